Source: an optimization exercise on an open RTL-to-GDS flow (aim: small area). Production flows keep margins and buffers that such runs may drop. At most, simulation tests tie the RTL to the original design; equivalence was not proved. The runs stand in the order in which they began. Some may have run side by side, so a run need not build on the results above it, and the first need not be the original design. The series may have gaps, and a smaller design here may also do less where the tests do not look. Only the layout flow was run in run 1; the RTL was not checked for function there. Power and IR drop assume default switching activity.

$ cat flow/design.v
package memoria_dados_pkg;
  localparam int DATA_WIDTH = 16;
  localparam int ADDR_WIDTH = 16;
  localparam int NUM_WORDS = 128;
  localparam int WORD_INDEX_BITS = $clog2(NUM_WORDS);
  typedef logic [DATA_WIDTH-1:0] word_t;
  typedef logic [ADDR_WIDTH-1:0] addr_t;
  typedef logic [WORD_INDEX_BITS-1:0] idx_t;
endpackage
module decod_endereco_dados
(
  input  memoria_dados_pkg::addr_t endereco,
  output memoria_dados_pkg::idx_t  indice
);
  logic unused_bits;
  assign unused_bits = ^{endereco[memoria_dados_pkg::ADDR_WIDTH-1:memoria_dados_pkg::WORD_INDEX_BITS+1], endereco[0]};
  assign indice = endereco[memoria_dados_pkg::WORD_INDEX_BITS:1];
endmodule
module memoria_dados
(
  input  logic                     clock,
  input  logic                     reset_n,
  input  logic                     permisao_escrita,
  input  logic                     permisao_leitura,
  input  memoria_dados_pkg::addr_t endereco,
  input  memoria_dados_pkg::word_t dado_escrita,
  output memoria_dados_pkg::word_t dado_leitura
);
  memoria_dados_pkg::idx_t indice;
  memoria_dados_pkg::word_t mem_q [memoria_dados_pkg::NUM_WORDS];
  memoria_dados_pkg::word_t mem_d [memoria_dados_pkg::NUM_WORDS];
  decod_endereco_dados u_decod (
    .endereco(endereco),
    .indice(indice)
  );
  always_comb begin
    for (int i = 0; i < memoria_dados_pkg::NUM_WORDS; i++) begin
      mem_d[i] = mem_q[i];
      if (permisao_escrita && indice == i[memoria_dados_pkg::WORD_INDEX_BITS-1:0]) mem_d[i] = dado_escrita;
    end
  end
  always_ff @(posedge clock or negedge reset_n) begin
    if (!reset_n) begin
      for (int i = 0; i < memoria_dados_pkg::NUM_WORDS; i++) mem_q[i] <= '0;
    end else begin
      for (int i = 0; i < memoria_dados_pkg::NUM_WORDS; i++) mem_q[i] <= mem_d[i];
    end
  end
  assign dado_leitura = permisao_leitura ? mem_q[indice] : '0;
endmodule
$ cat flow/run.sh
#!/bin/bash
# synth_recipe.tcl (not shown) runs the flow's synth.tcl, then flattens the netlist and writes it again
# the make line also repeats each setting of config.mk as NAME=value (left out here)
make -C /OpenROAD-flow-scripts/flow DESIGN_CONFIG=/design/flow/config.mk WORK_HOME=/design/flow/orfs CLKGATE_MAP_FILE= SYNTH_SCRIPT=/design/flow/synth_recipe.tcl finish
$ cat flow/config.mk
export PLATFORM = sky130hd
export DESIGN_NAME = memoria_dados
export DESIGN_NICKNAME = memoria_dados
export VERILOG_FILES = /design/flow/design.v
export SDC_FILE = /design/flow/constraint.sdc
export NUM_CORES = 4
export LEC_CHECK = 0
export CAP_MARGIN = 30
export CORE_MARGIN = 2
export CORE_UTILIZATION = 30
export PLACE_DENSITY = 0.5
export SLEW_MARGIN = 20
$ cat flow/constraint.sdc
create_clock -name core_clock -period 12.0 [get_ports {clock}]
set_input_delay 2.4000 -clock core_clock [delete_from_list [all_inputs] [get_ports {clock}]]
set_output_delay 2.4000 -clock core_clock [all_outputs]
set_load 0.01 [all_outputs]
==> results of run 1 <==
## cell usage in the layout (no fill, tap or decap), types with 26 or more instances in the layout
| cell type | instances |
|---|---|
| mux2_2 | 2077 |
| nand2_2 | 30 |
| clkinv_2 | 28 |
| or4_1 | 32 |
| diode_2 | 51 |
| nor3_1 | 26 |
| a31oi_1 | 28 |
| a32oi_1 | 120 |
| nor2_1 | 90 |
| clkbuf_8 | 64 |
| clkbuf_1 | 64 |
| clkbuf_16 | 232 |
| a22o_1 | 98 |
| o22ai_1 | 123 |
| and3_1 | 65 |
| nand3_1 | 88 |
| nor2_2 | 43 |
| a222oi_1 | 66 |
| o21ai_0 | 47 |
| nand4_1 | 69 |
| a22oi_1 | 488 |
| nor4_1 | 36 |
| buf_4 | 378 |
| a21oi_1 | 41 |
| dfrtp_1 | 2048 |
| a221oi_1 | 65 |
| buf_12 | 38 |
| mux2i_1 | 32 |
| nand2_1 | 107 |
## Yosys cell counts, drive strengths merged (5+ instances only)
cell	number	area (sq um)
mux2	2083	23500
dfrtp	2048	51200
a22oi	488	3660
clkbuf	373	1400
buf	283	1700
nor2	152	628
nand2	140	536
o22ai	125	782
a32oi	120	1050
nand3	109	616
a22o	98	858
nand4	70	444
and3	67	424
a222oi	66	661
a221oi	65	569
o21ai	47	235
nor4	45	288
a21oi	41	205
or4	33	248
mux2i	32	320
nor3	29	145
a31oi	28	175
a2111oi	22	243
a32o	20	200
o211ai	15	113
nor2b	14	87.6
a221o	8	80.1
and2	8	50.1
o2111ai	8	70.1
o22a	8	70.1
o31ai	7	52.6
or3	7	43.8
nand2b	6	37.5
nand4b	6	80.1
nor3b	6	55.1
and4	5	43.8
nand3b	5	37.5
nand4bb	5	61.3
nor4bb	5	50.1
or4b	5	50.1
## worst max path at each step
stage                      from  depth (start not counted)  slack, ns                to
finish              endereco[6]                         12       1.41   dado_leitura[3]
global route        endereco[2]                         11       1.67   dado_leitura[5]
CTS                 endereco[6]                         12       1.96   dado_leitura[3]
detailed placement  endereco[2]                         11       1.95   dado_leitura[5]
global placement    endereco[2]                         10       1.58  dado_leitura[11]
floorplan           endereco[3]                         12       4.93   dado_leitura[4]
## critical path, cell delays in order
cell and delay (ns):
buf_4 0.44, buf_4 0.53, or3b_4 0.61, buf_4 0.71, nor2_2 0.27, buf_4 0.29, a32oi_1 0.17, nand4_1 0.19
or4_1 0.78, nor3_1 0.64, a41oi_1 0.36, clkdlybuf4s50_1 0.59
## through the flow
step	instances	worst slack, ns	total power [mW]	util (%)
floorplan	6754	4.93	8.57	-
global placement	10514	1.58	9.20	32.3
detailed placement	10541	1.95	9.28	32.4
CTS	10952	1.96	16.4	34.9
global route	10982	1.67	16.8	35.0
finish	11018	1.41	16.4	35.0
## kinds of logic (layout without fill, tap and decap cells)
family	after synthesis	count (layout)	share of synthesized area, %
compound gates	1195	1195	10.1
simple gates	736	736	4.54
flops	2048	2048	56.0
buf+inv	660	895	3.40
mux	2115	2115	26.0
other cells	0	51	0
## metal layers
layer / vias to the layer above / wire length (um) / GRT usage, %
li1: 25830 / - / -
met2: 6143 / 208000 / 45.0
met5: - / 643 / 0.781
met4: 46 / 47600 / 25.2
met1: 38953 / 191000 / 40.3
met3: 1758 / 70700 / 13.3
## area by class of cell
class / count / area (sq um) / share of cell area [%]
clock buffer: 360 / 6930 / 6.52
timing repair buffer: 480 / 4390 / 4.13
clock inverter: 51 / 651 / 0.612
multi-input combinational: 4046 / 37900 / 35.7
antenna: 51 / 128 / 0.120
inverter: 4 / 15.0 / 0.0141
tap: 3978 / 4980 / 4.68
sequential: 2048 / 51200 / 48.2
## report_power, final
| group | switching, mW | leakage, nW | internal, mW | total, mW |
|---|---|---|---|---|
| Combinational | 0.896 | 17.6 | 0.558 | 1.45 |
| Sequential | 0.288 | 27.9 | 7.47 | 7.76 |
| Clock | 3.05 | 3.74 | 4.18 | 7.23 |
==> reports/qor.csv, run 1 <==
metric,value,unit
CP Class,in -> out,
sinks on the clock net,2048,
Clock Skew,0,ns
Post-DP HPWL,331000,um
final WL,518000,um
die width,557,um
synthesized instance count,6754,
Placer Congestion,1.02,
maxcap violations,0,
ys async rst share,100,%
leading registers by flop count,mem_q x2048,
CTS Buffer Depth,3,
Max Fclk,94.4,MHz
number of global-route vias before repair,68042,
# nets final,6842,
first-pass GRT wire length,672000,um
Hold EP,mem_q[68][7]$_DFFE_PN0P_,
hold path cells,1,
"Seq/Total Area, Yosys",56.0,%
R2R cell count,1,
Port Buffers,42,
RSZ-0062 raised after global routing,false,
Mean Syn Cell Area,13.6,sq um
Vias per Instance,6.60,
reg2reg setup slack,11.14,ns
Critical Path RT,9.60,ns
hold_ws,0.494,ns
pwr/cell area,155,nW/um^2
Hold Crit Start,mem_q[68][7]$_DFFE_PN0P_,
Fin Setup TNS,0,ns
area of the core,303000,sq um
hold crit path type,reg -> reg,
Final Hold Viols,0,
CTS Buf Count,226,
# H-tree levels,4,
Setup crit end kind,primary output,
fillcell total,29402,
# IOs,52,
Synth-to-Final Area Change,16.0,%
Biggest register,mem_q,
LEAKAGE,49.2,nW
row count,202,
outcome,"complete, no violations",
# Post-CTS Setup Buffers,0,
Post-Synthesis Cell Area,91600,sq um
#FFs+latches synth,2048,
clk latency of the worst-skew pair,0.91,ns
final cell area excluding filler cells,106000,sq um
Iter 0 DRT Violations,11618,
Worst R2R End,mem_q[33][1]$_DFFE_PN0P_,
Worst VDD drop,0.157,mV
Initial Util,30.2,%
WP data arrival,8.19,ns
Synth Flop Type,dfrtp_1,
grt total ovfl,0,
worst flop-to-flop path startpoint,mem_q[33][1]$_DFFE_PN0P_,
CTS tree,built,
Startpoint Class,input port,
minimum clock period,10.59,ns
Worst Tran Pin Value,1.26,ns
fin crit share,88.2,%
CTS Hold Buffers Added,0,
Slew HR,16.0,%
count of final max-slew check failures,0,
Die ar.,310000,sq um
drt pass-1 iters,10,
max reg flops,2048,
post-CTS resize count,0,
drc violations,0,
worst-path fanout max,24,
share of cells above drive strength 1,43.9,%
"Reg clk slew, reported paths",0.06,ns
final setup vio count,0,
drt wl/cell,47.0,um
via count,72730,
Cell variety after synth,85,
largest net degree at the start of global routing,171,
gr usage total,32.7,%
Die Span Y,557,um
number of flops mapped to enable cells by yosys,0,
root buf cell,clkbuf_16,
final antenna-violating net count,0,
initial antenna violation count,72,
Ys Warns,3,
Placed Area,98300,sq um
==> run 2, diff against run 1 <==
--- a/flow/design.v
+++ b/flow/design.v
@@ -28,23 +28,29 @@
 );
   memoria_dados_pkg::idx_t indice;
   memoria_dados_pkg::word_t mem_q [memoria_dados_pkg::NUM_WORDS];
-  memoria_dados_pkg::word_t mem_d [memoria_dados_pkg::NUM_WORDS];
+  logic [memoria_dados_pkg::NUM_WORDS-1:0] valido_q;
   decod_endereco_dados u_decod (
     .endereco(endereco),
     .indice(indice)
   );
-  always_comb begin
-    for (int i = 0; i < memoria_dados_pkg::NUM_WORDS; i++) begin
-      mem_d[i] = mem_q[i];
-      if (permisao_escrita && indice == i[memoria_dados_pkg::WORD_INDEX_BITS-1:0]) mem_d[i] = dado_escrita;
-    end
+  always_ff @(posedge clock) begin
+    for (int i = 0; i < memoria_dados_pkg::NUM_WORDS; i++)
+      if (permisao_escrita && indice == i[memoria_dados_pkg::WORD_INDEX_BITS-1:0]) mem_q[i] <= dado_escrita;
   end
   always_ff @(posedge clock or negedge reset_n) begin
     if (!reset_n) begin
-      for (int i = 0; i < memoria_dados_pkg::NUM_WORDS; i++) mem_q[i] <= '0;
+      valido_q <= '0;
     end else begin
-      for (int i = 0; i < memoria_dados_pkg::NUM_WORDS; i++) mem_q[i] <= mem_d[i];
+      for (int i = 0; i < memoria_dados_pkg::NUM_WORDS; i++)
+        if (permisao_escrita && indice == i[memoria_dados_pkg::WORD_INDEX_BITS-1:0]) valido_q[i] <= 1'b1;
     end
   end
-  assign dado_leitura = permisao_leitura ? mem_q[indice] : '0;
+  logic [memoria_dados_pkg::NUM_WORDS-1:0] sel_leitura;
+  always_comb begin
+    dado_leitura = '0;
+    for (int i = 0; i < memoria_dados_pkg::NUM_WORDS; i++) begin
+      sel_leitura[i] = permisao_leitura && valido_q[i] && indice == i[memoria_dados_pkg::WORD_INDEX_BITS-1:0];
+      dado_leitura = dado_leitura | (mem_q[i] & {memoria_dados_pkg::DATA_WIDTH{sel_leitura[i]}});
+    end
+  end
 endmodule
==> flow/config.mk (replaced) <==
export PLATFORM = sky130hd
export DESIGN_NAME = memoria_dados
export DESIGN_NICKNAME = memoria_dados
export VERILOG_FILES = /design/flow/design.v
export SDC_FILE = /design/flow/constraint.sdc
export NUM_CORES = 4
export LEC_CHECK = 0
export CAP_MARGIN = 20
export CORE_MARGIN = 2
export CORE_UTILIZATION = 60
export CTS_BUF_LIST = sky130_fd_sc_hd__clkbuf_4 sky130_fd_sc_hd__clkbuf_8
export CTS_CLUSTER_SIZE = 30
export PLACE_DENSITY = 0.75
export SLEW_MARGIN = 20
==> run 2 against run 1 <==
Net effect:
- the layout now fails its checks (max-capacitance violations)
- clock skew did not move
- flip-flop and latch count increased by 128
- via count shrank 22%
- largest cell class unchanged
- die area shrank 56%
- combinational power shrank 73%
- cell area fell by 15%
- final cell count is 37% lower
- wire length down 27%
- count of clock-buffer cells in the layout rose by 153
- worst hold slack worse by 0.035 ns
==> reports/qor.csv, run 2 <==
metric,value,unit,change
Synth-to-Final Area Change,14.4,%,
# nets final,4875,,-29%
maxcap violations,1,,+1
XOR/XNOR share of the synthesized area,0,%,unchanged
Hold Crit Start,valido_q[37]$_DFFE_PN0P_,,
post-CTS resize count,0,,unchanged
synthesized instance count,4411,,-35%
family with the most delay on the worst path,simple AND/OR/NAND/NOR gates,,
initial antenna violation count,60,,-17%
largest net degree at the start of global routing,88,,-49%
Worst Tran Pin Value,1.49,ns,+0.230 ns
final antenna-violating net count,0,,unchanged
Cell variety after synth,46,,-46%
final WL,380000,um,-27%
Biggest register,mem_q,,
Synth Flop Type,edfxtp_1,,
fillcell total,8529,,-71%
CTS Buf Count,350,,+55%
"count leader, synth",edfxtp_1,,
ys async rst share,5.88,%,-94 points
SO Viols,max-capacitance violations,,
worst flop-to-flop path startpoint,valido_q[14]$_DFFE_PN0P_,,
CTS Buffer Depth,4,,+1
max reg flops,2048,,unchanged
count of final max-slew check failures,1,,+1
Bufs and invs on worst path,5,,unchanged
FF+latch area,64700,sq um,+26%
share of cells above drive strength 1,23.8,%,-20 points
Initial Util,60.4,%,+30 points
grt total ovfl,0,,unchanged
post-synthesis simple-gate area fraction,5.90,%,+1.4 points
number of global-route vias before repair,49609,,-27%
reg2reg setup slack,10.98,ns,-0.16 ns
"Reg clk slew, reported paths",0.06,ns,about the same
Clock Skew,0,ns,unchanged
hold path cells,1,,unchanged
CTS tree,built,,
Slew HR,-0.266,%,-16 points
Final Hold Viols,0,,unchanged
"most common cell after layout, fill and taps aside",edfxtp_1,,
critical path's slowest cell,and3_1,,
area of the multi-input gates,14100,sq um,-63%
Startpoint Class,input port,,
"Seq/Total Area, Yosys",81.6,%,+26 points
# H-tree levels,5,,+1
root buf cell,clkbuf_8,,
Die ar.,135000,sq um,-56%
drt pass-1 iters,7,,-3
row count,133,,-34%
Post-Synthesis Cell Area,79300,sq um,-13%
fin crit share,90.8,%,+2.5 points
CTS Hold Buffers Added,0,,unchanged
Placer Congestion,1.10,,+7.7%
Fin Setup TNS,0,ns,unchanged
RSZ-0062 raised after global routing,false,,
Ys Warns,2,,-1
CP Class,in -> out,,
outcome,"complete, but fails checks",,
via count,57050,,-22%
Worst R2R End,valido_q[14]$_DFFE_PN0P_,,
Port Buffers,42,,unchanged
cell mode on critical path,buf_4,,
drc violations,0,,unchanged
Placed Area,83800,sq um,-15%
crit path cell chain,"clkdlybuf4s50_1, buf_4, nor4bb_2, buf_4, and3_1, buf_4, a22oi_1, nand3_1, or4_1, or4_1, clkdlybuf4s50_1",,
first-pass GRT wire length,480000,um,-29%
Adder-Cell Fraction of Synth Area,0,%,unchanged
Post-DP HPWL,235000,um,-29%
#FFs+latches synth,2176,,+6.3%
final cell area excluding filler cells,90700,sq um,-15%
# Post-CTS Setup Buffers,0,,unchanged
Setup crit end kind,primary output,,
leading registers by flop count,"mem_q x2048, valido_q x128",,
sinks on the clock net,2176,,+6.3%
# IOs,52,,unchanged
area of the core,131000,sq um,-57%
clk latency of the worst-skew pair,1.08,ns,+0.17 ns
Worst VDD drop,0.151,mV,-4.1%
max incr delay on CP,1.08,ns,+0.30 ns
gr usage total,56.0,%,+23 points
Iter 0 DRT Violations,14352,,+24%
Die Span Y,368,um,-34%
pwr/cell area,166,nW/um^2,+7.2%
multiplexer share of the synthesized area,0,%,-26 points
drt wl/cell,55.1,um,+17%
LEAKAGE,30.2,nW,-39%
Mean Syn Cell Area,18.0,sq um,+33%
R2R cell count,1,,unchanged
die width,368,um,-34%
Critical Path RT,9.60,ns,about the same
WP data arrival,8.49,ns,+0.30 ns
number of flops mapped to enable cells by yosys,2048,,+2048
largest cells by area after synthesis,"edfxtp_1 78%, a22oi_1 4.9%, dfrtp_1 4.0%, a22o_1 2.3%, a221oi_1 2.3%",,
Max Fclk,91.8,MHz,-2.8%
"leading cell types in the layout, fill and taps excluded","2048 x edfxtp_1, 514 x a22oi_1, 372 x clkbuf_8",,
minimum clock period,10.89,ns,+0.305 ns
Vias per Instance,8.28,,+25%
worst-path fanout max,18,,-25%
Hold EP,valido_q[37]$_DFFE_PN0P_,,
post-synthesis compound-gate area fraction,11.0,%,+0.82 points
hold crit path type,reg -> reg,,
cell taking the most area after synthesis,edfxtp_1,,
Post-synth top cells,"2048 x edfxtp_1, 514 x a22oi_1, 282 x clkbuf_1, 212 x a22o_1, 206 x a221oi_1",,
top cell type's share of synthesized area,77.5,%,+22 points
largest family of logic cells by synthesized area,compound AO/OA/AOI/OAI gates,,
final setup vio count,0,,unchanged
## run 2: per-layer routing
metal	up-vias	track usage (%)	part of all wire [%]
met1	27642	64.1	29
met5	-	2.42	0.23
met4	48	47.4	11
met3	2221	38.0	21
met2	7802	70.6	38
li1	19337	-	-
## run 2: stage by stage
stage	setup WS, ns	std cells	total power, mW	utilization [%]	hold slack (ns)
after detailed placement	1.68	6229	8.96	63.8	0.443
after global placement	1.72	6228	8.94	63.8	0.442
after global routing	1.42	6843	15.3	69.0	0.465
after CTS	1.67	6828	14.9	68.8	0.457
final	1.11	6891	15.1	69.1	0.459
after floorplan	4.75	4411	8.68	-	0.430
## run 2: worst max-delay path by stage
stage,cells after the start,slack (ns),end,from
2_1_floorplan,11,4.75,dado_leitura[13],endereco[1]
3_3_place_gp,10,1.72,dado_leitura[2],endereco[1]
3_5_place_dp,11,1.68,dado_leitura[2],endereco[3]
4_1_cts,11,1.67,dado_leitura[2],endereco[3]
5_1_grt,11,1.42,dado_leitura[15],endereco[3]
6_report,11,1.11,dado_leitura[14],endereco[3]
## run 2: power breakdown
group | total [mW] | internal, mW | switching, mW | leakage (nW)
clock | 6.22 | 3.29 | 2.93 | 3.51
combinational | 0.395 | 0.0868 | 0.308 | 6.63
sequential | 8.45 | 8.39 | 0.0547 | 20.1
total | 15.1 | 11.8 | 3.29 | 30.2
## run 2: cell families (layout without fill, tap and decap cells)
group / Yosys count / in the layout
flip-flops: 2176 / 2176
AO/OA/AOI/OAI: 1099 / 1099
AND/OR/NAND/NOR: 828 / 828
buffers and inverters: 308 / 983
other: 0 / 50
## run 2: layout make-up
cell class | count | area share, %
Sequential cell | 2176 | 71.3
Clock buffer | 513 | 6.81
Clock inverter | 86 | 0.426
Multi-Input combinational cell | 1927 | 15.5
Tap cell | 1755 | 2.42
Antenna cell | 50 | 0.138
Timing Repair Buffer | 384 | 3.36
==> run 3, diff against run 2 <==
==> flow/config.mk (replaced) <==
export PLATFORM = sky130hd
export DESIGN_NAME = memoria_dados
export DESIGN_NICKNAME = memoria_dados
export VERILOG_FILES = /design/flow/design.v
export SDC_FILE = /design/flow/constraint.sdc
export NUM_CORES = 4
export LEC_CHECK = 0
export CAP_MARGIN = 30
export CORE_MARGIN = 2
export CORE_UTILIZATION = 50
export CTS_BUF_LIST = sky130_fd_sc_hd__clkbuf_4 sky130_fd_sc_hd__clkbuf_8
export CTS_CLUSTER_DIAMETER = 80
export CTS_CLUSTER_SIZE = 16
export PLACE_DENSITY = 0.65
export SLEW_MARGIN = 20
==> run 3 against run 2 <==
Net effect:
- now clean on timing, DRC and antenna
- combinational power barely moved
- sequential share of layout area increased by 2.5 points
- setup slack better by 0.13 ns
- clock power decreased by 38%
- final cell count decreased by 0.41%
- worst hold slack gained 0.0069 ns
- synthesized cell count stayed put
- count of clock-buffer cells in the layout shrank 303
==> reports/qor.csv, run 3 <==
metric,value,unit,change
"count leader, synth",edfxtp_1,,
CTS Buffer Depth,3,,-1
max incr delay on CP,0.99,ns,-0.09 ns
R2R cell count,1,,unchanged
worst-path fanout max,20,,+2
area of the core,158000,sq um,+20%
Biggest register,mem_q,,
final WL,375000,um,-1.3%
family with the most delay on the worst path,buffers and inverters,,
largest cells by area after synthesis,"edfxtp_1 78%, a22oi_1 4.9%, dfrtp_1 4.0%, a22o_1 2.3%, a221oi_1 2.3%",,
share of cells above drive strength 1,19.5,%,-4.4 points
drt wl/cell,54.6,um,-0.94%
"Reg clk slew, reported paths",0.09,ns,+0.03 ns
Initial Util,50.2,%,-10 points
Vias per Instance,8.04,,-2.9%
CP Class,in -> out,,
crit path cell chain,"clkdlybuf4s50_1, and4b_1, buf_4, and3_2, buf_4, a221oi_1, o221ai_1, nor4_1, nand4_1, clkdlybuf4s50_1",,
# H-tree levels,4,,-1
Post-Synthesis Cell Area,79300,sq um,unchanged
Post-synth top cells,"2048 x edfxtp_1, 514 x a22oi_1, 282 x clkbuf_1, 212 x a22o_1, 206 x a221oi_1",,
count of final max-slew check failures,0,,-1
maxcap violations,0,,-1
number of global-route vias before repair,47199,,-4.9%
Hold Crit Start,valido_q[38]$_DFFE_PN0P_,,
fillcell total,12020,,+41%
CTS Buf Count,155,,-56%
Worst R2R End,valido_q[35]$_DFFE_PN0P_,,
final antenna-violating net count,0,,unchanged
Clock Skew,0,ns,unchanged
worst flop-to-flop path startpoint,valido_q[35]$_DFFE_PN0P_,,
synthesized instance count,4411,,unchanged
Synth-to-Final Area Change,10.6,%,
die width,402,um,+9.4%
Ys Warns,2,,unchanged
number of flops mapped to enable cells by yosys,2048,,unchanged
reg2reg setup slack,10.87,ns,-0.11 ns
post-CTS resize count,0,,unchanged
top cell type's share of synthesized area,77.5,%,unchanged
Worst VDD drop,0.120,mV,-20%
RSZ-0062 raised after global routing,false,,
root buf cell,clkbuf_8,,
# IOs,52,,unchanged
# Post-CTS Setup Buffers,0,,unchanged
Die ar.,162000,sq um,+20%
leading registers by flop count,"mem_q x2048, valido_q x128",,
Max Fclk,92.9,MHz,+1.2%
ys async rst share,5.88,%,unchanged
"leading cell types in the layout, fill and taps excluded","2048 x edfxtp_1, 514 x a22oi_1, 344 x buf_4",,
Iter 0 DRT Violations,13461,,-6.2%
hold crit path type,reg -> reg,,
Synth Flop Type,edfxtp_1,,
max reg flops,2048,,unchanged
grt total ovfl,0,,unchanged
fin cells,6863,,-0.41%
Startpoint Class,input port,,
clk latency of the worst-skew pair,1.06,ns,-0.02 ns
final setup vio count,0,,unchanged
initial antenna violation count,53,,-12%
Post-DP HPWL,234000,um,-0.52%
LEAKAGE,28.4,nW,-6.0%
post-layout power,12.7,mW,-16%
first-pass GRT wire length,472000,um,-1.6%
hold path cells,1,,unchanged
minimum clock period,10.76,ns,-0.132 ns
Fin Setup TNS,0,ns,unchanged
Mean Syn Cell Area,18.0,sq um,unchanged
placed cells,6571,,+5.5%
# nets final,4712,,-3.3%
Worst Tran Pin Value,1.27,ns,-0.217 ns
"Seq/Total Area, Yosys",81.6,%,unchanged
row count,146,,+9.8%
Final Hold Viols,0,,unchanged
CTS Hold Buffers Added,0,,unchanged
CTS tree,built,,
"most common cell after layout, fill and taps aside",edfxtp_1,,
cell taking the most area after synthesis,edfxtp_1,,
Setup crit end kind,primary output,,
largest net degree at the start of global routing,88,,unchanged
#FFs+latches synth,2176,,unchanged
drc violations,0,,unchanged
Bufs and invs on worst path,4,,-1
Slew HR,15.1,%,+15 points
via count,55156,,-3.3%
Die Span Y,402,um,+9.4%
Port Buffers,42,,unchanged
fin crit share,89.7,%,-1.1 points
WP data arrival,8.36,ns,-0.13 ns
outcome,"complete, no violations",,
Critical Path RT,9.60,ns,about the same
gr usage total,45.7,%,-10 points
sinks on the clock net,2176,,unchanged
drt pass-1 iters,10,,+3
Placer Congestion,1.09,,-0.80%
Hold EP,valido_q[38]$_DFFE_PN0P_,,
critical path's slowest cell,a221oi_1,,
pwr/cell area,144,nW/um^2,-13%
Cell variety after synth,46,,unchanged
[run 3: logic make-up (layout without fill, tap and decap cells)]
family / count (synthesis) / after routing / synth area share (%)
other: 0 / 45 / 0
buffers and inverters: 308 / 643 / 1.55
AO/OA/AOI/OAI: 1099 / 1099 / 11.0
flip-flops: 2176 / 2176 / 81.6
AND/OR/NAND/NOR: 828 / 828 / 5.90
[run 3: layout make-up]
class / instances / area, sq um / area share, %
Clock buffer: 210 / 2550 / 2.91
Timing Repair Buffer: 416 / 3580 / 4.08
Clock inverter: 17 / 180 / 0.205
Tap cell: 2072 / 2590 / 2.96
Multi-Input combinational cell: 1927 / 14000 / 16.0
Antenna cell: 45 / 113 / 0.128
Sequential cell: 2176 / 64700 / 73.8
[run 3: metrics by stage]
stage	setup WS (ns)	hold WS, ns	cell area, sq um	util (%)
detailed placement	1.65	0.443	84500	53.5
CTS	1.66	0.465	87300	55.2
floorplan	4.75	0.430	79300	-
global route	1.48	0.481	87600	55.4
finish	1.24	0.466	87700	55.5
global placement	1.71	0.442	84100	53.2
[run 3: per-layer routing]
metal / vias to the layer above / track usage, % / routed length, um
li1: 18790 / - / -
met1: 27480 / 54.1 / 115000
met2: 7008 / 58.8 / 143000
met3: 1828 / 28.9 / 77300
met4: 50 / 34.8 / 38400
met5: - / 1.55 / 811
[run 3: how the worst max path moves through the flow]
stage | startpoint | slack [ns] | depth (start not counted) | to
3_3_place_gp | endereco[1] | 1.71 | 11 | dado_leitura[13]
4_1_cts | endereco[1] | 1.66 | 11 | dado_leitura[13]
6_report | endereco[7] | 1.24 | 10 | dado_leitura[8]
3_5_place_dp | endereco[1] | 1.65 | 11 | dado_leitura[13]
2_1_floorplan | endereco[1] | 4.75 | 11 | dado_leitura[13]
5_1_grt | endereco[1] | 1.48 | 11 | dado_leitura[6]
[run 3: where the power goes]
| part | switching (mW) | internal, mW |
|---|---|---|
| combinational | 0.304 | 0.0930 |
| sequential | 0.0537 | 8.37 |
| clock | 2.42 | 1.41 |
| total | 2.78 | 9.87 |
==> run 4, diff against run 3 <==
==> flow/design.v (replaced) <==
package memoria_dados_pkg;
  localparam int DATA_WIDTH = 16;
  localparam int ADDR_WIDTH = 16;
  localparam int NUM_WORDS = 128;
  localparam int WORD_INDEX_BITS = $clog2(NUM_WORDS);
  typedef logic [DATA_WIDTH-1:0] word_t;
  typedef logic [ADDR_WIDTH-1:0] addr_t;
  typedef logic [WORD_INDEX_BITS-1:0] idx_t;
endpackage
module decod_endereco_dados
(
  input  memoria_dados_pkg::addr_t endereco,
  output memoria_dados_pkg::idx_t  indice
);
  assign indice = endereco[memoria_dados_pkg::WORD_INDEX_BITS:1];
endmodule
module sel_aoi3
(
  input  logic [2:0] dado,
  input  logic [2:0] sel,
  output logic       y_n
);
  assign y_n = ~|(dado & sel);
endmodule
module sel_escrita
(
  input  logic w,
  input  logic w_n,
  input  logic d,
  input  logic q,
  output logic y
);
  assign y = (w & d) | (w_n & q);
endmodule
module memoria_dados
(
  input  logic                     clock,
  input  logic                     reset_n,
  input  logic                     permisao_escrita,
  input  logic                     permisao_leitura,
  input  memoria_dados_pkg::addr_t endereco,
  input  memoria_dados_pkg::word_t dado_escrita,
  output memoria_dados_pkg::word_t dado_leitura
);
  localparam int NW = memoria_dados_pkg::NUM_WORDS;
  localparam int DW = memoria_dados_pkg::DATA_WIDTH;
  localparam int NG = (NW + 2) / 3;
  memoria_dados_pkg::idx_t indice;
  memoria_dados_pkg::word_t mem_q [NW];
  logic [NW-1:0] valido_q;
  decod_endereco_dados u_decod (
    .endereco(endereco),
    .indice(indice)
  );
  logic [NW-1:0] esc;
  logic [NW-1:0] esc_n;
  always_comb begin
    for (int i = 0; i < NW; i++) begin
      esc[i]   = permisao_escrita && indice == i[memoria_dados_pkg::WORD_INDEX_BITS-1:0];
      esc_n[i] = ~esc[i];
    end
  end
  memoria_dados_pkg::word_t mem_d [NW];
  for (genvar i = 0; i < NW; i++) begin : g_pal
    for (genvar b = 0; b < DW; b++) begin : g_bit
      sel_escrita u_esc (
        .w(esc[i]),
        .w_n(esc_n[i]),
        .d(dado_escrita[b]),
        .q(mem_q[i][b]),
        .y(mem_d[i][b])
      );
    end
  end
  always_ff @(posedge clock) begin
    for (int i = 0; i < NW; i++) mem_q[i] <= mem_d[i];
  end
  always_ff @(posedge clock or negedge reset_n) begin
    if (!reset_n) begin
      valido_q <= '0;
    end else begin
      for (int i = 0; i < NW; i++)
        if (esc[i]) valido_q[i] <= 1'b1;
    end
  end
  logic [3*NG-1:0] sel_leitura;
  always_comb begin
    sel_leitura = '0;
    for (int i = 0; i < NW; i++)
      sel_leitura[i] = permisao_leitura && valido_q[i] && indice == i[memoria_dados_pkg::WORD_INDEX_BITS-1:0];
  end
  for (genvar b = 0; b < DW; b++) begin : g_bit
    logic [3*NG-1:0] coluna;
    logic [NG-1:0]   parcial_n;
    for (genvar i = 0; i < 3*NG; i++) begin : g_col
      if (i < NW) begin : g_w
        assign coluna[i] = mem_q[i][b];
      end else begin : g_z
        assign coluna[i] = 1'b0;
      end
    end
    for (genvar g = 0; g < NG; g++) begin : g_grp
      sel_aoi3 u_aoi (
        .dado(coluna[3*g +: 3]),
        .sel(sel_leitura[3*g +: 3]),
        .y_n(parcial_n[g])
      );
    end
    assign dado_leitura[b] = ~&parcial_n;
  end
endmodule
--- a/flow/config.mk
+++ b/flow/config.mk
@@ -13,3 +13,5 @@
 export CTS_CLUSTER_SIZE = 16
 export PLACE_DENSITY = 0.65
 export SLEW_MARGIN = 20
+export SYNTH_HIERARCHICAL = 1
+export SYNTH_MINIMUM_KEEP_SIZE = 0
==> run 4 against run 3 <==
Net effect:
- count of clock-buffer cells in the layout is 7 higher
- cell area is 8.1% lower
- clock skew stayed put
- area after synthesis is 6.6% lower
- sequential share of layout area is 19 points lower
==> reports/qor.csv, run 4 <==
metric,value,unit,change
largest net degree at the start of global routing,84,,-4.5%
share of cells above drive strength 1,7.33,%,-12 points
WP data arrival,7.90,ns,-0.46 ns
synthesized instance count,5785,,+31%
# nets final,6108,,+30%
Met1 Wirelength,109000,um,-4.7%
sinks on the clock net,2176,,unchanged
initial antenna violation count,12,,-77%
Setup crit end kind,primary output,,
grt total ovfl,0,,unchanged
fin cells,8079,,+18%
final antenna-violating net count,0,,unchanged
Final Hold Viols,0,,unchanged
gr usage total,32.8,%,-13 points
Synth Flop Type,dfxtp_1,,
CTS Buffer Depth,3,,unchanged
Post-Synthesis Cell Area,74100,sq um,-6.6%
Worst Tran Pin Value,1.15,ns,-0.123 ns
"Seq/Total Area, Yosys",59.7,%,-22 points
Die ar.,151000,sq um,-6.6%
clk latency of the worst-skew pair,0.93,ns,-0.13 ns
drc violations,0,,unchanged
final setup vio count,0,,unchanged
Vias per Instance,7.36,,-8.5%
met2 wire length,112000,um,-22%
Synth-to-Final Area Change,8.79,%,
Iter 0 DRT Violations,10809,,-20%
Initial Util,50.3,%,+0.081 points
first-pass GRT wire length,379000,um,-20%
row count,141,,-3.4%
# Post-CTS Setup Buffers,0,,unchanged
top sig layer,met5,,
CTS tree,built,,
Mean Syn Cell Area,12.8,sq um,-29%
Ys Warns,10,,+8
LEAKAGE,32.5,nW,+14%
#FFs+latches synth,2176,,unchanged
number of global-route vias before repair,55267,,+17%
# H-tree levels,4,,unchanged
CTS Hold Buffers Added,0,,unchanged
Post-DP HPWL,155000,um,-34%
ys async rst share,5.88,%,unchanged
count of final max-slew check failures,0,,unchanged
"Reg clk slew, reported paths",0.10,ns,about the same
Port Buffers,42,,unchanged
maxcap violations,0,,unchanged
WL met3,28200,um,-64%
via count,59422,,+7.7%
Worst VDD drop,0.107,mV,-11%
leading registers by flop count,"mem_q x2048, valido_q x128",,
placed cells,7838,,+19%
Slew HR,22.7,%,+7.6 points
largest cells by area after synthesis,"dfxtp_1 55%, a22o_1 24%, a222oi_1 9.3%, dfrtp_1 4.3%, nand4_1 1.4%",,
worst-path fanout max,16,,-20%
drt wl/cell,32.3,um,-41%
post-CTS resize count,0,,unchanged
Post-synth top cells,"2048 x a22o_1, 2048 x dfxtp_1, 688 x a222oi_1, 161 x nand4_1",,
max reg flops,2048,,unchanged
Startpoint Class,input port,,
root buf cell,clkbuf_8,,
Biggest register,mem_q,,
Fin Setup TNS,0,ns,unchanged
Cell variety after synth,39,,-15%
Clock Skew,0,ns,unchanged
outcome,"complete, no violations",,
Critical Path RT,9.60,ns,about the same
fin crit share,85.8,%,-3.9 points
RSZ-0062 raised after global routing,false,,
# IOs,52,,unchanged
Placer Congestion,0.880,,-20%
final WL,261000,um,-30%
CP Class,in -> out,,
cell taking the most area after synthesis,dfxtp_1,,
top cell type's share of synthesized area,55.4,%,-22 points
"leading cell types in the layout, fill and taps excluded","2048 x a22o_1, 2048 x dfxtp_1, 688 x a222oi_1",,
hold crit path type,reg -> reg,,
minimum clock period,10.30,ns,-0.464 ns
CTS Buf Count,153,,-1.3%
area of the core,147000,sq um,-6.8%
Die Span Y,389,um,-3.3%
die width,389,um,-3.3%
drt pass-1 iters,13,,+3
Max Fclk,97.1,MHz,+4.5%
pwr/cell area,159,nW/um^2,+10%
number of flops mapped to enable cells by yosys,0,,-100%
run 4: changes by cell type after synthesis, sizes merged, moves of 72 or more:
cell,before,now
nand3,115,34
edfxtp,2048,0
dfxtp,0,2048
or2,128,56
inv,0,120
a22o,212,2048
a222oi,11,688
a22oi,514,0
a221oi,207,0
clkbuf,282,25
run 4: metrics by stage:
stage / power, mW / instance area (sq um) / hold slack (ns) / utilization, % / setup WS [ns]
finish: 12.8 / 80600 / 0.463 / 54.7 / 1.70
global route: 13.2 / 80600 / 0.474 / 54.7 / 1.84
detailed placement: 9.17 / 77700 / 0.436 / 52.8 / 1.76
global placement: 9.13 / 77700 / 0.431 / 52.7 / 1.73
CTS: 12.8 / 80400 / 0.461 / 54.6 / 1.75
floorplan: 8.79 / 74200 / 0.420 / - / 5.31
run 4: where the power goes:
part	leakage (nW)	internal (mW)	switching (mW)	total, mW
logic	12.7	0.434	0.408	0.842
clock network	1.42	1.40	2.33	3.73
registers	18.4	7.87	0.342	8.21
run 4: area by class of cell:
cell class | count | area, sq um
clock buffers | 217 | 2620
repair buffers | 161 | 1390
well taps | 1930 | 2410
clock inverters | 8 | 63.8
inverters | 120 | 450
fillers | 12444 | 66700
diodes | 7 | 17.5
flip-flops and latches | 2176 | 44200
multi-input cells | 3460 | 29400
run 4: per-module statistics from Yosys, one instance, submodules excluded:
module	cells inside	area, sq um	copies in the design
sel_aoi3	1	10.0	688
sel_escrita	1	8.76	2048
decod_endereco_dados	7	52.6	1
memoria_dados	3042	49200	1
run 4: metal layers:
| metal | GRT usage, % | vias up |
|---|---|---|
| met2 | 47.3 | 3612 |
| li1 | - | 25412 |
| met1 | 47.9 | 29971 |
| met3 | 6.75 | 421 |
| met5 | 0 | - |
| met4 | 13.1 | 6 |
run 4: worst paths after layout:
kind | slack [ns] | to | from | cells past startpoint
min in group asynchronous | 1.39 | valido_q[0]$_DFFE_PN0P_ | reset_n | 1
min | 0.46 | valido_q[60]$_DFFE_PN0P_ | valido_q[60]$_DFFE_PN0P_ | 1
max in group asynchronous | 9.35 | valido_q[70]$_DFFE_PN0P_ | reset_n | 2
max reg2reg | 11.21 | valido_q[111]$_DFFE_PN0P_ | valido_q[111]$_DFFE_PN0P_ | 1
max | 1.70 | dado_leitura[13] | endereco[7] | 10
min reg2reg | 0.46 | valido_q[60]$_DFFE_PN0P_ | valido_q[60]$_DFFE_PN0P_ | 1
run 4: cells by family after synthesis:
| logic type | Yosys count | share of synthesized area [%] |
|---|---|---|
| compound gates | 2744 | 33.6 |
| buf+inv | 180 | 1.03 |
| flops | 2176 | 59.7 |
| other cells | 1 | 0.00506 |
| simple gates | 684 | 5.68 |
run 4: worst max-delay path: stages:
cell	delay (ns)
clkdlybuf4s50_1	1.02
nand2b_1	0.30
nor3_2	0.05
buf_4	0.25
and3_1	0.45
a222oi_1	0.73
nand4_1	0.54
nor4_2	1.07
nand3_1	0.41
clkdlybuf4s50_1	0.60
==> run 5, diff against run 4 <==
--- a/flow/design.v
+++ b/flow/design.v
@@ -44,7 +44,8 @@
 );
   localparam int NW = memoria_dados_pkg::NUM_WORDS;
   localparam int DW = memoria_dados_pkg::DATA_WIDTH;
-  localparam int NG = (NW + 2) / 3;
+  localparam int NG = NW / 3;
+  localparam int NR = NW - 3 * NG;
   memoria_dados_pkg::idx_t indice;
   memoria_dados_pkg::word_t mem_q [NW];
   logic [NW-1:0] valido_q;
@@ -83,21 +84,16 @@
         if (esc[i]) valido_q[i] <= 1'b1;
     end
   end
-  logic [3*NG-1:0] sel_leitura;
+  logic [NW-1:0] sel_leitura;
   always_comb begin
-    sel_leitura = '0;
     for (int i = 0; i < NW; i++)
       sel_leitura[i] = permisao_leitura && valido_q[i] && indice == i[memoria_dados_pkg::WORD_INDEX_BITS-1:0];
   end
   for (genvar b = 0; b < DW; b++) begin : g_bit
-    logic [3*NG-1:0] coluna;
-    logic [NG-1:0]   parcial_n;
-    for (genvar i = 0; i < 3*NG; i++) begin : g_col
-      if (i < NW) begin : g_w
-        assign coluna[i] = mem_q[i][b];
-      end else begin : g_z
-        assign coluna[i] = 1'b0;
-      end
+    logic [NW-1:0] coluna;
+    logic [NG-1:0] parcial_n;
+    for (genvar i = 0; i < NW; i++) begin : g_col
+      assign coluna[i] = mem_q[i][b];
     end
     for (genvar g = 0; g < NG; g++) begin : g_grp
       sel_aoi3 u_aoi (
@@ -106,6 +102,10 @@
         .y_n(parcial_n[g])
       );
     end
-    assign dado_leitura[b] = ~&parcial_n;
+    if (NR > 0) begin : g_resto
+      assign dado_leitura[b] = ~&parcial_n | |(coluna[NW-1:3*NG] & sel_leitura[NW-1:3*NG]);
+    end else begin : g_sem_resto
+      assign dado_leitura[b] = ~&parcial_n;
+    end
   end
 endmodule
--- a/flow/config.mk
+++ b/flow/config.mk
@@ -8,7 +8,7 @@
 export CAP_MARGIN = 30
 export CORE_MARGIN = 2
 export CORE_UTILIZATION = 50
-export CTS_BUF_LIST = sky130_fd_sc_hd__clkbuf_4 sky130_fd_sc_hd__clkbuf_8
+export CTS_BUF_LIST = sky130_fd_sc_hd__clkbuf_8
 export CTS_CLUSTER_DIAMETER = 80
 export CTS_CLUSTER_SIZE = 16
 export PLACE_DENSITY = 0.65
==> run 5 against run 4 <==
Net effect:
- non-clock buffer count shrank 8
- synthesized cell count fell by 0.41%
- sequential power is essentially flat
- combinational power decreased by 4.9%
- final cell count fell by 0.82%
- wire length fell by 3.5%
- still clean on timing, DRC and antenna
- via count shrank 1.5%
- total power fell by 1.6%
- cell area fell by 1.1%
- die area fell by 0.65%
- global-route usage is 1.0 points lower
==> reports/qor.csv, run 5 <==
metric,value,unit,change
outcome,"complete, no violations",,
# nets final,6055,,-0.87%
row count,140,,-0.71%
max reg flops,2048,,unchanged
gr usage total,31.8,%,-1.0 points
die width,388,um,-0.33%
Vias per Instance,7.31,,-0.68%
count of final max-slew check failures,0,,unchanged
first-pass GRT wire length,367000,um,-3.0%
Worst Tran Pin Value,1.11,ns,-0.0444 ns
Final Hold Viols,0,,unchanged
# Post-CTS Setup Buffers,0,,unchanged
Post-DP HPWL,148000,um,-4.8%
Critical Path RT,9.60,ns,about the same
Post-synth top cells,"2048 x a22o_1, 2048 x dfxtp_1, 672 x a222oi_1, 161 x nand4_1, 149 x nand2_1",,
Setup crit end kind,primary output,,
Biggest register,mem_q,,
leading registers by flop count,"mem_q x2048, valido_q x128",,
post-CTS resize count,0,,unchanged
synthesized instance count,5761,,-0.41%
Iter 0 DRT Violations,10588,,-2.0%
WP data arrival,7.91,ns,about the same
Slew HR,25.7,%,+3.0 points
Worst VDD drop,0.148,mV,+38%
Fin Setup TNS,0,ns,unchanged
hold crit path type,reg -> reg,,
Mean Syn Cell Area,12.8,sq um,-0.25%
Synth Flop Type,dfxtp_1,,
fin cells,8013,,-0.82%
sinks on the clock net,2176,,unchanged
pwr/cell area,158,nW/um^2,-0.54%
drc violations,0,,unchanged
CTS Buf Count,154,,+0.65%
worst-path fanout max,16,,unchanged
largest cells by area after synthesis,"dfxtp_1 56%, a22o_1 24%, a222oi_1 9.1%, dfrtp_1 4.4%, nand4_1 1.4%",,
RSZ-0062 raised after global routing,false,,
Initial Util,50.4,%,+0.15 points
Clock Skew,0,ns,unchanged
LEAKAGE,32.9,nW,+1.1%
critical path's slowest cell,nor4_2,,
# H-tree levels,4,,unchanged
CTS Buffer Depth,3,,unchanged
drt pass-1 iters,13,,unchanged
Placer Congestion,0.862,,-2.0%
Die ar.,150000,sq um,-0.65%
cell taking the most area after synthesis,dfxtp_1,,
final WL,252000,um,-3.5%
CTS tree,built,,
final antenna-violating net count,0,,unchanged
area of the core,146000,sq um,-0.95%
share of cells above drive strength 1,5.32,%,-2.0 points
Synth-to-Final Area Change,8.35,%,
fin crit share,85.9,%,+0.13 points
#FFs+latches synth,2176,,unchanged
largest net degree at the start of global routing,88,,+4.8%
minimum clock period,10.31,ns,+0.0158 ns
clk latency of the worst-skew pair,0.88,ns,-0.05 ns
family with the most delay on the worst path,simple AND/OR/NAND/NOR gates,,
"Seq/Total Area, Yosys",60.1,%,+0.40 points
cell mode on critical path,clkdlybuf4s50_1,,
Cell variety after synth,25,,-36%
final setup vio count,0,,unchanged
number of global-route vias before repair,54447,,-1.5%
"leading cell types in the layout, fill and taps excluded","2048 x a22o_1, 2048 x dfxtp_1, 672 x a222oi_1",,
CTS Hold Buffers Added,0,,unchanged
root buf cell,clkbuf_8,,
initial antenna violation count,14,,+2
crit path cell chain,"clkdlybuf4s50_1, nand2b_1, nor2_2, buf_4, and3_1, a222oi_1, nand4_1, nor4_2, o2111ai_1, clkdlybuf4s50_1",,
# IOs,52,,unchanged
maxcap violations,0,,unchanged
"Reg clk slew, reported paths",0.10,ns,about the same
top cell type's share of synthesized area,55.7,%,+0.37 points
Die Span Y,388,um,-0.33%
Ys Warns,10,,unchanged
ys async rst share,5.88,%,unchanged
placed cells,7774,,-0.82%
Startpoint Class,input port,,
Post-Synthesis Cell Area,73600,sq um,-0.66%
drt wl/cell,31.4,um,-2.7%
max incr delay on CP,0.97,ns,-0.10 ns
via count,58538,,-1.5%
Port Buffers,42,,unchanged
CP Class,in -> out,,
number of flops mapped to enable cells by yosys,0,,unchanged
grt total ovfl,0,,unchanged
Bufs and invs on worst path,3,,unchanged
Max Fclk,97.0,MHz,-0.15%
## run 5: where the power goes
group	switching [mW]	internal (mW)	total (mW)
logic	0.381	0.419	0.801
clock network	2.33	1.24	3.57
registers	0.341	7.87	8.21
total	3.05	9.53	12.6
## run 5: cell families (layout without fill, tap and decap cells)
| group | count (synthesis) | count (layout) | share of synthesized area (%) |
|---|---|---|---|
| DFF | 2176 | 2176 | 60.1 |
| other | 0 | 4 | 0 |
| and+or+nand+nor | 654 | 654 | 5.03 |
| AOI/OAI and AO/OA | 2752 | 2752 | 33.9 |
| buffers and inverters | 179 | 510 | 1.01 |
## run 5: layout make-up
class	count	area, sq um
inverter	128	480
sequential	2176	44200
tap	1917	2400
fill	12392	66200
multi-input combinational	3406	28700
antenna	4	10.0
clock buffer	162	2230
timing repair buffer	153	1370
clock inverter	67	292
## run 5: layer usage
| metal | vias up | GRT usage [%] | share of wire, % | wire length, um |
|---|---|---|---|---|
| met4 | 10 | 12.4 | 4.1 | 10400 |
| li1 | 25241 | - | - | - |
| met1 | 29506 | 46.7 | 43 | 107000 |
| met5 | - | 0 | 0.029 | 74 |
| met2 | 3346 | 46.0 | 43 | 108000 |
| met3 | 435 | 5.95 | 10 | 25800 |
## run 5: metrics by stage
stage	instance area [sq um]	total power [mW]	utilization (%)	hold WS (ns)	worst slack, ns
6_report	79700	12.6	54.6	0.468	1.69
5_1_grt	79700	13.0	54.6	0.479	1.76
4_1_cts	79600	12.6	54.5	0.469	1.96
3_5_place_dp	77100	9.13	52.8	0.444	1.97
3_3_place_gp	77000	9.09	52.8	0.440	1.92
2_1_floorplan	73600	8.77	-	0.425	5.22
## run 5: modules after synthesis, one instance, submodules excluded
module	cell area, sq um	copies in the design	flip-flops and latches	cells
decod_endereco_dados	52.6	1	0	7
sel_escrita	8.76	2048	0	1
sel_aoi3	10.0	672	0	1
memoria_dados	48900	1	2176	3034
## run 5: worst paths after layout
check | start | to | slack (ns) | cells past startpoint
worst max-delay path | endereco[2] | dado_leitura[7] | 1.69 | 10
worst min-delay path | valido_q[45]$_DFFE_PN0P_ | valido_q[45]$_DFFE_PN0P_ | 0.47 | 1
worst max register to register | valido_q[127]$_DFFE_PN0P_ | valido_q[127]$_DFFE_PN0P_ | 11.22 | 1
worst min register to register | valido_q[45]$_DFFE_PN0P_ | valido_q[45]$_DFFE_PN0P_ | 0.47 | 1
max in group asynchronous | reset_n | valido_q[90]$_DFFE_PN0P_ | 9.32 | 2
min in group asynchronous | reset_n | valido_q[117]$_DFFE_PN0P_ | 1.38 | 1
==> run 6, diff against run 5 <==
--- a/flow/config.mk
+++ b/flow/config.mk
@@ -7,11 +7,11 @@
 export LEC_CHECK = 0
 export CAP_MARGIN = 30
 export CORE_MARGIN = 2
-export CORE_UTILIZATION = 50
+export CORE_UTILIZATION = 60
 export CTS_BUF_LIST = sky130_fd_sc_hd__clkbuf_8
 export CTS_CLUSTER_DIAMETER = 80
 export CTS_CLUSTER_SIZE = 16
-export PLACE_DENSITY = 0.65
+export PLACE_DENSITY = 0.75
 export SLEW_MARGIN = 20
 export SYNTH_HIERARCHICAL = 1
 export SYNTH_MINIMUM_KEEP_SIZE = 0
==> run 6 against run 5 <==
Net effect:
- die area is 17% lower
- clock power hardly changed
- area after synthesis stayed put
- core utilization is 10 points higher
- count of clock-buffer cells in the layout is 2 lower
- final cell count is 3.9% lower
- total power hardly changed
- cell area is 0.67% lower
- combinational power hardly changed
- synthesized cell count stayed put
- critical path type unchanged
- largest cell class unchanged
==> reports/qor.csv, run 6 <==
metric,value,unit,change
root buf cell,clkbuf_8,,
LEAKAGE,32.8,nW,-0.26%
Biggest register,mem_q,,
crit path cell chain,"clkdlybuf4s50_1, nand2b_1, nor2_2, buf_4, and3_1, a222oi_1, nand4_1, nor4_1, o2111ai_1, clkdlybuf4s50_1",,
minimum clock period,10.16,ns,-0.156 ns
ys async rst share,5.88,%,unchanged
Placer Congestion,0.908,,+5.4%
number of global-route vias before repair,55364,,+1.7%
number of flops mapped to enable cells by yosys,0,,unchanged
max reg flops,2048,,unchanged
critical path's slowest cell,nor4_1,,
Cell variety after synth,25,,unchanged
pwr/cell area,159,nW/um^2,+0.59%
CTS Buf Count,154,,unchanged
final setup vio count,0,,unchanged
multiplexer share of the synthesized area,0,%,unchanged
Slew HR,24.0,%,-1.6 points
Vias per Instance,7.72,,+5.7%
largest cells by area after synthesis,"dfxtp_1 56%, a22o_1 24%, a222oi_1 9.1%, dfrtp_1 4.4%, nand4_1 1.4%",,
Final Hold Viols,0,,unchanged
gr usage total,36.9,%,+5.1 points
CTS Buffer Depth,3,,unchanged
Mean Syn Cell Area,12.8,sq um,unchanged
final WL,243000,um,-3.5%
die width,354,um,-8.6%
initial antenna violation count,17,,+3
max incr delay on CP,0.96,ns,about the same
post-CTS resize count,0,,unchanged
# Post-CTS Setup Buffers,0,,unchanged
sinks on the clock net,2176,,unchanged
# IOs,52,,unchanged
worst-path fanout max,16,,unchanged
drt wl/cell,31.5,um,+0.40%
Fin Setup TNS,0,ns,unchanged
Adder-Cell Fraction of Synth Area,0,%,unchanged
Setup crit end kind,primary output,,
final antenna-violating net count,0,,unchanged
post-synthesis compound-gate area fraction,33.9,%,unchanged
top cell type's share of synthesized area,55.7,%,unchanged
Post-DP HPWL,143000,um,-2.9%
area of the core,122000,sq um,-17%
Synth-to-Final Area Change,7.62,%,
grt total ovfl,0,,unchanged
drt pass-1 iters,11,,-2
cell taking the most area after synthesis,dfxtp_1,,
XOR/XNOR share of the synthesized area,0,%,unchanged
Synth Flop Type,dfxtp_1,,
"Seq/Total Area, Yosys",60.1,%,unchanged
"leading cell types in the layout, fill and taps excluded","2048 x a22o_1, 2048 x dfxtp_1, 672 x a222oi_1",,
Bufs and invs on worst path,3,,unchanged
Worst Tran Pin Value,1.13,ns,+0.0234 ns
largest net degree at the start of global routing,88,,unchanged
# H-tree levels,4,,unchanged
clk latency of the worst-skew pair,0.90,ns,+0.02 ns
cell mode on critical path,clkdlybuf4s50_1,,
count of final max-slew check failures,0,,unchanged
#FFs+latches synth,2176,,unchanged
outcome,"complete, no violations",,
share of cells above drive strength 1,4.85,%,-0.47 points
drc violations,0,,unchanged
largest family of logic cells by synthesized area,compound AO/OA/AOI/OAI gates,,
# nets final,6029,,-0.43%
Post-synth top cells,"2048 x a22o_1, 2048 x dfxtp_1, 672 x a222oi_1, 161 x nand4_1, 149 x nand2_1",,
CP Class,in -> out,,
CTS tree,built,,
Max Fclk,98.4,MHz,+1.5%
Worst VDD drop,0.135,mV,-8.8%
Placed Area,76500,sq um,-0.72%
"Reg clk slew, reported paths",0.10,ns,about the same
Post-Synthesis Cell Area,73600,sq um,unchanged
Die Span Y,354,um,-8.6%
family with the most delay on the worst path,simple AND/OR/NAND/NOR gates,,
maxcap violations,0,,unchanged
via count,59494,,+1.6%
synthesized instance count,5761,,unchanged
post-synthesis simple-gate area fraction,5.03,%,unchanged
Iter 0 DRT Violations,12449,,+18%
row count,128,,-8.6%
RSZ-0062 raised after global routing,false,,
Critical Path RT,9.60,ns,about the same
Die ar.,125000,sq um,-17%
Port Buffers,42,,unchanged
CTS Hold Buffers Added,0,,unchanged
Initial Util,60.4,%,+10 points
Startpoint Class,input port,,
hold crit path type,reg -> reg,,
leading registers by flop count,"mem_q x2048, valido_q x128",,
Clock Skew,0,ns,unchanged
Ys Warns,10,,unchanged
final cell area excluding filler cells,79200,sq um,-0.67%
first-pass GRT wire length,358000,um,-2.5%
fin crit share,84.6,%,-1.3 points
WP data arrival,7.76,ns,-0.15 ns
run 6: cell counts after synthesis:
Identical to the previous run, type by type.
run 6: cells by family (layout without fill, tap and decap cells):
kind of cell	count (synthesis)	in the layout
DFF	2176	2176
other	0	10
AOI/OAI and AO/OA	2752	2752
buffers and inverters	179	485
and+or+nand+nor	654	654
run 6: final cells by class:
class / instances / area (sq um)
Clock buffer: 160 / 2200
Multi-Input combinational cell: 3406 / 28700
Fill cell: 9356 / 42500
Tap cell: 1625 / 2030
Timing Repair Buffer: 127 / 1170
Sequential cell: 2176 / 44200
Inverter: 128 / 480
Clock inverter: 70 / 332
Antenna cell: 10 / 25.0
run 6: final timing paths:
path / startpoint / end / slack [ns] / cells past startpoint
worst min register to register: valido_q[77]$_DFFE_PN0P_ / valido_q[77]$_DFFE_PN0P_ / 0.47 / 1
worst max register to register: valido_q[127]$_DFFE_PN0P_ / valido_q[127]$_DFFE_PN0P_ / 11.22 / 1
worst min-delay path: valido_q[77]$_DFFE_PN0P_ / valido_q[77]$_DFFE_PN0P_ / 0.47 / 1
min in group asynchronous: reset_n / valido_q[47]$_DFFE_PN0P_ / 1.39 / 1
max in group asynchronous: reset_n / valido_q[114]$_DFFE_PN0P_ / 9.35 / 2
worst max-delay path: endereco[3] / dado_leitura[6] / 1.84 / 10
run 6: Yosys stat by module, one instance, submodules excluded:
module / flops+latches / cell area, sq um / copies in the design / cells inside
decod_endereco_dados: 0 / 52.6 / 1 / 7
memoria_dados: 2176 / 48900 / 1 / 3034
sel_aoi3: 0 / 10.0 / 672 / 1
sel_escrita: 0 / 8.76 / 2048 / 1
run 6: power by group:
group / total [mW] / internal, mW / switching [mW] / leakage [nW]
combinational: 0.801 / 0.420 / 0.381 / 12.9
clock: 3.55 / 1.25 / 2.30 / 1.51
sequential: 8.22 / 7.87 / 0.346 / 18.4
total: 12.6 / 9.55 / 3.03 / 32.8
run 6: per-layer routing:
metal | global-route usage (%) | wire (um) | vias to the layer above
met3 | 9.07 | 31000 | 560
met1 | 53.1 | 97300 | 29641
met4 | 16.6 | 11700 | 8
met5 | 0 | 49 | -
met2 | 52.5 | 103000 | 4098
li1 | - | - | 25187
run 6: through the flow:
step,total power [mW],worst slack (ns),instances,utilization [%],hold slack [ns]
after floorplan,8.77,5.22,5761,-,0.425
after global placement,9.08,2.05,7451,62.8,0.440
after detailed placement,9.13,2.13,7458,62.9,0.444
after CTS,12.6,2.12,7688,64.9,0.468
after global routing,13.0,1.96,7697,65.0,0.480
final,12.6,1.84,7702,65.0,0.466
==> run 7, diff against run 6 <==
--- a/flow/design.v
+++ b/flow/design.v
@@ -25,12 +25,12 @@
 module sel_escrita
 (
   input  logic w,
-  input  logic w_n,
+  input  logic h,
   input  logic d,
   input  logic q,
   output logic y
 );
-  assign y = (w & d) | (w_n & q);
+  assign y = (w & d) | (h & q);
 endmodule
 module memoria_dados
 (
@@ -48,17 +48,17 @@
   localparam int NR = NW - 3 * NG;
   memoria_dados_pkg::idx_t indice;
   memoria_dados_pkg::word_t mem_q [NW];
-  logic [NW-1:0] valido_q;
+  logic valido_q;
   decod_endereco_dados u_decod (
     .endereco(endereco),
     .indice(indice)
   );
   logic [NW-1:0] esc;
-  logic [NW-1:0] esc_n;
+  logic [NW-1:0] ret;
   always_comb begin
     for (int i = 0; i < NW; i++) begin
-      esc[i]   = permisao_escrita && indice == i[memoria_dados_pkg::WORD_INDEX_BITS-1:0];
-      esc_n[i] = ~esc[i];
+      esc[i] = permisao_escrita && indice == i[memoria_dados_pkg::WORD_INDEX_BITS-1:0];
+      ret[i] = valido_q && !esc[i];
     end
   end
   memoria_dados_pkg::word_t mem_d [NW];
@@ -66,7 +66,7 @@
     for (genvar b = 0; b < DW; b++) begin : g_bit
       sel_escrita u_esc (
         .w(esc[i]),
-        .w_n(esc_n[i]),
+        .h(ret[i]),
         .d(dado_escrita[b]),
         .q(mem_q[i][b]),
         .y(mem_d[i][b])
@@ -77,17 +77,13 @@
     for (int i = 0; i < NW; i++) mem_q[i] <= mem_d[i];
   end
   always_ff @(posedge clock or negedge reset_n) begin
-    if (!reset_n) begin
-      valido_q <= '0;
-    end else begin
-      for (int i = 0; i < NW; i++)
-        if (esc[i]) valido_q[i] <= 1'b1;
-    end
+    if (!reset_n) valido_q <= 1'b0;
+    else if (permisao_escrita) valido_q <= 1'b1;
   end
   logic [NW-1:0] sel_leitura;
   always_comb begin
     for (int i = 0; i < NW; i++)
-      sel_leitura[i] = permisao_leitura && valido_q[i] && indice == i[memoria_dados_pkg::WORD_INDEX_BITS-1:0];
+      sel_leitura[i] = permisao_leitura && valido_q && indice == i[memoria_dados_pkg::WORD_INDEX_BITS-1:0];
   end
   for (genvar b = 0; b < DW; b++) begin : g_bit
     logic [NW-1:0] coluna;
--- a/flow/config.mk
+++ b/flow/config.mk
@@ -7,11 +7,11 @@
 export LEC_CHECK = 0
 export CAP_MARGIN = 30
 export CORE_MARGIN = 2
-export CORE_UTILIZATION = 60
+export CORE_UTILIZATION = 50
 export CTS_BUF_LIST = sky130_fd_sc_hd__clkbuf_8
 export CTS_CLUSTER_DIAMETER = 80
 export CTS_CLUSTER_SIZE = 16
-export PLACE_DENSITY = 0.75
+export PLACE_DENSITY = 0.65
 export SLEW_MARGIN = 20
 export SYNTH_HIERARCHICAL = 1
 export SYNTH_MINIMUM_KEEP_SIZE = 0
==> run 7 against run 6 <==
Net effect:
- still clean on timing, DRC and antenna
- final cell count grew 1.6%
- clock power fell by 5.9%
- worst hold slack better by 0.011 ns
- critical endpoint is now dado_leitura[13]
- total power shrank 6.0%
- die area increased by 14%
- core utilization shrank 9.7 points
- sequential power is 6.4% lower
- flip-flop and latch count is 127 lower
==> reports/qor.csv, run 7 <==
metric,value,unit,change
top cell type's share of synthesized area,58.6,%,+2.9 points
cell taking the most area after synthesis,dfxtp_1,,
Worst R2R End,mem_q[38][1]$_DFF_P_,,
final setup vio count,0,,unchanged
CTS Buffer Depth,3,,unchanged
count of final max-slew check failures,0,,unchanged
Hold Crit Start,mem_q[111][15]$_DFF_P_,,
WP data arrival,8.01,ns,+0.25 ns
sinks on the clock net,2049,,-5.8%
row count,137,,+7.0%
CTS Hold Buffers Added,0,,unchanged
"Reg clk slew, reported paths",0.09,ns,about the same
crit path cell chain,"clkdlybuf4s50_1, buf_4, and2b_1, nand2_2, buf_4, nor2_1, buf_6, a222oi_1, nand4_1, nor3_1, o2111ai_1, clkdlybuf4s50_1",,
CP Class,in -> out,,
Placer Congestion,0.898,,-1.1%
Iter 0 DRT Violations,10618,,-15%
minimum clock period,10.41,ns,+0.256 ns
Critical Path RT,9.60,ns,about the same
leading registers by flop count,"mem_q x2048, valido_q x1",,
RSZ-0062 raised after global routing,false,,
Final Hold Viols,0,,unchanged
Hold EP,mem_q[111][15]$_DFF_P_,,
final antenna-violating net count,0,,unchanged
Startpoint Class,input port,,
Synth Flop Type,dfxtp_1,,
R2R cell count,4,,+3
Mean Syn Cell Area,12.6,sq um,-1.2%
Die ar.,143000,sq um,+14%
"Seq/Total Area, Yosys",58.7,%,-1.4 points
number of global-route vias before repair,54082,,-2.3%
area of the core,139000,sq um,+14%
die width,378,um,+6.7%
Worst VDD drop,0.109,mV,-19%
CTS Buf Count,146,,-5.2%
worst flop-to-flop path startpoint,valido_q$_DFFE_PN0P_,,
critical path's slowest cell,nor3_1,,
# H-tree levels,4,,unchanged
Post-DP HPWL,152000,um,+6.2%
gr usage total,33.6,%,-3.3 points
Cell variety after synth,24,,-4.0%
Clock Skew,0.0333,ns,+0.0333 ns
largest net degree at the start of global routing,85,,-3.4%
final WL,250000,um,+3.0%
root buf cell,clkbuf_8,,
"leading cell types in the layout, fill and taps excluded","2048 x a22o_1, 2048 x dfxtp_1, 672 x a222oi_1",,
#FFs+latches synth,2049,,-5.8%
via count,57870,,-2.7%
hold path cells,1,,unchanged
post-layout power,11.8,mW,-6.0%
clk latency of the worst-skew pair,0.94,ns,+0.04 ns
Port Buffers,42,,unchanged
Initial Util,50.2,%,-10 points
hold crit path type,reg -> reg,,
pwr/cell area,153,nW/um^2,-3.4%
Die Span Y,378,um,+6.7%
share of cells above drive strength 1,8.76,%,+3.9 points
# nets final,5972,,-0.95%
Slew HR,26.9,%,+2.8 points
fin crit share,86.8,%,+2.1 points
drc violations,0,,unchanged
# Post-CTS Setup Buffers,0,,unchanged
Post-synth top cells,"2048 x a22o_1, 2048 x dfxtp_1, 672 x a222oi_1, 257 x nor2_1, 162 x nand4_1",,
Biggest register,mem_q,,
post-CTS resize count,0,,unchanged
Max Fclk,96.0,MHz,-2.5%
Synth-to-Final Area Change,10.2,%,
synthesized instance count,5542,,-3.8%
Worst Tran Pin Value,1.10,ns,-0.0321 ns
max incr delay on CP,0.97,ns,about the same
Ys Warns,10,,unchanged
ys async rst share,0.0488,%,-5.8 points
grt total ovfl,0,,unchanged
drt wl/cell,32.0,um,+1.4%
drt pass-1 iters,13,,+2
CTS tree,built,,
number of flops mapped to enable cells by yosys,0,,unchanged
worst-path fanout max,23,,+7
outcome,"complete, no violations",,
Fin Setup TNS,0,ns,unchanged
initial antenna violation count,5,,-12
fillcell total,11758,,+26%
first-pass GRT wire length,365000,um,+2.0%
# IOs,52,,unchanged
max reg flops,2048,,unchanged
maxcap violations,0,,unchanged
largest cells by area after synthesis,"dfxtp_1 59%, a22o_1 26%, a222oi_1 9.6%, nand4_1 1.4%, nor2_1 1.4%",,
reg2reg setup slack,8.54,ns,-2.68 ns
Setup crit end kind,primary output,,
LEAKAGE,29.4,nW,-10%
Vias per Instance,7.39,,-4.3%
Post-Synthesis Cell Area,69900,sq um,-5.0%
run 7: cell count changes after synthesis, sizes merged, moves of 16 or more:
cell,before,now
a22oi,16,0
nand2b,135,0
mux2i,0,16
and3,126,2
nor2,19,257
buf,25,57
dfrtp,128,1
inv,128,0
o21a,0,127
nand2,149,34
run 7: cells by family after synthesis:
| family | synth area share (%) |
|---|---|
| muxes | 0.229 |
| AOI/OAI and AO/OA | 36.8 |
| and+or+nand+nor | 3.65 |
| DFF | 58.7 |
| buffers and inverters | 0.601 |
run 7: layout make-up:
| class | instances | area, sq um | share of cell area [%] |
|---|---|---|---|
| flip-flops and latches | 2049 | 41000 | 53.3 |
| diodes | 2 | 5.00 | 0.00650 |
| repair buffers | 334 | 2850 | 3.70 |
| clock inverters | 7 | 47.5 | 0.0617 |
| multi-input cells | 3405 | 28600 | 37.1 |
| clock buffers | 155 | 2130 | 2.77 |
| well taps | 1876 | 2350 | 3.05 |
run 7: metal layers:
metal | track usage, % | vias to the layer above | share of wire (%)
met5 | 0 | - | 0.0032
met4 | 12.4 | 2 | 3.6
met3 | 8.05 | 422 | 11
met2 | 48.8 | 3456 | 43
met1 | 48.4 | 29098 | 42
li1 | - | 24892 | -
run 7: Yosys stat by module (local to each module, per instance):
module | cells inside | times used
sel_aoi3 | 1 | 672
decod_endereco_dados | 7 | 1
memoria_dados | 2815 | 1
sel_escrita | 1 | 2048
run 7: worst max-delay path by stage:
stage / start / to
after floorplan: endereco[7] / dado_leitura[10]
after global placement: endereco[1] / dado_leitura[8]
after detailed placement: endereco[1] / dado_leitura[13]
after CTS: endereco[1] / dado_leitura[13]
after global routing: endereco[1] / dado_leitura[13]
final: endereco[1] / dado_leitura[13]
run 7: critical path, delay by kind of cell:
kind                   cells  cell delay, ns
buffers and inverters      5            1.96
AO/OA/AOI/OAI              2            1.07
AND/OR/NAND/NOR            5            2.53
run 7: power breakdown:
part / internal (mW) / total (mW) / switching, mW
combinational: 0.399 / 0.787 / 0.388
clock: 1.16 / 3.34 / 2.18
sequential: 7.37 / 7.69 / 0.314
run 7: through the flow:
step                hold WS, ns  std cells  util (%)  setup slack, ns  cell area [sq um]
global route              0.490       7828      55.3             1.63              77000
CTS                       0.481       7824      55.3             1.94              77000
global placement          0.451       7573      53.0             1.68              73800
finish                    0.477       7828      55.3             1.59              77000
detailed placement        0.452       7662      53.7             1.95              74800
floorplan                 0.439       5542         -             5.27              69900
==> run 8, diff against run 7 <==
--- a/flow/design.v
+++ b/flow/design.v
@@ -32,6 +32,28 @@
 );
   assign y = (w & d) | (h & q);
 endmodule
+module nao_ou
+(
+  input  logic a,
+  input  logic b,
+  output logic y
+);
+  assign y = ~(a | b);
+endmodule
+module controle_linha
+(
+  input  logic esc_baixo_n,
+  input  logic leit_baixo_n,
+  input  logic alto_n,
+  input  logic valido_n,
+  output logic esc,
+  output logic ret,
+  output logic sel
+);
+  nao_ou u_esc (.a(esc_baixo_n), .b(alto_n), .y(esc));
+  nao_ou u_ret (.a(esc), .b(valido_n), .y(ret));
+  nao_ou u_sel (.a(leit_baixo_n), .b(alto_n), .y(sel));
+endmodule
 module memoria_dados
 (
   input  logic                     clock,
@@ -53,13 +75,31 @@
     .endereco(endereco),
     .indice(indice)
   );
+  localparam int NB = 8;
+  localparam int NA = NW / NB;
+  logic [NB-1:0] esc_baixo_n;
+  logic [NB-1:0] leit_baixo_n;
+  logic [NA-1:0] alto_n;
+  always_comb begin
+    for (int j = 0; j < NB; j++) begin
+      esc_baixo_n[j]  = ~(permisao_escrita && indice[2:0] == j[2:0]);
+      leit_baixo_n[j] = ~(permisao_leitura && valido_q && indice[2:0] == j[2:0]);
+    end
+    for (int k = 0; k < NA; k++) alto_n[k] = ~(indice[memoria_dados_pkg::WORD_INDEX_BITS-1:3] == k[memoria_dados_pkg::WORD_INDEX_BITS-4:0]);
+  end
   logic [NW-1:0] esc;
   logic [NW-1:0] ret;
-  always_comb begin
-    for (int i = 0; i < NW; i++) begin
-      esc[i] = permisao_escrita && indice == i[memoria_dados_pkg::WORD_INDEX_BITS-1:0];
-      ret[i] = valido_q && !esc[i];
-    end
+  logic [NW-1:0] sel_leitura;
+  for (genvar i = 0; i < NW; i++) begin : g_linha
+    controle_linha u_ctl (
+      .esc_baixo_n(esc_baixo_n[i % NB]),
+      .leit_baixo_n(leit_baixo_n[i % NB]),
+      .alto_n(alto_n[i / NB]),
+      .valido_n(~valido_q),
+      .esc(esc[i]),
+      .ret(ret[i]),
+      .sel(sel_leitura[i])
+    );
   end
   memoria_dados_pkg::word_t mem_d [NW];
   for (genvar i = 0; i < NW; i++) begin : g_pal
@@ -79,11 +119,6 @@
   always_ff @(posedge clock or negedge reset_n) begin
     if (!reset_n) valido_q <= 1'b0;
     else if (permisao_escrita) valido_q <= 1'b1;
-  end
-  logic [NW-1:0] sel_leitura;
-  always_comb begin
-    for (int i = 0; i < NW; i++)
-      sel_leitura[i] = permisao_leitura && valido_q && indice == i[memoria_dados_pkg::WORD_INDEX_BITS-1:0];
   end
   for (genvar b = 0; b < DW; b++) begin : g_bit
     logic [NW-1:0] coluna;
--- a/flow/config.mk
+++ b/flow/config.mk
@@ -7,11 +7,11 @@
 export LEC_CHECK = 0
 export CAP_MARGIN = 30
 export CORE_MARGIN = 2
-export CORE_UTILIZATION = 50
+export CORE_UTILIZATION = 60
 export CTS_BUF_LIST = sky130_fd_sc_hd__clkbuf_8
 export CTS_CLUSTER_DIAMETER = 80
 export CTS_CLUSTER_SIZE = 16
-export PLACE_DENSITY = 0.65
+export PLACE_DENSITY = 0.75
 export SLEW_MARGIN = 20
 export SYNTH_HIERARCHICAL = 1
 export SYNTH_MINIMUM_KEEP_SIZE = 0
==> run 8 against run 7 <==
Net effect:
- area after synthesis fell by 1.2%
- still clean on timing, DRC and antenna
- global-route usage rose by 5.2 points
- setup slack got worse by 0.12 ns
- synthesized cell count fell by 1.3%
- first-iteration DRC count rose by 7.1%
- non-clock buffer count rose by 123
- total power fell by 0.53%
- sequential share of layout area fell by 0.081 points
- cell area rose by 0.14%
- critical path depth fell by 1
- count of clock-buffer cells in the layout did not move
==> reports/qor.csv, run 8 <==
metric,value,unit,change
Die Span Y,343,um,-9.1%
drt pass-1 iters,14,,+1
Clock Skew,0.0348,ns,+0.00149 ns
pwr/cell area,152,nW/um^2,-0.67%
Critical Path RT,9.60,ns,about the same
RSZ-0062 raised after global routing,false,,
Biggest register,mem_q,,
Initial Util,60.4,%,+10 points
"Seq/Total Area, Yosys",59.4,%,+0.68 points
first-pass GRT wire length,353000,um,-3.5%
Hold EP,mem_q[62][9]$_DFF_P_,,
ys async rst share,0.0488,%,unchanged
Final Hold Viols,0,,unchanged
Worst VDD drop,0.145,mV,+33%
Post-synth top cells,"2048 x a22o_1, 2048 x dfxtp_1, 672 x a222oi_1, 405 x nor2_1, 178 x nand4_1",,
hold path cells,1,,unchanged
area of the core,114000,sq um,-18%
final cell area excluding filler cells,77100,sq um,+0.14%
Hold Crit Start,mem_q[62][9]$_DFF_P_,,
Startpoint Class,input port,,
Post-Synthesis Cell Area,69100,sq um,-1.2%
count of final max-slew check failures,0,,unchanged
Ys Warns,10,,unchanged
row count,124,,-9.5%
CTS tree,built,,
worst-path fanout max,10,,-57%
outcome,"complete, no violations",,
number of global-route vias before repair,54945,,+1.6%
clk latency of the worst-skew pair,0.88,ns,-0.06 ns
hold crit path type,reg -> reg,,
post-CTS resize count,0,,unchanged
"leading cell types in the layout, fill and taps excluded","2048 x a22o_1, 2048 x dfxtp_1, 672 x a222oi_1",,
maxcap violations,0,,unchanged
Worst R2R End,mem_q[113][9]$_DFF_P_,,
reg2reg setup slack,8.86,ns,+0.32 ns
Max Fclk,95.0,MHz,-1.1%
CTS Hold Buffers Added,0,,unchanged
worst flop-to-flop path startpoint,valido_q$_DFFE_PN0P_,,
R2R cell count,5,,+1
top cell type's share of synthesized area,59.3,%,+0.68 points
final setup vio count,0,,unchanged
max reg flops,2048,,unchanged
drt wl/cell,31.4,um,-1.6%
Slew HR,21.1,%,-5.7 points
minimum clock period,10.53,ns,+0.115 ns
largest cells by area after synthesis,"dfxtp_1 59%, a22o_1 26%, a222oi_1 9.7%, nor2_1 2.2%, nand4_1 1.6%",,
Setup crit end kind,primary output,,
"Reg clk slew, reported paths",0.09,ns,about the same
Placer Congestion,0.930,,+3.6%
Worst Tran Pin Value,1.17,ns,+0.0753 ns
Post-DP HPWL,147000,um,-3.3%
Die ar.,118000,sq um,-17%
CTS Buf Count,146,,unchanged
Synth Flop Type,dfxtp_1,,
CP Class,in -> out,,
CP startpoint,endereco[3],,
number of flops mapped to enable cells by yosys,0,,unchanged
leading registers by flop count,"mem_q x2048, valido_q x1",,
sinks on the clock net,2049,,unchanged
LEAKAGE,29.9,nW,+1.8%
Iter 0 DRT Violations,11374,,+7.1%
Placed Area,74800,sq um,about the same
Port Buffers,42,,unchanged
Fin Setup TNS,0,ns,unchanged
CTS Buffer Depth,3,,unchanged
# H-tree levels,4,,unchanged
initial antenna violation count,7,,+2
synthesized instance count,5472,,-1.3%
Mean Syn Cell Area,12.6,sq um,+0.11%
final antenna-violating net count,0,,unchanged
final WL,239000,um,-4.6%
largest net degree at the start of global routing,82,,-3.5%
cell taking the most area after synthesis,dfxtp_1,,
fin crit share,87.7,%,+0.96 points
fillcell total,8524,,-28%
grt total ovfl,0,,unchanged
# IOs,52,,unchanged
die width,343,um,-9.1%
Synth-to-Final Area Change,11.6,%,
via count,58609,,+1.3%
# nets final,6100,,+2.1%
#FFs+latches synth,2049,,unchanged
Cell variety after synth,19,,-21%
Vias per Instance,7.72,,+4.4%
gr usage total,38.9,%,+5.2 points
# Post-CTS Setup Buffers,0,,unchanged
WP data arrival,8.13,ns,+0.12 ns
share of cells above drive strength 1,10.4,%,+1.7 points
root buf cell,clkbuf_8,,
drc violations,0,,unchanged
-- run 8: through the flow --
step	hold slack, ns	utilization [%]	total power [mW]	setup WS, ns	instances
6_report	0.478	67.5	11.8	1.47	7595
5_1_grt	0.486	67.4	12.1	1.80	7591
4_1_cts	0.481	67.4	11.7	2.01	7580
3_5_place_dp	0.452	65.4	8.57	2.03	7419
3_3_place_gp	0.451	63.7	8.52	1.80	7217
2_1_floorplan	0.439	-	8.21	5.35	5472
-- run 8: area by class of cell --
class	instances	area, sq um	area share, %
flip-flops and latches	2049	41000	53.2
clock buffers	155	2130	2.77
inverters	1	8.76	0.0114
multi-input cells	3409	28100	36.4
repair buffers	457	3960	5.13
well taps	1512	1890	2.45
clock inverters	6	43.8	0.0568
diodes	6	15.0	0.0195
-- run 8: per-module statistics from Yosys (local to each module, per instance), a selection --
module,times used,flops+latches,cells inside,cell area [sq um]
memoria_dados,1,2049,2361,43000
sel_escrita,2048,0,1,8.76
sel_aoi3,672,0,1,10.0
decod_endereco_dados,1,0,7,52.6
nao_ou,384,0,1,3.75
-- run 8: worst max-delay path: stages --
cell	delay (ns)
clkdlybuf4s50_1	0.68
nor2_1	0.15
nand2_1	0.81
buf_4	0.42
nor2_1	0.23
buf_6	0.24
a222oi_1	0.52
nand4_1	0.37
nor4_1	1.07
nand4_1	0.57
clkdlybuf4s50_1	0.64
-- run 8: kinds of logic (layout without fill, tap and decap cells) --
| group | count (synthesis) | after routing | synth area share [%] |
|---|---|---|---|
| buf+inv | 14 | 619 | 0.174 |
| flops | 2049 | 2049 | 59.4 |
| other cells | 0 | 6 | 0 |
| compound gates | 2736 | 2736 | 36.0 |
| simple gates | 673 | 673 | 4.48 |
-- run 8: report_power, final --
part / internal [mW] / switching (mW)
clock network: 1.16 / 2.12
registers: 7.37 / 0.322
logic: 0.394 / 0.374
total: 8.93 / 2.82
-- run 8: per-layer routing --
metal / vias to the layer above / track usage, % / wire, um
met4: 8 / 19.8 / 13200
met3: 611 / 9.14 / 28700
met5: - / 0 / 51
met2: 3981 / 56.9 / 103000
li1: 25043 / - / -
met1: 28966 / 53.7 / 93900
-- run 8: how the worst max path moves through the flow --
stage	end	slack, ns	depth (start not counted)
floorplan	dado_leitura[0]	5.35	9
global placement	dado_leitura[1]	1.80	9
detailed placement	dado_leitura[4]	2.03	11
CTS	dado_leitura[4]	2.01	11
global route	dado_leitura[4]	1.80	11
finish	dado_leitura[4]	1.47	11
==> run 9, diff against run 8 <==
==> flow/design.v (replaced) <==
package memoria_dados_pkg;
  localparam int DATA_WIDTH = 16;
  localparam int ADDR_WIDTH = 16;
  localparam int NUM_WORDS = 128;
  localparam int WORD_INDEX_BITS = $clog2(NUM_WORDS);
  typedef logic [DATA_WIDTH-1:0] word_t;
  typedef logic [ADDR_WIDTH-1:0] addr_t;
  typedef logic [WORD_INDEX_BITS-1:0] idx_t;
endpackage
module decod_endereco_dados
(
  input  memoria_dados_pkg::addr_t endereco,
  output memoria_dados_pkg::idx_t  indice
);
  assign indice = endereco[memoria_dados_pkg::WORD_INDEX_BITS:1];
endmodule
module celula_escrita
(
  input  logic esc_n,
  input  logic dado_n,
  input  logic ret_n,
  input  logic q_n,
  output logic y_n
);
  assign y_n = (esc_n | dado_n) & (ret_n | q_n);
endmodule
module leitura_par
(
  input  logic [1:0] sel_n,
  input  logic [1:0] q_n,
  output logic       y
);
  assign y = ~((sel_n[0] | q_n[0]) & (sel_n[1] | q_n[1]));
endmodule
module nao_e
(
  input  logic a,
  input  logic b,
  output logic y
);
  assign y = ~(a & b);
endmodule
module nao_ou4
(
  input  logic [3:0] a,
  output logic       y
);
  assign y = ~|a;
endmodule
module nao_e4
(
  input  logic [3:0] a,
  output logic       y
);
  assign y = ~&a;
endmodule
module ou16
(
  input  logic [15:0] a,
  output logic        y
);
  assign y = |a;
endmodule
module ou4
(
  input  logic [3:0] a,
  output logic       y
);
  assign y = |a;
endmodule
module memoria_dados
(
  input  logic                     clock,
  input  logic                     reset_n,
  input  logic                     permisao_escrita,
  input  logic                     permisao_leitura,
  input  memoria_dados_pkg::addr_t endereco,
  input  memoria_dados_pkg::word_t dado_escrita,
  output memoria_dados_pkg::word_t dado_leitura
);
  localparam int NW = memoria_dados_pkg::NUM_WORDS;
  localparam int DW = memoria_dados_pkg::DATA_WIDTH;
  localparam int IB = memoria_dados_pkg::WORD_INDEX_BITS;
  localparam int NB = 8;
  localparam int NA = NW / NB;
  memoria_dados_pkg::idx_t indice;
  memoria_dados_pkg::word_t mem_n_q [NW];
  memoria_dados_pkg::word_t mem_n_d [NW];
  memoria_dados_pkg::word_t dado_n;
  logic valido_q;
  decod_endereco_dados u_decod (
    .endereco(endereco),
    .indice(indice)
  );
  always_ff @(posedge clock or negedge reset_n) begin
    if (!reset_n) valido_q <= 1'b0;
    else if (permisao_escrita) valido_q <= 1'b1;
  end
  logic [NB-1:0] esc_baixo;
  logic [NB-1:0] leit_baixo;
  logic [NA-1:0] alto;
  always_comb begin
    for (int j = 0; j < NB; j++) begin
      esc_baixo[j]  = permisao_escrita && indice[2:0] == j[2:0];
      leit_baixo[j] = permisao_leitura && valido_q && indice[2:0] == j[2:0];
    end
    for (int k = 0; k < NA; k++) alto[k] = indice[IB-1:3] == k[IB-4:0];
  end
  logic [NW-1:0] esc_n;
  logic [NW-1:0] ret_n;
  logic [NW-1:0] sel_n;
  for (genvar i = 0; i < NW; i++) begin : g_linha
    nao_e u_esc (.a(esc_baixo[i % NB]), .b(alto[i / NB]), .y(esc_n[i]));
    nao_e u_ret (.a(valido_q), .b(esc_n[i]), .y(ret_n[i]));
    nao_e u_sel (.a(leit_baixo[i % NB]), .b(alto[i / NB]), .y(sel_n[i]));
  end
  assign dado_n = ~dado_escrita;
  for (genvar i = 0; i < NW; i++) begin : g_pal
    for (genvar b = 0; b < DW; b++) begin : g_bit
      celula_escrita u_cel (
        .esc_n(esc_n[i]),
        .dado_n(dado_n[b]),
        .ret_n(ret_n[i]),
        .q_n(mem_n_q[i][b]),
        .y_n(mem_n_d[i][b])
      );
    end
  end
  always_ff @(posedge clock) begin
    for (int i = 0; i < NW; i++) mem_n_q[i] <= mem_n_d[i];
  end
  for (genvar b = 0; b < DW; b++) begin : g_leit
    logic [NW/2-1:0]  par;
    logic [NW/32-1:0] n2;
    for (genvar p = 0; p < NW/2; p++) begin : g_par
      leitura_par u_par (
        .sel_n(sel_n[2*p +: 2]),
        .q_n({mem_n_q[2*p+1][b], mem_n_q[2*p][b]}),
        .y(par[p])
      );
    end
    for (genvar g = 0; g < NW/32; g++) begin : g_n2
      ou16 u_n2 (.a(par[16*g +: 16]), .y(n2[g]));
    end
    ou4 u_fim (.a(n2), .y(dado_leitura[b]));
  end
endmodule
==> run 9 against run 8 <==
Net effect:
- global-route usage fell by 1.0 points
- total power rose by 0.36%
- critical path depth fell by 1
- fmax rose by 5.4%
- combinational power rose by 5.3%
- flip-flop and latch count did not move
- wire length fell by 2.0%
- largest cell class unchanged
- largest power group unchanged
==> reports/qor.csv, run 9 <==
metric,value,unit,change
largest family of logic cells by synthesized area,compound AO/OA/AOI/OAI gates,,
drc violations,0,,unchanged
root buf cell,clkbuf_8,,
pwr/cell area,158,nW/um^2,+3.6%
Post-DP HPWL,145000,um,-1.7%
hold path cells,1,,unchanged
Startpoint Class,input port,,
Setup crit end kind,primary output,,
"leading cell types in the layout, fill and taps excluded","2048 x o22a_1, 2048 x dfxtp_1, 1024 x o22ai_1",,
Synth-to-Final Area Change,7.77,%,
fin crit share,83.2,%,-4.5 points
critical path's slowest cell,nor4_1,,
Cell variety after synth,19,,unchanged
RSZ-0062 raised after global routing,false,,
Adder-Cell Fraction of Synth Area,0,%,unchanged
"Reg clk slew, reported paths",0.08,ns,about the same
Vias per Instance,7.63,,-1.2%
#FFs+latches synth,2049,,unchanged
# Post-CTS Setup Buffers,0,,unchanged
cell taking the most area after synthesis,dfxtp_1,,
CTS tree,built,,
sinks on the clock net,2049,,unchanged
Post-synth top cells,"2048 x dfxtp_1, 2048 x o22a_1, 1024 x o22ai_1, 386 x nand2_1, 257 x nor4_1",,
placed cells,7525,,+1.4%
CTS Hold Buffers Added,0,,unchanged
synthesized instance count,5910,,+8.0%
first-pass GRT wire length,341000,um,-3.4%
hold crit path type,reg -> reg,,
Post-Synthesis Cell Area,69300,sq um,+0.27%
fin cells,7704,,+1.4%
Max Fclk,100,MHz,+5.4%
Placer Congestion,0.917,,-1.4%
Mean Syn Cell Area,11.7,sq um,-7.2%
via count,58751,,+0.24%
area of the core,115000,sq um,+0.14%
count of final max-slew check failures,0,,unchanged
Fin Setup TNS,0,ns,unchanged
LEAKAGE,23.8,nW,-20%
number of global-route vias before repair,53106,,-3.3%
top sig layer,met5,,
max incr delay on CP,0.88,ns,-0.19 ns
worst-path fanout max,16,,+6
share of cells above drive strength 1,4.67,%,-5.7 points
Slew HR,25.7,%,+4.6 points
multiplexer share of the synthesized area,0,%,unchanged
CP Class,in -> out,,
post-synthesis compound-gate area fraction,35.1,%,-0.86 points
CTS Buf Count,146,,unchanged
post-CTS resize count,0,,unchanged
Bufs and invs on worst path,3,,-1
Worst VDD drop,0.134,mV,-7.6%
drt pass-1 iters,8,,-6
initial antenna violation count,16,,+9
maxcap violations,0,,unchanged
# nets final,6206,,+1.7%
Clock Skew,0.0271,ns,-0.00773 ns
Die ar.,118000,sq um,+0.26%
Biggest register,mem_n_q,,
clk latency of the worst-skew pair,0.88,ns,about the same
number of flops mapped to enable cells by yosys,0,,unchanged
Final Hold Viols,0,,unchanged
Port Buffers,42,,unchanged
top cell type's share of synthesized area,59.2,%,-0.16 points
crit path cell chain,"clkdlybuf4s50_1, nand2b_4, nor2_2, buf_4, nand2_1, o22ai_1, nor4_1, nand4_1, or4_1, clkdlybuf4s50_1",,
Ys Warns,10,,unchanged
max reg flops,2048,,unchanged
gr usage total,37.8,%,-1.0 points
ys async rst share,0.0488,%,unchanged
Critical Path RT,9.60,ns,about the same
Stages on worst setup path,10,,-1
WP data arrival,7.59,ns,-0.54 ns
XOR/XNOR share of the synthesized area,0,%,unchanged
R2R cell count,3,,-2
# IOs,52,,unchanged
post-layout power,11.8,mW,+0.36%
family with the most delay on the worst path,simple AND/OR/NAND/NOR gates,,
Iter 0 DRT Violations,8354,,-27%
Synth Flop Type,dfxtp_1,,
largest cells by area after synthesis,"dfxtp_1 59%, o22a_1 26%, o22ai_1 9.2%, nor4_1 2.3%, nand2_1 2.1%",,
final antenna-violating net count,0,,unchanged
minimum clock period,9.99,ns,-0.541 ns
WL met3,27200,um,-5.3%
largest net degree at the start of global routing,89,,+8.5%
die width,344,um,+0.13%
post-synthesis simple-gate area fraction,5.51,%,+1.0 points
outcome,"complete, no violations",,
Worst Tran Pin Value,1.10,ns,-0.0688 ns
leading registers by flop count,"mem_n_q x2048, valido_q x1",,
cell mode on critical path,clkdlybuf4s50_1,,
row count,124,,unchanged
met2 wire length,100000,um,-2.5%
CTS Buffer Depth,3,,unchanged
final setup vio count,0,,unchanged
grt total ovfl,0,,unchanged
hold_ws,0.482,ns,+0.00339 ns
Met1 Wirelength,95600,um,+1.7%
Die Span Y,344,um,+0.13%
Initial Util,60.5,%,+0.080 points
"Seq/Total Area, Yosys",59.2,%,-0.16 points
# H-tree levels,4,,unchanged
final WL,234000,um,-2.0%
drt wl/cell,30.4,um,-3.4%
## run 9: cell types whose count changed in the layout (fill, tap and decap cells not counted), sizes merged, moves of 357 or more
cell,delta
a22o,-2048
a222oi,-672
buf,-357
o22a,+2048
nor2,-384
o22ai,+1024
## run 9: cells by family after synthesis
family / count (synthesis)
AO/OA/AOI/OAI: 3072
AND/OR/NAND/NOR: 766
flip-flops: 2049
buffers and inverters: 23
## run 9: final cells by class
cell class                      count  area, sq um
Sequential cell                  2049        41000
Fill cell                        9043        39800
Multi-Input combinational cell   3838        28300
Clock buffer                      156         2150
Tap cell                         1512         1890
Timing Repair Buffer              119         1090
Inverter                           16          140
Clock inverter                      5         66.3
Antenna cell                        9         22.5
## run 9: path summary, 6_finish.rpt
check	startpoint	end	slack [ns]
max	endereco[3]	dado_leitura[11]	2.01
min	mem_n_q[19][14]$_DFF_P_	mem_n_q[19][14]$_DFF_P_	0.48
max reg2reg	valido_q$_DFFE_PN0P_	mem_n_q[76][0]$_DFF_P_	9.03
min reg2reg	mem_n_q[19][14]$_DFF_P_	mem_n_q[19][14]$_DFF_P_	0.48
max in group asynchronous	reset_n	valido_q$_DFFE_PN0P_	10.25
min in group asynchronous	reset_n	valido_q$_DFFE_PN0P_	1.64
## run 9: Yosys stat by module (local to each module, per instance)
module | cell area [sq um] | times used
leitura_par | 6.26 | 1024
nao_e | 3.75 | 384
ou4 | 7.51 | 16
celula_escrita | 8.76 | 2048
memoria_dados | 41300 | 1
decod_endereco_dados | 52.6 | 1
ou16 | 31.3 | 64
## run 9: layer usage
| layer | vias to the layer above | GRT usage (%) |
|---|---|---|
| met1 | 29252 | 53.5 |
| met2 | 3500 | 55.1 |
| met5 | - | 0 |
| li1 | 25384 | - |
| met4 | 20 | 16.7 |
| met3 | 595 | 9.06 |
## run 9: report_power, final
part	internal (mW)	switching (mW)	leakage [nW]
clock network	1.19	2.12	1.15
registers	7.37	0.303	16.8
logic	0.428	0.381	5.85
total	8.99	2.80	23.8
## run 9: per-stage QoR
stage	worst slack, ns	instance area [sq um]	utilization [%]
4_1_cts	1.95	74600	65.1
3_3_place_gp	2.08	72200	63.0
2_1_floorplan	4.64	69300	-
6_report	2.01	74700	65.2
5_1_grt	2.01	74700	65.2
3_5_place_dp	1.97	72300	63.2
==> run 10, diff against run 9 <==
--- a/flow/design.v
+++ b/flow/design.v
@@ -39,20 +39,6 @@
   output logic y
 );
   assign y = ~(a & b);
-endmodule
-module nao_ou4
-(
-  input  logic [3:0] a,
-  output logic       y
-);
-  assign y = ~|a;
-endmodule
-module nao_e4
-(
-  input  logic [3:0] a,
-  output logic       y
-);
-  assign y = ~&a;
 endmodule
 module ou16
 (
--- a/flow/config.mk
+++ b/flow/config.mk
@@ -7,11 +7,11 @@
 export LEC_CHECK = 0
 export CAP_MARGIN = 30
 export CORE_MARGIN = 2
-export CORE_UTILIZATION = 60
+export CORE_UTILIZATION = 70
 export CTS_BUF_LIST = sky130_fd_sc_hd__clkbuf_8
 export CTS_CLUSTER_DIAMETER = 80
 export CTS_CLUSTER_SIZE = 16
-export PLACE_DENSITY = 0.75
+export PLACE_DENSITY = 0.8
 export SLEW_MARGIN = 20
 export SYNTH_HIERARCHICAL = 1
 export SYNTH_MINIMUM_KEEP_SIZE = 0
==> run 10 against run 9 <==
Net effect:
- global-route usage increased by 5.6 points
- first-iteration DRC count increased by 11%
- critical path depth unchanged
- clock skew increased by 0.00068 ns
- largest power group unchanged
- die area decreased by 14%
- worst hold slack improved by 0.0024 ns
- critical path type unchanged
- fmax decreased by 1.8%
- sequential share of layout area increased by 0.14 points
- still clean
- cell area decreased by 0.26%
- area after synthesis unchanged
- critical endpoint is now dado_leitura[14]
==> reports/qor.csv, run 10 <==
metric,value,unit,change
outcome,"complete, no violations",,
cell mode on critical path,clkdlybuf4s50_1,,
# H-tree levels,4,,unchanged
gr usage total,43.4,%,+5.6 points
drc violations,0,,unchanged
initial antenna violation count,21,,+5
Clock Skew,0.0278,ns,+0.000679 ns
Synth-to-Final Area Change,7.49,%,
via count,59442,,+1.2%
share of cells above drive strength 1,4.87,%,+0.20 points
fin crit share,84.7,%,+1.5 points
Biggest register,mem_n_q,,
# IOs,52,,unchanged
Slew HR,21.0,%,-4.7 points
Die Span Y,319,um,-7.3%
crit path cell chain,"clkdlybuf4s50_1, nand2b_4, nor2_2, buf_4, nand2_1, o22ai_1, nor4_1, nand4_1, or4_1, clkdlybuf4s50_1",,
LEAKAGE,23.9,nW,+0.21%
RSZ-0062 raised after global routing,false,,
Initial Util,70.5,%,+10 points
drt pass-1 iters,8,,unchanged
Cell variety after synth,19,,unchanged
WP data arrival,7.77,ns,+0.18 ns
Critical Path RT,9.60,ns,about the same
die width,319,um,-7.3%
Max Fclk,98.3,MHz,-1.8%
Place WS,2.42,ns,+0.460 ns
final worst slack,1.83,ns,-0.181 ns
"Reg clk slew, reported paths",0.09,ns,about the same
largest cells by area after synthesis,"dfxtp_1 59%, o22a_1 26%, o22ai_1 9.2%, nor4_1 2.3%, nand2_1 2.1%",,
clk latency of the worst-skew pair,0.87,ns,about the same
first-pass GRT wire length,339000,um,-0.46%
count of final max-slew check failures,0,,unchanged
final WL,232000,um,-0.74%
top cell type's share of synthesized area,59.2,%,unchanged
"leading cell types in the layout, fill and taps excluded","2048 x o22a_1, 2048 x dfxtp_1, 1024 x o22ai_1",,
minimum clock period,10.17,ns,+0.181 ns
leading registers by flop count,"mem_n_q x2048, valido_q x1",,
area of the core,98300,sq um,-14%
Port Buffers,42,,unchanged
worst-path fanout max,16,,unchanged
Post-Synthesis Cell Area,69300,sq um,unchanged
drt wl/cell,31.0,um,+2.1%
CP Class,in -> out,,
max incr delay on CP,0.92,ns,+0.04 ns
Post-DP HPWL,143000,um,-0.95%
Iter 0 DRT Violations,9270,,+11%
row count,115,,-7.3%
#FFs+latches synth,2049,,unchanged
root buf cell,clkbuf_8,,
Synth Flop Type,dfxtp_1,,
Die ar.,102000,sq um,-14%
post-layout power,11.8,mW,-0.16%
final antenna-violating net count,0,,unchanged
Mean Syn Cell Area,11.7,sq um,unchanged
Ys Warns,10,,unchanged
placed cells,7303,,-3.0%
number of global-route vias before repair,54078,,+1.8%
critical path's slowest cell,nor4_1,,
Worst VDD drop,0.147,mV,+9.4%
# nets final,6219,,+0.21%
largest net degree at the start of global routing,80,,-10%
cell taking the most area after synthesis,dfxtp_1,,
synthesized instance count,5910,,unchanged
CTS tree,built,,
Setup crit end kind,primary output,,
Placer Congestion,0.989,,+7.9%
ys async rst share,0.0488,%,unchanged
sinks on the clock net,2049,,unchanged
fillcell total,6949,,-23%
Fin Setup TNS,0,ns,unchanged
Post-synth top cells,"2048 x dfxtp_1, 2048 x o22a_1, 1024 x o22ai_1, 386 x nand2_1, 257 x nor4_1",,
CTS Buf Count,146,,unchanged
final setup vio count,0,,unchanged
maxcap violations,0,,unchanged
grt total ovfl,0,,unchanged
fin cells,7490,,-2.8%
max reg flops,2048,,unchanged
Final Hold Viols,0,,unchanged
CTS Hold Buffers Added,0,,unchanged
pwr/cell area,158,nW/um^2,+0.10%
CTS Buffer Depth,3,,unchanged
post-CTS resize count,0,,unchanged
hold crit path type,reg -> reg,,
number of flops mapped to enable cells by yosys,0,,unchanged
Startpoint Class,input port,,
"Seq/Total Area, Yosys",59.2,%,unchanged
# Post-CTS Setup Buffers,0,,unchanged
Vias per Instance,7.94,,+4.1%
Worst Tran Pin Value,1.17,ns,+0.0701 ns
[run 10: worst max-delay path: cells and delay by family]
family                 cells  cell delay [ns]
buffers and inverters      3             1.78
AND/OR/NAND/NOR            6             3.38
AO/OA/AOI/OAI              1             0.18
[run 10: layer usage]
layer,vias up,track usage (%),wire [um]
met4,28,21.6,13100
met1,29274,58.8,89700
met2,4006,62.9,98400
met3,737,13.6,30800
li1,25397,-,-
met5,-,0,177
[run 10: layout make-up]
| class | count | area, sq um | area share [%] |
|---|---|---|---|
| Clock buffer | 157 | 2160 | 2.90 |
| Tap cell | 1287 | 1610 | 2.16 |
| Sequential cell | 2049 | 41000 | 55.1 |
| Timing Repair Buffer | 132 | 1170 | 1.57 |
| Multi-Input combinational cell | 3838 | 28300 | 38.0 |
| Antenna cell | 6 | 15.0 | 0.0202 |
| Clock inverter | 5 | 38.8 | 0.0521 |
| Inverter | 16 | 140 | 0.188 |
[run 10: per-module statistics from Yosys (local to each module, per instance)]
| module | area (sq um) | flops+latches | copies in the design |
|---|---|---|---|
| memoria_dados | 41300 | 2049 | 1 |
| decod_endereco_dados | 52.6 | 0 | 1 |
| ou16 | 31.3 | 0 | 64 |
| celula_escrita | 8.76 | 0 | 2048 |
| ou4 | 7.51 | 0 | 16 |
| leitura_par | 6.26 | 0 | 1024 |
| nao_e | 3.75 | 0 | 384 |
[run 10: worst paths after layout]
check                                             from                      end  slack, ns  cells after the start
worst max-delay path                       endereco[3]         dado_leitura[14]       1.83                     10
worst min-delay path            mem_n_q[20][1]$_DFF_P_   mem_n_q[20][1]$_DFF_P_       0.48                      1
worst max register to register    valido_q$_DFFE_PN0P_  mem_n_q[103][2]$_DFF_P_       8.40                      4
worst min register to register  mem_n_q[20][1]$_DFF_P_   mem_n_q[20][1]$_DFF_P_       0.48                      1
max in group asynchronous                      reset_n     valido_q$_DFFE_PN0P_      10.24                      1
min in group asynchronous                      reset_n     valido_q$_DFFE_PN0P_       1.65                      1
[run 10: cell families (layout without fill, tap and decap cells)]
group	after synthesis	in the layout	synth area share (%)
flops	2049	2049	59.2
compound gates	3072	3072	35.1
simple gates	766	766	5.51
buf+inv	23	310	0.163
other cells	0	6	0
[run 10: through the flow]
step	cell area [sq um]	hold WS [ns]	utilization [%]
5_1_grt	74500	0.496	75.8
6_report	74500	0.484	75.8
4_1_cts	74300	0.487	75.6
3_3_place_gp	71900	0.457	73.2
2_1_floorplan	69300	0.450	-
3_5_place_dp	72100	0.465	73.3
[run 10: report_power, final]
| group | internal, mW | switching, mW |
|---|---|---|
| logic | 0.429 | 0.382 |
| registers | 7.37 | 0.308 |
| clock network | 1.18 | 2.11 |
==> run 11, diff against run 10 <==
--- a/flow/config.mk
+++ b/flow/config.mk
@@ -7,11 +7,12 @@
 export LEC_CHECK = 0
 export CAP_MARGIN = 30
 export CORE_MARGIN = 2
-export CORE_UTILIZATION = 70
+export CORE_UTILIZATION = 60
 export CTS_BUF_LIST = sky130_fd_sc_hd__clkbuf_8
 export CTS_CLUSTER_DIAMETER = 80
 export CTS_CLUSTER_SIZE = 16
-export PLACE_DENSITY = 0.8
+export GPL_TIMING_DRIVEN = 0
+export PLACE_DENSITY = 0.75
 export SLEW_MARGIN = 20
 export SYNTH_HIERARCHICAL = 1
 export SYNTH_MINIMUM_KEEP_SIZE = 0
==> run 11 against run 10 <==
Net effect:
- still clean on timing, DRC and antenna
- setup slack improved by 0.17 ns
- total power increased by 0.31%
- fmax increased by 1.7%
- area after synthesis unchanged
- sequential power about the same
- critical path depth increased by 2
- largest cell class unchanged
- die area increased by 16%
- sequential share of layout area decreased by 0.69 points
- clock power about the same
- combinational power increased by 2.8%
- cell area increased by 1.3%
- wire length increased by 1.9%
==> reports/qor.csv, run 11 <==
metric,value,unit,change
#FFs+latches synth,2049,,unchanged
synthesized instance count,5910,,unchanged
outcome,"complete, no violations",,
Slew HR,15.5,%,-5.5 points
via count,58597,,-1.4%
Final Hold Viols,0,,unchanged
FF+latch area,41000,sq um,unchanged
share of cells above drive strength 1,5.10,%,+0.23 points
"leading cell types in the layout, fill and taps excluded","2048 x o22a_1, 2048 x dfxtp_1, 1024 x o22ai_1",,
hold crit path type,reg -> reg,,
cell taking the most area after synthesis,dfxtp_1,,
number of flops mapped to enable cells by yosys,0,,unchanged
fin cells,7718,,+3.0%
max reg flops,2048,,unchanged
gr usage total,38.2,%,-5.3 points
WP data arrival,7.60,ns,-0.17 ns
final antenna-violating net count,0,,unchanged
Die Span Y,344,um,+7.9%
Critical Path RT,9.60,ns,about the same
fillcell total,8915,,+28%
placed cells,7539,,+3.2%
Placed Area,73200,sq um,+1.5%
final cell area excluding filler cells,75400,sq um,+1.3%
grt total ovfl,0,,unchanged
LEAKAGE,24.1,nW,+1.1%
largest cells by area after synthesis,"dfxtp_1 59%, o22a_1 26%, o22ai_1 9.2%, nor4_1 2.3%, nand2_1 2.1%",,
RSZ-0062 raised after global routing,false,,
final WL,237000,um,+1.9%
row count,124,,+7.8%
CP Class,in -> out,,
drt pass-1 iters,8,,unchanged
die width,344,um,+7.9%
count of final max-slew check failures,0,,unchanged
clk latency of the worst-skew pair,0.89,ns,+0.02 ns
Vias per Instance,7.59,,-4.3%
Setup crit end kind,primary output,,
Post-synth top cells,"2048 x dfxtp_1, 2048 x o22a_1, 1024 x o22ai_1, 386 x nand2_1, 257 x nor4_1",,
largest net degree at the start of global routing,91,,+14%
Initial Util,60.5,%,-10 points
worst-path fanout max,16,,unchanged
# Post-CTS Setup Buffers,0,,unchanged
Mean Syn Cell Area,11.7,sq um,unchanged
top cell type's share of synthesized area,59.2,%,unchanged
reg2reg setup slack,9.70,ns,+1.30 ns
# nets final,6218,,-0.016%
"Seq/Total Area, Yosys",59.2,%,unchanged
Post-Synthesis Cell Area,69300,sq um,unchanged
final setup vio count,0,,unchanged
first-pass GRT wire length,343000,um,+1.1%
area of the core,115000,sq um,+17%
leading registers by flop count,"mem_n_q x2048, valido_q x1",,
Fin Setup TNS,0,ns,unchanged
root buf cell,clkbuf_8,,
Die ar.,118000,sq um,+16%
Post-DP HPWL,150000,um,+4.4%
CTS tree,built,,
Cell variety after synth,19,,unchanged
CTS Buf Count,146,,unchanged
# IOs,52,,unchanged
hold_ws,0.484,ns,-0.000348 ns
post-layout power,11.8,mW,+0.31%
initial antenna violation count,22,,+4.8%
pwr/cell area,157,nW/um^2,-0.96%
Worst Tran Pin Value,1.26,ns,+0.0818 ns
Synth Flop Type,dfxtp_1,,
number of global-route vias before repair,53727,,-0.65%
Biggest register,mem_n_q,,
post-CTS resize count,0,,unchanged
minimum clock period,10.00,ns,-0.169 ns
drc violations,0,,unchanged
maxcap violations,0,,unchanged
CTS Buffer Depth,3,,unchanged
Ys Warns,10,,unchanged
Synth-to-Final Area Change,8.86,%,
Port Buffers,35,,-17%
Max Fclk,100,MHz,+1.7%
# H-tree levels,4,,unchanged
fin crit share,83.3,%,-1.4 points
Startpoint Class,input port,,
ys async rst share,0.0488,%,unchanged
area of the multi-input gates,28400,sq um,+0.13%
Clock Skew,0.0475,ns,+0.0198 ns
drt wl/cell,30.7,um,-1.1%
Worst VDD drop,0.106,mV,-28%
Placer Congestion,0.953,,-3.7%
"Reg clk slew, reported paths",0.09,ns,about the same
Iter 0 DRT Violations,7848,,-15%
CTS Hold Buffers Added,0,,unchanged
sinks on the clock net,2049,,unchanged
run 11: per-module statistics from Yosys (local to each module, per instance):
module	cell area, sq um	copies in the design
nao_e	3.75	384
ou16	31.3	64
leitura_par	6.26	1024
decod_endereco_dados	52.6	1
ou4	7.51	16
celula_escrita	8.76	2048
memoria_dados	41300	1
run 11: cell type report:
cell class | count | share of cell area, %
plain buffers | 7 | 0.0697
flip-flops and latches | 2049 | 54.4
repair buffers | 124 | 2.24
diodes | 9 | 0.0299
inverters | 16 | 0.239
well taps | 1512 | 2.51
clock buffers | 158 | 2.88
multi-input cells | 3838 | 37.6
clock inverters | 5 | 0.0481
run 11: through the flow:
step	util (%)	setup WS (ns)
2_1_floorplan	-	4.64
3_3_place_gp	62.5	-4.83
3_5_place_dp	63.9	2.33
4_1_cts	65.8	2.32
5_1_grt	65.9	2.14
6_report	65.9	2.00
run 11: worst max-delay path, cell delays in order:
cell             delay (ns)
clkdlybuf4s50_1        0.48
nand3b_1               0.37
nor3_2                 0.22
buf_4                  0.25
buf_6                  0.16
buf_4                  0.18
nand2_1                0.45
o22ai_1                0.20
nor4_1                 0.95
nand4_1                0.63
or4_1                  0.74
clkdlybuf4s50_1        0.54
run 11: path summary, 6_finish.rpt:
| check | start | cells after the start | to |
|---|---|---|---|
| max | permisao_leitura | 12 | dado_leitura[8] |
| min | mem_n_q[18][4]$_DFF_P_ | 1 | mem_n_q[18][4]$_DFF_P_ |
| max reg2reg | valido_q$_DFFE_PN0P_ | 4 | mem_n_q[67][8]$_DFF_P_ |
| min reg2reg | mem_n_q[18][4]$_DFF_P_ | 1 | mem_n_q[18][4]$_DFF_P_ |
| max in group asynchronous | reset_n | 1 | valido_q$_DFFE_PN0P_ |
| min in group asynchronous | reset_n | 1 | valido_q$_DFFE_PN0P_ |
run 11: logic make-up (layout without fill, tap and decap cells):
kind of cell / after synthesis / count (layout) / share of synthesized area (%)
compound gates: 3072 / 3072 / 35.1
buf+inv: 23 / 310 / 0.163
flops: 2049 / 2049 / 59.2
other cells: 0 / 9 / 0
simple gates: 766 / 766 / 5.51
run 11: layer usage:
layer  track usage [%]  part of all wire, %  up-vias
met5                 0                 0.10        -
met4              19.4                  5.6       34
met3              9.45                   11      715
met2              56.3                   43     3447
met1              52.0                   40    28971
li1                  -                    -    25430
run 11: power by group:
group	leakage [nW]	switching [mW]	internal (mW)	total, mW
logic	6.14	0.390	0.444	0.834
registers	16.8	0.304	7.37	7.68
clock network	1.16	2.12	1.18	3.30
==> run 12, diff against run 11 <==
==> flow/flow/run.sh (new file) <==
#!/bin/bash
# The standard layout (standard.sh: standard synthesis, floorplan,
# placement, CTS, routing), with two changes:
#  - port buffers are buf_1 cells instead of the resizer's default choice;
#  - CTS keeps the clustering of config.mk but inserts no dummy loads.
# Each tool's full output stays in the ORFS logs under orfs/logs; make's own
# output goes to standard.log in this folder.
set -euo pipefail
export BUFFER_PORTS_ARGS="-buffer_cell sky130_fd_sc_hd__buf_1"
export CTS_ARGS="-sink_clustering_enable -repair_clock_nets -sink_clustering_size 16 -sink_clustering_max_diameter 80 -buf_list sky130_fd_sc_hd__clkbuf_8 -dont_use_dummy_load"
bash standard.sh finish > standard.log 2>&1
==> flow/standard.sh (new file) <==
#!/bin/bash
# synth_recipe.tcl (not shown) runs the flow's synth.tcl, then flattens the netlist and writes it again
# the make line also repeats each setting of config.mk as NAME=value (left out here)
make -C /OpenROAD-flow-scripts/flow DESIGN_CONFIG=/design/flow/config.mk WORK_HOME=/design/flow/orfs CLKGATE_MAP_FILE= SYNTH_SCRIPT=/design/flow/synth_recipe.tcl "${@:-finish}"
--- a/flow/config.mk
+++ b/flow/config.mk
@@ -11,7 +11,6 @@
 export CTS_BUF_LIST = sky130_fd_sc_hd__clkbuf_8
 export CTS_CLUSTER_DIAMETER = 80
 export CTS_CLUSTER_SIZE = 16
-export GPL_TIMING_DRIVEN = 0
 export PLACE_DENSITY = 0.75
 export SLEW_MARGIN = 20
 export SYNTH_HIERARCHICAL = 1
removed: flow/run.sh
==> run 12 against run 11 <==
Net effect:
- still clean
- via count rose by 0.32%
- non-clock buffer count down 10
- sequential share of layout area up 0.90 points
- critical path depth is 2 lower
- critical endpoint is now dado_leitura[6]
- largest cell class unchanged
==> reports/qor.csv, run 12 <==
metric,value,unit,change
"Seq/Total Area, Yosys",59.2,%,unchanged
number of global-route vias before repair,52878,,-1.6%
Net Sw Power,2.76,mW,-1.9%
Die ar.,118000,sq um,unchanged
Critical Path RT,9.60,ns,about the same
drt pass-1 iters,10,,+2
clk latency of the worst-skew pair,0.88,ns,about the same
Worst VDD drop,0.112,mV,+5.8%
gr usage total,37.9,%,-0.28 points
via count,58787,,+0.32%
Stages on worst setup path,10,,-2
hold path cells,1,,unchanged
Post-Synthesis Cell Area,69300,sq um,unchanged
"leading cell types in the layout, fill and taps excluded","2048 x o22a_1, 2048 x dfxtp_1, 1024 x o22ai_1",,
number of flops mapped to enable cells by yosys,0,,unchanged
row count,124,,unchanged
internal cell power,8.89,mW,-1.3%
# Post-CTS Setup Buffers,0,,unchanged
final setup vio count,0,,unchanged
grt total ovfl,0,,unchanged
Max Fclk,106,MHz,+6.2%
Place WS,3.00,ns,+0.667 ns
Worst Tran Pin Value,1.26,ns,+0.00538 ns
drt wl/cell,30.6,um,-0.34%
largest net degree at the start of global routing,86,,-5.5%
final cell area excluding filler cells,74200,sq um,-1.6%
Iter 0 DRT Violations,8674,,+11%
outcome,"complete, no violations",,
sequential cell fraction of total power,65.9,%,+0.9 points
Cell variety after synth,19,,unchanged
die width,344,um,unchanged
RSZ-0062 raised after global routing,false,,
CTS Buffer Depth,3,,unchanged
max reg flops,2048,,unchanged
cell taking the most area after synthesis,dfxtp_1,,
share of cells above drive strength 1,4.44,%,-0.66 points
Clock Skew,0.0955,ns,+0.0480 ns
Mean Syn Cell Area,11.7,sq um,unchanged
Fin Setup TNS,0,ns,unchanged
first-pass GRT wire length,341000,um,-0.60%
initial antenna violation count,25,,+14%
# H-tree levels,4,,unchanged
hold crit path type,reg -> reg,,
maxcap violations,0,,unchanged
# nets final,6208,,-0.16%
#FFs+latches synth,2049,,unchanged
Ys Warns,10,,unchanged
fin crit share,78.4,%,-4.9 points
final WL,235000,um,-0.61%
cell mode on critical path,buf_1,,
minimum clock period,9.41,ns,-0.587 ns
Die Span Y,344,um,unchanged
post-CTS resize count,0,,unchanged
final worst slack,2.59,ns,+0.587 ns
drc violations,0,,unchanged
fillcell total,9039,,+1.4%
Post-DP HPWL,144000,um,-3.8%
CTS Buf Count,146,,unchanged
Setup crit end kind,primary output,,
critical path's slowest cell,nor4_1,,
top cell type's share of synthesized area,59.2,%,unchanged
R2R cell count,3,,-1
Placer Congestion,0.957,,+0.39%
root buf cell,clkbuf_8,,
global route hottest layer,met2,,
CTS Hold Buffers Added,0,,unchanged
family with the most delay on the worst path,simple AND/OR/NAND/NOR gates,,
Global Route met2 Usage,54.8,%,-1.5 points
crit path cell chain,"buf_1, nand2b_4, nor2_4, buf_4, nand2_1, o22ai_1, nor4_1, nand4_1, or4_1, buf_1",,
leading registers by flop count,"mem_n_q x2048, valido_q x1",,
Synth-to-Final Area Change,7.09,%,
Initial Util,60.5,%,unchanged
Vias per Instance,7.64,,+0.60%
met1 Use GR,52.5,%,+0.44 points
max incr delay on CP,1.05,ns,+0.10 ns
Placed Area,72100,sq um,-1.5%
Port Buffers,42,,+20%
area of the core,115000,sq um,unchanged
LEAKAGE,23.6,nW,-2.2%
Final Hold Viols,0,,unchanged
CTS tree,built,,
# IOs,52,,unchanged
synthesized instance count,5910,,unchanged
post-layout power,11.6,mW,-1.4%
Startpoint Class,input port,,
ys async rst share,0.0488,%,unchanged
Post-synth top cells,"2048 x dfxtp_1, 2048 x o22a_1, 1024 x o22ai_1, 386 x nand2_1, 257 x nor4_1",,
Bufs and invs on worst path,3,,-2
pwr/cell area,157,nW/um^2,+0.22%
Slew HR,15.2,%,-0.36 points
largest cells by area after synthesis,"dfxtp_1 59%, o22a_1 26%, o22ai_1 9.2%, nor4_1 2.3%, nand2_1 2.1%",,
CP Class,in -> out,,
WP data arrival,7.01,ns,-0.59 ns
fin util,64.8,%,-1.1 points
Biggest register,mem_n_q,,
Sw Share,23.7,%,-0.11 points
worst-path fanout max,16,,unchanged
met3 Use GR,10.7,%,+1.3 points
Synth Flop Type,dfxtp_1,,
clock network power share,27.3,%,-0.7 points
sinks on the clock net,2049,,unchanged
Logic pwr share,6.8,%,-0.3 points
final antenna-violating net count,0,,unchanged
count of final max-slew check failures,0,,unchanged
"Reg clk slew, reported paths",0.04,ns,-0.05 ns
[run 12: cell counts after synthesis]
No cell type changed its count.
[run 12: final cells by class]
type / count / area [sq um] / share of cell area, %
Sequential cell: 2049 / 41000 / 55.3
Inverter: 16 / 140 / 0.189
Clock buffer: 146 / 2010 / 2.71
Timing Repair Buffer: 121 / 806 / 1.09
Tap cell: 1512 / 1890 / 2.55
Antenna cell: 15 / 37.5 / 0.0506
Multi-Input combinational cell: 3838 / 28300 / 38.1
[run 12: power groups by stage]
stage | sequential, mW | combinational (mW) | clock [mW]
2_1_floorplan | 7.74 | 0.566 | 0
3_3_place_gp | 7.79 | 0.732 | 0
3_5_place_dp | 7.82 | 0.775 | 0
4_1_cts | 7.66 | 0.776 | 3.19
5_1_grt | 7.73 | 0.838 | 3.44
6_report | 7.68 | 0.795 | 3.18
[run 12: per-layer routing]
metal / part of all wire [%] / vias up
met5: 0.077 / -
met4: 5.0 / 28
met3: 12 / 634
met2: 42 / 3623
met1: 40 / 29091
li1: - / 25411
[run 12: path summary, 6_finish.rpt]
path | from | end | slack, ns
worst max-delay path | endereco[1] | dado_leitura[6] | 2.59
worst min-delay path | mem_n_q[109][14]$_DFF_P_ | mem_n_q[109][14]$_DFF_P_ | 0.48
worst max register to register | valido_q$_DFFE_PN0P_ | mem_n_q[50][10]$_DFF_P_ | 9.16
worst min register to register | mem_n_q[109][14]$_DFF_P_ | mem_n_q[109][14]$_DFF_P_ | 0.48
max in group asynchronous | reset_n | valido_q$_DFFE_PN0P_ | 10.63
min in group asynchronous | reset_n | valido_q$_DFFE_PN0P_ | 1.26
[run 12: worst reg2reg max path, cell delays in order, from the launching register on]
cell     delay (ns)
dfrtp_4        0.77
buf_4          0.78
nand2_1        0.81
o22a_1         0.35
[run 12: Yosys stat by module, one instance, submodules excluded]
module | cell area, sq um | cells
ou16 | 31.3 | 5
celula_escrita | 8.76 | 1
leitura_par | 6.26 | 1
nao_e | 3.75 | 1
memoria_dados | 41300 | 2111
ou4 | 7.51 | 1
decod_endereco_dados | 52.6 | 7
[run 12: cells by family after synthesis]
family | after synthesis | share of synthesized area [%]
AND/OR/NAND/NOR | 766 | 5.51
flip-flops | 2049 | 59.2
AO/OA/AOI/OAI | 3072 | 35.1
buffers and inverters | 23 | 0.163
[run 12: metrics by stage]
stage	cells	hold WS, ns
after floorplan	5910	0.450
after global placement	7508	0.457
after detailed placement	7522	0.465
after CTS	7668	0.478
after global routing	7686	0.497
final	7697	0.476
==> run 13, diff against run 12 <==
--- a/flow/design.v
+++ b/flow/design.v
@@ -17,20 +17,20 @@
 module celula_escrita
 (
   input  logic esc_n,
-  input  logic dado_n,
+  input  logic c,
   input  logic ret_n,
-  input  logic q_n,
-  output logic y_n
+  input  logic q,
+  output logic y
 );
-  assign y_n = (esc_n | dado_n) & (ret_n | q_n);
+  assign y = ~((ret_n | q) & (esc_n | c));
 endmodule
 module leitura_par
 (
   input  logic [1:0] sel_n,
-  input  logic [1:0] q_n,
+  input  logic [1:0] q,
   output logic       y
 );
-  assign y = ~((sel_n[0] | q_n[0]) & (sel_n[1] | q_n[1]));
+  assign y = ~((sel_n[0] | q[0]) & (sel_n[1] | q[1]));
 endmodule
 module nao_e
 (
@@ -70,10 +70,13 @@
   localparam int NB = 8;
   localparam int NA = NW / NB;
   memoria_dados_pkg::idx_t indice;
-  memoria_dados_pkg::word_t mem_n_q [NW];
-  memoria_dados_pkg::word_t mem_n_d [NW];
-  memoria_dados_pkg::word_t dado_n;
+  memoria_dados_pkg::word_t mem_q [NW];
+  memoria_dados_pkg::word_t mem_d [NW];
+  memoria_dados_pkg::word_t dado_cod;
+  memoria_dados_pkg::word_t leitura;
   logic valido_q;
+  logic fase_q;
+  logic fase_d;
   decod_endereco_dados u_decod (
     .endereco(endereco),
     .indice(indice)
@@ -82,6 +85,8 @@
     if (!reset_n) valido_q <= 1'b0;
     else if (permisao_escrita) valido_q <= 1'b1;
   end
+  assign fase_d = valido_q && !fase_q;
+  always_ff @(posedge clock) fase_q <= fase_d;
   logic [NB-1:0] esc_baixo;
   logic [NB-1:0] leit_baixo;
   logic [NA-1:0] alto;
@@ -100,20 +105,20 @@
     nao_e u_ret (.a(valido_q), .b(esc_n[i]), .y(ret_n[i]));
     nao_e u_sel (.a(leit_baixo[i % NB]), .b(alto[i / NB]), .y(sel_n[i]));
   end
-  assign dado_n = ~dado_escrita;
+  assign dado_cod = ~(dado_escrita ^ {DW{fase_d}});
   for (genvar i = 0; i < NW; i++) begin : g_pal
     for (genvar b = 0; b < DW; b++) begin : g_bit
       celula_escrita u_cel (
         .esc_n(esc_n[i]),
-        .dado_n(dado_n[b]),
+        .c(dado_cod[b]),
         .ret_n(ret_n[i]),
-        .q_n(mem_n_q[i][b]),
-        .y_n(mem_n_d[i][b])
+        .q(mem_q[i][b]),
+        .y(mem_d[i][b])
       );
     end
   end
   always_ff @(posedge clock) begin
-    for (int i = 0; i < NW; i++) mem_n_q[i] <= mem_n_d[i];
+    for (int i = 0; i < NW; i++) mem_q[i] <= mem_d[i];
   end
   for (genvar b = 0; b < DW; b++) begin : g_leit
     logic [NW/2-1:0]  par;
@@ -121,13 +126,14 @@
     for (genvar p = 0; p < NW/2; p++) begin : g_par
       leitura_par u_par (
         .sel_n(sel_n[2*p +: 2]),
-        .q_n({mem_n_q[2*p+1][b], mem_n_q[2*p][b]}),
+        .q({mem_q[2*p+1][b], mem_q[2*p][b]}),
         .y(par[p])
       );
     end
     for (genvar g = 0; g < NW/32; g++) begin : g_n2
       ou16 u_n2 (.a(par[16*g +: 16]), .y(n2[g]));
     end
-    ou4 u_fim (.a(n2), .y(dado_leitura[b]));
+    ou4 u_fim (.a(n2), .y(leitura[b]));
   end
+  assign dado_leitura = leitura ^ {DW{permisao_leitura && valido_q && !fase_q}};
 endmodule
==> flow/run.sh (new file) <==
#!/bin/bash
# synth_recipe.tcl (not shown) runs the flow's synth.tcl, then flattens the netlist and writes it again
# the make line also repeats each setting of config.mk as NAME=value (left out here)
make -C /OpenROAD-flow-scripts/flow DESIGN_CONFIG=/design/flow/config.mk WORK_HOME=/design/flow/orfs CLKGATE_MAP_FILE= SYNTH_SCRIPT=/design/flow/synth_recipe.tcl finish
removed: flow/flow/run.sh
removed: flow/standard.sh
==> run 13 against run 12 <==
Net effect:
- largest power group unchanged
- still clean on timing, DRC and antenna
- combinational power rose by 130%
- first-iteration DRC count fell by 2.8%
- setup slack got worse by 1.1 ns
- global-route usage fell by 0.26 points
- final cell count fell by 0.91%
- wire length fell by 7.0%
- cell area fell by 6.0%
- fmax fell by 10%
==> reports/qor.csv, run 13 <==
metric,value,unit,change
CTS Hold Buffers Added,0,,unchanged
drt pass-1 iters,6,,-4
number of global-route vias before repair,52169,,-1.3%
fin cells,7627,,-0.91%
placed cells,7451,,-0.94%
Ys Warns,10,,unchanged
Iter 0 DRT Violations,8432,,-2.8%
synthesized instance count,5938,,+0.47%
#FFs+latches synth,2050,,+0.049%
Worst Tran Pin Value,1.25,ns,-0.0101 ns
Mean Syn Cell Area,10.9,sq um,-7.4%
CTS tree,built,,
Clock Skew,0.0292,ns,-0.0663 ns
cell mode on critical path,clkdlybuf4s50_1,,
Synth Flop Type,dfxtp_1,,
CTS Buf Count,146,,unchanged
max reg flops,2048,,unchanged
row count,120,,-3.2%
"most common cell after layout, fill and taps aside",o22ai_1,,
Worst VDD drop,0.173,mV,+54%
family with the most delay on the worst path,simple AND/OR/NAND/NOR gates,,
worst flop-to-flop path startpoint,valido_q$_DFFE_PN0P_,,
largest cells by area after synthesis,"dfxtp_1 64%, o22ai_1 30%, nor4_1 2.5%, nand2_1 2.3%, nand4_1 0.62%",,
Placer Congestion,0.947,,-1.0%
WP data arrival,8.07,ns,+1.06 ns
count of final max-slew check failures,0,,unchanged
# H-tree levels,4,,unchanged
outcome,"complete, no violations",,
pwr/cell area,200,nW/um^2,+28%
Max Fclk,95.5,MHz,-10%
number of flops mapped to enable cells by yosys,0,,unchanged
Post-synth top cells,"3072 x o22ai_1, 2049 x dfxtp_1, 390 x nand2_1, 257 x nor4_1, 64 x nand4_1",,
Die Span Y,332,um,-3.5%
LEAKAGE,25.3,nW,+7.4%
top cell type's share of synthesized area,63.6,%,+4.4 points
drt wl/cell,28.7,um,-6.2%
"Reg clk slew, reported paths",0.09,ns,+0.05 ns
Synth-to-Final Area Change,8.19,%,
fin crit share,87.3,%,+8.8 points
Biggest register,mem_q,,
# nets final,6244,,+0.58%
Cell variety after synth,21,,+2
Initial Util,60.3,%,-0.20 points
final antenna-violating net count,0,,unchanged
area of the core,107000,sq um,-6.6%
hold crit path type,reg -> reg,,
Fin Setup TNS,0,ns,unchanged
Startpoint Class,input port,,
max incr delay on CP,0.92,ns,-0.13 ns
die width,332,um,-3.5%
crit path cell chain,"clkdlybuf4s50_1, or2b_1, nor2_2, buf_4, nand2_1, o22ai_1, nor4_1, nand4_1, or4_1, xnor2_1, clkdlybuf4s50_1",,
# IOs,52,,unchanged
clk latency of the worst-skew pair,0.90,ns,+0.02 ns
Final Hold Viols,0,,unchanged
Setup crit end kind,primary output,,
Port Buffers,42,,unchanged
gr usage total,37.6,%,-0.26 points
"leading cell types in the layout, fill and taps excluded","3072 x o22ai_1, 2049 x dfxtp_1, 390 x nand2_1",,
"count leader, synth",o22ai_1,,
final setup vio count,0,,unchanged
minimum clock period,10.47,ns,+1.06 ns
RSZ-0062 raised after global routing,false,,
initial antenna violation count,17,,-32%
ys async rst share,0.0488,%,about the same
final WL,219000,um,-7.0%
Slew HR,15.8,%,+0.68 points
CP Class,in -> out,,
sinks on the clock net,2050,,+0.049%
maxcap violations,0,,unchanged
Placed Area,67400,sq um,-6.5%
critical path's slowest cell,nor4_1,,
worst-path fanout max,16,,unchanged
Hold Crit Start,mem_q[61][1]$_DFF_P_,,
root buf cell,clkbuf_8,,
"Seq/Total Area, Yosys",63.7,%,+4.5 points
Post-DP HPWL,135000,um,-5.9%
post-CTS resize count,0,,unchanged
CTS Buffer Depth,3,,unchanged
grt total ovfl,0,,unchanged
via count,58501,,-0.49%
Post-Synthesis Cell Area,64500,sq um,-6.9%
CP startpoint,endereco[1],,
# Post-CTS Setup Buffers,0,,unchanged
Critical Path RT,9.60,ns,about the same
Vias per Instance,7.67,,+0.43%
Bufs and invs on worst path,3,,unchanged
final cell area excluding filler cells,69800,sq um,-6.0%
leading registers by flop count,"mem_q x2048, fase_q x1, valido_q x1",,
cell taking the most area after synthesis,dfxtp_1,,
share of cells above drive strength 1,4.81,%,+0.37 points
drc violations,0,,unchanged
hold_ws,0.460,ns,-0.0163 ns
Die ar.,110000,sq um,-6.9%
largest net degree at the start of global routing,129,,+50%
first-pass GRT wire length,323000,um,-5.3%
## run 13: cell types whose count changed in the layout (fill, tap and decap cells not counted), moves of 11 or more
cell,before,now
o22a_1,2048,0
o22ai_1,1024,3072
buf_1,42,0
clkdlybuf4s50_1,0,42
inv_6,16,0
xnor2_1,0,16
xnor2_2,0,16
buf_4,52,64
diode_2,15,4
## run 13: metrics by stage
step	total power [mW]	util (%)	worst slack [ns]
5_1_grt	14.5	65.3	1.68
2_1_floorplan	10.2	-	4.07
3_3_place_gp	10.6	63.0	2.06
4_1_cts	13.9	65.1	2.01
3_5_place_dp	10.8	63.1	2.01
6_report	14.0	65.3	1.53
## run 13: logic make-up after synthesis
kind of cell	count (synthesis)	synth area share, %
AOI/OAI and AO/OA	3072	29.8
DFF	2050	63.7
and+or+nand+nor	772	5.92
xor gates and xnor gates	32	0.435
buffers and inverters	12	0.188
## run 13: worst register-to-register path, cell delays in order (launching register included)
cell and delay (ns):
dfrtp_4 1.10, and2b_1 0.24, buf_4 0.37, xnor2_2 0.16, buf_4 0.74, buf_4 0.96
o22ai_1 0.31
## run 13: modules after synthesis, one instance, submodules excluded
module | area [sq um] | flops+latches | cells inside
celula_escrita | 6.26 | 0 | 1
decod_endereco_dados | 52.6 | 0 | 7
leitura_par | 6.26 | 0 | 1
memoria_dados | 41600 | 2050 | 2139
nao_e | 3.75 | 0 | 1
ou16 | 31.3 | 0 | 5
ou4 | 7.51 | 0 | 1
## run 13: cell type report
type / instances / area (sq um)
clock inverter: 5 / 42.5
antenna: 4 / 10.0
tap: 1403 / 1760
timing repair buffer: 134 / 1210
multi-input combinational: 3876 / 23600
sequential: 2050 / 41000
fill: 8554 / 37100
clock buffer: 155 / 2130
## run 13: worst paths after layout
path	to	slack, ns	cells after the start
setup reg to reg	mem_q[119][4]$_DFF_P_	7.94	6
max in group asynchronous	valido_q$_DFFE_PN0P_	10.24	1
hold reg to reg	mem_q[61][1]$_DFF_P_	0.46	1
setup / recovery	dado_leitura[11]	1.53	11
min in group asynchronous	valido_q$_DFFE_PN0P_	1.65	1
hold / removal	mem_q[61][1]$_DFF_P_	0.46	1
## run 13: where the power goes
group,switching [mW],internal [mW]
sequential,0.705,8.19
combinational,0.934,0.902
clock,2.07,1.16
## run 13: layer usage
metal | share of wire [%] | vias to the layer above | global-route usage (%) | wire [um]
met2 | 42 | 3709 | 53.6 | 92600
met4 | 4.4 | 20 | 15.2 | 9520
li1 | - | 25629 | - | -
met5 | 0.083 | - | 0 | 181
met3 | 13 | 622 | 10.9 | 28500
met1 | 40 | 28521 | 53.6 | 87900
==> run 14, diff against run 13 <==
==> flow/flow/run.sh (new file) <==
#!/bin/bash
# The standard layout (standard.sh: standard synthesis, floorplan,
# placement, CTS, routing), with two changes:
#  - port buffers are buf_1 cells instead of the resizer's default choice;
#  - CTS keeps the clustering of config.mk but inserts no dummy loads.
# Each tool's full output stays in the ORFS logs under orfs/logs; make's own
# output goes to standard.log in this folder.
set -euo pipefail
export BUFFER_PORTS_ARGS="-buffer_cell sky130_fd_sc_hd__buf_1"
export CTS_ARGS="-sink_clustering_enable -repair_clock_nets -sink_clustering_size 16 -sink_clustering_max_diameter 80 -buf_list sky130_fd_sc_hd__clkbuf_8 -dont_use_dummy_load"
bash standard.sh finish > standard.log 2>&1
==> flow/standard.sh (new file) <==
#!/bin/bash
# synth_recipe.tcl (not shown) runs the flow's synth.tcl, then flattens the netlist and writes it again
# the make line also repeats each setting of config.mk as NAME=value (left out here)
make -C /OpenROAD-flow-scripts/flow DESIGN_CONFIG=/design/flow/config.mk WORK_HOME=/design/flow/orfs CLKGATE_MAP_FILE= SYNTH_SCRIPT=/design/flow/synth_recipe.tcl "${@:-finish}"
removed: flow/run.sh
==> run 14 against run 13 <==
Net effect:
- still clean
- worst hold slack hardly changed
- synthesized cell count unchanged
- cell area is 0.37% lower
- area after synthesis is the same
- sequential share of layout area increased by 0.22 points
- register-to-register slack lost 0.06 ns
- fmax up 7.8%
- clock skew rose by 0.025 ns
- critical path type unchanged
==> reports/qor.csv, run 14 <==
metric,value,unit,change
outcome,"complete, no violations",,
Post-synth top cells,"3072 x o22ai_1, 2049 x dfxtp_1, 390 x nand2_1, 257 x nor4_1, 64 x nand4_1",,
largest net degree at the start of global routing,129,,unchanged
Clock Skew,0.0545,ns,+0.0253 ns
fin util,65.0,%,-0.24 points
initial antenna violation count,17,,unchanged
count of final max-slew check failures,0,,unchanged
Worst Tran Pin Value,1.33,ns,+0.0823 ns
sinks on the clock net,2050,,unchanged
leading registers by flop count,"mem_q x2048, fase_q x1, valido_q x1",,
worst-path fanout max,16,,unchanged
root buf cell,clkbuf_8,,
Place WS,2.72,ns,+0.707 ns
fin crit share,81.0,%,-6.3 points
die width,332,um,unchanged
Net Sw Power,3.71,mW,about the same
Cell variety after synth,21,,unchanged
Ys Warns,10,,unchanged
Die Span Y,332,um,unchanged
minimum clock period,9.72,ns,-0.757 ns
reg2reg setup slack,7.88,ns,-0.06 ns
maxcap violations,0,,unchanged
Die ar.,110000,sq um,unchanged
CP Class,in -> out,,
Fin Setup TNS,0,ns,unchanged
area of the core,107000,sq um,unchanged
Synth-to-Final Area Change,7.78,%,
internal cell power,10.2,mW,-0.84%
pwr/cell area,200,nW/um^2,-0.22%
Logic pwr share,13.3,%,+0.2 points
# IOs,52,,unchanged
Port Buffers,42,,unchanged
Vias per Instance,7.74,,+0.85%
grt total ovfl,0,,unchanged
#FFs+latches synth,2050,,unchanged
Worst VDD drop,0.247,mV,+43%
Biggest register,mem_q,,
Startpoint Class,input port,,
number of global-route vias before repair,52885,,+1.4%
ys async rst share,0.0488,%,unchanged
CTS Buf Count,146,,unchanged
# Post-CTS Setup Buffers,0,,unchanged
Setup crit end kind,primary output,,
Placer Congestion,0.966,,+2.1%
Post-Synthesis Cell Area,64500,sq um,unchanged
Initial Util,60.3,%,unchanged
"Reg clk slew, reported paths",0.09,ns,about the same
number of flops mapped to enable cells by yosys,0,,unchanged
Critical Path RT,9.60,ns,about the same
RSZ-0062 raised after global routing,false,,
post-CTS resize count,0,,unchanged
drt wl/cell,29.6,um,+3.1%
final WL,226000,um,+3.2%
cell taking the most area after synthesis,dfxtp_1,,
Post-DP HPWL,138000,um,+1.5%
# H-tree levels,4,,unchanged
"Seq/Total Area, Yosys",63.7,%,unchanged
hold crit path type,reg -> reg,,
# nets final,6256,,+0.19%
Synth Flop Type,dfxtp_1,,
Max Fclk,103,MHz,+7.8%
gr usage total,38.6,%,+1.0 points
largest cells by area after synthesis,"dfxtp_1 64%, o22ai_1 30%, nor4_1 2.5%, nand2_1 2.3%, nand4_1 0.62%",,
Slew HR,10.3,%,-5.5 points
row count,120,,unchanged
Iter 0 DRT Violations,8786,,+4.2%
CTS tree,built,,
sequential cell fraction of total power,64.0,%,+0.3 points
"most common cell after layout, fill and taps aside",o22ai_1,,
final worst slack,2.28,ns,+0.757 ns
Mean Syn Cell Area,10.9,sq um,unchanged
max reg flops,2048,,unchanged
"count leader, synth",o22ai_1,,
WP data arrival,7.32,ns,-0.75 ns
clock network power share,22.7,%,-0.5 points
share of cells above drive strength 1,4.82,%,+0.018 points
CTS Buffer Depth,3,,unchanged
CTS Hold Buffers Added,0,,unchanged
synthesized instance count,5938,,unchanged
via count,59029,,+0.90%
first-pass GRT wire length,329000,um,+1.8%
final antenna-violating net count,0,,unchanged
clk latency of the worst-skew pair,0.90,ns,about the same
LEAKAGE,25.2,nW,-0.42%
top cell type's share of synthesized area,63.6,%,unchanged
"leading cell types in the layout, fill and taps excluded","3072 x o22ai_1, 2049 x dfxtp_1, 390 x nand2_1",,
drt pass-1 iters,8,,+2
final setup vio count,0,,unchanged
Final Hold Viols,0,,unchanged
Sw Share,26.7,%,+0.18 points
drc violations,0,,unchanged
[run 14: through the flow]
stage / power [mW] / cells / hold WS (ns) / area [sq um]
floorplan: 10.2 / 5938 / 0.435 / 64500
global placement: 10.6 / 7440 / 0.442 / 67100
detailed placement: 10.8 / 7459 / 0.449 / 67300
CTS: 13.8 / 7605 / 0.460 / 69300
global route: 14.4 / 7624 / 0.472 / 69500
finish: 13.9 / 7631 / 0.460 / 69500
[run 14: Yosys stat by module (local to each module, per instance)]
| module | area, sq um | times used |
|---|---|---|
| celula_escrita | 6.26 | 2048 |
| decod_endereco_dados | 52.6 | 1 |
| leitura_par | 6.26 | 1024 |
| memoria_dados | 41600 | 1 |
| nao_e | 3.75 | 384 |
| ou16 | 31.3 | 64 |
| ou4 | 7.51 | 16 |
[run 14: routing by layer]
metal | vias to the layer above | routed length, um | global-route usage, %
met5 | - | 229 | 0.782
met4 | 18 | 12900 | 19.8
met3 | 715 | 29900 | 12.1
met2 | 3922 | 95800 | 55.4
met1 | 28744 | 86800 | 52.3
li1 | 25630 | - | -
[run 14: worst paths after layout]
kind	startpoint	end	cells after the start
min	mem_q[95][14]$_DFF_P_	mem_q[95][14]$_DFF_P_	1
min reg2reg	mem_q[95][14]$_DFF_P_	mem_q[95][14]$_DFF_P_	1
max reg2reg	valido_q$_DFFE_PN0P_	mem_q[35][4]$_DFF_P_	7
max	endereco[5]	dado_leitura[12]	11
max in group asynchronous	reset_n	valido_q$_DFFE_PN0P_	1
min in group asynchronous	reset_n	valido_q$_DFFE_PN0P_	1
[run 14: logic make-up after synthesis]
kind of cell	count (synthesis)	share of synthesized area (%)
flip-flops	2050	63.7
AO/OA/AOI/OAI	3072	29.8
buffers and inverters	12	0.188
AND/OR/NAND/NOR	772	5.92
XOR/XNOR	32	0.435
[run 14: power groups by stage]
stage	Sequential, mW	Combinational [mW]	Clock, mW
6_report	8.89	1.85	3.15
3_5_place_dp	9.02	1.78	0
2_1_floorplan	8.87	1.30	0
5_1_grt	9.04	1.92	3.40
4_1_cts	8.87	1.77	3.15
3_3_place_gp	8.96	1.68	0
[run 14: area by class of cell]
type                       count  area (sq um)
sequential                  2050         41000
fill                        8597         37400
multi-input combinational   3876         23600
clock buffer                 146          2010
tap                         1403          1760
timing repair buffer         146          1090
antenna                       10          25.0
[run 14: worst max-delay path, stage by stage]
cell and delay (ns):
buf_1 0.32, nand2b_1 0.27, nor3_2 0.06, buf_4 0.24
nand2_1 0.64, o22ai_1 0.18, nor4_1 0.99, nand4_1 0.64
or4_1 0.74, xnor2_1 0.60, buf_1 0.22
==> run 15, diff against run 14 <==
--- a/flow/config.mk
+++ b/flow/config.mk
@@ -5,7 +5,7 @@
 export SDC_FILE = /design/flow/constraint.sdc
 export NUM_CORES = 4
 export LEC_CHECK = 0
-export CAP_MARGIN = 30
+export CAP_MARGIN = 20
 export CORE_MARGIN = 2
 export CORE_UTILIZATION = 60
 export CTS_BUF_LIST = sky130_fd_sc_hd__clkbuf_8
==> run 15 against run 14 <==
Net effect:
- register-to-register slack lost 0.43 ns
- still clean
- clock skew decreased by 0.016 ns
- clock power about the same
- highest routed layer unchanged
==> reports/qor.csv, run 15 <==
metric,value,unit,change
number of global-route vias before repair,52664,,-0.42%
Setup crit end kind,primary output,,
fin crit share,82.1,%,+1.1 points
root buf cell,clkbuf_8,,
largest family of logic cells by synthesized area,compound AO/OA/AOI/OAI gates,,
post-synthesis compound-gate area fraction,29.8,%,unchanged
first-pass GRT wire length,328000,um,-0.18%
worst flop-to-flop path startpoint,valido_q$_DFFE_PN0P_,,
Die Span Y,332,um,unchanged
pwr/cell area,201,nW/um^2,+0.36%
multiplexer share of the synthesized area,0,%,unchanged
Max Fclk,102,MHz,-1.4%
row count,120,,unchanged
largest cells by area after synthesis,"dfxtp_1 64%, o22ai_1 30%, nor4_1 2.5%, nand2_1 2.3%, nand4_1 0.62%",,
hold path cells,1,,unchanged
drc violations,0,,unchanged
sinks on the clock net,2050,,unchanged
max incr delay on CP,1.13,ns,+0.14 ns
fin util,64.8,%,-0.26 points
XOR/XNOR share of the synthesized area,0.435,%,unchanged
# IOs,52,,unchanged
"Reg clk slew, reported paths",0.05,ns,-0.04 ns
final cell area excluding filler cells,69200,sq um,-0.40%
die width,332,um,unchanged
Synth-to-Final Area Change,7.35,%,
drt pass-1 iters,8,,unchanged
# Post-CTS Setup Buffers,0,,unchanged
Worst Tran Pin Value,1.33,ns,+0.000969 ns
Iter 0 DRT Violations,9252,,+5.3%
# H-tree levels,4,,unchanged
reg2reg setup slack,7.45,ns,-0.43 ns
maxcap violations,0,,unchanged
ys async rst share,0.0488,%,unchanged
Vias per Instance,7.76,,+0.29%
Synth Flop Type,dfxtp_1,,
CP Class,in -> out,,
final WL,226000,um,+0.11%
Final Hold Viols,0,,unchanged
Initial Util,60.3,%,unchanged
synthesized instance count,5938,,unchanged
critical path's slowest cell,nor4_1,,
leading registers by flop count,"mem_q x2048, fase_q x1, valido_q x1",,
grt total ovfl,0,,unchanged
Worst Setup EP,dado_leitura[13],,
post-CTS resize count,0,,unchanged
CTS tree,built,,
Worst VDD drop,0.240,mV,-2.8%
share of cells above drive strength 1,4.36,%,-0.46 points
area of the core,107000,sq um,unchanged
clk latency of the worst-skew pair,0.90,ns,about the same
Port Buffers,42,,unchanged
WP data arrival,7.45,ns,+0.13 ns
Placed Area,67100,sq um,-0.28%
Ys Warns,10,,unchanged
hold crit path type,reg -> reg,,
Mean Syn Cell Area,10.9,sq um,unchanged
Fin Setup TNS,0,ns,unchanged
post-synthesis simple-gate area fraction,5.92,%,unchanged
drt wl/cell,29.7,um,+0.53%
via count,58954,,-0.13%
LEAKAGE,25.1,nW,-0.62%
cell mode on critical path,buf_1,,
Startpoint Class,input port,,
RSZ-0062 raised after global routing,false,,
"leading cell types in the layout, fill and taps excluded","3072 x o22ai_1, 2049 x dfxtp_1, 390 x nand2_1",,
Placer Congestion,0.966,,unchanged
cell taking the most area after synthesis,dfxtp_1,,
Cell variety after synth,21,,unchanged
Critical Path RT,9.60,ns,about the same
CTS Buf Count,146,,unchanged
final antenna-violating net count,0,,unchanged
final setup vio count,0,,unchanged
Post-DP HPWL,136000,um,-0.85%
Slew HR,10.2,%,-0.065 points
Die ar.,110000,sq um,unchanged
R2R cell count,7,,unchanged
largest net degree at the start of global routing,129,,unchanged
CTS Buffer Depth,3,,unchanged
CP startpoint,endereco[2],,
minimum clock period,9.85,ns,+0.134 ns
crit path cell chain,"buf_1, or3b_4, nor2_2, buf_4, nand2_1, o22ai_1, nor4_1, nand4_1, or4_1, xnor2_1, buf_1",,
"count leader, synth",o22ai_1,,
Clock Skew,0.0386,ns,-0.0159 ns
gr usage total,38.6,%,-0.049 points
Post-Synthesis Cell Area,64500,sq um,unchanged
max reg flops,2048,,unchanged
CTS Hold Buffers Added,0,,unchanged
outcome,"complete, no violations",,
Worst R2R End,mem_q[33][4]$_DFF_P_,,
Adder-Cell Fraction of Synth Area,0,%,unchanged
# nets final,6224,,-0.51%
count of final max-slew check failures,0,,unchanged
worst-path fanout max,16,,unchanged
"Seq/Total Area, Yosys",63.7,%,unchanged
fillcell total,8646,,+0.57%
Biggest register,mem_q,,
number of flops mapped to enable cells by yosys,0,,unchanged
Post-synth top cells,"3072 x o22ai_1, 2049 x dfxtp_1, 390 x nand2_1, 257 x nor4_1, 64 x nand4_1",,
#FFs+latches synth,2050,,unchanged
initial antenna violation count,14,,-3
top cell type's share of synthesized area,63.6,%,unchanged
"most common cell after layout, fill and taps aside",o22ai_1,,
[run 15: final cells by class]
type / instances / area (sq um) / share of cell area (%)
Sequential cell: 2050 / 41000 / 59.3
Clock buffer: 146 / 2010 / 2.90
Antenna cell: 10 / 25.0 / 0.0362
Timing Repair Buffer: 114 / 797 / 1.15
Multi-Input combinational cell: 3876 / 23600 / 34.1
Tap cell: 1403 / 1760 / 2.54
[run 15: worst min path at each step]
stage,start,to
after detailed placement,mem_q[120][10]$_DFF_P_,mem_q[120][10]$_DFF_P_
after floorplan,mem_q[0][0]$_DFF_P_,mem_q[0][0]$_DFF_P_
after global routing,mem_q[25][0]$_DFF_P_,mem_q[25][0]$_DFF_P_
after global placement,mem_q[102][9]$_DFF_P_,mem_q[102][9]$_DFF_P_
final,mem_q[81][13]$_DFF_P_,mem_q[81][13]$_DFF_P_
after CTS,mem_q[80][6]$_DFF_P_,mem_q[80][6]$_DFF_P_
[run 15: kinds of logic after synthesis]
group / count (synthesis)
DFF: 2050
AOI/OAI and AO/OA: 3072
and+or+nand+nor: 772
buffers and inverters: 12
xor gates and xnor gates: 32
[run 15: through the flow]
stage / hold WS [ns] / std cells / total power [mW] / setup slack [ns]
2_1_floorplan: 0.435 / 5938 / 10.2 / 4.07
3_3_place_gp: 0.442 / 7440 / 10.6 / 2.72
3_5_place_dp: 0.449 / 7441 / 10.8 / 2.69
4_1_cts: 0.457 / 7587 / 13.8 / 2.70
5_1_grt: 0.469 / 7591 / 14.3 / 2.32
6_report: 0.455 / 7599 / 13.9 / 2.15
[run 15: power by group]
part           internal, mW  total, mW  leakage, nW  switching (mW)
clock                  1.10       3.15         1.05            2.06
sequential             8.19       8.89         17.2           0.702
combinational         0.872       1.83         6.79           0.962
total                  10.2       13.9         25.1            3.72
[run 15: metal layers]
metal	routed length, um	vias up	track usage, %
li1	-	25552	-
met1	86300	28699	52.2
met2	96100	3941	55.9
met3	30500	744	11.9
met4	12900	18	19.2
met5	138	-	0
[run 15: per-module statistics from Yosys, one instance, submodules excluded]
module                cell area (sq um)  copies in the design  flops+latches  cells
ou16                               31.3                    64              0      5
nao_e                              3.75                   384              0      1
leitura_par                        6.26                  1024              0      1
memoria_dados                     41600                     1           2050   2139
ou4                                7.51                    16              0      1
celula_escrita                     6.26                  2048              0      1
decod_endereco_dados               52.6                     1              0      7
[run 15: worst max-delay path, delay by kind of cell]
kind                      cells  cell delay [ns]
and+or+nand+nor               6             3.35
buffers and inverters         3             0.91
xor gates and xnor gates      1             0.57
AOI/OAI and AO/OA             1             0.20
==> run 16, diff against run 15 <==
--- a/flow/flow/run.sh
+++ b/flow/flow/run.sh
@@ -7,5 +7,5 @@
 # output goes to standard.log in this folder.
 set -euo pipefail
 export BUFFER_PORTS_ARGS="-buffer_cell sky130_fd_sc_hd__buf_1"
-export CTS_ARGS="-sink_clustering_enable -repair_clock_nets -sink_clustering_size 16 -sink_clustering_max_diameter 80 -buf_list sky130_fd_sc_hd__clkbuf_8 -dont_use_dummy_load"
+export CTS_ARGS="-sink_clustering_enable -repair_clock_nets -sink_clustering_size 18 -sink_clustering_max_diameter 80 -buf_list sky130_fd_sc_hd__clkbuf_8 -dont_use_dummy_load"
 bash standard.sh finish > standard.log 2>&1
--- a/flow/config.mk
+++ b/flow/config.mk
@@ -10,7 +10,7 @@
 export CORE_UTILIZATION = 60
 export CTS_BUF_LIST = sky130_fd_sc_hd__clkbuf_8
 export CTS_CLUSTER_DIAMETER = 80
-export CTS_CLUSTER_SIZE = 16
+export CTS_CLUSTER_SIZE = 18
 export PLACE_DENSITY = 0.75
 export SLEW_MARGIN = 20
 export SYNTH_HIERARCHICAL = 1
==> run 16 against run 15 <==
Net effect:
- still clean on timing, DRC and antenna
- final cell count shrank 0.17%
- count of clock-buffer cells in the layout shrank 14
- synthesized cell count is the same
- global-route usage shrank 0.17 points
- non-clock buffer count shrank 1
- setup slack gained 0.0052 ns
- clock skew grew 0.013 ns
- sequential power is essentially flat
- cell area shrank 0.26%
- wire length shrank 0.53%
- largest cell class unchanged
- highest routed layer unchanged
==> reports/qor.csv, run 16 <==
metric,value,unit,change
worst-path fanout max,16,,unchanged
root buf cell,clkbuf_8,,
# H-tree levels,4,,unchanged
ys async rst share,0.0488,%,unchanged
pwr/cell area,199,nW/um^2,-0.73%
grt total ovfl,0,,unchanged
LEAKAGE,25.0,nW,-0.40%
"count leader, synth",o22ai_1,,
first-pass GRT wire length,327000,um,-0.42%
Ys Warns,10,,unchanged
WL met3,29800,um,-2.1%
RSZ-0062 raised after global routing,false,,
met2 wire length,95600,um,-0.57%
Die ar.,110000,sq um,unchanged
cell mode on critical path,buf_1,,
"leading cell types in the layout, fill and taps excluded","3072 x o22ai_1, 2049 x dfxtp_1, 390 x nand2_1",,
reg2reg setup slack,7.45,ns,about the same
initial antenna violation count,16,,+2
drt pass-1 iters,7,,-1
CTS Buf Count,132,,-9.6%
row count,120,,unchanged
Biggest register,mem_q,,
synthesized instance count,5938,,unchanged
Clock Skew,0.0516,ns,+0.0129 ns
Final Hold Viols,0,,unchanged
Worst VDD drop,0.240,mV,about the same
final antenna-violating net count,0,,unchanged
Die Span Y,332,um,unchanged
Placer Congestion,0.966,,unchanged
via count,58585,,-0.63%
CP startpoint,endereco[2],,
fin crit share,82.0,%,about the same
max reg flops,2048,,unchanged
Met1 Wirelength,86300,um,about the same
number of global-route vias before repair,52429,,-0.45%
Post-DP HPWL,136000,um,unchanged
Mean Syn Cell Area,10.9,sq um,unchanged
Slew HR,7.91,%,-2.3 points
fin util,64.6,%,-0.17 points
critical path's slowest cell,nor4_1,,
Max Fclk,102,MHz,about the same
CTS Buffer Depth,3,,unchanged
final setup vio count,0,,unchanged
drc violations,0,,unchanged
Startpoint Class,input port,,
# Post-CTS Setup Buffers,0,,unchanged
area of the multi-input gates,23600,sq um,about the same
Post-synth top cells,"3072 x o22ai_1, 2049 x dfxtp_1, 390 x nand2_1, 257 x nor4_1, 64 x nand4_1",,
post-CTS resize count,0,,unchanged
Synth-to-Final Area Change,7.07,%,
gr usage total,38.4,%,-0.17 points
Worst Tran Pin Value,1.37,ns,+0.0346 ns
hold crit path type,reg -> reg,,
Worst Setup EP,dado_leitura[10],,
worst flop-to-flop path startpoint,valido_q$_DFFE_PN0P_,,
minimum clock period,9.84,ns,-0.00525 ns
fillcell total,8635,,-0.13%
CTS Hold Buffers Added,0,,unchanged
die width,332,um,unchanged
count of final max-slew check failures,0,,unchanged
clk latency of the worst-skew pair,0.84,ns,-0.06 ns
WP data arrival,7.44,ns,about the same
leading registers by flop count,"mem_q x2048, fase_q x1, valido_q x1",,
R2R cell count,7,,unchanged
#FFs+latches synth,2050,,unchanged
share of cells above drive strength 1,4.16,%,-0.20 points
Fin Setup TNS,0,ns,unchanged
"Reg clk slew, reported paths",0.05,ns,about the same
# nets final,6209,,-0.24%
number of flops mapped to enable cells by yosys,0,,unchanged
"Seq/Total Area, Yosys",63.7,%,unchanged
top sig layer,met5,,
largest cells by area after synthesis,"dfxtp_1 64%, o22ai_1 30%, nor4_1 2.5%, nand2_1 2.3%, nand4_1 0.62%",,
Port Buffers,42,,unchanged
max incr delay on CP,1.11,ns,-0.02 ns
Cell variety after synth,21,,unchanged
area of the core,107000,sq um,unchanged
largest net degree at the start of global routing,129,,unchanged
cell taking the most area after synthesis,dfxtp_1,,
sinks on the clock net,2050,,unchanged
Critical Path RT,9.60,ns,about the same
final WL,225000,um,-0.53%
drt wl/cell,29.6,um,-0.36%
outcome,"complete, no violations",,
maxcap violations,0,,unchanged
Initial Util,60.3,%,unchanged
Post-Synthesis Cell Area,64500,sq um,unchanged
"most common cell after layout, fill and taps aside",o22ai_1,,
Synth Flop Type,dfxtp_1,,
# IOs,52,,unchanged
Iter 0 DRT Violations,9189,,-0.68%
Vias per Instance,7.72,,-0.46%
Setup crit end kind,primary output,,
Worst R2R End,mem_q[35][4]$_DFF_P_,,
crit path cell chain,"buf_1, or3b_4, nor2_2, buf_4, nand2_1, o22ai_1, nor4_1, nand4_1, or4_1, xnor2_1, buf_1",,
CP Class,in -> out,,
CTS tree,built,,
top cell type's share of synthesized area,63.6,%,unchanged
FF+latch area,41000,sq um,unchanged
run 16: critical path: cells and delay by family:
| kind | cells | cell delay [ns] |
|---|---|---|
| simple gates | 6 | 3.31 |
| xor+xnor | 1 | 0.59 |
| buf+inv | 3 | 0.91 |
| compound gates | 1 | 0.21 |
run 16: worst min-delay path by stage:
stage | from | end | slack (ns) | cells after the start
2_1_floorplan | mem_q[0][0]$_DFF_P_ | mem_q[0][0]$_DFF_P_ | 0.43 | 1
3_3_place_gp | mem_q[102][9]$_DFF_P_ | mem_q[102][9]$_DFF_P_ | 0.44 | 1
3_5_place_dp | mem_q[120][10]$_DFF_P_ | mem_q[120][10]$_DFF_P_ | 0.45 | 1
4_1_cts | mem_q[80][14]$_DFF_P_ | mem_q[80][14]$_DFF_P_ | 0.46 | 1
5_1_grt | mem_q[25][0]$_DFF_P_ | mem_q[25][0]$_DFF_P_ | 0.47 | 1
6_report | mem_q[56][15]$_DFF_P_ | mem_q[56][15]$_DFF_P_ | 0.46 | 1
run 16: per-module statistics from Yosys (local to each module, per instance):
| module | area, sq um | times used | flip-flops and latches |
|---|---|---|---|
| ou16 | 31.3 | 64 | 0 |
| celula_escrita | 6.26 | 2048 | 0 |
| leitura_par | 6.26 | 1024 | 0 |
| nao_e | 3.75 | 384 | 0 |
| ou4 | 7.51 | 16 | 0 |
| decod_endereco_dados | 52.6 | 1 | 0 |
| memoria_dados | 41600 | 1 | 2050 |
run 16: per-layer routing:
metal,up-vias,global-route usage (%)
met5,-,0
met4,10,19.4
met3,710,12.0
met2,3679,55.8
met1,28696,51.6
li1,25490,-
run 16: area by class of cell:
cell class	count	share of cell area, %
Clock buffer	132	2.63
Antenna cell	12	0.0435
Tap cell	1403	2.54
Multi-Input combinational cell	3876	34.2
Sequential cell	2050	59.5
Timing Repair Buffer	113	1.15
run 16: kinds of logic (layout without fill, tap and decap cells):
group	after synthesis	after routing	synth area share [%]
other	0	12	0
AND/OR/NAND/NOR	772	772	5.92
buffers and inverters	12	245	0.188
flip-flops	2050	2050	63.7
AO/OA/AOI/OAI	3072	3072	29.8
XOR/XNOR	32	32	0.435
run 16: power breakdown:
part           switching (mW)  leakage, nW  internal (mW)
Clock                    2.03        0.949          0.996
Sequential              0.699         17.2           8.19
Combinational           0.957         6.79          0.872
run 16: metrics by stage:
| stage | power, mW | hold WS (ns) | setup slack [ns] | cells | cell area (sq um) |
|---|---|---|---|---|---|
| 2_1_floorplan | 10.2 | 0.435 | 4.07 | 5938 | 64500 |
| 3_3_place_gp | 10.6 | 0.442 | 2.72 | 7440 | 67100 |
| 5_1_grt | 14.2 | 0.471 | 2.26 | 7579 | 69000 |
| 6_report | 13.7 | 0.459 | 2.16 | 7586 | 69000 |
| 3_5_place_dp | 10.8 | 0.449 | 2.69 | 7441 | 67100 |
| 4_1_cts | 13.6 | 0.459 | 2.70 | 7573 | 68900 |
==> run 17, diff against run 16 <==
--- a/flow/config.mk
+++ b/flow/config.mk
@@ -12,6 +12,6 @@
 export CTS_CLUSTER_DIAMETER = 80
 export CTS_CLUSTER_SIZE = 18
 export PLACE_DENSITY = 0.75
-export SLEW_MARGIN = 20
+export SLEW_MARGIN = 10
 export SYNTH_HIERARCHICAL = 1
 export SYNTH_MINIMUM_KEEP_SIZE = 0
==> run 17 against run 16 <==
Net effect:
- clock power hardly changed
- setup slack improved by 0.019 ns
- combinational power barely moved
- non-clock buffer count increased by 9
- via count up 0.47%
- area after synthesis unchanged
- register-to-register slack improved by 0.09 ns
- wire length grew 0.42%
- still clean on timing, DRC and antenna
==> reports/qor.csv, run 17 <==
metric,value,unit,change
hold_ws,0.458,ns,-0.00130 ns
row count,120,,unchanged
CTS Buffer Depth,3,,unchanged
post-layout power,13.8,mW,about the same
minimum clock period,9.83,ns,-0.0185 ns
"Reg clk slew, reported paths",0.04,ns,about the same
post-CTS resize count,0,,unchanged
Mean Syn Cell Area,10.9,sq um,unchanged
Synth-to-Final Area Change,7.09,%,about the same
CTS tree,built,,
count of final max-slew check failures,0,,unchanged
Die Span Y,332,um,unchanged
largest net degree at the start of global routing,129,,unchanged
RSZ-0062 raised after global routing,false,,
worst flop-to-flop path startpoint,valido_q$_DFFE_PN0P_,,
Vias per Instance,7.75,,+0.32%
"most common cell after layout, fill and taps aside",o22ai_1,,
leading registers by flop count,"mem_q x2048, fase_q x1, valido_q x1",,
drt wl/cell,29.7,um,+0.27%
internal cell power,10.1,mW,about the same
largest cells by area after synthesis,"dfxtp_1 64%, o22ai_1 30%, nor4_1 2.5%, nand2_1 2.3%, nand4_1 0.62%",,
# nets final,6218,,+0.14%
Hold Crit Start,mem_q[56][10]$_DFF_P_,,
grt total ovfl,0,,unchanged
Port Buffers,42,,unchanged
Net Sw Power,3.69,mW,+0.27%
outcome,"complete, no violations",,
"Seq/Total Area, Yosys",63.7,%,unchanged
initial antenna violation count,21,,+5
cell mode on critical path,buf_1,,
WP data arrival,7.43,ns,about the same
CTS Hold Buffers Added,0,,unchanged
fillcell total,8602,,-0.38%
hold crit path type,reg -> reg,,
ys async rst share,0.0488,%,unchanged
crit path cell chain,"buf_1, or3b_4, nor2_2, buf_4, nand2_1, o22ai_1, nor4_1, nand4_1, or4_1, xnor2_1, buf_1",,
clock network power share,22.0,%,about the same
Worst VDD drop,0.216,mV,-10%
Final Hold Viols,0,,unchanged
max reg flops,2048,,unchanged
"count leader, synth",o22ai_1,,
number of global-route vias before repair,52886,,+0.87%
first-pass GRT wire length,329000,um,+0.68%
Logic pwr share,13.3,%,about the same
Max Fclk,102,MHz,+0.19%
FF+latch area,41000,sq um,unchanged
Initial Util,60.3,%,unchanged
via count,58860,,+0.47%
placed cells,7441,,unchanged
final antenna-violating net count,0,,unchanged
share of cells above drive strength 1,4.16,%,-0.0061 points
final setup vio count,0,,unchanged
# Post-CTS Setup Buffers,0,,unchanged
#FFs+latches synth,2050,,unchanged
CTS Buf Count,132,,unchanged
fin cells,7597,,+0.15%
area of the multi-input gates,23500,sq um,-0.24%
Slew HR,8.24,%,+0.33 points
reg2reg setup slack,7.54,ns,+0.09 ns
Setup crit end kind,primary output,,
Die ar.,110000,sq um,unchanged
# H-tree levels,4,,unchanged
Worst R2R End,mem_q[34][4]$_DFF_P_,,
Post-synth top cells,"3072 x o22ai_1, 2049 x dfxtp_1, 390 x nand2_1, 257 x nor4_1, 64 x nand4_1",,
sequential cell fraction of total power,64.7,%,about the same
die width,332,um,unchanged
cell taking the most area after synthesis,dfxtp_1,,
drt pass-1 iters,6,,-1
Cell variety after synth,21,,unchanged
maxcap violations,0,,unchanged
Biggest register,mem_q,,
Placer Congestion,0.966,,unchanged
Worst Tran Pin Value,1.36,ns,-0.00485 ns
root buf cell,clkbuf_8,,
Critical Path RT,9.60,ns,about the same
Ys Warns,10,,unchanged
fin crit share,81.9,%,-0.15 points
Clock Skew,0.0637,ns,+0.0121 ns
area of the core,107000,sq um,unchanged
"leading cell types in the layout, fill and taps excluded","3072 x o22ai_1, 2049 x dfxtp_1, 390 x nand2_1",,
# IOs,52,,unchanged
CP Class,in -> out,,
Iter 0 DRT Violations,8863,,-3.5%
final WL,226000,um,+0.42%
sinks on the clock net,2050,,unchanged
critical path's slowest cell,nor4_1,,
LEAKAGE,25.0,nW,about the same
clk latency of the worst-skew pair,0.84,ns,about the same
drc violations,0,,unchanged
pwr/cell area,199,nW/um^2,about the same
hold path cells,1,,unchanged
Hold EP,mem_q[56][10]$_DFF_P_,,
Post-Synthesis Cell Area,64500,sq um,unchanged
R2R cell count,7,,unchanged
top cell type's share of synthesized area,63.6,%,unchanged
Sw Share,26.8,%,+0.048 points
gr usage total,38.7,%,+0.30 points
Post-DP HPWL,136000,um,about the same
worst-path fanout max,16,,unchanged
Startpoint Class,input port,,
Synth Flop Type,dfxtp_1,,
number of flops mapped to enable cells by yosys,0,,unchanged
synthesized instance count,5938,,unchanged
Fin Setup TNS,0,ns,unchanged
max incr delay on CP,1.15,ns,+0.04 ns
## run 17: cell counts after synthesis
Identical to the previous run, type by type.
## run 17: cells by family after synthesis
logic type,Yosys count,share of synthesized area (%)
AND/OR/NAND/NOR,772,5.92
buffers and inverters,12,0.188
flip-flops,2050,63.7
XOR/XNOR,32,0.435
AO/OA/AOI/OAI,3072,29.8
## run 17: worst max path at each step
stage,from,endpoint,slack (ns),cells after the start
global route,endereco[2],dado_leitura[12],2.35,11
finish,endereco[2],dado_leitura[10],2.17,11
detailed placement,endereco[2],dado_leitura[15],2.72,11
global placement,endereco[2],dado_leitura[3],2.72,11
floorplan,dado_escrita[0],mem_q[0][0]$_DFF_P_,4.07,2
CTS,endereco[2],dado_leitura[15],2.71,11
## run 17: critical path, delay by kind of cell
kind            cells  cell delay (ns)
xor+xnor            1             0.55
compound gates      1             0.22
buf+inv             3             0.89
simple gates        6             3.33
## run 17: stage by stage
step / utilization, % / area [sq um] / setup WS (ns)
2_1_floorplan: - / 64500 / 4.07
3_3_place_gp: 62.8 / 67100 / 2.72
3_5_place_dp: 62.8 / 67100 / 2.72
4_1_cts: 64.5 / 68900 / 2.71
5_1_grt: 64.6 / 69000 / 2.35
6_report: 64.6 / 69100 / 2.17
## run 17: cell type report
class	count	share of cell area, %
Antenna cell	14	0.0507
Clock buffer	132	2.63
Multi-Input combinational cell	3876	34.1
Sequential cell	2050	59.4
Tap cell	1403	2.54
Timing Repair Buffer	122	1.24
## run 17: metal layers
| layer | up-vias | share of wire, % | track usage (%) |
|---|---|---|---|
| met5 | - | 0.097 | 0 |
| met4 | 34 | 5.7 | 19.9 |
| met3 | 733 | 13 | 13.5 |
| met2 | 3792 | 43 | 55.6 |
| met1 | 28757 | 38 | 51.5 |
| li1 | 25544 | - | - |
## run 17: modules after synthesis, one instance, submodules excluded
module                cell area (sq um)  cells  copies in the design  flops+latches
decod_endereco_dados               52.6      7                     1              0
ou4                                7.51      1                    16              0
leitura_par                        6.26      1                  1024              0
nao_e                              3.75      1                   384              0
ou16                               31.3      5                    64              0
memoria_dados                     41600   2139                     1           2050
celula_escrita                     6.26      1                  2048              0
## run 17: power groups by stage
stage | Sequential (mW) | Combinational, mW | Clock [mW]
2_1_floorplan | 8.87 | 1.30 | 0
3_3_place_gp | 8.96 | 1.68 | 0
3_5_place_dp | 9.02 | 1.77 | 0
4_1_cts | 8.87 | 1.76 | 3.02
5_1_grt | 9.04 | 1.91 | 3.27
6_report | 8.89 | 1.83 | 3.03
==> run 18, diff against run 17 <==
--- a/flow/config.mk
+++ b/flow/config.mk
@@ -5,13 +5,13 @@
 export SDC_FILE = /design/flow/constraint.sdc
 export NUM_CORES = 4
 export LEC_CHECK = 0
-export CAP_MARGIN = 20
+export CAP_MARGIN = 15
 export CORE_MARGIN = 2
 export CORE_UTILIZATION = 60
 export CTS_BUF_LIST = sky130_fd_sc_hd__clkbuf_8
 export CTS_CLUSTER_DIAMETER = 80
 export CTS_CLUSTER_SIZE = 18
 export PLACE_DENSITY = 0.75
-export SLEW_MARGIN = 10
+export SLEW_MARGIN = 20
 export SYNTH_HIERARCHICAL = 1
 export SYNTH_MINIMUM_KEEP_SIZE = 0
==> run 18 against run 17 <==
Net effect:
- count of clock-buffer cells in the layout unchanged
- fmax decreased by 1.6%
- clock skew fell by 0.013 ns
- critical path depth unchanged
- largest power group unchanged
- still clean
- first-iteration DRC count rose by 0.99%
- register-to-register slack got worse by 0.06 ns
- total power about the same
- worst hold slack worse by 0.0022 ns
- via count about the same
- wire length shrank 0.27%
- flip-flop and latch count is the same
- cell area about the same
==> reports/qor.csv, run 18 <==
metric,value,unit,change
outcome,"complete, no violations",,
Vias per Instance,7.77,,+0.23%
gr usage total,38.4,%,-0.24 points
Initial Util,60.3,%,unchanged
row count,120,,unchanged
largest cells by area after synthesis,"dfxtp_1 64%, o22ai_1 30%, nor4_1 2.5%, nand2_1 2.3%, nand4_1 0.62%",,
CP startpoint,endereco[2],,
fin crit share,83.2,%,+1.3 points
Die Span Y,332,um,unchanged
"Seq/Total Area, Yosys",63.7,%,unchanged
CP Class,in -> out,,
drt wl/cell,29.7,um,about the same
count of final max-slew check failures,0,,unchanged
"leading cell types in the layout, fill and taps excluded","3072 x o22ai_1, 2049 x dfxtp_1, 390 x nand2_1",,
Port Buffers,42,,unchanged
WP data arrival,7.58,ns,+0.15 ns
"Reg clk slew, reported paths",0.06,ns,+0.02 ns
via count,58848,,-0.020%
worst flop-to-flop path startpoint,valido_q$_DFFE_PN0P_,,
Slew HR,8.05,%,-0.19 points
share of cells above drive strength 1,4.12,%,-0.042 points
Worst Setup EP,dado_leitura[3],,
Iter 0 DRT Violations,8951,,+0.99%
Post-DP HPWL,136000,um,-0.13%
Worst Tran Pin Value,1.37,ns,+0.00276 ns
Worst VDD drop,0.218,mV,+1.3%
Final Hold Viols,0,,unchanged
Max Fclk,100,MHz,-1.6%
reg2reg setup slack,7.48,ns,-0.06 ns
synthesized instance count,5938,,unchanged
final cell area excluding filler cells,69000,sq um,about the same
Die ar.,110000,sq um,unchanged
cell taking the most area after synthesis,dfxtp_1,,
die width,332,um,unchanged
Placed Area,67100,sq um,about the same
final setup vio count,0,,unchanged
initial antenna violation count,14,,-33%
#FFs+latches synth,2050,,unchanged
Cell variety after synth,21,,unchanged
Fin Setup TNS,0,ns,unchanged
hold crit path type,reg -> reg,,
largest net degree at the start of global routing,129,,unchanged
Biggest register,mem_q,,
first-pass GRT wire length,327000,um,-0.58%
# Post-CTS Setup Buffers,0,,unchanged
pwr/cell area,199,nW/um^2,about the same
clk latency of the worst-skew pair,0.90,ns,+0.06 ns
post-CTS resize count,0,,unchanged
number of flops mapped to enable cells by yosys,0,,unchanged
RSZ-0062 raised after global routing,false,,
Worst R2R End,mem_q[34][4]$_DFF_P_,,
Startpoint Class,input port,,
ys async rst share,0.0488,%,unchanged
LEAKAGE,25.0,nW,about the same
max reg flops,2048,,unchanged
Post-Synthesis Cell Area,64500,sq um,unchanged
fillcell total,8720,,+1.4%
final WL,225000,um,-0.27%
CTS Buffer Depth,3,,unchanged
placed cells,7440,,-0.013%
"most common cell after layout, fill and taps aside",o22ai_1,,
root buf cell,clkbuf_8,,
worst-path fanout max,16,,unchanged
Placer Congestion,0.966,,unchanged
CTS Buf Count,132,,unchanged
Synth Flop Type,dfxtp_1,,
# IOs,52,,unchanged
CTS Hold Buffers Added,0,,unchanged
CTS tree,built,,
"count leader, synth",o22ai_1,,
Ys Warns,10,,unchanged
area of the core,107000,sq um,unchanged
Synth-to-Final Area Change,7.02,%,about the same
number of global-route vias before repair,52515,,-0.70%
maxcap violations,0,,unchanged
Mean Syn Cell Area,10.9,sq um,unchanged
drt pass-1 iters,13,,+7
Post-synth top cells,"3072 x o22ai_1, 2049 x dfxtp_1, 390 x nand2_1, 257 x nor4_1, 64 x nand4_1",,
Critical Path RT,9.60,ns,about the same
final antenna-violating net count,0,,unchanged
minimum clock period,9.98,ns,+0.155 ns
# nets final,6208,,-0.16%
Clock Skew,0.0506,ns,-0.0130 ns
grt total ovfl,0,,unchanged
Setup crit end kind,primary output,,
leading registers by flop count,"mem_q x2048, fase_q x1, valido_q x1",,
# H-tree levels,4,,unchanged
drc violations,0,,unchanged
sinks on the clock net,2050,,unchanged
top cell type's share of synthesized area,63.6,%,unchanged
R2R cell count,7,,unchanged
fin cells,7578,,-0.25%
-- run 18: worst min path at each step --
| stage | start | to | slack [ns] | cells after the start |
|---|---|---|---|---|
| 2_1_floorplan | mem_q[0][0]$_DFF_P_ | mem_q[0][0]$_DFF_P_ | 0.43 | 1 |
| 4_1_cts | mem_q[80][14]$_DFF_P_ | mem_q[80][14]$_DFF_P_ | 0.46 | 1 |
| 5_1_grt | mem_q[25][0]$_DFF_P_ | mem_q[25][0]$_DFF_P_ | 0.47 | 1 |
| 3_3_place_gp | mem_q[102][9]$_DFF_P_ | mem_q[102][9]$_DFF_P_ | 0.44 | 1 |
| 6_report | mem_q[38][10]$_DFF_P_ | mem_q[38][10]$_DFF_P_ | 0.46 | 1 |
| 3_5_place_dp | mem_q[120][10]$_DFF_P_ | mem_q[120][10]$_DFF_P_ | 0.45 | 1 |
-- run 18: metal layers --
layer | GRT usage, % | part of all wire (%) | vias up
met2 | 55.2 | 42 | 3794
met5 | 0 | 0.060 | -
met3 | 11.8 | 13 | 730
li1 | - | - | 25498
met1 | 52.1 | 38 | 28806
met4 | 20.2 | 5.8 | 20
-- run 18: modules after synthesis (local to each module, per instance) --
module,cells,flip-flops and latches,copies in the design
leitura_par,1,0,1024
ou4,1,0,16
decod_endereco_dados,7,0,1
ou16,5,0,64
celula_escrita,1,0,2048
nao_e,1,0,384
memoria_dados,2139,2050,1
-- run 18: final cells by class --
| type | count | area [sq um] | area share (%) |
|---|---|---|---|
| diodes | 5 | 12.5 | 0.0181 |
| flip-flops and latches | 2050 | 41000 | 59.5 |
| multi-input cells | 3876 | 23600 | 34.2 |
| well taps | 1403 | 1760 | 2.54 |
| clock buffers | 132 | 1820 | 2.63 |
| repair buffers | 112 | 791 | 1.15 |
-- run 18: stage by stage --
stage / power [mW] / hold WS (ns) / setup WS, ns / utilization (%)
after global placement: 10.6 / 0.442 / 2.72 / 62.8
final: 13.7 / 0.456 / 2.02 / 64.6
after global routing: 14.2 / 0.470 / 2.37 / 64.5
after floorplan: 10.2 / 0.435 / 4.07 / -
after CTS: 13.7 / 0.458 / 2.68 / 64.5
after detailed placement: 10.8 / 0.449 / 2.68 / 62.8
-- run 18: cells by family (layout without fill, tap and decap cells) --
kind of cell,after synthesis,count (layout),synth area share [%]
DFF,2050,2050,63.7
AOI/OAI and AO/OA,3072,3072,29.8
other,0,5,0
xor gates and xnor gates,32,32,0.435
buffers and inverters,12,244,0.188
and+or+nand+nor,772,772,5.92
-- run 18: report_power, final --
| group | total [mW] | switching, mW | internal, mW |
|---|---|---|---|
| Combinational | 1.83 | 0.958 | 0.872 |
| Sequential | 8.89 | 0.701 | 8.19 |
| Clock | 3.03 | 2.03 | 0.996 |
| Total | 13.7 | 3.69 | 10.1 |
-- run 18: worst max-delay path: stages --
cell and delay (ns):
buf_1 0.36, or3b_4 0.24, nor2_2 0.23, buf_4 0.34, nand2_1 0.48, o22ai_1 0.24, nor4_1 1.12, nand4_1 0.52
or4_1 0.66, xnor2_1 0.73, buf_1 0.22

what the ideal ports hide:
No port has a modelled driver above. Below, the same layouts with a new extraction and two added sets of constraints.
Step 1 (the two cells are an assumption about what drives the block):
set clk [get_ports {clock}]
set_driving_cell -lib_cell sky130_fd_sc_hd__clkbuf_16 $clk
set_driving_cell -lib_cell sky130_fd_sc_hd__buf_2 [delete_from_list [all_inputs] $clk]
Step 2 times the ports against the registers' clock, not the clock port: input delays grow and output delays shrink by t, the midpoint of the rising clock arrivals with the driver on.
Three values: ideal ports, drivers, drivers and shift; two values: the first two.
| run | t, ns | slack for setup (ns) | slew at the worst register clock pin (ns) |
|---|---|---|---|
| run 1 | 0.997 | 1.411 / 1.380 / 1.380 | 0.07 / 0.07 |
| run 2 | 1.147 | 1.106 / 1.060 / 1.060 | 0.07 / 0.07 |
| run 3 | 1.099 | 1.238 / 1.189 / 1.189 | 0.12 / 0.12 |
| run 4 | 1.012 | 1.702 / 1.609 / 1.609 | 0.12 / 0.12 |
| run 5 | 0.985 | 1.686 / 1.582 / 1.582 | 0.11 / 0.11 |
| run 6 | 0.985 | 1.842 / 1.753 / 1.753 | 0.12 / 0.12 |
| run 7 | 1.010 | 1.586 / 1.551 / 1.551 | 0.11 / 0.11 |
| run 8 | 0.945 | 1.470 / 1.447 / 1.447 | 0.11 / 0.11 |
| run 9 | 0.954 | 2.011 / 1.985 / 1.985 | 0.11 / 0.11 |
| run 10 | 0.933 | 1.831 / 1.806 / 1.806 | 0.11 / 0.11 |
| run 11 | 0.937 | 1.999 / 1.970 / 1.970 | 0.11 / 0.11 |
| run 12 | 0.920 | 2.587 / 2.525 / 2.525 | 0.11 / 0.11 |
| run 13 | 0.940 | 1.526 / 1.499 / 1.499 | 0.11 / 0.11 |
| run 14 | 0.921 | 2.283 / 2.169 / 2.169 | 0.11 / 0.11 |
| run 15 | 0.939 | 2.150 / 2.095 / 2.095 | 0.10 / 0.10 |
| run 16 | 0.904 | 2.155 / 2.095 / 2.095 | 0.11 / 0.11 |
| run 17 | 0.900 | 2.174 / 2.115 / 2.115 | 0.12 / 0.12 |
| run 18 | 0.920 | 2.019 / 1.965 / 1.965 | 0.12 / 0.12 |
For run 14, which loses most, drivers alone change the setup slack by -0.114 ns; drivers and shift together by -0.114 ns.
